Background: an optimization exercise with open tools, aiming at small area, a short achievable clock period and few clock cycles. Do not read the settings as production practice. The RTL was checked by simulation tests, not by an equivalence proof against the original design. Runs are listed by start time; runs that overlapped did not see each other's results, and the first one shown may already differ from the original design. Some runs may be left out. An edit can pass the tests and still lose a function that they never use.

===== design/flow/run.sh =====
#!/bin/bash
# synth_recipe.tcl (not shown) runs the flow's synth.tcl, then flattens the netlist and writes it again
# the make line also repeats each setting of config.mk as NAME=value (left out here)
make -C /OpenROAD-flow-scripts/flow DESIGN_CONFIG=/design/flow/config.mk WORK_HOME=/design/flow/orfs CLKGATE_MAP_FILE= SYNTH_SCRIPT=/design/flow/synth_recipe.tcl finish

===== design/flow/config.mk =====
export PLATFORM = sky130hd
export DESIGN_NAME = sorted_list_pool
export DESIGN_NICKNAME = sorted_list_pool
export VERILOG_FILES = /design/flow/design.v
export SDC_FILE = /design/flow/constraint.sdc
export NUM_CORES = 4
export LEC_CHECK = 0
export CAP_MARGIN = 20
export CORE_MARGIN = 2
export CORE_UTILIZATION = 30
export SLEW_MARGIN = 20

===== design/flow/constraint.sdc =====
create_clock -name core_clock -period 8.0 [get_ports {clk_i}]
set_input_delay 1.6000 -clock core_clock [delete_from_list [all_inputs] [get_ports {clk_i}]]
set_output_delay 1.6000 -clock core_clock [all_outputs]
set_load 0.01 [all_outputs]

===== design/flow/design.v =====
package slp_pkg;
  localparam logic [1:0] KIND_INSERT = 2'd0;
  localparam logic [1:0] KIND_DELETE = 2'd1;
  localparam logic [1:0] KIND_SHOW   = 2'd2;
  localparam logic [1:0] STATUS_DONE  = 2'd0;
  localparam logic [1:0] STATUS_FULL  = 2'd1;
  localparam logic [1:0] STATUS_EMPTY = 2'd2;
  localparam int unsigned ValueW   = 32;
  localparam int unsigned SlotW    = 4;
  localparam int unsigned RemovedW = 5;
  typedef struct packed {
    logic [1:0]               kind;
    logic signed [ValueW-1:0] value;
  } in_t;
  typedef struct packed {
    logic [1:0]               status;
    logic [SlotW-1:0]         slot;
    logic signed [ValueW-1:0] entry_value;
    logic [RemovedW-1:0]      removed;
    logic                     last;
  } out_t;
  typedef struct packed {
    logic scan_clr;
    logic set;
    logic clr;
  } scan_ctrl_t;
endpackage
module slp_ent_ram #(
  parameter int unsigned DEPTH = 16,
  parameter int unsigned WIDTH = 36
) (
  input  logic                     clk_i,
  input  logic                     rd_en_i,
  input  logic [$clog2(DEPTH)-1:0] rd_addr_i,
  output logic [WIDTH-1:0]         rd_data_o,
  input  logic                     wr_en_i,
  input  logic [$clog2(DEPTH)-1:0] wr_addr_i,
  input  logic [WIDTH-1:0]         wr_data_i
);
  logic [WIDTH-1:0] mem [DEPTH];
  logic [WIDTH-1:0] rd_data_q;
  always_ff @(posedge clk_i) begin
    if (wr_en_i) begin
      mem[wr_addr_i] <= wr_data_i;
    end
  end
  always_ff @(posedge clk_i) begin
    if (rd_en_i) begin
      rd_data_q <= mem[rd_addr_i];
    end
  end
  assign rd_data_o = rd_data_q;
endmodule
module slp_free_scan #(
  parameter int unsigned POOL_SIZE = 16
) (
  input  logic                         clk_i,
  input  logic                         rst_ni,
  input  slp_pkg::scan_ctrl_t          ctrl_i,
  input  logic [$clog2(POOL_SIZE)-1:0] clr_idx_i,
  output logic [$clog2(POOL_SIZE)-1:0] free_idx_o
);
  localparam int unsigned IW = $clog2(POOL_SIZE);
  logic [POOL_SIZE-1:0] used_q;
  logic [IW-1:0]        idx_q;
  logic                 found_q;
  always_ff @(posedge clk_i or negedge rst_ni) begin
    if (!rst_ni) begin
      idx_q   <= '0;
      found_q <= 1'b0;
    end else if (ctrl_i.scan_clr) begin
      idx_q   <= '0;
      found_q <= 1'b0;
    end else if (!found_q) begin
      if (!used_q[idx_q]) begin
        found_q <= 1'b1;
      end else begin
        idx_q <= idx_q + IW'(1);
      end
    end
  end
  always_ff @(posedge clk_i or negedge rst_ni) begin
    if (!rst_ni) begin
      used_q <= '0;
    end else begin
      if (ctrl_i.set) begin
        used_q[idx_q] <= 1'b1;
      end
      if (ctrl_i.clr) begin
        used_q[clr_idx_i] <= 1'b0;
      end
    end
  end
  assign free_idx_o = idx_q;
endmodule
module sorted_list_pool
#(
  parameter int unsigned POOL_SIZE = 16
) (
  input  logic        clk_i,
  input  logic        rst_ni,
  input  logic        start,
  input  logic [1:0]  in_kind,
  input  logic [31:0] in_value,
  output logic        busy,
  output logic        res_valid_o,
  output logic [1:0]  res_status,
  output logic [3:0]  res_slot,
  output logic [31:0] res_entry_value,
  output logic [4:0]  res_removed,
  output logic        res_last
);
  slp_pkg::in_t  in_i;
  slp_pkg::out_t res_o;
  assign in_i.kind  = in_kind;
  assign in_i.value = in_value;
  localparam int unsigned IW = $clog2(POOL_SIZE);
  localparam int unsigned CW = $clog2(POOL_SIZE + 1);
  localparam int unsigned EW = IW + slp_pkg::ValueW;
  localparam logic [1:0] ST_IDLE    = 2'd0;
  localparam logic [1:0] ST_WALK    = 2'd1;
  localparam logic [1:0] ST_INS_FIN = 2'd2;
  logic [1:0]               state_q, state_d;
  logic [1:0]               kind_q, kind_d;
  logic signed [slp_pkg::ValueW-1:0] val_q, val_d;
  logic [CW-1:0]            cnt_q, cnt_d;
  logic [CW-1:0]            ri_q, ri_d;
  logic                     dv_q, dv_d;
  logic [IW-1:0]            pi_q, pi_d;
  logic                     placed_q, placed_d;
  logic [IW-1:0]            pos_q, pos_d;
  logic [EW-1:0]            carry_q, carry_d;
  logic [CW-1:0]            wr_q, wr_d;
  logic [CW-1:0]            rem_q, rem_d;
  logic                     out_vld_q, out_vld_d;
  slp_pkg::out_t                     out_q, out_d;
  logic                     rd_en;
  logic [IW-1:0]            rd_addr;
  logic [EW-1:0]            rd_data;
  logic                     wr_en;
  logic [IW-1:0]            wr_addr;
  logic [EW-1:0]            wr_data;
  slp_pkg::scan_ctrl_t               scan_ctrl;
  logic [IW-1:0]            clr_idx;
  logic [IW-1:0]            free_idx;
  logic [IW-1:0]            e_slot;
  logic signed [slp_pkg::ValueW-1:0] e_val;
  logic                     e_ge;
  logic                     e_eq;
  logic                     accept;
  assign e_slot = rd_data[EW-1:slp_pkg::ValueW];
  assign e_val  = $signed(rd_data[slp_pkg::ValueW-1:0]);
  assign e_ge   = (e_val >= val_q);
  assign e_eq   = (e_val == val_q);
  assign accept = start && (state_q == ST_IDLE);
  slp_ent_ram #(
    .DEPTH (POOL_SIZE),
    .WIDTH (EW)
  ) u_ram (
    .clk_i     (clk_i),
    .rd_en_i   (rd_en),
    .rd_addr_i (rd_addr),
    .rd_data_o (rd_data),
    .wr_en_i   (wr_en),
    .wr_addr_i (wr_addr),
    .wr_data_i (wr_data)
  );
  slp_free_scan #(
    .POOL_SIZE (POOL_SIZE)
  ) u_scan (
    .clk_i      (clk_i),
    .rst_ni     (rst_ni),
    .ctrl_i     (scan_ctrl),
    .clr_idx_i  (clr_idx),
    .free_idx_o (free_idx)
  );
  always_comb begin
    state_d   = state_q;
    kind_d    = kind_q;
    val_d     = val_q;
    cnt_d     = cnt_q;
    ri_d      = ri_q;
    dv_d      = 1'b0;
    pi_d      = pi_q;
    placed_d  = placed_q;
    pos_d     = pos_q;
    carry_d   = carry_q;
    wr_d      = wr_q;
    rem_d     = rem_q;
    out_vld_d = 1'b0;
    out_d     = out_q;
    rd_en     = 1'b0;
    rd_addr   = ri_q[IW-1:0];
    wr_en     = 1'b0;
    wr_addr   = pi_q;
    wr_data   = rd_data;
    scan_ctrl = '0;
    clr_idx   = e_slot;
    case (state_q)
      ST_IDLE: begin
        if (accept) begin
          kind_d   = in_i.kind;
          val_d    = in_i.value;
          ri_d     = '0;
          placed_d = 1'b0;
          wr_d     = '0;
          rem_d    = '0;
          scan_ctrl.scan_clr = 1'b1;
          out_d      = '0;
          out_d.last = 1'b1;
          case (in_i.kind)
            slp_pkg::KIND_INSERT: begin
              if (cnt_q == CW'(POOL_SIZE)) begin
                out_d.status = slp_pkg::STATUS_FULL;
                out_vld_d    = 1'b1;
              end else begin
                state_d = ST_WALK;
              end
            end
            slp_pkg::KIND_DELETE: begin
              state_d = ST_WALK;
            end
            slp_pkg::KIND_SHOW: begin
              if (cnt_q == '0) begin
                out_d.status = slp_pkg::STATUS_EMPTY;
                out_vld_d    = 1'b1;
              end else begin
                state_d = ST_WALK;
              end
            end
            default: begin
              out_vld_d = 1'b1;
            end
          endcase
        end
      end
      ST_WALK: begin
        if (dv_q) begin
          case (kind_q)
            slp_pkg::KIND_INSERT: begin
              if (placed_q) begin
                wr_en   = 1'b1;
                wr_addr = pi_q;
                wr_data = carry_q;
                carry_d = rd_data;
              end else if (e_ge) begin
                placed_d = 1'b1;
                pos_d    = pi_q;
                carry_d  = rd_data;
              end
            end
            slp_pkg::KIND_DELETE: begin
              if (e_eq) begin
                scan_ctrl.clr = 1'b1;
                rem_d         = rem_q + CW'(1);
              end else begin
                wr_en   = 1'b1;
                wr_addr = wr_q[IW-1:0];
                wr_data = rd_data;
                wr_d    = wr_q + CW'(1);
              end
            end
            default: begin
              out_vld_d         = 1'b1;
              out_d.status      = slp_pkg::STATUS_DONE;
              out_d.slot        = slp_pkg::SlotW'(e_slot);
              out_d.entry_value = e_val;
              out_d.removed     = '0;
              out_d.last        = ((CW'(pi_q) + CW'(1)) == cnt_q);
            end
          endcase
        end
        if (ri_q < cnt_q) begin
          rd_en = 1'b1;
          ri_d  = ri_q + CW'(1);
          dv_d  = 1'b1;
          pi_d  = ri_q[IW-1:0];
        end else if (!dv_q) begin
          case (kind_q)
            slp_pkg::KIND_INSERT: begin
              if (placed_q) begin
                wr_en   = 1'b1;
                wr_addr = cnt_q[IW-1:0];
                wr_data = carry_q;
              end else begin
                pos_d = cnt_q[IW-1:0];
              end
              state_d = ST_INS_FIN;
            end
            slp_pkg::KIND_DELETE: begin
              cnt_d             = wr_q;
              out_vld_d         = 1'b1;
              out_d             = '0;
              out_d.status      = slp_pkg::STATUS_DONE;
              out_d.removed     = slp_pkg::RemovedW'(rem_q);
              out_d.last        = 1'b1;
              state_d           = ST_IDLE;
            end
            default: begin
              state_d = ST_IDLE;
            end
          endcase
        end
      end
      ST_INS_FIN: begin
        wr_en             = 1'b1;
        wr_addr           = pos_q;
        wr_data           = {free_idx, val_q};
        scan_ctrl.set     = 1'b1;
        cnt_d             = cnt_q + CW'(1);
        out_vld_d         = 1'b1;
        out_d             = '0;
        out_d.status      = slp_pkg::STATUS_DONE;
        out_d.slot        = slp_pkg::SlotW'(free_idx);
        out_d.entry_value = val_q;
        out_d.last        = 1'b1;
        state_d           = ST_IDLE;
      end
      default: begin
        state_d = ST_IDLE;
      end
    endcase
  end
  always_ff @(posedge clk_i or negedge rst_ni) begin
    if (!rst_ni) begin
      state_q   <= ST_IDLE;
      cnt_q     <= '0;
      ri_q      <= '0;
      dv_q      <= 1'b0;
      placed_q  <= 1'b0;
      wr_q      <= '0;
      rem_q     <= '0;
      out_vld_q <= 1'b0;
    end else begin
      state_q   <= state_d;
      cnt_q     <= cnt_d;
      ri_q      <= ri_d;
      dv_q      <= dv_d;
      placed_q  <= placed_d;
      wr_q      <= wr_d;
      rem_q     <= rem_d;
      out_vld_q <= out_vld_d;
    end
  end
  always_ff @(posedge clk_i) begin
    kind_q  <= kind_d;
    val_q   <= val_d;
    pi_q    <= pi_d;
    pos_q   <= pos_d;
    carry_q <= carry_d;
    out_q   <= out_d;
  end
  assign busy        = (state_q != ST_IDLE);
  assign res_valid_o = out_vld_q;
  assign res_o       = out_q;
  assign res_status      = res_o.status;
  assign res_slot        = res_o.slot;
  assign res_entry_value = res_o.entry_value;
  assign res_removed     = res_o.removed;
  assign res_last        = res_o.last;
endmodule

==> results of run 1 <==
## sequential cells by signal, summed over array words and instances (netlist names)
signal,flops
u_ram.mem,576
out_q,44
carry_q,36
u_ram.rd_data_q,36
val_q,32
u_scan.used_q,16
cnt_q,5
rem_q,5
ri_q,5
wr_q,5
pi_q,4
pos_q,4
u_scan.idx_q,4
kind_q,2
state_q,2
dv_q,1
out_vld_q,1
placed_q,1
u_scan.found_q,1
## through the flow
step	instance area, µm²	utilization
after floorplan	32000	-
after global placement	34600	0.328
after detailed placement	34600	0.329
after CTS	37200	0.353
after global routing	37200	0.353
final	37200	0.353
## cell usage after synthesis, types with 9 or more instances
master	count	area share
a21oi_1	137	0.021
a222oi_1	35	0.011
buf_1	15	0.0018
clkbuf_1	67	0.0079
dfrtp_1	46	0.036
edfxtp_1	734	0.69
ha_1	56	0.022
inv_1	86	0.010
mux4_2	185	0.13
nand2_1	115	0.014
nand2b_1	9	0.0018
nand3_1	29	0.0045
nand4_1	11	0.0022
nor2_1	93	0.011
nor3_1	15	0.0023
o21ai_0	17	0.0027
xor2_1	15	0.0041
## worst max path at each step
| stage | startpoint | to | slack [ns] | depth (start not counted) |
|---|---|---|---|---|
| 2_1_floorplan | u_ram.rd_data_q[31]$_DFFE_PP_ | carry_q[0]$_DFFE_PP_ | 2.86 | 9 |
| 3_3_place_gp | state_q[0]$_DFFE_PN0P_ | u_ram.mem[3][24]$_DFFE_PP_ | 3.25 | 11 |
| 3_5_place_dp | state_q[0]$_DFFE_PN0P_ | u_ram.mem[3][24]$_DFFE_PP_ | 3.08 | 11 |
| 4_1_cts | state_q[0]$_DFFE_PN0P_ | u_ram.mem[3][34]$_DFFE_PP_ | 3.11 | 11 |
| 5_1_grt | state_q[0]$_DFFE_PN0P_ | u_ram.mem[3][34]$_DFFE_PP_ | 2.85 | 11 |
| 6_report | state_q[0]$_DFFE_PN0P_ | u_ram.mem[3][34]$_DFFE_PP_ | 3.06 | 11 |
## cells by family after synthesis
kind of cell | synth area share
DFF | 0.725
and+or+nand+nor | 0.0424
AOI/OAI and AO/OA | 0.0491
muxes | 0.134
buffers and inverters | 0.0213
adders and majority gates | 0.0219
xor gates and xnor gates | 0.00630
## area by class of cell
| class | count | area, µm² | area share |
|---|---|---|---|
| clock inverter | 49 | 514 | 0.0138 |
| tap | 1391 | 1740 | 0.0468 |
| inverter | 88 | 332 | 0.00892 |
| sequential | 780 | 23200 | 0.624 |
| clock buffer | 94 | 2030 | 0.0547 |
| timing repair buffer | 117 | 1090 | 0.0293 |
| multi-input combinational | 816 | 8280 | 0.223 |
## worst max-delay path: stages, from the launching register on
cell and delay, ns:
dfrtp_1 0.43, inv_1 0.11, ha_2 0.17, buf_4 0.61, clkinv_1 0.58, nor2_4 0.18
buf_4 0.53, a22o_1 0.23, a311oi_1 0.09, or2_2 0.45, nor2_4 0.82, buf_4 0.41
## layer usage
| metal | wire (µm) | vias to the layer above | GRT usage |
|---|---|---|---|
| met5 | 0 | - | 0 |
| met4 | 1900 | 0 | 0.0439 |
| met3 | 6880 | 123 | 0.0347 |
| met2 | 36200 | 768 | 0.222 |
| met1 | 35700 | 9156 | 0.214 |
| li1 | - | 7322 | - |
==> results.rst, run 1 <==
.. list-table::
   :header-rows: 1

   * - Metric
     - Value
   * - Hold-fix buffers, CTS
     - 0
   * - Synthesized netlist net count
     - roughly 1,900
   * - CTS H-tree depth
     - 3
   * - First-pass GRT wire length
     - between 100,000 and 150,000 µm
   * - Detailed-route wire length per cell
     - between 20 and 25 µm
   * - Number of unique standard cell types used by synthesis
     - 64
   * - Final-layout worst hold slack
     - 0.523 ns
   * - Clk slew on worst S/H paths
     - roughly 0.06 ns
   * - Hold endpoint
     - carry_q[18]$_DFFE_PP_
   * - Number of nets in the finished design
     - ~2,000
   * - Cts bufs inserted
     - between 70 and 80
   * - Global route total overflow
     - 0
   * - Commonest cells after routing, fill and taps aside
     - edfxtp_1 (734), mux4_2 (185), a21oi_1 (137), nand2_1 (113), inv_1 (85)
   * - Gate count of the mapped netlist
     - roughly 1,800
   * - Residual DRC
     - 0
   * - Clock net sink count
     - approximately 800
   * - Overall die height
     - approximately 330 µm
   * - Final cell count without fillers
     - 3,335
   * - Overall Global Routing Usage
     - 0.148
   * - Final Wtd Congestion
     - 0.842
   * - WP data arrival
     - approximately 5.3 ns
   * - Dpl hpwl
     - 46,500 µm
   * - RSZ-0062 raised after global routing
     - no
   * - Kind of critical path
     - reg2reg
   * - Final Hold Violating Endpoints
     - 0
   * - Worst slew margin relative to its limit
     - 0.267
   * - Most frequently used flop master after synthesis
     - edfxtp_1
   * - Initial antenna violation count
     - 1
   * - Fmax achieved
     - 0.203 GHz
   * - Count of antenna diodes in the layout
     - 0
   * - Kind of end point of the critical path
     - flop
   * - Number of storage elements in the synthesis netlist
     - 780
   * - Count of vias placed by the detailed router
     - around 17,000
   * - EDFF count, synth
     - roughly 730
   * - Leading cell type in the layout, fill and taps excluded
     - edfxtp_1
   * - Largest fanout of any net on the critical path
     - between 50 and 60
   * - Die area
     - ~110,000 µm²
   * - Required @ worst endpoint
     - around 8.3 ns
   * - Worst reg2reg startpoint
     - state_q[0]$_DFFE_PN0P_
   * - Total I/O pin count
     - slightly above 80
   * - Time the worst path needs with I/O delays and setup
     - about 5 ns
   * - CTS tree
     - built
   * - Outcome
     - finished clean
   * - Number of resized instances in the post-cts repair step
     - 0
   * - Total Wirelength
     - approximately 81,000 µm
   * - Post-synthesis to final-layout area growth
     - 16.3%
   * - Detailed Routing Iterations Pass 1
     - 8
   * - Reg2Reg Depth
     - 11
   * - Detailed Route Iter0 Violations
     - 2,237
   * - Total standard cell area after synthesis
     - roughly 32,000 µm²
   * - Buffers from clock root to sink, at most
     - 3
   * - Average footprint of a synthesized cell
     - 18.0 µm²
   * - Clock insertion delay at the later pin of the skew report
     - between 0.6 and 0.7 ns
   * - Setup slack, reg-to-reg
     - 3.06 ns
   * - Final setup violation count
     - 0
   * - Min-Delay Path Depth
     - 0
   * - Worst R2R End
     - u_ram.mem[3][34]$_DFFE_PP_
   * - Filler cell count in the final layout
     - 9,839
   * - Sequential element share of the synthesized area
     - 0.725
   * - Async set or reset register ratio after synthesis
     - 0.0590
   * - Placeable core region
     - between 100,000 and 150,000 µm²
   * - Final number of max-transition violations
     - 0
   * - Total Neg Setup Slack
     - 0 ns
   * - Remaining antenna violation count after routing
     - 0
   * - DP Cell Count
     - approximately 3,200
   * - Number of buffers inserted by port buffering
     - 82
   * - Vias in the first global route
     - ~18,000
   * - Share of final-layout standard cells stronger than drive strength 1
     - 0.196
   * - Hold Path Origin
     - u_ram.rd_data_q[18]$_DFFE_PP_
   * - Post-layout worst setup margin
     - 3.06 ns
   * - Std cell rows
     - 119
   * - Number of vias per cell
     - 5.21
   * - Worst Clk Skew
     - ~0.06 ns
   * - Pin count of the biggest net entering global routing
     - 62
   * - Tcrit/Tclk final
     - 0.617
   * - Post-placement worst setup slack
     - about 3 ns
   * - Effective utilization at floorplan
     - 0.303
   * - Root buffer cell
     - clkbuf_16
   * - YS warnings
     - 3
   * - DIE WIDTH
     - approximately 330 µm
   * - Max-cap viol count
     - 0
   * - Tightest Pin Transition
     - roughly 1.1 ns
   * - Worst Setup Start Kind
     - flop
   * - Setup fix buffers added after clock tree synthesis
     - 0
   * - Worst min path class
     - reg2reg
Testbench counts, summed over its fixed seeds: cycles 40,839.
Power of run 1 is not shown: the default activity estimate is doubtful for this run.
==> inputs of run 2 (changes only) <==
==> design/flow/design.v (replaced) <==
package slp_pkg;
  localparam logic [1:0] KIND_INSERT = 2'd0;
  localparam logic [1:0] KIND_DELETE = 2'd1;
  localparam logic [1:0] KIND_SHOW   = 2'd2;
  localparam logic [1:0] STATUS_DONE  = 2'd0;
  localparam logic [1:0] STATUS_FULL  = 2'd1;
  localparam logic [1:0] STATUS_EMPTY = 2'd2;
endpackage
module sorted_list_pool (
  input  logic        clk_i,
  input  logic        rst_ni,
  input  logic        start,
  input  logic [1:0]  in_kind,
  input  logic [31:0] in_value,
  output logic        busy,
  output logic        res_valid_o,
  output logic [1:0]  res_status,
  output logic [3:0]  res_slot,
  output logic [31:0] res_entry_value,
  output logic [4:0]  res_removed,
  output logic        res_last
);
  localparam int N = 16;
  logic        cmd_vld_q;
  logic [1:0]  cmd_kind_q;
  logic [31:0] cmd_val_q;
  logic        shw_act_q;
  logic [3:0]  shw_j_q;
  logic        busy_q;
  logic [4:0]  cnt_q;
  logic [N-1:0] used_q;
  logic [31:0] val_q  [N];
  logic [3:0]  rank_q [N];
  logic        accept;
  assign accept = start && !busy_q;
  logic [N-1:0] ge, eq;
  for (genvar s = 0; s < N; s++) begin : g_cmp
    assign ge[s] = $signed(val_q[s]) >= $signed(cmd_val_q);
    assign eq[s] = val_q[s] == cmd_val_q;
  end
  logic is_ins, is_del, is_show, is_nop, full, empty, ins_ok;
  assign is_ins  = cmd_vld_q && (cmd_kind_q == slp_pkg::KIND_INSERT);
  assign is_del  = cmd_vld_q && (cmd_kind_q == slp_pkg::KIND_DELETE);
  assign is_show = (cmd_vld_q && (cmd_kind_q == slp_pkg::KIND_SHOW)) || shw_act_q;
  assign is_nop  = cmd_vld_q && (cmd_kind_q == 2'd3);
  assign full    = cnt_q[4];
  assign empty   = (cnt_q == 5'd0);
  assign ins_ok  = is_ins && !full;
  logic [N-1:0] fs_oh;
  logic [3:0]   fs;
  assign fs_oh = ~used_q & (used_q + 16'd1);
  always_comb begin
    fs = '0;
    for (int s = 0; s < N; s++) if (fs_oh[s]) fs = fs | 4'(s);
  end
  logic [N-1:0] pc_in;
  logic [4:0]   pc;
  assign pc_in = used_q & (is_ins ? ~ge : eq);
  always_comb begin
    pc = '0;
    for (int s = 0; s < N; s++) pc = pc + 5'(pc_in[s]);
  end
  logic [N-1:0] sel;
  logic [31:0]  sel_val;
  logic [3:0]   sel_slot;
  for (genvar s = 0; s < N; s++) begin : g_sel
    assign sel[s] = used_q[s] && (rank_q[s] == shw_j_q);
  end
  always_comb begin
    sel_val  = '0;
    sel_slot = '0;
    for (int s = 0; s < N; s++) begin
      sel_val  = sel_val  | (sel[s] ? val_q[s] : 32'd0);
      sel_slot = sel_slot | (sel[s] ? 4'(s) : 4'd0);
    end
  end
  logic show_last;
  assign show_last = (5'(shw_j_q) + 5'd1) == cnt_q;
  logic [4:0] cnt_d;
  always_comb begin
    cnt_d = cnt_q;
    if (ins_ok)      cnt_d = cnt_q + 5'd1;
    else if (is_del) cnt_d = cnt_q - pc;
  end
  logic [3:0] delta;
  assign delta = is_ins ? 4'd1 : -pc[3:0];
  for (genvar s = 0; s < N; s++) begin : g_slot
    logic wr, bump;
    assign wr   = ins_ok && fs_oh[s];
    assign bump = used_q[s] && (is_ins ? (ins_ok && ge[s]) : (is_del && ge[s] && !eq[s]));
    always_ff @(posedge clk_i) begin
      if (wr) begin
        val_q[s]  <= cmd_val_q;
        rank_q[s] <= pc[3:0];
      end else if (bump) begin
        rank_q[s] <= rank_q[s] + delta;
      end
    end
  end
  always_ff @(posedge clk_i or negedge rst_ni) begin
    if (!rst_ni) begin
      used_q <= '0;
    end else if (ins_ok) begin
      used_q <= used_q | fs_oh;
    end else if (is_del) begin
      used_q <= used_q & ~eq;
    end
  end
  always_ff @(posedge clk_i or negedge rst_ni) begin
    if (!rst_ni) begin
      cmd_vld_q <= 1'b0;
      shw_act_q <= 1'b0;
      busy_q    <= 1'b0;
      cnt_q     <= '0;
    end else begin
      cmd_vld_q <= accept;
      cnt_q     <= cnt_d;
      shw_act_q <= is_show && !empty && !show_last;
      busy_q    <= accept ? ((in_kind == slp_pkg::KIND_SHOW) && (cnt_d > 5'd1))
                          : (is_show && ((5'(shw_j_q) + 5'd2) < cnt_q));
    end
  end
  always_ff @(posedge clk_i) begin
    if (accept) begin
      cmd_kind_q <= in_kind;
      cmd_val_q  <= in_value;
    end
    shw_j_q <= (is_show && !accept) ? shw_j_q + 4'd1 : 4'd0;
  end
  logic        out_vld_q;
  logic [1:0]  out_status_q;
  logic [3:0]  out_slot_q;
  logic [31:0] out_val_q;
  logic [4:0]  out_rem_q;
  logic        out_last_q;
  always_ff @(posedge clk_i or negedge rst_ni) begin
    if (!rst_ni) begin
      out_vld_q <= 1'b0;
    end else begin
      out_vld_q <= cmd_vld_q || shw_act_q;
    end
  end
  always_ff @(posedge clk_i) begin
    out_status_q <= slp_pkg::STATUS_DONE;
    out_slot_q   <= '0;
    out_val_q    <= '0;
    out_rem_q    <= '0;
    out_last_q   <= 1'b1;
    if (is_ins) begin
      if (full) begin
        out_status_q <= slp_pkg::STATUS_FULL;
      end else begin
        out_slot_q <= fs;
        out_val_q  <= cmd_val_q;
      end
    end else if (is_del) begin
      out_rem_q <= pc;
    end else if (is_show) begin
      if (empty) begin
        out_status_q <= slp_pkg::STATUS_EMPTY;
      end else begin
        out_slot_q <= sel_slot;
        out_val_q  <= sel_val;
        out_last_q <= show_last;
      end
    end
  end
  assign busy            = busy_q;
  assign res_valid_o     = out_vld_q;
  assign res_status      = out_status_q;
  assign res_slot        = out_slot_q;
  assign res_entry_value = out_val_q;
  assign res_removed     = out_rem_q;
  assign res_last        = out_last_q;
endmodule
==> results.rst, run 2 <==
.. list-table::
   :header-rows: 1

   * - Metric
     - Value
   * - Outcome
     - finished clean
   * - Final Wtd Congestion
     - a little under 1
   * - Clk slew on worst S/H paths
     - roughly 0.06 ns
   * - Placeable core region
     - around 130,000 µm²
   * - Leading cell type in the layout, fill and taps excluded
     - edfxtp_1
   * - Tightest Pin Transition
     - between 1 and 1.5 ns
   * - Cell taking the most area after synthesis
     - edfxtp_1
   * - Share of final-layout standard cells stronger than drive strength 1
     - 0.133
   * - Worst Setup Start Kind
     - flop
   * - Flip-flop count of the largest register, all copies and words added
     - about 510
   * - Final-layout worst hold slack
     - 0.482 ns
   * - Total standard cell area after synthesis
     - about 40,000 µm²
   * - WP data arrival
     - 8.21 ns
   * - Effective utilization at floorplan
     - 0.303
   * - First-pass GRT wire length
     - around 220,000 µm
   * - Final setup violation count
     - 0
   * - Pin count of the biggest net entering global routing
     - 48
   * - Overall die height
     - approximately 370 µm
   * - Die area
     - 136,000 µm²
   * - Clock net sink count
     - roughly 680
   * - Clock insertion delay at the later pin of the skew report
     - between 0.7 and 0.8 ns
   * - Share of the core filled with cells in the final layout
     - 0.361
   * - Residual DRC
     - 0
   * - Detailed Route Iter0 Violations
     - approximately 3,700
   * - Time the worst path needs with I/O delays and setup
     - slightly below 8 ns
   * - Dominant cells by area after synthesis
     - edfxtp_1 (46%), ha_1 (18%), a21o_1 (3.4%)
   * - Most frequent cell after synthesis
     - edfxtp_1
   * - Async set or reset register ratio after synthesis
     - 0.0366
   * - Number of vias per cell
     - around 5.8
   * - Global route total overflow
     - 0
   * - Cts bufs inserted
     - 86
   * - Number of unique standard cell types used by synthesis
     - just under 90
   * - Worst min path class
     - reg2reg
   * - Kind of end point of the critical path
     - flop
   * - Sequential element share of the synthesized area
     - 0.498
   * - Kind of critical path
     - reg2reg
   * - Slowest Stage Delay on Critical Path
     - slightly below 0.6 ns
   * - Total I/O pin count
     - between 80 and 90
   * - Final number of max-transition violations
     - 0
   * - Synthesized netlist net count
     - 3,904
   * - Dpl hpwl
     - around 110,000 µm
   * - CTS tree
     - built
   * - Most frequently used flop master after synthesis
     - edfxtp_1
   * - Root buffer cell
     - clkbuf_16
   * - Number of buffers inserted by port buffering
     - 82
   * - Post-synthesis to final-layout area growth
     - 19.2%
   * - Number of storage elements in the synthesis netlist
     - 683
   * - Largest Register
     - val_q
   * - Worst Clk Skew
     - 0.0386 ns
   * - Detailed Routing Iterations Pass 1
     - 5
   * - Average footprint of a synthesized cell
     - between 10 and 15 µm²
   * - Max-cap viol count
     - 0
   * - Fmax achieved
     - 0.129 GHz
   * - EDFF count, synth
     - just over 600
   * - Buffers from clock root to sink, at most
     - 3
   * - Vias in the first global route
     - between 30,000 and 40,000
   * - Final Hold Violating Endpoints
     - 0
   * - Most numerous cell types in the synthesized netlist
     - edfxtp_1 (610), ha_1 (579), a21oi_1 (241), a21o_1 (179), a22oi_1 (140)
   * - Worst slew margin relative to its limit
     - 0.244
   * - Gate count of the mapped netlist
     - approximately 3,300
   * - CTS H-tree depth
     - 3
   * - Setup slack, reg-to-reg
     - roughly 0.23 ns
   * - Registers with the most flip-flops
     - val_q (512), rank_q (64)
   * - DIE WIDTH
     - roughly 370 µm
   * - Number of nets in the finished design
     - 4,192
   * - Count of vias placed by the detailed router
     - slightly above 30,000
   * - Largest fanout of any net on the critical path
     - 8
   * - Slowest cell on crit path
     - or4_1
   * - Initial antenna violation count
     - 7
   * - Filler cell count in the final layout
     - approximately 13,000
   * - Tcrit/Tclk final
     - 0.971
   * - Total Wirelength
     - approximately 160,000 µm
   * - Overall Global Routing Usage
     - 0.224
   * - Post-synth top area share
     - 0.458
   * - Required @ worst endpoint
     - 8.44 ns
   * - Std cell rows
     - 133
   * - Detailed-route wire length per cell
     - approximately 29 µm
   * - Remaining antenna violation count after routing
     - 0
   * - YS warnings
     - 3
   * - Commonest cells after routing, fill and taps aside
     - edfxtp_1 (610), ha_1 (574), a21oi_1 (230), buf_4 (198), a21o_1 (179)
   * - Most common cell on crit path
     - fa_1
[run 2: changes by cell type in the layout (fill, tap and decap cells not counted), moves of 56 or more]
cell / change
a22oi_1: +140
nand4_1: +113
xnor2_1: +56
mux4_2: -185
a22o_1: +56
ha_1: +519
nand3_1: +61
a21oi_1: +93
a221oi_1: +61
buf_4: +164
o21ai_0: +77
a21o_1: +175
edfxtp_1: -124
[run 2: per-stage QoR]
| step | instance area [µm²] | cells | setup slack, ns | setup TNS [ns] |
|---|---|---|---|---|
| floorplan | 40000 | 3261 | 0.0873 | 0 |
| global placement | 44400 | 5205 | -0.363 | -5.28 |
| detailed placement | 44400 | 5205 | -0.388 | -7.04 |
| CTS | 47400 | 5368 | 0.0155 | 0 |
| global route | 47700 | 5378 | -0.0313 | -0.0320 |
| finish | 47700 | 5379 | 0.230 | 0 |
[run 2: final cells by class]
cell class / count / area [µm²] / share of cell area
well taps: 1755 / 2200 / 0.0460
clock buffers: 121 / 2420 / 0.0507
diodes: 1 / 2.50 / 0.0000525
multi-input cells: 2359 / 19600 / 0.411
inverters: 119 / 457 / 0.00958
repair buffers: 300 / 2650 / 0.0557
clock inverters: 41 / 462 / 0.00968
flip-flops and latches: 683 / 19900 / 0.417
[run 2: worst max-delay path, delay by kind of cell (launching register included)]
kind	cells	cell delay (ns)
adders and majority gates	9	3.77
and+or+nand+nor	7	1.55
buffers and inverters	6	0.77
AOI/OAI and AO/OA	4	0.59
DFF	1	0.36
xor gates and xnor gates	2	0.29
muxes	1	0.15
[run 2: repair_timing]
action | 4_1_cts | 5_1_grt
gates cloned | 0 | 1
endpoints found under the hold margin | 0 | 0
hold buffers | 0 | 0
resized for setup | 8 | 47
pin swaps | 1 | 44
setup buffers | 1 | 10
setup endpoints to repair | 47 | 46
[run 2: path summary, 6_finish.rpt]
check / end / start / cells past startpoint
setup / recovery: rank_q[1][3]$_DFFE_PP_ / cmd_val_q[31]$_DFFE_PP_ / 29
hold / removal: shw_j_q[0]$_SDFF_PN0_ / shw_j_q[0]$_SDFF_PN0_ / 1
setup reg to reg: rank_q[1][3]$_DFFE_PP_ / cmd_val_q[31]$_DFFE_PP_ / 29
hold reg to reg: shw_j_q[0]$_SDFF_PN0_ / shw_j_q[0]$_SDFF_PN0_ / 1
max in group asynchronous: used_q[3]$_DFFE_PN0P_ / rst_ni / 2
min in group asynchronous: busy_q$_DFF_PN0_ / rst_ni / 2
[run 2: kinds of logic after synthesis]
group                      synth area share
AOI/OAI and AO/OA                     0.156
and+or+nand+nor                      0.0940
DFF                                   0.498
adders and majority gates             0.195
buffers and inverters                0.0236
xor gates and xnor gates             0.0278
muxes                               0.00657
[run 2: routing by layer]
layer	GRT usage	part of all wire
met1	0.290	0.40
met5	0.00499	0.00077
met3	0.0584	0.11
met4	0.0895	0.043
met2	0.354	0.45
Testbench counts for the RTL of run 2, summed over its fixed seeds: cycles 8,436.
Power of run 2 is not shown: the default activity estimate is doubtful for this run.
==> inputs of run 3 (changes only) <==
==> design/flow/design.v (replaced) <==
package slp_pkg;
  localparam logic [1:0] KIND_INSERT = 2'd0;
  localparam logic [1:0] KIND_DELETE = 2'd1;
  localparam logic [1:0] KIND_SHOW   = 2'd2;
  localparam logic [1:0] STATUS_DONE  = 2'd0;
  localparam logic [1:0] STATUS_FULL  = 2'd1;
  localparam logic [1:0] STATUS_EMPTY = 2'd2;
endpackage
module sorted_list_pool (
  input  logic        clk_i,
  input  logic        rst_ni,
  input  logic        start,
  input  logic [1:0]  in_kind,
  input  logic [31:0] in_value,
  output logic        busy,
  output logic        res_valid_o,
  output logic [1:0]  res_status,
  output logic [3:0]  res_slot,
  output logic [31:0] res_entry_value,
  output logic [4:0]  res_removed,
  output logic        res_last
);
  localparam int N = 16;
  function automatic logic sge(input logic [31:0] a, input logic [31:0] b);
    sge = $signed(a) >= $signed(b);
  endfunction
  function automatic logic atleast3(input logic [N-1:0] x);
    logic [1:0] c;    
    c = 2'd0;
    for (int i = 0; i < N; i++) if (x[i] && c != 2'd3) c = c + 2'd1;
    atleast3 = (c == 2'd3);
  endfunction
  function automatic logic atleast4(input logic [N-1:0] x);
    logic [2:0] c;    
    c = 3'd0;
    for (int i = 0; i < N; i++) if (x[i] && c != 3'd4) c = c + 3'd1;
    atleast4 = (c == 3'd4);
  endfunction
  function automatic logic [4:0] popcnt(input logic [N-1:0] x);
    logic [1:0] p1 [8];
    logic [2:0] p2 [4];
    logic [3:0] p3 [2];
    for (int i = 0; i < 8; i++) p1[i] = {1'b0, x[2*i]} + {1'b0, x[2*i+1]};
    for (int i = 0; i < 4; i++) p2[i] = {1'b0, p1[2*i]} + {1'b0, p1[2*i+1]};
    for (int i = 0; i < 2; i++) p3[i] = {1'b0, p2[2*i]} + {1'b0, p2[2*i+1]};
    popcnt = {1'b0, p3[0]} + {1'b0, p3[1]};
  endfunction
  logic          busy_q;
  logic          accept;
  assign accept = start && !busy_q;
  logic          a_vld_q;
  logic [1:0]    a_kind_q;
  logic [31:0]   a_val_q;
  logic          b_vld_q;
  logic [1:0]    b_kind_q;
  logic [31:0]   b_val_q;
  logic [N-1:0]  ge_q, eq_q;        
  logic          byp_ge_q, byp_eq_q;
  logic [N-1:0]  wr_prev_q;         
  logic          shw_act_q;         
  logic [N-1:0]  rem_q;             
  logic [N-1:0]  used_q;
  logic [31:0]   val_q [N];
  logic [N*N-1:0] m_q;              
  logic [N-1:0]  ge_a, eq_a;
  for (genvar s = 0; s < N; s++) begin : g_cmp
    assign ge_a[s] = sge(val_q[s], a_val_q);
    assign eq_a[s] = (val_q[s] == a_val_q);
  end
  logic is_ins, is_del, is_show, show_first, full, ins_ok;
  assign is_ins     = b_vld_q && (b_kind_q == slp_pkg::KIND_INSERT);
  assign is_del     = b_vld_q && (b_kind_q == slp_pkg::KIND_DELETE);
  assign show_first = b_vld_q && (b_kind_q == slp_pkg::KIND_SHOW);
  assign is_show    = show_first || shw_act_q;
  assign full       = &used_q;
  assign ins_ok     = is_ins && !full;
  logic [N-1:0]  ge, eq;
  assign ge = (ge_q & ~wr_prev_q) | ({N{byp_ge_q}} & wr_prev_q);
  assign eq = (eq_q & ~wr_prev_q) | ({N{byp_eq_q}} & wr_prev_q);
  logic [N-1:0]  fs_oh;
  logic [3:0]    fs;
  assign fs_oh = ~used_q & (used_q + 16'd1);
  always_comb begin
    fs = '0;
    for (int s = 0; s < N; s++) if (fs_oh[s]) fs = fs | 4'(s);
  end
  logic [N-1:0]  cur, sel;
  assign cur = shw_act_q ? rem_q : used_q;
  always_comb begin
    for (int s = 0; s < N; s++) begin
      sel[s] = cur[s];
      for (int t = 0; t < N; t++) begin
        if (t < s) begin
          if (cur[t] && m_q[t*N+s]) sel[s] = 1'b0;
        end else if (t > s) begin
          if (cur[t] && !m_q[s*N+t]) sel[s] = 1'b0;
        end
      end
    end
  end
  logic [31:0]   sel_val;
  logic [3:0]    sel_slot;
  always_comb begin
    sel_val  = '0;
    sel_slot = '0;
    for (int s = 0; s < N; s++) begin
      sel_val  = sel_val  | (sel[s] ? val_q[s] : 32'd0);
      sel_slot = sel_slot | (sel[s] ? 4'(s) : 4'd0);
    end
  end
  logic          cur_empty, cur_one;
  assign cur_empty = ~|cur;
  assign cur_one   = ~cur_empty && ((cur & (cur - 16'd1)) == '0);
  logic [N-1:0]  used_d;
  always_comb begin
    used_d = used_q;
    if (ins_ok)      used_d = used_q | fs_oh;
    else if (is_del) used_d = used_q & ~eq;
  end
  for (genvar s = 0; s < N; s++) begin : g_slot
    always_ff @(posedge clk_i) begin
      if (ins_ok && fs_oh[s]) val_q[s] <= b_val_q;
    end
  end
  always_ff @(posedge clk_i) begin
    for (int s = 0; s < N; s++) begin
      for (int t = s + 1; t < N; t++) begin
        if (ins_ok && fs_oh[s])      m_q[s*N+t] <= ge[t];
        else if (ins_ok && fs_oh[t]) m_q[s*N+t] <= ~ge[s];
      end
    end
  end
  always_ff @(posedge clk_i or negedge rst_ni) begin
    if (!rst_ni) begin
      used_q    <= '0;
      a_vld_q   <= 1'b0;
      b_vld_q   <= 1'b0;
      shw_act_q <= 1'b0;
      busy_q    <= 1'b0;
    end else begin
      used_q    <= used_d;
      a_vld_q   <= accept;
      b_vld_q   <= a_vld_q;
      shw_act_q <= is_show && !cur_empty && !cur_one;
      busy_q    <= (accept && (in_kind == slp_pkg::KIND_SHOW))
                || (a_vld_q && (a_kind_q == slp_pkg::KIND_SHOW) && atleast3(used_d))
                || (is_show && atleast4(cur));
    end
  end
  always_ff @(posedge clk_i) begin
    a_kind_q  <= in_kind;
    a_val_q   <= in_value;
    b_kind_q  <= a_kind_q;
    b_val_q   <= a_val_q;
    ge_q      <= ge_a;
    eq_q      <= eq_a;
    byp_ge_q  <= sge(b_val_q, a_val_q);
    byp_eq_q  <= (b_val_q == a_val_q);
    wr_prev_q <= ins_ok ? fs_oh : '0;
    rem_q     <= cur & ~sel;
  end
  logic        out_vld_q;
  logic [1:0]  out_status_q;
  logic [3:0]  out_slot_q;
  logic [31:0] out_val_q;
  logic [4:0]  out_rem_q;
  logic        out_last_q;
  always_ff @(posedge clk_i or negedge rst_ni) begin
    if (!rst_ni) begin
      out_vld_q <= 1'b0;
    end else begin
      out_vld_q <= b_vld_q || shw_act_q;
    end
  end
  always_ff @(posedge clk_i) begin
    out_status_q <= slp_pkg::STATUS_DONE;
    out_slot_q   <= '0;
    out_val_q    <= '0;
    out_rem_q    <= '0;
    out_last_q   <= 1'b1;
    if (is_ins) begin
      if (full) begin
        out_status_q <= slp_pkg::STATUS_FULL;
      end else begin
        out_slot_q <= fs;
        out_val_q  <= b_val_q;
      end
    end else if (is_del) begin
      out_rem_q <= popcnt(used_q & eq);
    end else if (is_show) begin
      if (cur_empty) begin
        out_status_q <= slp_pkg::STATUS_EMPTY;
      end else begin
        out_slot_q <= sel_slot;
        out_val_q  <= sel_val;
        out_last_q <= cur_one;
      end
    end
  end
  assign busy            = busy_q;
  assign res_valid_o     = out_vld_q;
  assign res_status      = out_status_q;
  assign res_slot        = out_slot_q;
  assign res_entry_value = out_val_q;
  assign res_removed     = out_rem_q;
  assign res_last        = out_last_q;
endmodule
--- a/design/flow/config.mk
+++ b/design/flow/config.mk
@@ -5,7 +5,9 @@
 export SDC_FILE = /design/flow/constraint.sdc
 export NUM_CORES = 4
 export LEC_CHECK = 0
+export ABC_CLOCK_PERIOD_IN_PS = 2500
 export CAP_MARGIN = 20
 export CORE_MARGIN = 2
 export CORE_UTILIZATION = 30
+export SETUP_SLACK_MARGIN = 5
 export SLEW_MARGIN = 20
==> results.rst, run 3 <==
.. list-table::
   :header-rows: 1

   * - Metric
     - Value
   * - First-pass GRT wire length
     - 259,000 µm
   * - Clock net sink count
     - between 800 and 900
   * - Cts bufs inserted
     - 96
   * - Worst slew margin relative to its limit
     - 0.224
   * - Remaining antenna violation count after routing
     - 0
   * - Post-layout worst setup margin
     - -4.19 ns
   * - Commonest cells after routing, fill and taps aside
     - edfxtp_1 (632), ha_1 (544), buf_4 (416), nand2_1 (224), o21ai_0 (219)
   * - Residual DRC
     - 0
   * - RSZ-0062 raised after global routing
     - yes
   * - Most common cell on crit path
     - buf_4
   * - Synthesized netlist net count
     - 4,499
   * - Average footprint of a synthesized cell
     - about 12 µm²
   * - Tightest Pin Transition
     - roughly 1.1 ns
   * - Detailed Routing Iterations Pass 1
     - 8
   * - Buffers from clock root to sink, at most
     - 3
   * - Async set or reset register ratio after synthesis
     - 0.0253
   * - Root buffer cell
     - clkbuf_16
   * - Dominant cells by area after synthesis
     - edfxtp_1 (42%), ha_1 (16%), dfxtp_1 (7.9%)
   * - Flip-flop count of the largest register, all copies and words added
     - around 510
   * - Gate count of the mapped netlist
     - 3,859
   * - Kind of critical path
     - reg2reg
   * - Global route total overflow
     - 0
   * - Sequential element share of the synthesized area
     - 0.509
   * - Fmax achieved
     - slightly above 0.08 GHz
   * - Most numerous cell types in the synthesized netlist
     - edfxtp_1 (632), ha_1 (593), o21ai_0 (286), nand2_1 (234), a21oi_1 (194)
   * - Most frequent cell after synthesis
     - edfxtp_1
   * - Share of final-layout standard cells stronger than drive strength 1
     - 0.246
   * - Final number of max-transition violations
     - 0
   * - Dpl hpwl
     - 121,000 µm
   * - Worst min path class
     - reg2reg
   * - Total Wirelength
     - about 190,000 µm
   * - Post-synthesis to final-layout area growth
     - 28.6%
   * - Time the worst path needs with I/O delays and setup
     - approximately 12 ns
   * - Effective utilization at floorplan
     - 0.302
   * - Slowest Stage Delay on Critical Path
     - 0.44 ns
   * - Detailed-route wire length per cell
     - approximately 29 µm
   * - Outcome
     - failed layout checks
   * - Overall Global Routing Usage
     - 0.233
   * - Largest Register
     - val_q
   * - Std cell rows
     - 142
   * - Kind of end point of the critical path
     - flop
   * - EDFF count, synth
     - ~630
   * - Max-cap viol count
     - 0
   * - Worst Clk Skew
     - ~0.069 ns
   * - Leading cell type in the layout, fill and taps excluded
     - edfxtp_1
   * - Placeable core region
     - 150,000 µm²
   * - Pin count of the biggest net entering global routing
     - 37
   * - Tcrit/Tclk final
     - 1.52
   * - Final-layout worst hold slack
     - roughly 0.34 ns
   * - Number of storage elements in the synthesis netlist
     - 831
   * - Number of unique standard cell types used by synthesis
     - 87
   * - Slowest cell on crit path
     - dfrtp_2
   * - Total I/O pin count
     - 83
   * - Number of nets in the finished design
     - ~5,000
   * - Required @ worst endpoint
     - 8.55 ns
   * - Post-synth top area share
     - 0.419
   * - Most frequently used flop master after synthesis
     - edfxtp_1
   * - Detailed Route Iter0 Violations
     - roughly 4,800
   * - Worst Setup Start Kind
     - flop
   * - Final Wtd Congestion
     - between 0.9 and 1
   * - Count of vias placed by the detailed router
     - approximately 38,000
   * - DIE WIDTH
     - between 300 and 400 µm
   * - Die area
     - ~150,000 µm²
   * - Clk slew on worst S/H paths
     - roughly 0.060 ns
   * - CTS tree
     - built
   * - Total standard cell area after synthesis
     - 45,300 µm²
   * - Vias in the first global route
     - 35,700
   * - YS warnings
     - 5
   * - Number of buffers inserted by port buffering
     - 82
   * - Overall die height
     - approximately 400 µm
   * - Cell taking the most area after synthesis
     - edfxtp_1
   * - Hold-fix buffers, CTS
     - 0
   * - Layout violations
     - setup timing
   * - Initial antenna violation count
     - 6
   * - Final Hold Violating Endpoints
     - 0
   * - Registers with the most flip-flops
     - val_q (512), m_q (120)
   * - WP data arrival
     - between 10 and 15 ns
   * - Number of vias per cell
     - approximately 5.8
   * - Final setup violation count
     - 1
   * - Clock insertion delay at the later pin of the skew report
     - 0.75 ns
   * - CTS H-tree depth
     - 3
   * - Largest fanout of any net on the critical path
     - 4
run 3: cell count changes after synthesis, moves of 57 or more:
cell / delta
a21o_1: -109
a22o_1: +71
a22oi_1: -57
clkbuf_1: +93
dfxtp_1: +130
nand2_1: +100
nand2b_1: +105
nand3_1: -60
nor2b_1: +81
o21ai_0: +193
run 3: what timing repair did:
action,in CTS,in global routing
gates cloned,9,2
setup buffers,55,133
setup endpoints to repair,500,497
resized for setup,224,323
pin swaps,96,141
run 3: routing by layer:
layer / wire length (µm) / track usage / part of all wire / vias to the layer above
met4: 11100 / 0.111 / 0.060 / 4
li1: - / - / - / 16200
met1: 73500 / 0.310 / 0.40 / 18600
met2: 81100 / 0.359 / 0.44 / 2419
met3: 19700 / 0.0496 / 0.11 / 546
met5: 22 / 0 / 0.00012 / -
run 3: metrics by stage:
stage	worst slack [ns]	cells	area (µm²)	util	TNS [ns]
3_3_place_gp	-4.25	6106	50900	0.339	-4.25
6_report	-4.19	6492	58300	0.389	-4.19
4_1_cts	-4.09	6351	55800	0.372	-4.09
2_1_floorplan	-4.61	3859	45800	-	-4.61
5_1_grt	-4.81	6488	58300	0.388	-4.81
3_5_place_dp	-4.56	6106	50900	0.339	-4.56
run 3: cell type report:
type	count	area, µm²
timing repair buffer	577	5350
clock buffer	115	2560
multi-input combinational	2733	23300
tap	2016	2520
sequential	831	23100
fill	14300	91700
timing repair inverter	2	15.0
antenna	5	12.5
inverter	147	666
clock inverter	66	708
run 3: worst max-delay path, delay by kind of cell (launching register included):
kind | cells | cell delay (ns)
adder cells (fa/ha/maj) | 13 | 2.21
AO/OA/AOI/OAI | 18 | 2.96
buffers and inverters | 26 | 2.36
multiplexers | 7 | 1.81
AND/OR/NAND/NOR | 12 | 1.86
XOR/XNOR | 2 | 0.42
flip-flops | 1 | 0.44
run 3: kinds of logic after synthesis:
logic type,synth area share
DFF,0.509
AOI/OAI and AO/OA,0.156
buffers and inverters,0.0252
adders and majority gates,0.168
xor gates and xnor gates,0.00646
muxes,0.0217
and+or+nand+nor,0.113
run 3: final timing paths:
path | start | end | slack [ns] | cells past startpoint
setup / recovery | shw_act_q$_DFF_PN0_ | busy_q$_DFF_PN0_ | -4.19 | 78
min in group asynchronous | rst_ni | out_vld_q$_DFF_PN0_ | 0.88 | 1
setup reg to reg | shw_act_q$_DFF_PN0_ | busy_q$_DFF_PN0_ | -4.19 | 78
hold reg to reg | a_val_q[21]$_DFF_P_ | b_val_q[21]$_DFF_P_ | 0.34 | 0
max in group asynchronous | rst_ni | shw_act_q$_DFF_PN0_ | 6.72 | 1
hold / removal | a_val_q[21]$_DFF_P_ | b_val_q[21]$_DFF_P_ | 0.34 | 0
Testbench counts for the RTL of run 3, summed over its fixed seeds: cycles 8,453.
Power of run 3 is not shown: the default activity estimate is doubtful for this run.
==> inputs of run 4 (changes only) <==
==> design/flow/design.v (replaced) <==
package slp_pkg;
  localparam logic [1:0] KIND_INSERT = 2'd0;
  localparam logic [1:0] KIND_DELETE = 2'd1;
  localparam logic [1:0] KIND_SHOW   = 2'd2;
  localparam logic [1:0] STATUS_DONE  = 2'd0;
  localparam logic [1:0] STATUS_FULL  = 2'd1;
  localparam logic [1:0] STATUS_EMPTY = 2'd2;
endpackage
module sorted_list_pool (
  input  logic        clk_i,
  input  logic        rst_ni,
  input  logic        start,
  input  logic [1:0]  in_kind,
  input  logic [31:0] in_value,
  output logic        busy,
  output logic        res_valid_o,
  output logic [1:0]  res_status,
  output logic [3:0]  res_slot,
  output logic [31:0] res_entry_value,
  output logic [4:0]  res_removed,
  output logic        res_last
);
  localparam int N = 16;
  function automatic logic sge(input logic [31:0] a, input logic [31:0] b);
    sge = $signed(a) >= $signed(b);
  endfunction
  function automatic logic atleast3(input logic [N-1:0] x);
    logic [2:0] t [2*N];
    for (int i = 0; i < N; i++) t[N+i] = {2'b00, x[i]};
    for (int i = N - 1; i >= 1; i--) begin
      t[i][0] = t[2*i][0] | t[2*i+1][0];
      t[i][1] = t[2*i][1] | t[2*i+1][1] | (t[2*i][0] & t[2*i+1][0]);
      t[i][2] = t[2*i][2] | t[2*i+1][2] | (t[2*i][1] & t[2*i+1][0])
              | (t[2*i][0] & t[2*i+1][1]);
    end
    atleast3 = t[1][2];
  endfunction
  function automatic logic [4:0] popcnt(input logic [N-1:0] x);
    logic [1:0] p1 [8];
    logic [2:0] p2 [4];
    logic [3:0] p3 [2];
    for (int i = 0; i < 8; i++) p1[i] = {1'b0, x[2*i]} + {1'b0, x[2*i+1]};
    for (int i = 0; i < 4; i++) p2[i] = {1'b0, p1[2*i]} + {1'b0, p1[2*i+1]};
    for (int i = 0; i < 2; i++) p3[i] = {1'b0, p2[2*i]} + {1'b0, p2[2*i+1]};
    popcnt = {1'b0, p3[0]} + {1'b0, p3[1]};
  endfunction
  logic          busy_q;
  logic          accept;
  assign accept = start && !busy_q;
  logic          b_vld_q;
  logic [1:0]    b_kind_q;
  logic [31:0]   b_val_q;
  logic          shw_act_q;         
  logic [N-1:0]  rem_q;             
  logic [N-1:0]  used_q;
  logic [31:0]   val_q [N];
  logic [N*N-1:0] m_q;              
  logic [N-1:0]  ge, eq;
  for (genvar s = 0; s < N; s++) begin : g_cmp
    assign ge[s] = sge(val_q[s], b_val_q);
    assign eq[s] = (val_q[s] == b_val_q);
  end
  logic is_ins, is_del, is_show, full, ins_ok;
  assign is_ins  = b_vld_q && (b_kind_q == slp_pkg::KIND_INSERT);
  assign is_del  = b_vld_q && (b_kind_q == slp_pkg::KIND_DELETE);
  assign is_show = (b_vld_q && (b_kind_q == slp_pkg::KIND_SHOW)) || shw_act_q;
  assign full    = &used_q;
  assign ins_ok  = is_ins && !full;
  logic [N-1:0]  fs_oh;
  assign fs_oh = ~used_q & (used_q + 16'd1);
  logic [N-1:0]  cur, sel;
  assign cur = shw_act_q ? rem_q : used_q;
  always_comb begin
    for (int s = 0; s < N; s++) begin
      sel[s] = cur[s];
      for (int t = 0; t < N; t++) begin
        if (t < s) begin
          if (cur[t] && m_q[t*N+s]) sel[s] = 1'b0;
        end else if (t > s) begin
          if (cur[t] && !m_q[s*N+t]) sel[s] = 1'b0;
        end
      end
    end
  end
  logic          cur_empty, cur_one;
  assign cur_empty = ~|cur;
  assign cur_one   = ~cur_empty && ((cur & (cur - 16'd1)) == '0);
  logic [N-1:0]  del_mask;
  assign del_mask = used_q & eq;
  for (genvar s = 0; s < N; s++) begin : g_slot
    always_ff @(posedge clk_i) begin
      if (ins_ok && fs_oh[s]) val_q[s] <= b_val_q;
    end
  end
  always_ff @(posedge clk_i) begin
    for (int s = 0; s < N; s++) begin
      for (int t = s + 1; t < N; t++) begin
        if (ins_ok && fs_oh[s])      m_q[s*N+t] <= ge[t];
        else if (ins_ok && fs_oh[t]) m_q[s*N+t] <= ~ge[s];
      end
    end
  end
  logic          c_vld_q;
  logic [N-1:0]  c_oh_q;            
  logic [1:0]    c_status_q;
  logic          c_last_q;
  logic          c_del_q;           
  always_ff @(posedge clk_i or negedge rst_ni) begin
    if (!rst_ni) begin
      used_q    <= '0;
      b_vld_q   <= 1'b0;
      shw_act_q <= 1'b0;
      busy_q    <= 1'b0;
      c_vld_q   <= 1'b0;
    end else begin
      if (ins_ok)      used_q <= used_q | fs_oh;
      else if (is_del) used_q <= del_mask ^ used_q;
      b_vld_q   <= accept;
      shw_act_q <= is_show && !cur_empty && !cur_one;
      busy_q    <= (accept && (in_kind == slp_pkg::KIND_SHOW))
                || (is_show && atleast3(cur));
      c_vld_q   <= b_vld_q || shw_act_q;
    end
  end
  always_ff @(posedge clk_i) begin
    b_kind_q  <= in_kind;
    b_val_q   <= in_value;
    rem_q     <= cur & ~sel;
    c_oh_q     <= '0;
    c_status_q <= slp_pkg::STATUS_DONE;
    c_last_q   <= 1'b1;
    c_del_q    <= 1'b0;
    if (is_ins) begin
      if (full) c_status_q <= slp_pkg::STATUS_FULL;
      else      c_oh_q     <= fs_oh;
    end else if (is_del) begin
      c_oh_q  <= del_mask;
      c_del_q <= 1'b1;
    end else if (is_show) begin
      if (cur_empty) begin
        c_status_q <= slp_pkg::STATUS_EMPTY;
      end else begin
        c_oh_q   <= sel;
        c_last_q <= cur_one;
      end
    end
  end
  logic [31:0]   c_val;
  logic [3:0]    c_slot;
  always_comb begin
    c_val  = '0;
    c_slot = '0;
    for (int s = 0; s < N; s++) begin
      c_val  = c_val  | (c_oh_q[s] ? val_q[s] : 32'd0);
      c_slot = c_slot | (c_oh_q[s] ? 4'(s) : 4'd0);
    end
  end
  logic        out_vld_q;
  logic [1:0]  out_status_q;
  logic [3:0]  out_slot_q;
  logic [31:0] out_val_q;
  logic [4:0]  out_rem_q;
  logic        out_last_q;
  always_ff @(posedge clk_i or negedge rst_ni) begin
    if (!rst_ni) begin
      out_vld_q <= 1'b0;
    end else begin
      out_vld_q <= c_vld_q;
    end
  end
  always_ff @(posedge clk_i) begin
    out_status_q <= c_status_q;
    out_last_q   <= c_last_q;
    out_slot_q   <= c_del_q ? 4'd0 : c_slot;
    out_val_q    <= c_del_q ? 32'd0 : c_val;
    out_rem_q    <= c_del_q ? popcnt(c_oh_q) : 5'd0;
  end
  assign busy            = busy_q;
  assign res_valid_o     = out_vld_q;
  assign res_status      = out_status_q;
  assign res_slot        = out_slot_q;
  assign res_entry_value = out_val_q;
  assign res_removed     = out_rem_q;
  assign res_last        = out_last_q;
endmodule
--- a/design/flow/config.mk
+++ b/design/flow/config.mk
@@ -5,7 +5,6 @@
 export SDC_FILE = /design/flow/constraint.sdc
 export NUM_CORES = 4
 export LEC_CHECK = 0
-export ABC_CLOCK_PERIOD_IN_PS = 2500
 export CAP_MARGIN = 20
 export CORE_MARGIN = 2
 export CORE_UTILIZATION = 30
==> results.rst, run 4 <==
.. list-table::
   :header-rows: 1

   * - Metric
     - Value
   * - Outcome
     - finished clean
   * - Total standard cell area after synthesis
     - around 41,000 µm²
   * - Critical path buffers and inverters
     - 4
   * - Vias in the first global route
     - between 30,000 and 40,000
   * - Largest fanout of any net on the critical path
     - 35
   * - Flip-flop count of the largest register, all copies and words added
     - just over 500
   * - Time the worst path needs with I/O delays and setup
     - between 3 and 4 ns
   * - Commonest cells after routing, fill and taps aside
     - edfxtp_1 (632), ha_1 (469), nand2_1 (286), buf_4 (271), a21oi_1 (208)
   * - Clk slew on worst S/H paths
     - 0.06 ns
   * - Cts bufs inserted
     - 83
   * - Filler cell count in the final layout
     - approximately 13,000
   * - Residual DRC
     - 0
   * - Final number of max-transition violations
     - 0
   * - Placeable core region
     - ~140,000 µm²
   * - Dpl hpwl
     - approximately 110,000 µm
   * - Number of buffers inserted by port buffering
     - 82
   * - Most frequent cell after synthesis
     - edfxtp_1
   * - Sequential element share of the synthesized area
     - 0.530
   * - Worst min path class
     - reg2reg
   * - Dominant cells by area after synthesis
     - edfxtp_1 (46%), ha_1 (16%), dfxtp_1 (5.6%)
   * - Total I/O pin count
     - between 80 and 90
   * - Clock insertion delay at the later pin of the skew report
     - ~0.7 ns
   * - Hold Path Origin
     - c_status_q[0]$_SDFF_PN0_
   * - YS warnings
     - 6
   * - CTS H-tree depth
     - 3
   * - Std cell rows
     - between 100 and 150
   * - Slowest Stage Delay on Critical Path
     - between 0.6 and 0.7 ns
   * - Synthesized netlist net count
     - about 4,000
   * - Root buffer cell
     - clkbuf_16
   * - Final Hold Violating Endpoints
     - 0
   * - Total Wirelength
     - around 180,000 µm
   * - Fmax achieved
     - ~0.28 GHz
   * - Remaining antenna violation count after routing
     - 0
   * - Clock net sink count
     - ~770
   * - Number of vias per cell
     - slightly above 6
   * - First-pass GRT wire length
     - 249,000 µm
   * - Detailed-route wire length per cell
     - approximately 32 µm
   * - Total Neg Setup Slack
     - 0 ns
   * - Origin of the worst setup path
     - c_oh_q[10]$_DFF_P_
   * - EDFF count, synth
     - between 600 and 700
   * - Detailed Route Iter0 Violations
     - around 5,500
   * - WP data arrival
     - between 4 and 5 ns
   * - Largest Register
     - val_q
   * - Final Wtd Congestion
     - 0.967
   * - CTS tree
     - built
   * - Number of nets in the finished design
     - approximately 4,400
   * - RSZ-0062 raised after global routing
     - yes
   * - Count of vias placed by the detailed router
     - 35,200
   * - Async set or reset register ratio after synthesis
     - 0.0274
   * - Cell taking the most area after synthesis
     - edfxtp_1
   * - Post-synth top area share
     - 0.462
   * - Pin count of the biggest net entering global routing
     - 37
   * - Min-Delay Path Depth
     - 0
   * - Initial antenna violation count
     - 10
   * - Global route total overflow
     - 0
   * - Effective utilization at floorplan
     - 0.303
   * - Required @ worst endpoint
     - 8.61 ns
   * - Kind of end point of the critical path
     - flop
   * - Slowest cell on crit path
     - buf_4
   * - Most frequently used flop master after synthesis
     - edfxtp_1
   * - Overall die height
     - 374 µm
   * - Kind of critical path
     - reg2reg
   * - Die area
     - about 140,000 µm²
   * - Worst R2R End
     - out_rem_q[2]$_SDFF_PN0_
   * - Average footprint of a synthesized cell
     - 12.0 µm²
   * - Post-synthesis to final-layout area growth
     - 29.0%
   * - Max-cap viol count
     - 0
   * - Worst reg2reg startpoint
     - c_oh_q[10]$_DFF_P_
   * - DIE WIDTH
     - between 300 and 400 µm
   * - Detailed Routing Iterations Pass 1
     - 6
   * - Final setup violation count
     - 0
   * - Buffers from clock root to sink, at most
     - 3
   * - Overall Global Routing Usage
     - 0.247
   * - CP cell instances
     - buf_4, fa_1, inv_1, fa_1, fa_2, inv_2, ha_4, inv_2, fa_2, nor2b_4, nor3b_2
   * - Reg2Reg Depth
     - 11
   * - Hold endpoint
     - out_status_q[0]$_DFF_P_
   * - Number of storage elements in the synthesis netlist
     - 767
   * - Worst Clk Skew
     - about 0.034 ns
   * - Share of final-layout standard cells stronger than drive strength 1
     - 0.250
   * - Setup slack, reg-to-reg
     - around 4.5 ns
   * - Tightest Pin Transition
     - 1.05 ns
   * - Gate count of the mapped netlist
     - between 3,000 and 4,000
   * - Registers with the most flip-flops
     - val_q (512), m_q (120)
   * - Most numerous cell types in the synthesized netlist
     - edfxtp_1 (632), ha_1 (517), nand2_1 (300), a21oi_1 (240), o21ai_0 (160)
   * - Leading cell type in the layout, fill and taps excluded
     - edfxtp_1
   * - Worst Setup Start Kind
     - flop
   * - Number of unique standard cell types used by synthesis
     - 88
   * - Tcrit/Tclk final
     - 0.441
   * - Worst slew margin relative to its limit
     - 0.294
   * - Top Family by Delay on Critical Path
     - adder cells
-- run 4: changes by cell type in the layout (fill, tap and decap cells not counted), sizes merged, moves of 62 or more --
cell and change:
buf -110, dfxtp -64, ha -76, nand2 +69
nand2b -110, nand4 -62, nor2b -103, o21ai -120
-- run 4: what timing repair did --
item                                   4_1_cts  5_1_grt
setup buffers                              238       69
gates resized for setup                    472      312
pin swaps                                  109      127
hold buffers                                 0        0
gates cloned                                11        7
setup endpoints to repair                  624      430
endpoints found under the hold margin        0        0
-- run 4: cell families after synthesis --
family | Yosys count | share of synthesized area
adder cells (fa/ha/maj) | 528 | 0.162
multiplexers | 50 | 0.0135
flip-flops | 767 | 0.530
buffers and inverters | 265 | 0.0273
AND/OR/NAND/NOR | 798 | 0.0974
XOR/XNOR | 1 | 0.000213
AO/OA/AOI/OAI | 1015 | 0.169
-- run 4: metal layers --
layer  track usage  share of wire  vias to the layer above
li1              -              -                    14500
met1         0.325           0.38                    17300
met2         0.366           0.42                     2728
met3        0.0739           0.13                      665
met4         0.124          0.067                        6
met5       0.00240        0.00041                        -
-- run 4: cell type report --
type	count	area [µm²]	area share
clock buffer	107	2330	0.0440
multi-input combinational	2396	20700	0.390
antenna	3	7.51	0.000142
clock inverter	47	519	0.00980
tap	1781	2230	0.0420
sequential	767	22000	0.414
timing repair buffer	475	4710	0.0889
inverter	114	559	0.0106
-- run 4: worst register-to-register path, cell delays in order (launching register included) --
cell     delay (ns)
dfxtp_2        0.31
buf_4          0.62
fa_1           0.55
inv_1          0.10
fa_1           0.44
fa_2           0.48
inv_2          0.08
ha_4           0.13
inv_2          0.04
fa_2           0.34
nor2b_4        0.14
nor3b_2        0.22
-- run 4: through the flow --
| stage | std cells | cell area (µm²) | hold WS (ns) | worst slack, ns | util |
|---|---|---|---|---|---|
| after CTS | 5611 | 50900 | 0.326 | 4.48 | 0.375 |
| after floorplan | 3424 | 41200 | 0.310 | 4.59 | - |
| final | 5690 | 53000 | 0.325 | 4.47 | 0.390 |
| after detailed placement | 5208 | 44100 | 0.312 | 3.39 | 0.325 |
| after global routing | 5687 | 53000 | 0.329 | 4.37 | 0.390 |
| after global placement | 5207 | 44100 | 0.314 | 3.18 | 0.324 |
-- run 4: worst max-delay path by stage --
stage                     cells after the start                       to  slack [ns]
after floorplan                              13  out_rem_q[4]$_SDFF_PN0_        4.59
after global placement                        9       m_q[108]$_DFFE_PP_        3.18
after detailed placement                      9        m_q[38]$_DFFE_PP_        3.39
after CTS                                    12  out_rem_q[2]$_SDFF_PN0_        4.48
after global routing                         12  out_rem_q[2]$_SDFF_PN0_        4.37
final                                        11  out_rem_q[2]$_SDFF_PN0_        4.47
Testbench counts for the RTL of run 4, summed over its fixed seeds: cycles 8,453.
Power of run 4 is not shown: the default activity estimate is doubtful for this run.
==> inputs of run 5 (changes only) <==
--- a/design/flow/design.v
+++ b/design/flow/design.v
@@ -24,48 +24,51 @@
   function automatic logic sge(input logic [31:0] a, input logic [31:0] b);
     sge = $signed(a) >= $signed(b);
   endfunction
-  function automatic logic atleast3(input logic [N-1:0] x);
-    logic [2:0] t [2*N];
-    for (int i = 0; i < N; i++) t[N+i] = {2'b00, x[i]};
+  function automatic logic [3:0] therm4(input logic [N-1:0] x);
+    logic [3:0] t [2*N];
+    for (int i = 0; i < N; i++) t[N+i] = {3'b000, x[i]};
     for (int i = N - 1; i >= 1; i--) begin
-      t[i][0] = t[2*i][0] | t[2*i+1][0];
-      t[i][1] = t[2*i][1] | t[2*i+1][1] | (t[2*i][0] & t[2*i+1][0]);
-      t[i][2] = t[2*i][2] | t[2*i+1][2] | (t[2*i][1] & t[2*i+1][0])
-              | (t[2*i][0] & t[2*i+1][1]);
-    end
-    atleast3 = t[1][2];
+      for (int k = 0; k < 4; k++) begin
+        t[i][k] = t[2*i][k] | t[2*i+1][k];
+        for (int j = 0; j < k; j++) t[i][k] = t[i][k] | (t[2*i][j] & t[2*i+1][k-1-j]);
+      end
+    end
+    therm4 = t[1];
   endfunction
-  function automatic logic [4:0] popcnt(input logic [N-1:0] x);
-    logic [1:0] p1 [8];
-    logic [2:0] p2 [4];
-    logic [3:0] p3 [2];
-    for (int i = 0; i < 8; i++) p1[i] = {1'b0, x[2*i]} + {1'b0, x[2*i+1]};
-    for (int i = 0; i < 4; i++) p2[i] = {1'b0, p1[2*i]} + {1'b0, p1[2*i+1]};
-    for (int i = 0; i < 2; i++) p3[i] = {1'b0, p2[2*i]} + {1'b0, p2[2*i+1]};
-    popcnt = {1'b0, p3[0]} + {1'b0, p3[1]};
+  function automatic logic [2:0] popcnt4(input logic [3:0] x);
+    popcnt4 = {2'b00, x[0]} + {2'b00, x[1]} + {2'b00, x[2]} + {2'b00, x[3]};
   endfunction
   logic          busy_q;
   logic          accept;
   assign accept = start && !busy_q;
+  logic [N-1:0]  used_q;
+  logic [31:0]   val_q [N];
+  logic [N*N-1:0] m_q;              
+  logic          a_vld_q;
+  logic [1:0]    a_kind_q;
+  logic [31:0]   a_val_q;
+  logic [N-1:0]  ge_a, eq_a;
+  for (genvar s = 0; s < N; s++) begin : g_cmp
+    assign ge_a[s] = sge(val_q[s], a_val_q);
+    assign eq_a[s] = (val_q[s] == a_val_q);
+  end
   logic          b_vld_q;
   logic [1:0]    b_kind_q;
   logic [31:0]   b_val_q;
+  logic [N-1:0]  ge_q, eq_q;        
+  logic          byp_ge_q, byp_eq_q;
+  logic [N-1:0]  wr_prev_q;         
   logic          shw_act_q;         
   logic [N-1:0]  rem_q;             
-  logic [N-1:0]  used_q;
-  logic [31:0]   val_q [N];
-  logic [N*N-1:0] m_q;              
-  logic [N-1:0]  ge, eq;
-  for (genvar s = 0; s < N; s++) begin : g_cmp
-    assign ge[s] = sge(val_q[s], b_val_q);
-    assign eq[s] = (val_q[s] == b_val_q);
-  end
   logic is_ins, is_del, is_show, full, ins_ok;
   assign is_ins  = b_vld_q && (b_kind_q == slp_pkg::KIND_INSERT);
   assign is_del  = b_vld_q && (b_kind_q == slp_pkg::KIND_DELETE);
   assign is_show = (b_vld_q && (b_kind_q == slp_pkg::KIND_SHOW)) || shw_act_q;
   assign full    = &used_q;
   assign ins_ok  = is_ins && !full;
+  logic [N-1:0]  ge, eq;
+  assign ge = (ge_q & ~wr_prev_q) | ({N{byp_ge_q}} & wr_prev_q);
+  assign eq = (eq_q & ~wr_prev_q) | ({N{byp_eq_q}} & wr_prev_q);
   logic [N-1:0]  fs_oh;
   assign fs_oh = ~used_q & (used_q + 16'd1);
   logic [N-1:0]  cur, sel;
@@ -82,11 +85,17 @@
       end
     end
   end
-  logic          cur_empty, cur_one;
-  assign cur_empty = ~|cur;
-  assign cur_one   = ~cur_empty && ((cur & (cur - 16'd1)) == '0);
-  logic [N-1:0]  del_mask;
+  logic [3:0]    cur_th;
+  assign cur_th = therm4(cur);
+  logic [N-1:0]  del_mask, used_d;
   assign del_mask = used_q & eq;
+  always_comb begin
+    used_d = used_q;
+    if (ins_ok)      used_d = used_q | fs_oh;
+    else if (is_del) used_d = used_q & ~eq;
+  end
+  logic [3:0]    used_d_th;
+  assign used_d_th = therm4(used_d);
   for (genvar s = 0; s < N; s++) begin : g_slot
     always_ff @(posedge clk_i) begin
       if (ins_ok && fs_oh[s]) val_q[s] <= b_val_q;
@@ -104,44 +113,52 @@
   logic [N-1:0]  c_oh_q;            
   logic [1:0]    c_status_q;
   logic          c_last_q;
-  logic          c_del_q;           
+  logic [2:0]    c_pc_q [4];              
   always_ff @(posedge clk_i or negedge rst_ni) begin
     if (!rst_ni) begin
       used_q    <= '0;
+      a_vld_q   <= 1'b0;
       b_vld_q   <= 1'b0;
       shw_act_q <= 1'b0;
       busy_q    <= 1'b0;
       c_vld_q   <= 1'b0;
     end else begin
-      if (ins_ok)      used_q <= used_q | fs_oh;
-      else if (is_del) used_q <= del_mask ^ used_q;
-      b_vld_q   <= accept;
-      shw_act_q <= is_show && !cur_empty && !cur_one;
+      used_q    <= used_d;
+      a_vld_q   <= accept;
+      b_vld_q   <= a_vld_q;
+      shw_act_q <= is_show && cur_th[1];
       busy_q    <= (accept && (in_kind == slp_pkg::KIND_SHOW))
-                || (is_show && atleast3(cur));
+                || (a_vld_q && (a_kind_q == slp_pkg::KIND_SHOW) && used_d_th[2])
+                || (is_show && cur_th[3]);
       c_vld_q   <= b_vld_q || shw_act_q;
     end
   end
   always_ff @(posedge clk_i) begin
-    b_kind_q  <= in_kind;
-    b_val_q   <= in_value;
+    a_kind_q  <= in_kind;
+    a_val_q   <= in_value;
+    b_kind_q  <= a_kind_q;
+    b_val_q   <= a_val_q;
+    ge_q      <= ge_a;
+    eq_q      <= eq_a;
+    byp_ge_q  <= sge(b_val_q, a_val_q);
+    byp_eq_q  <= (b_val_q == a_val_q);
+    wr_prev_q <= ins_ok ? fs_oh : '0;
     rem_q     <= cur & ~sel;
     c_oh_q     <= '0;
     c_status_q <= slp_pkg::STATUS_DONE;
     c_last_q   <= 1'b1;
-    c_del_q    <= 1'b0;
+    for (int i = 0; i < 4; i++) c_pc_q[i] <= '0;
     if (is_ins) begin
       if (full) c_status_q <= slp_pkg::STATUS_FULL;
       else      c_oh_q     <= fs_oh;
     end else if (is_del) begin
-      c_oh_q  <= del_mask;
-      c_del_q <= 1'b1;
+      for (int i = 0; i < 4; i++) c_pc_q[i] <= popcnt4(del_mask[4*i +: 4]);
     end else if (is_show) begin
-      if (cur_empty) begin
+      if (!cur_th[0]) begin
         c_status_q <= slp_pkg::STATUS_EMPTY;
       end else begin
         c_oh_q   <= sel;
-        c_last_q <= cur_one;
+        c_last_q <= !cur_th[1];
       end
     end
   end
@@ -171,9 +188,10 @@
   always_ff @(posedge clk_i) begin
     out_status_q <= c_status_q;
     out_last_q   <= c_last_q;
-    out_slot_q   <= c_del_q ? 4'd0 : c_slot;
-    out_val_q    <= c_del_q ? 32'd0 : c_val;
-    out_rem_q    <= c_del_q ? popcnt(c_oh_q) : 5'd0;
+    out_slot_q   <= c_slot;
+    out_val_q    <= c_val;
+    out_rem_q    <= ({2'b00, c_pc_q[0]} + {2'b00, c_pc_q[1]})
+                  + ({2'b00, c_pc_q[2]} + {2'b00, c_pc_q[3]});
   end
   assign busy            = busy_q;
   assign res_valid_o     = out_vld_q;
==> results.rst, run 5 <==
.. list-table::
   :header-rows: 1

   * - Metric
     - Value
   * - Hold Path Origin
     - c_status_q[0]$_SDFF_PN0_
   * - Global route total overflow
     - 0
   * - Post-synth top area share
     - 0.427
   * - Std cell rows
     - 141
   * - Post-synthesis to final-layout area growth
     - 19.3%
   * - Root buffer cell
     - clkbuf_16
   * - Post-placement worst setup slack
     - 4.33 ns
   * - Setup slack, reg-to-reg
     - 4.96 ns
   * - Cell taking the most area after synthesis
     - edfxtp_1
   * - Commonest cells after routing, fill and taps aside
     - edfxtp_1 (632), ha_1 (543), nand2_1 (258), o21ai_0 (247), buf_4 (195)
   * - Sequential element share of the synthesized area
     - 0.534
   * - Cts bufs inserted
     - 94
   * - Vias in the first global route
     - between 30,000 and 40,000
   * - Hold endpoint
     - out_status_q[0]$_DFF_P_
   * - Largest fanout of any net on the critical path
     - 4
   * - Synthesized netlist net count
     - between 4,000 and 5,000
   * - Largest Register
     - val_q
   * - Async set or reset register ratio after synthesis
     - 0.0255
   * - Clk slew on worst S/H paths
     - 0.07 ns
   * - Max-cap viol count
     - 0
   * - EDFF count, synth
     - 632
   * - Worst Setup Start Kind
     - flop
   * - Number of nets in the finished design
     - 4,549
   * - Required @ worst endpoint
     - 8.60 ns
   * - Detailed-route wire length per cell
     - between 20 and 30 µm
   * - Worst min path class
     - reg2reg
   * - CTS tree
     - built
   * - Tightest Pin Transition
     - 1.21 ns
   * - Dominant cells by area after synthesis
     - edfxtp_1 (43%), ha_1 (16%), dfxtp_1 (9.4%)
   * - Share of final-layout standard cells stronger than drive strength 1
     - 0.151
   * - Number of buffers inserted by port buffering
     - 82
   * - Total I/O pin count
     - 83
   * - Total Neg Setup Slack
     - 0 ns
   * - WP data arrival
     - between 3 and 4 ns
   * - Number of storage elements in the synthesis netlist
     - around 860
   * - DIE WIDTH
     - 389 µm
   * - Hold-fix buffers, CTS
     - 0
   * - Worst Clk Skew
     - between 0.04 and 0.05 ns
   * - Outcome
     - finished clean
   * - Registers with the most flip-flops
     - val_q (512), m_q (120)
   * - Placeable core region
     - 147,000 µm²
   * - Worst reg2reg startpoint
     - a_val_q[25]$_DFF_P_
   * - Count of vias placed by the detailed router
     - roughly 35,000
   * - Gate count of the mapped netlist
     - roughly 3,700
   * - Effective utilization at floorplan
     - 0.302
   * - Kind of end point of the critical path
     - flop
   * - Flip-flop count of the largest register, all copies and words added
     - a little over 500
   * - Residual DRC
     - 0
   * - Most frequently used flop master after synthesis
     - edfxtp_1
   * - RSZ-0062 raised after global routing
     - yes
   * - Worst slew margin relative to its limit
     - 0.194
   * - Final-layout worst hold slack
     - roughly 0.33 ns
   * - Clock net sink count
     - 863
   * - Final setup violation count
     - 0
   * - Post-layout worst setup margin
     - 4.96 ns
   * - Kind of critical path
     - reg2reg
   * - Final Hold Violating Endpoints
     - 0
   * - Worst R2R End
     - ge_q[1]$_DFF_P_
   * - Final Wtd Congestion
     - ~1
   * - Average footprint of a synthesized cell
     - approximately 12 µm²
   * - Time the worst path needs with I/O delays and setup
     - ~3 ns
   * - Most numerous cell types in the synthesized netlist
     - edfxtp_1 (632), ha_1 (556), nand2_1 (263), o21ai_0 (261), dfxtp_1 (209)
   * - Final number of max-transition violations
     - 0
   * - Overall Global Routing Usage
     - 0.227
   * - Total Wirelength
     - around 180,000 µm
   * - Leading cell type in the layout, fill and taps excluded
     - edfxtp_1
   * - Die area
     - 151,000 µm²
   * - Number of vias per cell
     - between 5 and 6
   * - Total standard cell area after synthesis
     - ~44,000 µm²
   * - Share of the core filled with cells in the final layout
     - 0.360
   * - Tcrit/Tclk final
     - 0.380
   * - Min-Delay Path Depth
     - 0
   * - Clock insertion delay at the later pin of the skew report
     - roughly 0.72 ns
   * - Dpl hpwl
     - 120,000 µm
   * - Pin count of the biggest net entering global routing
     - 35
   * - First-pass GRT wire length
     - approximately 250,000 µm
   * - Most frequent cell after synthesis
     - edfxtp_1
   * - Initial antenna violation count
     - 4
   * - Detailed Route Iter0 Violations
     - about 4,400
   * - Detailed Routing Iterations Pass 1
     - 6
   * - Filler cell count in the final layout
     - roughly 14,000
   * - Fmax achieved
     - between 0.3 and 0.4 GHz
   * - Overall die height
     - 389 µm
   * - YS warnings
     - 5
   * - Buffers from clock root to sink, at most
     - 3
   * - CTS H-tree depth
     - 3
   * - Reg2Reg Depth
     - 12
   * - Remaining antenna violation count after routing
     - 0
   * - Number of unique standard cell types used by synthesis
     - 78
==> run 5: changes by cell type after synthesis, sizes merged, moves of 52 or more <==
| cell | before | now |
|---|---|---|
| a22oi | 94 | 18 |
| a21o | 45 | 138 |
| nand4 | 113 | 165 |
| o21ai | 169 | 263 |
| a21oi | 240 | 175 |
| dfxtp | 114 | 209 |
==> run 5: cell families after synthesis <==
family                     after synthesis  synth area share
adders and majority gates              578             0.164
AOI/OAI and AO/OA                     1061             0.163
muxes                                   76            0.0182
DFF                                    863             0.534
and+or+nand+nor                        846            0.0966
xor gates and xnor gates                 1          0.000197
buffers and inverters                  276            0.0243
==> run 5: how the worst max path moves through the flow <==
stage	end	startpoint	cells past startpoint	slack (ns)
2_1_floorplan	val_q[14][0]$_DFFE_PP_	b_kind_q[0]$_DFF_P_	9	5.15
3_3_place_gp	val_q[15][16]$_DFFE_PP_	b_kind_q[0]$_DFF_P_	5	4.35
5_1_grt	busy_q$_DFF_PN0_	used_q[12]$_DFF_PN0_	10	4.81
4_1_cts	busy_q$_DFF_PN0_	shw_act_q$_DFF_PN0_	10	4.71
3_5_place_dp	busy_q$_DFF_PN0_	shw_act_q$_DFF_PN0_	10	4.33
6_report	ge_q[1]$_DFF_P_	a_val_q[25]$_DFF_P_	12	4.96
==> run 5: repair_timing <==
action                                  in CTS  in global routing
setup buffers                              101                 49
gates cloned                                 1                  2
endpoints found under the setup margin     461                472
resized for setup                          150                117
pin swaps                                    9                 42
==> run 5: layout make-up <==
cell class              count  area (µm²)  share of cell area
flip-flops and latches    863       23800               0.448
multi-input cells        2563       20300               0.384
clock buffers             136        2810              0.0531
repair buffers            311        2800              0.0528
well taps                1930        2410              0.0456
inverters                 112         542              0.0102
clock inverters            42         348             0.00656
repair inverters            1        7.51            0.000142
diodes                      1        2.50           0.0000472
==> run 5: per-stage QoR <==
stage,std cells,cell area (µm²)
after floorplan,3701,44400
after global placement,5627,47600
after detailed placement,5627,47700
after CTS,5907,52000
after global routing,5958,53000
final,5959,53000
==> run 5: worst max-delay path, stage by stage (launching register included) <==
cell,delay (ns)
dfxtp_4,0.38
buf_12,0.11
clkinvlp_4,0.14
buf_4,0.18
ha_1,0.30
nand4_1,0.33
nor2_4,0.30
nand2_4,0.09
nor4_4,0.38
nand2_2,0.13
o2111a_1,0.16
o21ai_2,0.07
mux2_4,0.35
==> run 5: metal layers <==
layer | wire length (µm) | track usage | share of wire
met1 | 71500 | 0.299 | 0.40
met4 | 9270 | 0.105 | 0.052
met2 | 78600 | 0.354 | 0.44
met3 | 17500 | 0.0488 | 0.099
met5 | 13 | 0 | 0.000074
Testbench counts for the RTL of run 5, summed over its fixed seeds: cycles 8,461.
Power of run 5 is not shown: the default activity estimate is doubtful for this run.
==> inputs of run 6 (changes only) <==
--- a/design/flow/design.v
+++ b/design/flow/design.v
@@ -38,10 +38,18 @@
   function automatic logic [2:0] popcnt4(input logic [3:0] x);
     popcnt4 = {2'b00, x[0]} + {2'b00, x[1]} + {2'b00, x[2]} + {2'b00, x[3]};
   endfunction
+  function automatic logic [N-1:0] low_free(input logic [N-1:0] used);
+    logic all_below;
+    all_below = 1'b1;
+    for (int i = 0; i < N; i++) begin
+      low_free[i] = ~used[i] & all_below;
+      all_below   = all_below & used[i];
+    end
+  endfunction
   logic          busy_q;
   logic          accept;
   assign accept = start && !busy_q;
-  logic [N-1:0]  used_q;
+  logic [N-1:0]  used_q, used_d;
   logic [31:0]   val_q [N];
   logic [N*N-1:0] m_q;              
   logic          a_vld_q;
@@ -52,60 +60,57 @@
     assign ge_a[s] = sge(val_q[s], a_val_q);
     assign eq_a[s] = (val_q[s] == a_val_q);
   end
+  logic [N-1:0]  a_wr;
+  assign a_wr = (a_vld_q && (a_kind_q == slp_pkg::KIND_INSERT)) ? low_free(used_d) : '0;
+  for (genvar s = 0; s < N; s++) begin : g_val
+    always_ff @(posedge clk_i) begin
+      if (a_wr[s]) val_q[s] <= a_val_q;
+    end
+  end
   logic          b_vld_q;
   logic [1:0]    b_kind_q;
-  logic [31:0]   b_val_q;
   logic [N-1:0]  ge_q, eq_q;        
-  logic          byp_ge_q, byp_eq_q;
-  logic [N-1:0]  wr_prev_q;         
   logic          shw_act_q;         
-  logic [N-1:0]  rem_q;             
+  logic [N-1:0]  cur_q;             
   logic is_ins, is_del, is_show, full, ins_ok;
   assign is_ins  = b_vld_q && (b_kind_q == slp_pkg::KIND_INSERT);
   assign is_del  = b_vld_q && (b_kind_q == slp_pkg::KIND_DELETE);
   assign is_show = (b_vld_q && (b_kind_q == slp_pkg::KIND_SHOW)) || shw_act_q;
   assign full    = &used_q;
   assign ins_ok  = is_ins && !full;
-  logic [N-1:0]  ge, eq;
-  assign ge = (ge_q & ~wr_prev_q) | ({N{byp_ge_q}} & wr_prev_q);
-  assign eq = (eq_q & ~wr_prev_q) | ({N{byp_eq_q}} & wr_prev_q);
   logic [N-1:0]  fs_oh;
-  assign fs_oh = ~used_q & (used_q + 16'd1);
-  logic [N-1:0]  cur, sel;
-  assign cur = shw_act_q ? rem_q : used_q;
+  assign fs_oh = low_free(used_q);
+  logic [N-1:0]  sel;
   always_comb begin
     for (int s = 0; s < N; s++) begin
-      sel[s] = cur[s];
+      sel[s] = cur_q[s];
       for (int t = 0; t < N; t++) begin
         if (t < s) begin
-          if (cur[t] && m_q[t*N+s]) sel[s] = 1'b0;
+          if (cur_q[t] && m_q[t*N+s]) sel[s] = 1'b0;
         end else if (t > s) begin
-          if (cur[t] && !m_q[s*N+t]) sel[s] = 1'b0;
+          if (cur_q[t] && !m_q[s*N+t]) sel[s] = 1'b0;
         end
       end
     end
   end
   logic [3:0]    cur_th;
-  assign cur_th = therm4(cur);
-  logic [N-1:0]  del_mask, used_d;
-  assign del_mask = used_q & eq;
+  assign cur_th = therm4(cur_q);
+  logic [N-1:0]  del_mask;
+  assign del_mask = used_q & eq_q;
   always_comb begin
     used_d = used_q;
     if (ins_ok)      used_d = used_q | fs_oh;
-    else if (is_del) used_d = used_q & ~eq;
+    else if (is_del) used_d = used_q & ~eq_q;
   end
   logic [3:0]    used_d_th;
   assign used_d_th = therm4(used_d);
-  for (genvar s = 0; s < N; s++) begin : g_slot
-    always_ff @(posedge clk_i) begin
-      if (ins_ok && fs_oh[s]) val_q[s] <= b_val_q;
-    end
-  end
+  logic          shw_more;          
+  assign shw_more = is_show && cur_th[1];
   always_ff @(posedge clk_i) begin
     for (int s = 0; s < N; s++) begin
       for (int t = s + 1; t < N; t++) begin
-        if (ins_ok && fs_oh[s])      m_q[s*N+t] <= ge[t];
-        else if (ins_ok && fs_oh[t]) m_q[s*N+t] <= ~ge[s];
+        if (ins_ok && fs_oh[s])      m_q[s*N+t] <= ge_q[t];
+        else if (ins_ok && fs_oh[t]) m_q[s*N+t] <= ~ge_q[s];
       end
     end
   end
@@ -113,10 +118,11 @@
   logic [N-1:0]  c_oh_q;            
   logic [1:0]    c_status_q;
   logic          c_last_q;
-  logic [2:0]    c_pc_q [4];              
+  logic [2:0]    c_pc_q [4];        
   always_ff @(posedge clk_i or negedge rst_ni) begin
     if (!rst_ni) begin
       used_q    <= '0;
+      cur_q     <= '0;
       a_vld_q   <= 1'b0;
       b_vld_q   <= 1'b0;
       shw_act_q <= 1'b0;
@@ -124,9 +130,10 @@
       c_vld_q   <= 1'b0;
     end else begin
       used_q    <= used_d;
+      cur_q     <= shw_more ? (cur_q & ~sel) : used_d;
       a_vld_q   <= accept;
       b_vld_q   <= a_vld_q;
-      shw_act_q <= is_show && cur_th[1];
+      shw_act_q <= shw_more;
       busy_q    <= (accept && (in_kind == slp_pkg::KIND_SHOW))
                 || (a_vld_q && (a_kind_q == slp_pkg::KIND_SHOW) && used_d_th[2])
                 || (is_show && cur_th[3]);
@@ -137,13 +144,8 @@
     a_kind_q  <= in_kind;
     a_val_q   <= in_value;
     b_kind_q  <= a_kind_q;
-    b_val_q   <= a_val_q;
     ge_q      <= ge_a;
     eq_q      <= eq_a;
-    byp_ge_q  <= sge(b_val_q, a_val_q);
-    byp_eq_q  <= (b_val_q == a_val_q);
-    wr_prev_q <= ins_ok ? fs_oh : '0;
-    rem_q     <= cur & ~sel;
     c_oh_q     <= '0;
     c_status_q <= slp_pkg::STATUS_DONE;
     c_last_q   <= 1'b1;
==> results.rst, run 6 <==
.. list-table::
   :header-rows: 1

   * - Metric
     - Value
   * - Remaining antenna violation count after routing
     - 0
   * - First-pass GRT wire length
     - roughly 240,000 µm
   * - Final number of max-transition violations
     - 0
   * - Fmax achieved
     - 0.333 GHz
   * - Effective utilization at floorplan
     - 0.301
   * - Detailed Route Iter0 Violations
     - 4,363
   * - Cell taking the most area after synthesis
     - edfxtp_1
   * - Overall die height
     - between 300 and 400 µm
   * - Async set or reset register ratio after synthesis
     - 0.0467
   * - Final setup violation count
     - 0
   * - Max-cap viol count
     - 0
   * - Clock net sink count
     - 813
   * - Cts bufs inserted
     - 92
   * - CTS H-tree depth
     - 3
   * - Kind of critical path
     - reg2reg
   * - Tcrit/Tclk final
     - 0.375
   * - Residual DRC
     - 0
   * - Share of final-layout standard cells stronger than drive strength 1
     - 0.163
   * - Final Hold Violating Endpoints
     - 0
   * - Slowest cell on crit path
     - nor4_1
   * - CTS tree
     - built
   * - Most numerous cell types in the synthesized netlist
     - edfxtp_1 (632), ha_1 (524), nand2_1 (310), a21oi_1 (167), nand4_1 (151)
   * - DIE WIDTH
     - 381 µm
   * - Sequential element share of the synthesized area
     - 0.536
   * - Kind of end point of the critical path
     - flop
   * - Placed cell area
     - roughly 46,000 µm²
   * - Most frequent cell after synthesis
     - edfxtp_1
   * - EDFF count, synth
     - between 600 and 700
   * - Number of nets in the finished design
     - roughly 4,400
   * - Pin count of the biggest net entering global routing
     - 39
   * - Count of vias placed by the detailed router
     - approximately 34,000
   * - Global route total overflow
     - 0
   * - Number of vias per cell
     - 5.85
   * - Buffers from clock root to sink, at most
     - 3
   * - Share of the synthesized area in compound gates (AO/OA/AOI/OAI)
     - 0.176
   * - Worst slew margin relative to its limit
     - 0.303
   * - WP data arrival
     - ~3.5 ns
   * - Leading cell type in the layout, fill and taps excluded
     - edfxtp_1
   * - Clk slew on worst S/H paths
     - around 0.05 ns
   * - Simple-gate share of the synthesized area
     - 0.0994
   * - Post-synthesis xor/xnor area fraction
     - 0.000618
   * - Share of the core filled with cells in the final layout
     - 0.365
   * - Top Family by Delay on Critical Path
     - simple AND/OR/NAND/NOR gates
   * - Worst Setup Start Kind
     - flop
   * - YS warnings
     - 5
   * - RSZ-0062 raised after global routing
     - yes
   * - Worst min path class
     - reg2reg
   * - Critical path buffers and inverters
     - 1
   * - Die area
     - between 100,000 and 150,000 µm²
   * - Slowest Stage Delay on Critical Path
     - between 0.7 and 0.8 ns
   * - Largest fanout of any net on the critical path
     - 15
   * - Commonest cells after routing, fill and taps aside
     - edfxtp_1 (632), ha_1 (522), nand2_1 (307), buf_4 (240), a21oi_1 (153)
   * - Synthesized netlist net count
     - between 4,000 and 5,000
   * - Detailed-route wire length per cell
     - 29.3 µm
   * - CP cell instances
     - inv_1, a2bb2oi_1, o221ai_1, or3_1, nor4_1, o31ai_1
   * - Total Wirelength
     - about 170,000 µm
   * - Hold-fix buffers, CTS
     - 0
   * - Gate count of the mapped netlist
     - 3,535
   * - Detailed Routing Iterations Pass 1
     - 9
   * - Dpl hpwl
     - 113,000 µm
   * - Number of unique standard cell types used by synthesis
     - 73
   * - Adder and majority cell fraction of the synthesized area
     - 0.161
   * - Most frequently used flop master after synthesis
     - edfxtp_1
   * - Number of storage elements in the synthesis netlist
     - around 810
   * - Largest Register
     - val_q
   * - Overall Global Routing Usage
     - 0.224
   * - Total I/O pin count
     - 83
   * - Clock insertion delay at the later pin of the skew report
     - 0.74 ns
   * - Post-synthesis to final-layout area growth
     - 21.1%
   * - Tightest Pin Transition
     - between 1 and 1.5 ns
   * - Average footprint of a synthesized cell
     - ~12 µm²
   * - Dominant combinational cell family by area after synthesis
     - compound AO/OA/AOI/OAI gates
   * - Initial antenna violation count
     - 2
   * - Number of buffers inserted by port buffering
     - 82
   * - Placeable core region
     - 141,000 µm²
   * - Flip-flop count of the largest register, all copies and words added
     - slightly above 500
   * - Root buffer cell
     - clkbuf_16
   * - Outcome
     - finished clean
   * - Total standard cell area after synthesis
     - 42,500 µm²
   * - Total Neg Setup Slack
     - 0 ns
   * - Worst Clk Skew
     - just over 0.05 ns
   * - Final Wtd Congestion
     - 0.980
   * - Time the worst path needs with I/O delays and setup
     - roughly 3 ns
   * - Final standard cell area without fillers
     - around 51,000 µm²
   * - Dominant cells by area after synthesis
     - edfxtp_1 (45%), ha_1 (15%), dfxtp_1 (6.7%)
   * - Fraction of synthesized area in multiplexers
     - 0.00141
   * - Std cell rows
     - roughly 140
   * - Post-synth top area share
     - 0.446
   * - Required @ worst endpoint
     - between 8 and 9 ns
   * - Vias in the first global route
     - between 30,000 and 40,000
   * - Registers with the most flip-flops
     - val_q (512), m_q (120)
-- run 6: cell types whose count changed after synthesis, sizes merged, moves of 16 or more --
cell and change:
mux2 -25, dfxtp -66, o21a +97, dfrtp +16, ha -32, nand2 +47, o21ai -126, mux2i -45
nor2 -37
-- run 6: layout make-up --
class	instances	area [µm²]
clock buffers	120	2500
diodes	1	2.50
repair buffers	344	2960
well taps	1890	2360
multi-input cells	2443	19600
fillers	13600	89600
flip-flops and latches	813	22900
clock inverters	54	602
inverters	107	514
-- run 6: routing by layer --
layer	track usage	part of all wire
met5	0	0
met4	0.0898	0.048
met3	0.0462	0.10
met2	0.350	0.44
met1	0.303	0.41
-- run 6: path summary, 6_finish.rpt --
| path | end | cells past startpoint | start | slack (ns) |
|---|---|---|---|---|
| max in group asynchronous | used_q[3]$_DFF_PN0_ | 1 | rst_ni | 6.27 |
| hold / removal | out_last_q$_DFF_P_ | 0 | c_last_q$_SDFF_PP1_ | 0.33 |
| setup / recovery | cur_q[3]$_DFF_PN0_ | 6 | cur_q[8]$_DFF_PN0_ | 5.00 |
| min in group asynchronous | used_q[9]$_DFF_PN0_ | 1 | rst_ni | 1.05 |
| setup reg to reg | cur_q[3]$_DFF_PN0_ | 6 | cur_q[8]$_DFF_PN0_ | 5.00 |
| hold reg to reg | out_last_q$_DFF_P_ | 0 | c_last_q$_SDFF_PP1_ | 0.33 |
-- run 6: logic make-up (layout without fill, tap and decap cells) --
kind of cell    count (synthesis)  in the layout
flops                         813            813
compound gates               1047           1047
other cells                     0              1
simple gates                  840            842
mux                             6              6
xor+xnor                        3              3
buf+inv                       281            625
fa+ha+maj                     545            545
-- run 6: repair_timing --
item	4_1_cts	5_1_grt
gates resized for setup	248	87
gates cloned	4	2
setup endpoints to repair	656	323
hold endpoints to repair	0	0
setup buffers	158	39
pin swaps	31	36
-- run 6: through the flow --
stage	setup slack, ns	hold WS (ns)	instances
after floorplan	4.31	0.310	3535
after global placement	3.67	0.314	5394
after detailed placement	3.60	0.320	5394
after CTS	4.89	0.332	5730
after global routing	4.94	0.343	5771
final	5.00	0.328	5772
Testbench counts for the RTL of run 6, summed over its fixed seeds: cycles 8,461.
Power of run 6 is not shown: the default activity estimate is doubtful for this run.
==> inputs of run 7 (changes only) <==
--- a/design/flow/config.mk
+++ b/design/flow/config.mk
@@ -7,6 +7,6 @@
 export LEC_CHECK = 0
 export CAP_MARGIN = 20
 export CORE_MARGIN = 2
-export CORE_UTILIZATION = 30
+export CORE_UTILIZATION = 50
 export SETUP_SLACK_MARGIN = 5
 export SLEW_MARGIN = 20
==> results.rst, run 7 <==
.. list-table::
   :header-rows: 1

   * - Metric
     - Value
   * - Outcome
     - finished clean
   * - Overall die height
     - 296 µm
   * - CTS tree
     - built
   * - Number of nets in the finished design
     - 4,376
   * - Met3 WL
     - between 15,000 and 20,000 µm
   * - YS warnings
     - 5
   * - Synthesized netlist net count
     - ~4,100
   * - Number of unique standard cell types used by synthesis
     - 73
   * - Number of buffers inserted by port buffering
     - ~80
   * - RSZ-0062 raised after global routing
     - yes
   * - Flip-flop count of the largest register, all copies and words added
     - about 500
   * - Vias in the first global route
     - about 34,000
   * - Kind of critical path
     - reg2reg
   * - Global route total overflow
     - 0
   * - Tcrit/Tclk final
     - 0.388
   * - Total Neg Setup Slack
     - 0 ns
   * - Tightest Pin Transition
     - 1.16 ns
   * - Total Wirelength
     - around 180,000 µm
   * - Detailed-route wire length per cell
     - approximately 35 µm
   * - Worst reg2reg startpoint
     - cur_q[8]$_DFF_PN0_
   * - Required @ worst endpoint
     - 8.51 ns
   * - Post-route met1 wirelength
     - 66,300 µm
   * - Root buffer cell
     - clkbuf_16
   * - Residual DRC
     - 0
   * - Cell taking the most area after synthesis
     - edfxtp_1
   * - Remaining antenna violation count after routing
     - 0
   * - Dominant cells by area after synthesis
     - edfxtp_1 (45%), ha_1 (15%), dfxtp_1 (6.7%)
   * - Clock insertion delay at the later pin of the skew report
     - 0.69 ns
   * - Final setup violation count
     - 0
   * - Time the worst path needs with I/O delays and setup
     - about 3.1 ns
   * - CTS H-tree depth
     - 3
   * - Top layer used by detailed routing
     - met5
   * - Share of final-layout standard cells stronger than drive strength 1
     - 0.163
   * - Final standard cell area without fillers
     - 50,800 µm²
   * - Worst slew margin relative to its limit
     - 0.220
   * - Detailed Routing Iterations Pass 1
     - 6
   * - Leading cell type in the layout, fill and taps excluded
     - edfxtp_1
   * - Detailed Route Iter0 Violations
     - about 4,700
   * - Total standard cell area after synthesis
     - roughly 43,000 µm²
   * - Most frequent cell after synthesis
     - edfxtp_1
   * - Post-placement worst setup slack
     - about 3.8 ns
   * - Placeable core region
     - ~84,000 µm²
   * - Post-layout worst setup margin
     - a little under 5 ns
   * - EDFF count, synth
     - 632
   * - Worst min path class
     - reg2reg
   * - Async set or reset register ratio after synthesis
     - 0.0467
   * - Max-cap viol count
     - 0
   * - Worst Clk Skew
     - 0.0315 ns
   * - Placed cell area
     - about 45,000 µm²
   * - Clk slew on worst S/H paths
     - approximately 0.060 ns
   * - Final Hold Violating Endpoints
     - 0
   * - WP data arrival
     - around 3.6 ns
   * - Die area
     - 87,400 µm²
   * - Cts bufs inserted
     - between 80 and 90
   * - Worst Setup Start Kind
     - flop
   * - Most frequently used flop master after synthesis
     - edfxtp_1
   * - Most numerous cell types in the synthesized netlist
     - edfxtp_1 (632), ha_1 (524), nand2_1 (310), a21oi_1 (167), nand4_1 (151)
   * - Number of storage elements in the synthesis netlist
     - 813
   * - Commonest cells after routing, fill and taps aside
     - edfxtp_1 (632), ha_1 (520), nand2_1 (307), buf_4 (229)
   * - Final number of max-transition violations
     - 0
   * - Fmax achieved
     - 0.322 GHz
   * - Sequential element share of the synthesized area
     - 0.536
   * - First-pass GRT wire length
     - between 200,000 and 250,000 µm
   * - Count of vias placed by the detailed router
     - 34,700
   * - Largest Register
     - val_q
   * - Met2 Wirelength
     - between 70,000 and 80,000 µm
   * - Clock net sink count
     - 813
   * - Pin count of the biggest net entering global routing
     - 39
   * - Post-synthesis to final-layout area growth
     - 19.4%
   * - Average footprint of a synthesized cell
     - 12.0 µm²
   * - Effective utilization at floorplan
     - 0.507
   * - Std cell rows
     - 106
   * - Largest fanout of any net on the critical path
     - 15
   * - Number of vias per cell
     - roughly 6.9
   * - Gate count of the mapped netlist
     - 3,535
   * - Dpl hpwl
     - 115,000 µm
   * - Hold Path Origin
     - c_status_q[1]$_SDFF_PP0_
   * - Total I/O pin count
     - just over 80
   * - Final Wtd Congestion
     - ~1.0
   * - Post-synth top area share
     - 0.446
   * - Initial antenna violation count
     - 2
   * - Registers with the most flip-flops
     - val_q (512), m_q (120)
   * - Buffers from clock root to sink, at most
     - 3
   * - Origin of the worst setup path
     - cur_q[8]$_DFF_PN0_
   * - DIE WIDTH
     - ~300 µm
   * - Kind of end point of the critical path
     - flop
   * - Overall Global Routing Usage
     - 0.397
==> run 7: cell counts after synthesis <==
Identical to the previous run, type by type.
==> run 7: worst paths after layout <==
path / end / slack [ns] / cells past startpoint
hold reg to reg: out_status_q[1]$_DFF_P_ / 0.33 / 0
setup reg to reg: cur_q[7]$_DFF_PN0_ / 4.89 / 5
hold / removal: out_status_q[1]$_DFF_P_ / 0.33 / 0
min in group asynchronous: used_q[12]$_DFF_PN0_ / 1.06 / 1
setup / recovery: cur_q[7]$_DFF_PN0_ / 4.89 / 5
max in group asynchronous: used_q[1]$_DFF_PN0_ / 6.30 / 1
==> run 7: final cells by class <==
cell class                 count  area, µm²
antenna                        1       2.50
clock buffer                 128       2520
clock inverter                40        543
fill                        6696      33200
inverter                     107        514
multi-input combinational   2444      19600
sequential                   813      22900
tap                         1134       1420
timing repair buffer         350       3250
==> run 7: logic make-up (layout without fill, tap and decap cells) <==
kind of cell	count (synthesis)	count (layout)	synth area share
XOR/XNOR	3	3	0.000618
AND/OR/NAND/NOR	840	843	0.0994
multiplexers	6	6	0.00141
buffers and inverters	281	625	0.0252
other	0	1	0
adder cells (fa/ha/maj)	545	545	0.161
flip-flops	813	813	0.536
AO/OA/AOI/OAI	1047	1047	0.176
==> run 7: layer usage <==
metal / track usage / up-vias
met5: 0 / -
met4: 0.242 / 2
met3: 0.0700 / 626
met2: 0.622 / 2503
met1: 0.514 / 17000
li1: - / 14500
==> run 7: repair_timing <==
item,in CTS,in global routing
hold buffers,0,0
gates resized for setup,242,87
pin swaps,27,44
gates cloned,9,6
setup endpoints to repair,646,369
setup buffers,143,51
==> run 7: metrics by stage <==
stage	instances	util	hold WS, ns
after floorplan	3535	-	0.310
after global placement	4638	0.534	0.312
after detailed placement	4639	0.534	0.313
after CTS	4959	0.594	0.326
after global routing	5016	0.605	0.334
final	5017	0.605	0.328
==> run 7: critical path, stage by stage, from the launching register on <==
cell       delay (ns)
dfrtp_1          0.68
inv_1            0.65
a2bb2oi_1        0.28
o221ai_1         0.17
nor4_1           0.98
o31ai_1          0.17
Power of run 7 is not shown: the default activity estimate is doubtful for this run.
==> inputs of run 8 (changes only) <==
--- a/design/flow/config.mk
+++ b/design/flow/config.mk
@@ -7,6 +7,7 @@
 export LEC_CHECK = 0
 export CAP_MARGIN = 20
 export CORE_MARGIN = 2
-export CORE_UTILIZATION = 50
+export CORE_UTILIZATION = 30
 export SETUP_SLACK_MARGIN = 5
 export SLEW_MARGIN = 20
+export TNS_END_PERCENT = 10
==> results.rst, run 8 <==
.. list-table::
   :header-rows: 1

   * - Metric
     - Value
   * - Cts bufs inserted
     - slightly above 90
   * - Kind of end point of the critical path
     - output pin
   * - Clock insertion delay at the later pin of the skew report
     - approximately 0.74 ns
   * - Async set or reset register ratio after synthesis
     - 0.0467
   * - Total Wirelength
     - about 170,000 µm
   * - Max-cap viol count
     - 0
   * - Dpl hpwl
     - 112,000 µm
   * - Simple-gate share of the synthesized area
     - 0.0994
   * - Slowest Stage Delay on Critical Path
     - around 0.55 ns
   * - WP data arrival
     - 1.60 ns
   * - Hold Path Origin
     - c_status_q[0]$_SDFF_PN0_
   * - Number of vias per cell
     - between 5 and 6
   * - Worst Clk Skew
     - between 0.05 and 0.06 ns
   * - Fraction of synthesized area in multiplexers
     - 0.00141
   * - Post-synthesis xor/xnor area fraction
     - 0.000618
   * - Flip-flop count of the largest register, all copies and words added
     - 512
   * - Tcrit/Tclk final
     - 0.400
   * - EDFF count, synth
     - around 630
   * - Detailed-route wire length per cell
     - a little under 30 µm
   * - Final-layout worst hold slack
     - about 0.33 ns
   * - Largest Register
     - val_q
   * - Worst min path class
     - reg2reg
   * - Die area
     - about 140,000 µm²
   * - CTS H-tree depth
     - 3
   * - Number of storage elements in the synthesis netlist
     - 813
   * - Total I/O pin count
     - 83
   * - Dominant combinational cell family by area after synthesis
     - compound AO/OA/AOI/OAI gates
   * - Clk slew on worst S/H paths
     - roughly 0.06 ns
   * - Placed cell area
     - between 40,000 and 50,000 µm²
   * - Fmax achieved
     - 0.313 GHz
   * - Most frequently used flop master after synthesis
     - edfxtp_1
   * - Origin of the worst setup path
     - out_val_q[27]$_DFF_P_
   * - Final Hold Violating Endpoints
     - 0
   * - DIE WIDTH
     - between 300 and 400 µm
   * - RSZ-0062 raised after global routing
     - yes
   * - Placeable core region
     - roughly 140,000 µm²
   * - Post-synthesis to final-layout area growth
     - 20.6%
   * - Overall die height
     - 381 µm
   * - Adder and majority cell fraction of the synthesized area
     - 0.161
   * - Pin count of the biggest net entering global routing
     - 39
   * - YS warnings
     - 5
   * - Dominant cells by area after synthesis
     - edfxtp_1 (45%), ha_1 (15%), dfxtp_1 (6.7%)
   * - Time the worst path needs with I/O delays and setup
     - around 3.2 ns
   * - Clock net sink count
     - about 810
   * - Total standard cell area after synthesis
     - 42,500 µm²
   * - Worst Setup Start Kind
     - flop
   * - Detailed Route Iter0 Violations
     - between 4,000 and 5,000
   * - Most frequent cell after synthesis
     - edfxtp_1
   * - Post-synth top area share
     - 0.446
   * - Number of unique standard cell types used by synthesis
     - between 70 and 80
   * - Registers with the most flip-flops
     - val_q (512), m_q (120)
   * - Detailed Routing Iterations Pass 1
     - 6
   * - Root buffer cell
     - clkbuf_16
   * - Initial antenna violation count
     - 4
   * - Worst slew margin relative to its limit
     - 0.196
   * - Leading cell type in the layout, fill and taps excluded
     - edfxtp_1
   * - Largest fanout of any net on the critical path
     - 1
   * - Global route total overflow
     - 0
   * - CTS tree
     - built
   * - Hold-fix buffers, CTS
     - 0
   * - Filler cell count in the final layout
     - roughly 14,000
   * - CP cell instances
     - clkdlybuf4s50_1
   * - Cell taking the most area after synthesis
     - edfxtp_1
   * - Final standard cell area without fillers
     - 51,300 µm²
   * - Effective utilization at floorplan
     - 0.301
   * - Number of nets in the finished design
     - ~4,400
   * - Number of buffers inserted by port buffering
     - 82
   * - Final Wtd Congestion
     - roughly 1
   * - Overall Global Routing Usage
     - 0.223
   * - Tightest Pin Transition
     - between 1 and 1.5 ns
   * - Buffers from clock root to sink, at most
     - 3
   * - Slowest cell on crit path
     - clkdlybuf4s50_1
   * - Std cell rows
     - 138
   * - Setup slack, reg-to-reg
     - 4.87 ns
   * - Critical path buffers and inverters
     - 1
   * - Average footprint of a synthesized cell
     - 12.0 µm²
   * - Commonest cells after routing, fill and taps aside
     - edfxtp_1 (632), ha_1 (517), nand2_1 (307), buf_4 (232), nand4_1 (151)
   * - Residual DRC
     - 0
   * - Kind of critical path
     - reg2out
   * - Top Family by Delay on Critical Path
     - buffers and inverters
   * - Final setup violation count
     - 0
   * - Remaining antenna violation count after routing
     - 0
   * - Most numerous cell types in the synthesized netlist
     - edfxtp_1 (632), ha_1 (524), nand2_1 (310), a21oi_1 (167), nand4_1 (151)
   * - Final number of max-transition violations
     - 0
   * - Synthesized netlist net count
     - between 4,000 and 5,000
   * - Outcome
     - finished clean
   * - Worst reg2reg startpoint
     - used_q[3]$_DFF_PN0_
   * - Required @ worst endpoint
     - ~6.4 ns
   * - Total Neg Setup Slack
     - 0 ns
   * - First-pass GRT wire length
     - ~230,000 µm
   * - Share of final-layout standard cells stronger than drive strength 1
     - 0.160
   * - Vias in the first global route
     - ~32,000
   * - Sequential element share of the synthesized area
     - 0.536
   * - Gate count of the mapped netlist
     - approximately 3,500
   * - Count of vias placed by the detailed router
     - 33,700
   * - Share of the synthesized area in compound gates (AO/OA/AOI/OAI)
     - 0.176
## run 8: changes by cell type in the layout (fill, tap and decap cells not counted), moves of 5 or more
cell / previous run / this run
o21ai_1: 10 / 15
inv_6: 6 / 0
buf_16: 10 / 0
clkinv_2: 9 / 21
clkdlybuf4s50_1: 35 / 73
dlygate4sd2_1: 46 / 4
buf_12: 12 / 6
## run 8: worst paths after layout
path | end | cells after the start
worst max-delay path | res_entry_value[27] | 1
min in group asynchronous | out_vld_q$_DFF_PN0_ | 1
worst min register to register | out_status_q[0]$_DFF_P_ | 0
worst max register to register | val_q[3][27]$_DFFE_PP_ | 8
worst min-delay path | out_status_q[0]$_DFF_P_ | 0
max in group asynchronous | used_q[13]$_DFF_PN0_ | 1
## run 8: routing by layer
metal	GRT usage	vias up	wire length (µm)
li1	-	14400	-
met1	0.304	16700	68600
met4	0.0975	4	9190
met3	0.0409	455	16200
met2	0.344	2071	73400
met5	0	-	27
## run 8: area by class of cell
type / instances / area [µm²] / share of cell area
antenna: 1 / 2.50 / 0.0000488
clock buffer: 129 / 2520 / 0.0491
clock inverter: 42 / 510 / 0.00995
inverter: 107 / 518 / 0.0101
multi-input combinational: 2443 / 19600 / 0.382
sequential: 813 / 22900 / 0.447
tap: 1890 / 2360 / 0.0461
timing repair buffer: 331 / 2850 / 0.0556
## run 8: cell families (layout without fill, tap and decap cells)
logic type      Yosys count  after routing
fa+ha+maj               545            545
mux                       6              6
flops                   813            813
compound gates         1047           1048
buf+inv                 281            609
xor+xnor                  3              3
simple gates            840            841
other cells               0              1
## run 8: metrics by stage
| stage | utilization | cells | setup WS [ns] |
|---|---|---|---|
| floorplan | - | 3535 | 4.31 |
| global placement | 0.324 | 5390 | 3.43 |
| detailed placement | 0.324 | 5391 | 3.38 |
| CTS | 0.356 | 5678 | 4.73 |
| global route | 0.364 | 5755 | 4.73 |
| finish | 0.364 | 5756 | 4.80 |
## run 8: repair_timing
item	CTS	global route
pin swaps	18	51
endpoints found under the setup margin	665	433
cloned	2	2
resized for setup	132	135
setup buffers	114	75
Power of run 8 is not shown: the default activity estimate is doubtful for this run.
==> inputs of run 9 (changes only) <==
--- a/design/flow/config.mk
+++ b/design/flow/config.mk
@@ -8,6 +8,7 @@
 export CAP_MARGIN = 20
 export CORE_MARGIN = 2
 export CORE_UTILIZATION = 30
+export CTS_CLUSTER_DIAMETER = 133
+export CTS_CLUSTER_SIZE = 24
 export SETUP_SLACK_MARGIN = 5
 export SLEW_MARGIN = 20
-export TNS_END_PERCENT = 10
==> results.rst, run 9 <==
.. list-table::
   :header-rows: 1

   * - Metric
     - Value
   * - Outcome
     - finished clean
   * - Buffers from clock root to sink, at most
     - 3
   * - First-pass GRT wire length
     - roughly 230,000 µm
   * - Count of vias placed by the detailed router
     - 33,500
   * - Dpl hpwl
     - between 100,000 and 150,000 µm
   * - EDFF count, synth
     - 632
   * - Commonest cells after routing, fill and taps aside
     - edfxtp_1 (632), ha_1 (520), nand2_1 (307), buf_4 (228), nand4_1 (151)
   * - Share of final-layout standard cells stronger than drive strength 1
     - 0.140
   * - Cell count along the critical path
     - 12
   * - Detailed Route Iter0 Violations
     - roughly 4,300
   * - WP data arrival
     - 3.62 ns
   * - Min-Delay Path Depth
     - 0
   * - Number of nets in the finished design
     - 4,310
   * - Async set or reset register ratio after synthesis
     - 0.0467
   * - Die area
     - about 140,000 µm²
   * - Worst Clk Skew
     - approximately 0.069 ns
   * - Flip-flop count of the largest register, all copies and words added
     - roughly 510
   * - Cts bufs inserted
     - 40
   * - Final number of max-transition violations
     - 0
   * - Tcrit/Tclk final
     - 0.380
   * - Worst slew margin relative to its limit
     - 0.300
   * - Synthesized netlist net count
     - just over 4,000
   * - Most frequent cell after synthesis
     - edfxtp_1
   * - Clock net sink count
     - 813
   * - Total Neg Setup Slack
     - 0 ns
   * - Fmax achieved
     - 0.329 GHz
   * - Total standard cell area after synthesis
     - around 43,000 µm²
   * - Post-layout worst setup margin
     - ~5.0 ns
   * - Overall die height
     - 381 µm
   * - Largest fanout of any net on the critical path
     - 4
   * - Clock insertion delay at the later pin of the skew report
     - a little under 0.7 ns
   * - Post-synth top area share
     - 0.446
   * - Gate count of the mapped netlist
     - 3,535
   * - Most frequently used flop master after synthesis
     - edfxtp_1
   * - Cell taking the most area after synthesis
     - edfxtp_1
   * - Critical path buffers and inverters
     - 3
   * - Initial antenna violation count
     - 3
   * - Tightest Pin Transition
     - between 1 and 1.5 ns
   * - Adder and majority cell fraction of the synthesized area
     - 0.161
   * - Required @ worst endpoint
     - 8.58 ns
   * - Average footprint of a synthesized cell
     - around 12 µm²
   * - Filler cell count in the final layout
     - about 14,000
   * - Post-synthesis to final-layout area growth
     - 16.4%
   * - Vias in the first global route
     - between 30,000 and 40,000
   * - Max-cap viol count
     - 0
   * - Effective utilization at floorplan
     - 0.301
   * - RSZ-0062 raised after global routing
     - yes
   * - Placeable core region
     - approximately 140,000 µm²
   * - Kind of end point of the critical path
     - flop
   * - Time the worst path needs with I/O delays and setup
     - between 3 and 4 ns
   * - Final setup violation count
     - 0
   * - Root buffer cell
     - clkbuf_16
   * - YS warnings
     - 5
   * - Share of the synthesized area in compound gates (AO/OA/AOI/OAI)
     - 0.176
   * - Slowest cell on crit path
     - or3_4
   * - Number of vias per cell
     - between 5 and 6
   * - Dominant cells by area after synthesis
     - edfxtp_1 (45%), ha_1 (15%), dfxtp_1 (6.7%)
   * - DIE WIDTH
     - around 380 µm
   * - Sequential element share of the synthesized area
     - 0.536
   * - Registers with the most flip-flops
     - val_q (512), m_q (120)
   * - Worst Setup Start Kind
     - flop
   * - Simple-gate share of the synthesized area
     - 0.0994
   * - CP cell instances
     - clkinvlp_4, ha_2, nand4_1, nor2_2, nand3_1, or3_4, nor2_2, and3_2, inv_1, nor4_4, buf_4, nand2b_1
   * - CTS tree
     - built
   * - Number of buffers inserted by port buffering
     - 82
   * - Remaining antenna violation count after routing
     - 0
   * - Overall Global Routing Usage
     - 0.221
   * - Most common cell on crit path
     - nor2_2
   * - Residual DRC
     - 0
   * - Leading cell type in the layout, fill and taps excluded
     - edfxtp_1
   * - Number of storage elements in the synthesis netlist
     - just over 800
   * - Std cell rows
     - 138
   * - Reg2Reg Depth
     - 12
   * - Kind of critical path
     - reg2reg
   * - Detailed Routing Iterations Pass 1
     - 6
   * - Total I/O pin count
     - 83
   * - Pin count of the biggest net entering global routing
     - 39
   * - Dominant combinational cell family by area after synthesis
     - compound AO/OA/AOI/OAI gates
   * - Largest Register
     - val_q
   * - Worst min path class
     - reg2reg
   * - Clk slew on worst S/H paths
     - about 0.1 ns
   * - Total Wirelength
     - between 150,000 and 200,000 µm
   * - Post-synthesis xor/xnor area fraction
     - 0.000618
   * - Detailed-route wire length per cell
     - 29.4 µm
   * - Slowest Stage Delay on Critical Path
     - 0.44 ns
   * - Final Hold Violating Endpoints
     - 0
   * - Global route total overflow
     - 0
   * - Post-placement worst setup slack
     - around 3.6 ns
   * - Final Wtd Congestion
     - around 1
   * - Most numerous cell types in the synthesized netlist
     - edfxtp_1 (632), ha_1 (524), nand2_1 (310), a21oi_1 (167), nand4_1 (151)
   * - Top Family by Delay on Critical Path
     - simple AND/OR/NAND/NOR gates
   * - CTS H-tree depth
     - 2
   * - Fraction of synthesized area in multiplexers
     - 0.00141
   * - Number of unique standard cell types used by synthesis
     - 73
==> run 9: changes by cell type in the layout (fill, tap and decap cells not counted), moves of 5 or more <==
cell / before / now
clkbuf_16: 92 / 41
clkbuf_8: 8 / 1
clkdlybuf4s50_1: 73 / 32
clkinvlp_4: 35 / 30
clkinv_2: 21 / 0
dlygate4sd2_1: 4 / 45
bufinv_16: 7 / 0
buf_6: 6 / 13
==> run 9: kinds of logic after synthesis <==
kind of cell,Yosys count
flip-flops,813
buffers and inverters,281
XOR/XNOR,3
AO/OA/AOI/OAI,1047
multiplexers,6
adder cells (fa/ha/maj),545
AND/OR/NAND/NOR,840
==> run 9: final timing paths <==
path / startpoint / end / slack (ns)
worst max-delay path: a_val_q[31]$_DFF_P_ / ge_q[5]$_DFF_P_ / 4.96
worst min-delay path: c_status_q[0]$_SDFF_PN0_ / out_status_q[0]$_DFF_P_ / 0.34
worst max register to register: a_val_q[31]$_DFF_P_ / ge_q[5]$_DFF_P_ / 4.96
worst min register to register: c_status_q[0]$_SDFF_PN0_ / out_status_q[0]$_DFF_P_ / 0.34
max in group asynchronous: rst_ni / cur_q[4]$_DFF_PN0_ / 6.24
min in group asynchronous: rst_ni / out_vld_q$_DFF_PN0_ / 1.09
==> run 9: routing by layer <==
metal,GRT usage,share of wire,vias up
li1,-,-,14300
met4,0.0833,0.044,4
met1,0.304,0.41,16800
met2,0.348,0.45,2032
met5,0,0.00015,-
met3,0.0334,0.099,339
==> run 9: final cells by class <==
class                   count  area [µm²]  share of cell area
diodes                      1        2.50           0.0000506
clock buffers              67        1100              0.0223
clock inverters             7        82.6             0.00167
inverters                 107         514              0.0104
multi-input cells        2443       19600               0.397
flip-flops and latches    813       22900               0.463
well taps                1890        2360              0.0478
repair buffers            334        2850              0.0577
==> run 9: what timing repair did <==
action / 4_1_cts / 5_1_grt
gates resized for setup: 247 / 81
gates cloned: 3 / 2
pin swaps: 24 / 41
setup endpoints to repair: 665 / 404
hold buffers: 0 / 0
setup buffers: 142 / 46
==> run 9: per-stage QoR <==
step,instances,area [µm²],hold slack (ns),util
2_1_floorplan,3535,42700,0.310,-
3_3_place_gp,5394,45800,0.314,0.324
3_5_place_dp,5394,45800,0.320,0.324
4_1_cts,5613,48800,0.349,0.346
5_1_grt,5661,49500,0.357,0.351
6_report,5662,49500,0.342,0.351
==> run 9: worst register-to-register path: cells and delay by family (launching register included) <==
family / cells / cell delay, ns
simple gates: 8 / 1.67
buf+inv: 3 / 0.46
fa+ha+maj: 1 / 0.41
flops: 1 / 0.39
Power of run 9 is not shown: the default activity estimate is doubtful for this run.
==> inputs of run 10 (changes only) <==
--- a/design/flow/design.v
+++ b/design/flow/design.v
@@ -72,12 +72,11 @@
   logic [N-1:0]  ge_q, eq_q;        
   logic          shw_act_q;         
   logic [N-1:0]  cur_q;             
-  logic is_ins, is_del, is_show, full, ins_ok;
+  logic is_ins, is_del, is_show, full;
   assign is_ins  = b_vld_q && (b_kind_q == slp_pkg::KIND_INSERT);
   assign is_del  = b_vld_q && (b_kind_q == slp_pkg::KIND_DELETE);
   assign is_show = (b_vld_q && (b_kind_q == slp_pkg::KIND_SHOW)) || shw_act_q;
   assign full    = &used_q;
-  assign ins_ok  = is_ins && !full;
   logic [N-1:0]  fs_oh;
   assign fs_oh = low_free(used_q);
   logic [N-1:0]  sel;
@@ -99,18 +98,20 @@
   assign del_mask = used_q & eq_q;
   always_comb begin
     used_d = used_q;
-    if (ins_ok)      used_d = used_q | fs_oh;
+    if (is_ins)      used_d = used_q | fs_oh;
     else if (is_del) used_d = used_q & ~eq_q;
   end
-  logic [3:0]    used_d_th;
-  assign used_d_th = therm4(used_d);
+  logic [3:0]    used_th;
+  logic          ge3_next;
+  assign used_th  = therm4(used_q);
+  assign ge3_next = used_th[2] || (is_ins && used_th[1]);
   logic          shw_more;          
   assign shw_more = is_show && cur_th[1];
   always_ff @(posedge clk_i) begin
     for (int s = 0; s < N; s++) begin
       for (int t = s + 1; t < N; t++) begin
-        if (ins_ok && fs_oh[s])      m_q[s*N+t] <= ge_q[t];
-        else if (ins_ok && fs_oh[t]) m_q[s*N+t] <= ~ge_q[s];
+        if (is_ins && fs_oh[s])      m_q[s*N+t] <= ge_q[t];
+        else if (is_ins && fs_oh[t]) m_q[s*N+t] <= ~ge_q[s];
       end
     end
   end
@@ -135,7 +136,7 @@
       b_vld_q   <= a_vld_q;
       shw_act_q <= shw_more;
       busy_q    <= (accept && (in_kind == slp_pkg::KIND_SHOW))
-                || (a_vld_q && (a_kind_q == slp_pkg::KIND_SHOW) && used_d_th[2])
+                || (a_vld_q && (a_kind_q == slp_pkg::KIND_SHOW) && ge3_next)
                 || (is_show && cur_th[3]);
       c_vld_q   <= b_vld_q || shw_act_q;
     end
==> results.rst, run 10 <==
.. list-table::
   :header-rows: 1

   * - Metric
     - Value
   * - Hold-fix buffers, CTS
     - 0
   * - Number of unique standard cell types used by synthesis
     - roughly 90
   * - Top Family by Delay on Critical Path
     - simple AND/OR/NAND/NOR gates
   * - Final setup violation count
     - 0
   * - Gate count of the mapped netlist
     - 3,507
   * - Min-Delay Path Depth
     - 0
   * - Leading cell type in the layout, fill and taps excluded
     - edfxtp_1
   * - Clock net sink count
     - 813
   * - Simple-gate share of the synthesized area
     - 0.0959
   * - Most common cell on crit path
     - buf_4
   * - Slowest Stage Delay on Critical Path
     - approximately 0.45 ns
   * - Vias in the first global route
     - ~32,000
   * - Post-synthesis to final-layout area growth
     - 16.0%
   * - Dominant cells by area after synthesis
     - edfxtp_1 (45%), ha_1 (15%), dfxtp_1 (6.7%)
   * - Synthesized netlist net count
     - around 4,100
   * - Worst reg2reg startpoint
     - b_vld_q$_DFF_PN0_
   * - Total I/O pin count
     - 83
   * - YS warnings
     - 5
   * - Final Wtd Congestion
     - between 0.9 and 1
   * - Hold Path Origin
     - c_status_q[1]$_SDFF_PP0_
   * - Cell count along the critical path
     - 11
   * - Dpl hpwl
     - 115,000 µm
   * - Largest fanout of any net on the critical path
     - 7
   * - Worst slew margin relative to its limit
     - 0.193
   * - Final number of max-transition violations
     - 0
   * - Residual DRC
     - 0
   * - CTS tree
     - built
   * - Pin count of the biggest net entering global routing
     - 39
   * - Flip-flop count of the largest register, all copies and words added
     - ~510
   * - Most frequently used flop master after synthesis
     - edfxtp_1
   * - Detailed Routing Iterations Pass 1
     - 8
   * - Worst R2R End
     - val_q[15][12]$_DFFE_PP_
   * - First-pass GRT wire length
     - 241,000 µm
   * - Filler cell count in the final layout
     - between 10,000 and 15,000
   * - Overall Global Routing Usage
     - 0.230
   * - Clk slew on worst S/H paths
     - approximately 0.10 ns
   * - Detailed Route Iter0 Violations
     - 4,907
   * - Global route total overflow
     - 0
   * - Cell taking the most area after synthesis
     - edfxtp_1
   * - Share of the synthesized area in compound gates (AO/OA/AOI/OAI)
     - 0.182
   * - Hold endpoint
     - out_status_q[1]$_DFF_P_
   * - Async set or reset register ratio after synthesis
     - 0.0467
   * - Sequential element share of the synthesized area
     - 0.535
   * - Total Neg Setup Slack
     - 0 ns
   * - Time the worst path needs with I/O delays and setup
     - between 3 and 4 ns
   * - Root buffer cell
     - clkbuf_16
   * - Overall die height
     - roughly 380 µm
   * - Max-cap viol count
     - 0
   * - Outcome
     - finished clean
   * - Count of vias placed by the detailed router
     - ~34,000
   * - Kind of end point of the critical path
     - flop
   * - Tightest Pin Transition
     - 1.21 ns
   * - RSZ-0062 raised after global routing
     - yes
   * - Die area
     - approximately 150,000 µm²
   * - Total standard cell area after synthesis
     - between 40,000 and 50,000 µm²
   * - WP data arrival
     - 3.48 ns
   * - Most numerous cell types in the synthesized netlist
     - edfxtp_1 (632), ha_1 (524), nand2_1 (288), a21oi_1 (159), a21o_1 (154)
   * - Cts bufs inserted
     - 40
   * - Reg2Reg Depth
     - 11
   * - Setup slack, reg-to-reg
     - between 4 and 5 ns
   * - Worst min path class
     - reg2reg
   * - Buffers from clock root to sink, at most
     - 3
   * - Initial antenna violation count
     - 8
   * - Worst Clk Skew
     - around 0.026 ns
   * - Kind of critical path
     - reg2reg
   * - Post-synth top area share
     - 0.445
   * - Final Hold Violating Endpoints
     - 0
   * - Average footprint of a synthesized cell
     - 12.2 µm²
   * - Largest Register
     - val_q
   * - Effective utilization at floorplan
     - 0.302
   * - Post-synthesis xor/xnor area fraction
     - 0.000205
   * - Slowest cell on crit path
     - and4bb_4
   * - CTS H-tree depth
     - 2
   * - Registers with the most flip-flops
     - val_q (512), m_q (120)
   * - Number of nets in the finished design
     - 4,299
   * - Remaining antenna violation count after routing
     - 0
   * - Total Wirelength
     - 174,000 µm
   * - Dominant combinational cell family by area after synthesis
     - compound AO/OA/AOI/OAI gates
   * - Share of final-layout standard cells stronger than drive strength 1
     - 0.133
   * - Detailed-route wire length per cell
     - a little over 30 µm
   * - CP cell instances
     - nor3b_4, buf_4, and4_4, a2bb2oi_4, a32oi_4, nor4_4, buf_4, nand3_4, buf_6, and4bb_4, buf_12
   * - Number of buffers inserted by port buffering
     - between 80 and 90
   * - Critical path buffers and inverters
     - 4
   * - EDFF count, synth
     - between 600 and 700
   * - Most frequent cell after synthesis
     - edfxtp_1
   * - Adder and majority cell fraction of the synthesized area
     - 0.160
   * - Clock insertion delay at the later pin of the skew report
     - approximately 0.64 ns
   * - Fmax achieved
     - ~0.32 GHz
   * - Placeable core region
     - between 100,000 and 150,000 µm²
   * - Required @ worst endpoint
     - ~8.3 ns
   * - Std cell rows
     - ~140
   * - Tcrit/Tclk final
     - 0.392
   * - Worst Setup Start Kind
     - flop
   * - Number of vias per cell
     - 6.04
   * - Fraction of synthesized area in multiplexers
     - 0.00129
   * - Commonest cells after routing, fill and taps aside
     - edfxtp_1 (632), ha_1 (524), nand2_1 (285), buf_4 (235), a21o_1 (154)
   * - DIE WIDTH
     - between 300 and 400 µm
   * - Number of storage elements in the synthesis netlist
     - a little over 800
==> run 10: changes by cell type in the layout (fill, tap and decap cells not counted), sizes merged, moves of 11 or more <==
| cell | previous run | this run |
|---|---|---|
| a21o | 137 | 154 |
| nand2 | 310 | 289 |
| o21ai | 137 | 114 |
| o21a | 148 | 135 |
| or3 | 24 | 4 |
| a211oi | 22 | 11 |
| inv | 78 | 89 |
| a2111oi | 1 | 12 |
==> run 10: how the worst max path moves through the flow <==
stage | start | end | slack [ns]
4_1_cts | a_val_q[31]$_DFF_P_ | ge_q[6]$_DFF_P_ | 4.99
2_1_floorplan | b_vld_q$_DFF_PN0_ | val_q[13][0]$_DFFE_PP_ | 4.25
3_5_place_dp | a_val_q[16]$_DFF_P_ | ge_q[6]$_DFF_P_ | 3.58
6_report | b_vld_q$_DFF_PN0_ | val_q[15][12]$_DFFE_PP_ | 4.86
3_3_place_gp | a_val_q[16]$_DFF_P_ | ge_q[6]$_DFF_P_ | 3.65
5_1_grt | b_kind_q[1]$_DFF_P_ | val_q[15][20]$_DFFE_PP_ | 4.83
==> run 10: logic make-up (layout without fill, tap and decap cells) <==
| kind of cell | after synthesis | count (layout) |
|---|---|---|
| xor gates and xnor gates | 1 | 1 |
| muxes | 5 | 5 |
| buffers and inverters | 291 | 541 |
| other | 0 | 2 |
| DFF | 813 | 813 |
| adders and majority gates | 542 | 542 |
| AOI/OAI and AO/OA | 1061 | 1061 |
| and+or+nand+nor | 794 | 795 |
==> run 10: timing repair <==
item,4_1_cts,5_1_grt
setup buffers,172,29
pin swaps,14,12
endpoints found under the setup margin,551,356
gates cloned,3,4
resized for setup,190,62
==> run 10: metal layers <==
metal	wire length, µm	track usage	vias up
met4	8880	0.103	4
met5	26	0	-
li1	-	-	14300
met1	70900	0.324	16900
met2	72600	0.335	2471
met3	21600	0.0503	489
==> run 10: area by class of cell <==
type | count | area [µm²] | area share
clock buffers | 71 | 1180 | 0.0239
repair buffers | 347 | 3050 | 0.0616
inverters | 122 | 574 | 0.0116
multi-input cells | 2404 | 19300 | 0.391
diodes | 2 | 5.00 | 0.000101
clock inverters | 1 | 20.0 | 0.000405
flip-flops and latches | 813 | 22900 | 0.463
well taps | 1890 | 2360 | 0.0478
==> run 10: metrics by stage <==
step,utilization,cells,instance area [µm²],hold WS (ns),setup slack (ns)
2_1_floorplan,-,3507,42700,0.310,4.25
3_3_place_gp,0.324,5367,45800,0.311,3.65
3_5_place_dp,0.324,5368,45800,0.313,3.58
4_1_cts,0.346,5615,48800,0.338,4.99
5_1_grt,0.350,5649,49400,0.344,4.83
6_report,0.350,5650,49400,0.335,4.86
Testbench counts for the RTL of run 10, summed over its fixed seeds: cycles 8,461.
Power of run 10 is not shown: the default activity estimate is doubtful for this run.
==> inputs of run 11 (changes only) <==
--- a/design/flow/config.mk
+++ b/design/flow/config.mk
@@ -8,6 +8,7 @@
 export CAP_MARGIN = 20
 export CORE_MARGIN = 2
 export CORE_UTILIZATION = 30
+export CTS_BUF_LIST = sky130_fd_sc_hd__clkbuf_8 sky130_fd_sc_hd__clkbuf_16
 export CTS_CLUSTER_DIAMETER = 133
 export CTS_CLUSTER_SIZE = 24
 export SETUP_SLACK_MARGIN = 5
==> results.rst, run 11 <==
.. list-table::
   :header-rows: 1

   * - Metric
     - Value
   * - Placed cell area
     - between 40,000 and 50,000 µm²
   * - Most numerous cell types in the synthesized netlist
     - edfxtp_1 (632), ha_1 (524), nand2_1 (288), a21oi_1 (159), a21o_1 (154)
   * - Final number of max-transition violations
     - 0
   * - Synthesized netlist net count
     - 4,078
   * - Placeable core region
     - between 100,000 and 150,000 µm²
   * - Registers with the most flip-flops
     - val_q (512), m_q (120)
   * - Initial antenna violation count
     - 8
   * - Number of unique standard cell types used by synthesis
     - slightly below 90
   * - Global route total overflow
     - 0
   * - RSZ-0062 raised after global routing
     - yes
   * - Hold Path Origin
     - c_status_q[1]$_SDFF_PP0_
   * - Worst Clk Skew
     - around 0.026 ns
   * - Slowest Stage Delay on Critical Path
     - roughly 0.41 ns
   * - Final standard cell area without fillers
     - 49,300 µm²
   * - Detailed Route Iter0 Violations
     - roughly 5,000
   * - Worst reg2reg startpoint
     - b_vld_q$_DFF_PN0_
   * - Total Wirelength
     - between 150,000 and 200,000 µm
   * - Tightest Pin Transition
     - 1.22 ns
   * - Most frequently used flop master after synthesis
     - edfxtp_1
   * - Number of vias per cell
     - about 6.0
   * - Pin count of the biggest net entering global routing
     - 39
   * - Effective utilization at floorplan
     - 0.302
   * - Total I/O pin count
     - 83
   * - Final Hold Violating Endpoints
     - 0
   * - Max-cap viol count
     - 0
   * - Overall Global Routing Usage
     - 0.230
   * - Sequential element share of the synthesized area
     - 0.535
   * - Commonest cells after routing, fill and taps aside
     - edfxtp_1 (632), ha_1 (524), nand2_1 (285), buf_4 (228), a21o_1 (154)
   * - Detailed-route wire length per cell
     - about 31 µm
   * - Clock net sink count
     - ~810
   * - Fmax achieved
     - about 0.32 GHz
   * - Residual DRC
     - 0
   * - Number of storage elements in the synthesis netlist
     - approximately 800
   * - Total standard cell area after synthesis
     - 42,600 µm²
   * - Worst Setup Start Kind
     - flop
   * - CTS H-tree depth
     - 2
   * - Kind of critical path
     - reg2reg
   * - Outcome
     - finished clean
   * - Reg2Reg Depth
     - 11
   * - Time the worst path needs with I/O delays and setup
     - approximately 3.1 ns
   * - Number of nets in the finished design
     - 4,288
   * - Slowest cell on crit path
     - dfrtp_2
   * - Cell taking the most area after synthesis
     - edfxtp_1
   * - Gate count of the mapped netlist
     - 3,507
   * - Average footprint of a synthesized cell
     - 12.2 µm²
   * - Overall die height
     - roughly 380 µm
   * - First-pass GRT wire length
     - ~240,000 µm
   * - Min-Delay Path Depth
     - 0
   * - Setup slack, reg-to-reg
     - about 5 ns
   * - Total Neg Setup Slack
     - 0 ns
   * - Dominant cells by area after synthesis
     - edfxtp_1 (45%), ha_1 (15%), dfxtp_1 (6.7%)
   * - Buffers from clock root to sink, at most
     - 3
   * - Critical path buffers and inverters
     - 4
   * - Die area
     - about 150,000 µm²
   * - Vias in the first global route
     - between 30,000 and 40,000
   * - Worst R2R End
     - val_q[15][12]$_DFFE_PP_
   * - Largest Register
     - val_q
   * - Clk slew on worst S/H paths
     - 0.10 ns
   * - Final setup violation count
     - 0
   * - Final Wtd Congestion
     - a little under 1
   * - Share of final-layout standard cells stronger than drive strength 1
     - 0.130
   * - Dpl hpwl
     - between 100,000 and 150,000 µm
   * - Remaining antenna violation count after routing
     - 0
   * - Cts bufs inserted
     - 40
   * - Required @ worst endpoint
     - around 8.3 ns
   * - Detailed Routing Iterations Pass 1
     - 8
   * - Top Family by Delay on Critical Path
     - simple AND/OR/NAND/NOR gates
   * - Leading cell type in the layout, fill and taps excluded
     - edfxtp_1
   * - Post-synthesis to final-layout area growth
     - 15.7%
   * - Post-synth top area share
     - 0.445
   * - Root buffer cell
     - clkbuf_16
   * - Worst min path class
     - reg2reg
   * - DIE WIDTH
     - ~380 µm
   * - Flip-flop count of the largest register, all copies and words added
     - about 510
   * - YS warnings
     - 5
   * - Count of vias placed by the detailed router
     - around 34,000
   * - Async set or reset register ratio after synthesis
     - 0.0467
   * - Number of buffers inserted by port buffering
     - about 80
   * - EDFF count, synth
     - ~630
   * - Clock insertion delay at the later pin of the skew report
     - 0.64 ns
   * - WP data arrival
     - ~3.4 ns
   * - Tcrit/Tclk final
     - 0.387
   * - Std cell rows
     - 138
   * - Hold endpoint
     - out_status_q[1]$_DFF_P_
   * - Most frequent cell after synthesis
     - edfxtp_1
   * - Kind of end point of the critical path
     - flop
   * - CTS tree
     - built
   * - CP cell instances
     - nor3b_4, buf_4, and4_4, a2bb2oi_4, a32oi_4, nor4_4, buf_4, nand3_4, buf_4, and4bb_4, buf_12
   * - Worst slew margin relative to its limit
     - 0.189
   * - Largest fanout of any net on the critical path
     - 13
   * - Most common cell on crit path
     - buf_4
-- run 11: cell counts after synthesis --
Identical to the previous run, type by type.
-- run 11: worst register-to-register path, cell delays in order, from the launching register on --
cell	delay (ns)
dfrtp_2	0.41
nor3b_4	0.28
buf_4	0.16
and4_4	0.22
a2bb2oi_4	0.20
a32oi_4	0.16
nor4_4	0.27
buf_4	0.18
nand3_4	0.14
buf_4	0.20
and4bb_4	0.36
buf_12	0.20
-- run 11: through the flow --
stage | utilization | hold slack, ns | worst slack (ns) | std cells
2_1_floorplan | - | 0.310 | 4.25 | 3507
3_3_place_gp | 0.324 | 0.311 | 3.65 | 5367
3_5_place_dp | 0.324 | 0.313 | 3.58 | 5368
4_1_cts | 0.346 | 0.338 | 4.99 | 5614
5_1_grt | 0.349 | 0.344 | 4.85 | 5639
6_report | 0.349 | 0.335 | 4.90 | 5642
-- run 11: final cells by class --
class,count,area [µm²]
sequential,813,22900
tap,1890,2360
multi-input combinational,2404,19300
fill,14100,91900
clock inverter,29,125
antenna,5,12.5
inverter,122,574
clock buffer,43,1080
timing repair buffer,336,2930
-- run 11: how the worst max path moves through the flow --
stage	start	to	depth (start not counted)
floorplan	b_vld_q$_DFF_PN0_	val_q[13][0]$_DFFE_PP_	7
global placement	a_val_q[16]$_DFF_P_	ge_q[6]$_DFF_P_	8
detailed placement	a_val_q[16]$_DFF_P_	ge_q[6]$_DFF_P_	8
CTS	a_val_q[31]$_DFF_P_	ge_q[6]$_DFF_P_	9
global route	b_vld_q$_DFF_PN0_	val_q[14][26]$_DFFE_PP_	11
finish	b_vld_q$_DFF_PN0_	val_q[15][12]$_DFFE_PP_	11
-- run 11: what timing repair did --
item	4_1_cts	5_1_grt
setup buffers	171	20
resized for setup	190	60
pin swaps	14	12
gates cloned	3	3
setup endpoints to repair	551	356
hold buffers	0	0
-- run 11: layer usage --
metal	GRT usage	wire length, µm	vias to the layer above
met3	0.0503	21500	476
met4	0.104	8990	4
met5	0	29	-
li1	-	-	14300
met1	0.324	70600	16900
met2	0.335	72300	2452
-- run 11: kinds of logic (layout without fill, tap and decap cells) --
kind of cell | count (synthesis) | after routing | share of synthesized area
other cells | 0 | 5 | 0
simple gates | 794 | 795 | 0.0959
flops | 813 | 813 | 0.535
fa+ha+maj | 542 | 542 | 0.160
buf+inv | 291 | 530 | 0.0261
xor+xnor | 1 | 1 | 0.000205
compound gates | 1061 | 1061 | 0.182
mux | 5 | 5 | 0.00129
Power of run 11 is not shown: the default activity estimate is doubtful for this run.
==> inputs of run 12 (changes only) <==
--- a/design/flow/design.v
+++ b/design/flow/design.v
@@ -72,11 +72,12 @@
   logic [N-1:0]  ge_q, eq_q;        
   logic          shw_act_q;         
   logic [N-1:0]  cur_q;             
-  logic is_ins, is_del, is_show, full;
+  logic is_ins, is_del, is_show, full, ins_ok;
   assign is_ins  = b_vld_q && (b_kind_q == slp_pkg::KIND_INSERT);
   assign is_del  = b_vld_q && (b_kind_q == slp_pkg::KIND_DELETE);
   assign is_show = (b_vld_q && (b_kind_q == slp_pkg::KIND_SHOW)) || shw_act_q;
   assign full    = &used_q;
+  assign ins_ok  = is_ins && !full;
   logic [N-1:0]  fs_oh;
   assign fs_oh = low_free(used_q);
   logic [N-1:0]  sel;
@@ -98,20 +99,18 @@
   assign del_mask = used_q & eq_q;
   always_comb begin
     used_d = used_q;
-    if (is_ins)      used_d = used_q | fs_oh;
+    if (ins_ok)      used_d = used_q | fs_oh;
     else if (is_del) used_d = used_q & ~eq_q;
   end
-  logic [3:0]    used_th;
-  logic          ge3_next;
-  assign used_th  = therm4(used_q);
-  assign ge3_next = used_th[2] || (is_ins && used_th[1]);
+  logic [3:0]    used_d_th;
+  assign used_d_th = therm4(used_d);
   logic          shw_more;          
   assign shw_more = is_show && cur_th[1];
   always_ff @(posedge clk_i) begin
     for (int s = 0; s < N; s++) begin
       for (int t = s + 1; t < N; t++) begin
-        if (is_ins && fs_oh[s])      m_q[s*N+t] <= ge_q[t];
-        else if (is_ins && fs_oh[t]) m_q[s*N+t] <= ~ge_q[s];
+        if (ins_ok && fs_oh[s])      m_q[s*N+t] <= ge_q[t];
+        else if (ins_ok && fs_oh[t]) m_q[s*N+t] <= ~ge_q[s];
       end
     end
   end
@@ -136,7 +135,7 @@
       b_vld_q   <= a_vld_q;
       shw_act_q <= shw_more;
       busy_q    <= (accept && (in_kind == slp_pkg::KIND_SHOW))
-                || (a_vld_q && (a_kind_q == slp_pkg::KIND_SHOW) && ge3_next)
+                || (a_vld_q && (a_kind_q == slp_pkg::KIND_SHOW) && used_d_th[2])
                 || (is_show && cur_th[3]);
       c_vld_q   <= b_vld_q || shw_act_q;
     end
--- a/design/flow/config.mk
+++ b/design/flow/config.mk
@@ -7,8 +7,7 @@
 export LEC_CHECK = 0
 export CAP_MARGIN = 20
 export CORE_MARGIN = 2
-export CORE_UTILIZATION = 30
-export CTS_BUF_LIST = sky130_fd_sc_hd__clkbuf_8 sky130_fd_sc_hd__clkbuf_16
+export CORE_UTILIZATION = 45
 export CTS_CLUSTER_DIAMETER = 133
 export CTS_CLUSTER_SIZE = 24
 export SETUP_SLACK_MARGIN = 5
==> results.rst, run 12 <==
.. list-table::
   :header-rows: 1

   * - Metric
     - Value
   * - Outcome
     - finished clean
   * - Simple-gate share of the synthesized area
     - 0.0994
   * - WP data arrival
     - between 3 and 4 ns
   * - YS warnings
     - 5
   * - Clock insertion delay at the later pin of the skew report
     - ~0.65 ns
   * - Total Neg Setup Slack
     - 0 ns
   * - Share of final-layout standard cells stronger than drive strength 1
     - 0.143
   * - DIE WIDTH
     - 311 µm
   * - Die area
     - 97,000 µm²
   * - Std cell rows
     - roughly 110
   * - Layer carrying the most global-route usage
     - met2
   * - Detailed-route wire length per cell
     - 33.0 µm
   * - Most frequent cell after synthesis
     - edfxtp_1
   * - EDFF count, synth
     - between 600 and 700
   * - Final number of max-transition violations
     - 0
   * - Initial antenna violation count
     - 5
   * - Post-synth top area share
     - 0.446
   * - Total Wirelength
     - approximately 170,000 µm
   * - Post-synthesis to final-layout area growth
     - 15.2%
   * - Cell taking the most area after synthesis
     - edfxtp_1
   * - CTS H-tree depth
     - 2
   * - Hold Path Origin
     - c_status_q[1]$_SDFF_PP0_
   * - Number of nets in the finished design
     - approximately 4,300
   * - Tightest Pin Transition
     - around 1.1 ns
   * - Reg2Reg Depth
     - 12
   * - Dominant cells by area after synthesis
     - edfxtp_1 (45%), ha_1 (15%), dfxtp_1 (6.7%)
   * - Time the worst path needs with I/O delays and setup
     - 3.07 ns
   * - Worst Setup Start Kind
     - flop
   * - Gate count of the mapped netlist
     - approximately 3,500
   * - Final Wtd Congestion
     - roughly 1.0
   * - Number of unique standard cell types used by synthesis
     - between 70 and 80
   * - Fraction of synthesized area in multiplexers
     - 0.00141
   * - Registers with the most flip-flops
     - val_q (512), m_q (120)
   * - Cts bufs inserted
     - 39
   * - Met1 track utilization from global routing
     - 0.453
   * - Share of the synthesized area in compound gates (AO/OA/AOI/OAI)
     - 0.176
   * - Number of storage elements in the synthesis netlist
     - a little over 800
   * - Kind of end point of the critical path
     - flop
   * - Placeable core region
     - about 93,000 µm²
   * - Post-synthesis xor/xnor area fraction
     - 0.000618
   * - Tcrit/Tclk final
     - 0.384
   * - Worst R2R End
     - val_q[14][26]$_DFFE_PP_
   * - Pin count of the biggest net entering global routing
     - 39
   * - Flip-flop count of the largest register, all copies and words added
     - a little over 500
   * - Buffers from clock root to sink, at most
     - 3
   * - Final Hold Violating Endpoints
     - 0
   * - Dpl hpwl
     - about 110,000 µm
   * - Detailed Routing Iterations Pass 1
     - 6
   * - Detailed Route Iter0 Violations
     - approximately 4,600
   * - Met2 Use GR
     - 0.514
   * - Leading cell type in the layout, fill and taps excluded
     - edfxtp_1
   * - Count of vias placed by the detailed router
     - 33,400
   * - Overall die height
     - roughly 310 µm
   * - Worst slew margin relative to its limit
     - 0.233
   * - Setup slack, reg-to-reg
     - between 4 and 5 ns
   * - Kind of critical path
     - reg2reg
   * - Effective utilization at floorplan
     - 0.455
   * - Most numerous cell types in the synthesized netlist
     - edfxtp_1 (632), ha_1 (524), nand2_1 (310), a21oi_1 (167), nand4_1 (151)
   * - Worst Clk Skew
     - between 0.03 and 0.04 ns
   * - Fmax achieved
     - 0.325 GHz
   * - Min-Delay Path Depth
     - 0
   * - Count of antenna diodes in the layout
     - 0
   * - Total I/O pin count
     - between 80 and 90
   * - Synthesized netlist net count
     - a little over 4,000
   * - Largest Register
     - val_q
   * - Overall Global Routing Usage
     - 0.329
   * - Hold endpoint
     - out_status_q[1]$_DFF_P_
   * - Number of buffers inserted by port buffering
     - 82
   * - Filler cell count in the final layout
     - roughly 8,100
   * - Remaining antenna violation count after routing
     - 0
   * - Worst reg2reg startpoint
     - b_vld_q$_DFF_PN0_
   * - Clk slew on worst S/H paths
     - approximately 0.11 ns
   * - Commonest cells after routing, fill and taps aside
     - edfxtp_1 (632), ha_1 (519), nand2_1 (308), buf_4 (235)
   * - Async set or reset register ratio after synthesis
     - 0.0467
   * - RSZ-0062 raised after global routing
     - yes
   * - Required @ worst endpoint
     - between 8 and 9 ns
   * - Largest fanout of any net on the critical path
     - 8
   * - Global route total overflow
     - 0
   * - Root buffer cell
     - clkbuf_16
   * - Clock net sink count
     - between 800 and 900
   * - Adder and majority cell fraction of the synthesized area
     - 0.161
   * - Total standard cell area after synthesis
     - 42,500 µm²
   * - Most frequently used flop master after synthesis
     - edfxtp_1
   * - CTS tree
     - built
   * - Dominant combinational cell family by area after synthesis
     - compound AO/OA/AOI/OAI gates
   * - Max-cap viol count
     - 0
   * - Sequential element share of the synthesized area
     - 0.536
   * - Hold-fix buffers, CTS
     - 0
   * - First-pass GRT wire length
     - approximately 230,000 µm
   * - Average footprint of a synthesized cell
     - 12.0 µm²
   * - Residual DRC
     - 0
   * - Worst min path class
     - reg2reg
   * - Number of vias per cell
     - 6.63
   * - Final setup violation count
     - 0
   * - Vias in the first global route
     - ~32,000
   * - Met3 usage
     - 0.0525
run 12: cell types whose count changed in the layout (fill, tap and decap cells not counted), moves of 9 or more:
| cell | previous run | this run |
|---|---|---|
| nor3_1 | 16 | 25 |
| o21a_1 | 135 | 148 |
| inv_1 | 116 | 77 |
| and3_1 | 17 | 6 |
| clkbuf_1 | 0 | 29 |
| nand2_1 | 285 | 308 |
| a21o_1 | 154 | 137 |
| or3_1 | 4 | 17 |
| nor2b_1 | 33 | 43 |
| o21ai_0 | 111 | 125 |
run 12: kinds of logic after synthesis:
kind of cell             count (synthesis)
multiplexers                             6
flip-flops                             813
AO/OA/AOI/OAI                         1047
adder cells (fa/ha/maj)                545
buffers and inverters                  281
XOR/XNOR                                 3
AND/OR/NAND/NOR                        840
run 12: per-layer routing:
metal,share of wire,wire (µm)
met1,0.40,66900
met2,0.44,74000
met3,0.10,16900
met4,0.052,8730
met5,0,0
run 12: layout make-up:
| class | instances | area, µm² | share of cell area |
|---|---|---|---|
| repair buffers | 357 | 3250 | 0.0664 |
| clock buffers | 70 | 1130 | 0.0232 |
| clock inverters | 1 | 5.00 | 0.000102 |
| flip-flops and latches | 813 | 22900 | 0.468 |
| well taps | 1254 | 1570 | 0.0320 |
| inverters | 107 | 510 | 0.0104 |
| multi-input cells | 2442 | 19600 | 0.400 |
run 12: critical path: stages (launching register included):
cell and delay [ns]:
dfrtp_2 0.43, or3b_4 0.46, or3_4 0.45, buf_4 0.17, o2bb2ai_4 0.14, nand2_2 0.09, nor2_4 0.13, nand3_4 0.10
buf_6 0.16, nor3_4 0.21, buf_12 0.18, buf_12 0.13, buf_12 0.14
run 12: worst max-delay path by stage:
stage / startpoint / endpoint / slack, ns / cells after the start
3_3_place_gp: b_vld_q$_DFF_PN0_ / val_q[11][13]$_DFFE_PP_ / 3.76 / 10
2_1_floorplan: b_kind_q[1]$_DFF_P_ / val_q[15][0]$_DFFE_PP_ / 4.31 / 10
6_report: b_vld_q$_DFF_PN0_ / val_q[14][26]$_DFFE_PP_ / 4.93 / 12
3_5_place_dp: b_vld_q$_DFF_PN0_ / val_q[11][18]$_DFFE_PP_ / 3.71 / 10
5_1_grt: used_q[3]$_DFF_PN0_ / val_q[15][17]$_DFFE_PP_ / 4.84 / 16
4_1_cts: used_q[2]$_DFF_PN0_ / val_q[12][25]$_DFFE_PP_ / 4.94 / 13
run 12: what timing repair did:
item	CTS	global route
gates cloned	3	11
setup endpoints to repair	619	444
gates resized for setup	231	94
setup buffers	155	48
pin swaps	18	42
run 12: per-stage QoR:
| step | cells | hold slack [ns] | area [µm²] | utilization | setup slack, ns |
|---|---|---|---|---|---|
| 4_1_cts | 4985 | 0.339 | 47900 | 0.513 | 4.94 |
| 6_report | 5044 | 0.337 | 49000 | 0.524 | 4.93 |
| 5_1_grt | 5044 | 0.344 | 49000 | 0.524 | 4.84 |
| 3_3_place_gp | 4756 | 0.311 | 44900 | 0.481 | 3.76 |
| 3_5_place_dp | 4756 | 0.313 | 44900 | 0.481 | 3.71 |
| 2_1_floorplan | 3535 | 0.310 | 42700 | - | 4.31 |
Testbench counts for the RTL of run 12, summed over its fixed seeds: cycles 8,461.
Power of run 12 is not shown: the default activity estimate is doubtful for this run.
==> inputs of run 13 (changes only) <==
--- a/design/flow/config.mk
+++ b/design/flow/config.mk
@@ -9,6 +9,6 @@
 export CORE_MARGIN = 2
 export CORE_UTILIZATION = 45
 export CTS_CLUSTER_DIAMETER = 133
-export CTS_CLUSTER_SIZE = 24
+export CTS_CLUSTER_SIZE = 20
 export SETUP_SLACK_MARGIN = 5
 export SLEW_MARGIN = 20
==> results.rst, run 13 <==
.. list-table::
   :header-rows: 1

   * - Metric
     - Value
   * - Tightest Pin Transition
     - roughly 1.2 ns
   * - EDFF count, synth
     - 632
   * - Hold-fix buffers, CTS
     - 0
   * - Clk slew on worst S/H paths
     - 0.09 ns
   * - Synthesized netlist net count
     - roughly 4,100
   * - Worst min path class
     - reg2reg
   * - Tcrit/Tclk final
     - 0.376
   * - Flip-flop count of the largest register, all copies and words added
     - between 500 and 600
   * - Root buffer cell
     - clkbuf_16
   * - Post-synthesis to final-layout area growth
     - 15.0%
   * - Dpl hpwl
     - about 110,000 µm
   * - Number of storage elements in the synthesis netlist
     - a little over 800
   * - Global route total overflow
     - 0
   * - Post-synth top area share
     - 0.446
   * - Number of unique standard cell types used by synthesis
     - 73
   * - Initial antenna violation count
     - 3
   * - Final setup violation count
     - 0
   * - Commonest cells after routing, fill and taps aside
     - edfxtp_1 (632), ha_1 (516), nand2_1 (307), buf_4 (231), nand4_1 (151)
   * - Worst Clk Skew
     - between 0.03 and 0.04 ns
   * - Final Wtd Congestion
     - 0.997
   * - Outcome
     - finished clean
   * - Final number of max-transition violations
     - 0
   * - Effective utilization at floorplan
     - 0.455
   * - Fmax achieved
     - around 0.33 GHz
   * - Sequential element share of the synthesized area
     - 0.536
   * - Worst reg2reg startpoint
     - a_val_q[30]$_DFF_P_
   * - Gate count of the mapped netlist
     - 3,535
   * - DIE WIDTH
     - roughly 310 µm
   * - Min-Delay Path Depth
     - 0
   * - Number of buffers inserted by port buffering
     - 82
   * - Vias in the first global route
     - between 30,000 and 40,000
   * - Total Neg Setup Slack
     - 0 ns
   * - Required @ worst endpoint
     - 8.56 ns
   * - Residual DRC
     - 0
   * - Most numerous cell types in the synthesized netlist
     - edfxtp_1 (632), ha_1 (524), nand2_1 (310), a21oi_1 (167), nand4_1 (151)
   * - First-pass GRT wire length
     - 230,000 µm
   * - Buffers from clock root to sink, at most
     - 3
   * - Registers with the most flip-flops
     - val_q (512), m_q (120)
   * - Count of vias placed by the detailed router
     - between 30,000 and 40,000
   * - Remaining antenna violation count after routing
     - 0
   * - Cell taking the most area after synthesis
     - edfxtp_1
   * - Final standard cell area without fillers
     - about 49,000 µm²
   * - Number of vias per cell
     - 6.62
   * - Cts bufs inserted
     - 46
   * - Time the worst path needs with I/O delays and setup
     - 3.01 ns
   * - Register area
     - roughly 23,000 µm²
   * - Filler cell count in the final layout
     - slightly above 8,000
   * - Total Wirelength
     - approximately 160,000 µm
   * - Total standard cell area after synthesis
     - between 40,000 and 50,000 µm²
   * - Hold Path Origin
     - c_status_q[1]$_SDFF_PP0_
   * - Total I/O pin count
     - 83
   * - Dominant cells by area after synthesis
     - edfxtp_1 (45%), ha_1 (15%), dfxtp_1 (6.7%)
   * - Worst Setup Start Kind
     - flop
   * - Placed cell area
     - around 45,000 µm²
   * - Most frequent cell after synthesis
     - edfxtp_1
   * - Hold endpoint
     - out_status_q[1]$_DFF_P_
   * - Largest fanout of any net on the critical path
     - 14
   * - RSZ-0062 raised after global routing
     - yes
   * - Worst R2R End
     - ge_q[8]$_DFF_P_
   * - Kind of critical path
     - reg2reg
   * - Clock insertion delay at the later pin of the skew report
     - 0.66 ns
   * - Largest Register
     - val_q
   * - CTS tree
     - built
   * - Detailed Routing Iterations Pass 1
     - 6
   * - Share of the core filled with cells in the final layout
     - 0.523
   * - Async set or reset register ratio after synthesis
     - 0.0467
   * - CTS H-tree depth
     - 2
   * - Origin of the worst setup path
     - a_val_q[30]$_DFF_P_
   * - Leading cell type in the layout, fill and taps excluded
     - edfxtp_1
   * - Setup slack, reg-to-reg
     - between 4 and 5 ns
   * - Placeable core region
     - 93,500 µm²
   * - Most frequently used flop master after synthesis
     - edfxtp_1
   * - Share of final-layout standard cells stronger than drive strength 1
     - 0.142
   * - Clock net sink count
     - between 800 and 900
   * - Reg2Reg Depth
     - 11
   * - YS warnings
     - 5
   * - Number of nets in the finished design
     - around 4,300
   * - WP data arrival
     - 3.57 ns
   * - Std cell rows
     - approximately 110
   * - Detailed-route wire length per cell
     - around 33 µm
   * - Pin count of the biggest net entering global routing
     - 39
   * - Die area
     - between 90,000 and 100,000 µm²
   * - Detailed Route Iter0 Violations
     - about 4,400
   * - Combined area of the multi-input logic cells
     - ~20,000 µm²
   * - Overall Global Routing Usage
     - 0.329
   * - Final Hold Violating Endpoints
     - 0
   * - Average footprint of a synthesized cell
     - between 10 and 15 µm²
   * - Kind of end point of the critical path
     - flop
   * - Max-cap viol count
     - 0
   * - Overall die height
     - just over 300 µm
   * - Worst slew margin relative to its limit
     - 0.224
## run 13: how the worst max path moves through the flow
stage                               to  slack (ns)  depth (start not counted)
6_report               ge_q[8]$_DFF_P_        4.99                         11
5_1_grt               busy_q$_DFF_PN0_        4.90                         10
4_1_cts        val_q[15][24]$_DFFE_PP_        4.95                         13
3_5_place_dp   val_q[11][18]$_DFFE_PP_        3.71                         10
3_3_place_gp   val_q[11][13]$_DFFE_PP_        3.76                         10
2_1_floorplan   val_q[15][0]$_DFFE_PP_        4.31                         10
## run 13: worst max-delay path: stages, from the launching register on
cell and delay (ns):
dfxtp_4 0.45, clkinvlp_4 0.18, buf_4 0.19, buf_4 0.14, ha_1 0.29, nand4_1 0.28
nor4_1 0.36, buf_4 0.22, nand2_1 0.24, nor3_4 0.36, nor2_1 0.07, mux2i_1 0.13
## run 13: layout make-up
cell class | instances | share of cell area
timing repair buffer | 336 | 0.0594
antenna | 2 | 0.000102
multi-input combinational | 2443 | 0.402
sequential | 813 | 0.469
clock buffer | 83 | 0.0268
clock inverter | 2 | 0.000358
tap | 1254 | 0.0321
inverter | 107 | 0.0105
## run 13: kinds of logic (layout without fill, tap and decap cells)
| kind of cell | after synthesis | in the layout | share of synthesized area |
|---|---|---|---|
| buf+inv | 281 | 528 | 0.0252 |
| simple gates | 840 | 842 | 0.0994 |
| other cells | 0 | 2 | 0 |
| xor+xnor | 3 | 3 | 0.000618 |
| fa+ha+maj | 545 | 545 | 0.161 |
| compound gates | 1047 | 1047 | 0.176 |
| flops | 813 | 813 | 0.536 |
| mux | 6 | 6 | 0.00141 |
## run 13: per-layer routing
layer,track usage,part of all wire
met5,0,0.000079
met4,0.152,0.057
met3,0.0576,0.097
met2,0.512,0.44
met1,0.448,0.40
## run 13: stage by stage
step	instances	setup slack, ns	hold WS, ns
5_1_grt	5038	4.90	0.341
3_5_place_dp	4756	3.71	0.313
2_1_floorplan	3535	4.31	0.310
6_report	5040	4.99	0.335
4_1_cts	4996	4.95	0.337
3_3_place_gp	4756	3.76	0.311
## run 13: what timing repair did
item | in CTS | in global routing
setup endpoints to repair | 618 | 445
gates resized for setup | 243 | 86
cloned | 2 | 6
setup buffers | 153 | 36
pin swaps | 24 | 49
Power of run 13 is not shown: the default activity estimate is doubtful for this run.
==> inputs of run 14 (changes only) <==
--- a/design/flow/config.mk
+++ b/design/flow/config.mk
@@ -9,6 +9,7 @@
 export CORE_MARGIN = 2
 export CORE_UTILIZATION = 45
 export CTS_CLUSTER_DIAMETER = 133
-export CTS_CLUSTER_SIZE = 20
+export CTS_CLUSTER_SIZE = 24
+export PLACE_DENSITY = 0.75
 export SETUP_SLACK_MARGIN = 5
 export SLEW_MARGIN = 20
==> results.rst, run 14 <==
.. list-table::
   :header-rows: 1

   * - Metric
     - Value
   * - Overall die height
     - 311 µm
   * - Detailed Route Iter0 Violations
     - between 4,000 and 5,000
   * - Commonest cells after routing, fill and taps aside
     - edfxtp_1 (632), ha_1 (521), nand2_1 (306), buf_4 (205), nand4_1 (151)
   * - Final Hold Violating Endpoints
     - 0
   * - Share of the synthesized area in compound gates (AO/OA/AOI/OAI)
     - 0.176
   * - Async set or reset register ratio after synthesis
     - 0.0467
   * - Placeable core region
     - ~93,000 µm²
   * - First-pass GRT wire length
     - 222,000 µm
   * - Root buffer cell
     - clkbuf_16
   * - Clock insertion delay at the later pin of the skew report
     - roughly 0.65 ns
   * - Final setup violation count
     - 0
   * - CTS H-tree depth
     - 2
   * - Reg2Reg Depth
     - 12
   * - Sequential element share of the synthesized area
     - 0.536
   * - Worst reg2reg startpoint
     - a_val_q[17]$_DFF_P_
   * - Total Neg Setup Slack
     - 0 ns
   * - Number of buffers inserted by port buffering
     - between 80 and 90
   * - Setup slack, reg-to-reg
     - about 4.9 ns
   * - Tcrit/Tclk final
     - 0.385
   * - Total Wirelength
     - around 160,000 µm
   * - Post-synthesis to final-layout area growth
     - 13.7%
   * - Average footprint of a synthesized cell
     - 12.0 µm²
   * - Pin count of the biggest net entering global routing
     - 39
   * - Number of unique standard cell types used by synthesis
     - between 70 and 80
   * - Worst Clk Skew
     - around 0.054 ns
   * - Number of vias per cell
     - about 6.7
   * - Global route total overflow
     - 0
   * - Detailed Routing Iterations Pass 1
     - 6
   * - Time the worst path needs with I/O delays and setup
     - a little over 3 ns
   * - WP data arrival
     - approximately 3.6 ns
   * - Final number of max-transition violations
     - 0
   * - Adder and majority cell fraction of the synthesized area
     - 0.161
   * - Hold-fix buffers, CTS
     - 0
   * - Share of final-layout standard cells stronger than drive strength 1
     - 0.131
   * - CTS tree
     - built
   * - Residual DRC
     - 0
   * - Kind of end point of the critical path
     - flop
   * - Max-cap viol count
     - 0
   * - Overall Global Routing Usage
     - 0.312
   * - Dominant combinational cell family by area after synthesis
     - compound AO/OA/AOI/OAI gates
   * - Count of antenna diodes in the layout
     - 0
   * - Dpl hpwl
     - between 100,000 and 150,000 µm
   * - Remaining antenna violation count after routing
     - 0
   * - Post-synthesis xor/xnor area fraction
     - 0.000618
   * - Std cell rows
     - 112
   * - Dominant cells by area after synthesis
     - edfxtp_1 (45%), ha_1 (15%), dfxtp_1 (6.7%)
   * - Post-synth top area share
     - 0.446
   * - Worst Setup Start Kind
     - flop
   * - Synthesized netlist net count
     - approximately 4,100
   * - Effective utilization at floorplan
     - 0.455
   * - Cts bufs inserted
     - 39
   * - Required @ worst endpoint
     - between 8 and 9 ns
   * - Count of vias placed by the detailed router
     - 33,600
   * - Worst R2R End
     - ge_q[8]$_DFF_P_
   * - Vias in the first global route
     - between 30,000 and 40,000
   * - Number of nets in the finished design
     - about 4,300
   * - Final-layout worst hold slack
     - roughly 0.34 ns
   * - Registers with the most flip-flops
     - val_q (512), m_q (120)
   * - Flip-flop count of the largest register, all copies and words added
     - 512
   * - Final Wtd Congestion
     - about 1
   * - Clk slew on worst S/H paths
     - 0.10 ns
   * - Total standard cell area after synthesis
     - roughly 43,000 µm²
   * - Share of the core filled with cells in the final layout
     - 0.517
   * - Most numerous cell types in the synthesized netlist
     - edfxtp_1 (632), ha_1 (524), nand2_1 (310), a21oi_1 (167), nand4_1 (151)
   * - Number of storage elements in the synthesis netlist
     - 813
   * - Gate count of the mapped netlist
     - approximately 3,500
   * - Origin of the worst setup path
     - a_val_q[17]$_DFF_P_
   * - Leading cell type in the layout, fill and taps excluded
     - edfxtp_1
   * - Cell taking the most area after synthesis
     - edfxtp_1
   * - Kind of critical path
     - reg2reg
   * - Fmax achieved
     - between 0.3 and 0.4 GHz
   * - Filler cell count in the final layout
     - approximately 8,100
   * - Total I/O pin count
     - between 80 and 90
   * - EDFF count, synth
     - 632
   * - Fraction of synthesized area in multiplexers
     - 0.00141
   * - RSZ-0062 raised after global routing
     - yes
   * - Largest Register
     - val_q
   * - Detailed-route wire length per cell
     - ~31 µm
   * - Clock net sink count
     - just over 800
   * - Initial antenna violation count
     - 4
   * - DIE WIDTH
     - ~310 µm
   * - Die area
     - 97,000 µm²
   * - Worst setup path endpoint
     - ge_q[8]$_DFF_P_
   * - Worst min path class
     - reg2reg
   * - Buffers from clock root to sink, at most
     - 3
   * - Largest fanout of any net on the critical path
     - 5
   * - Simple-gate share of the synthesized area
     - 0.0994
   * - Most frequently used flop master after synthesis
     - edfxtp_1
   * - Outcome
     - finished clean
   * - Most frequent cell after synthesis
     - edfxtp_1
   * - YS warnings
     - 5
   * - Worst slew margin relative to its limit
     - 0.311
   * - Tightest Pin Transition
     - roughly 1.0 ns
## run 14: changes by cell type in the layout (fill, tap and decap cells not counted), sizes merged, moves of 2 or more
| cell | delta |
|---|---|
| clkinv | +2 |
| buf | -33 |
| inv | -2 |
| diode | -2 |
| clkbuf | -16 |
## run 14: metal layers
metal  global-route usage  routed length, µm
met2                0.476              68800
met4                0.174              10100
met5                    0                 47
met1                0.419              59300
met3               0.0608              18500
## run 14: final cells by class
type | instances | area (µm²) | share of cell area
Clock buffer | 68 | 1110 | 0.0229
Inverter | 107 | 518 | 0.0107
Clock inverter | 3 | 28.8 | 0.000595
Tap cell | 1254 | 1570 | 0.0324
Multi-Input combinational cell | 2444 | 19600 | 0.406
Timing Repair Buffer | 302 | 2560 | 0.0530
Sequential cell | 813 | 22900 | 0.474
## run 14: cells by family after synthesis
family                   count (synthesis)
flip-flops                             813
buffers and inverters                  281
adder cells (fa/ha/maj)                545
XOR/XNOR                                 3
AO/OA/AOI/OAI                         1047
AND/OR/NAND/NOR                        840
multiplexers                             6
## run 14: critical path: stages, from the launching register on
cell and delay (ns):
dfxtp_4 0.38, clkinvlp_4 0.14, buf_4 0.19, ha_1 0.31
a21o_1 0.16, a21o_1 0.18, a21oi_1 0.22, o21ai_0 0.14
nand3_1 0.16, a211oi_2 0.16, or3_1 0.39, a211oi_2 0.21
mux2i_2 0.31
## run 14: timing repair
action                                  4_1_cts  5_1_grt
pin swaps                                    23       38
endpoints found under the setup margin      667      273
gates cloned                                  2        4
resized for setup                           225       89
setup buffers                               133       31
## run 14: stage by stage
stage | std cells | setup slack (ns) | instance area (µm²)
6_report | 4991 | 4.92 | 48400
5_1_grt | 4991 | 4.83 | 48400
4_1_cts | 4956 | 4.91 | 47700
3_5_place_dp | 4750 | 3.51 | 44900
3_3_place_gp | 4750 | 3.56 | 44900
2_1_floorplan | 3535 | 4.31 | 42700
## run 14: how the worst min path moves through the flow
stage	startpoint	cells after the start	endpoint	slack, ns
after floorplan	c_last_q$_SDFF_PP1_	0	out_last_q$_DFF_P_	0.31
after global placement	c_last_q$_SDFF_PP1_	0	out_last_q$_DFF_P_	0.31
after detailed placement	c_status_q[0]$_SDFF_PN0_	0	out_status_q[0]$_DFF_P_	0.31
after CTS	c_status_q[0]$_SDFF_PN0_	0	out_status_q[0]$_DFF_P_	0.34
after global routing	c_status_q[1]$_SDFF_PP0_	0	out_status_q[1]$_DFF_P_	0.34
final	c_status_q[0]$_SDFF_PN0_	0	out_status_q[0]$_DFF_P_	0.34
Power of run 14 is not shown: the default activity estimate is doubtful for this run.
==> inputs of run 15 (changes only) <==
--- a/design/flow/config.mk
+++ b/design/flow/config.mk
@@ -9,7 +9,7 @@
 export CORE_MARGIN = 2
 export CORE_UTILIZATION = 45
 export CTS_CLUSTER_DIAMETER = 133
-export CTS_CLUSTER_SIZE = 24
+export CTS_CLUSTER_SIZE = 20
 export PLACE_DENSITY = 0.75
 export SETUP_SLACK_MARGIN = 5
 export SLEW_MARGIN = 20
==> results.rst, run 15 <==
.. list-table::
   :header-rows: 1

   * - Metric
     - Value
   * - Outcome
     - finished clean
   * - Largest fanout of any net on the critical path
     - 16
   * - CTS tree
     - built
   * - EDFF count, synth
     - roughly 630
   * - Total standard cell area after synthesis
     - 42,500 µm²
   * - Buffers from clock root to sink, at most
     - 3
   * - Worst min path class
     - reg2reg
   * - Global route total overflow
     - 0
   * - Average footprint of a synthesized cell
     - around 12 µm²
   * - Time the worst path needs with I/O delays and setup
     - between 3 and 4 ns
   * - Max-cap viol count
     - 0
   * - Required @ worst endpoint
     - 8.36 ns
   * - Synthesized netlist net count
     - ~4,100
   * - Dpl hpwl
     - roughly 100,000 µm
   * - Number of vias per cell
     - between 6 and 7
   * - Placeable core region
     - 93,500 µm²
   * - Flip-flop count of the largest register, all copies and words added
     - about 500
   * - Clock insertion delay at the later pin of the skew report
     - ~0.66 ns
   * - Largest Register
     - val_q
   * - Final setup violation count
     - 0
   * - Effective utilization at floorplan
     - 0.455
   * - Leading cell type in the layout, fill and taps excluded
     - edfxtp_1
   * - Worst slew margin relative to its limit
     - 0.296
   * - Filler cell count in the final layout
     - between 8,000 and 9,000
   * - DIE WIDTH
     - 311 µm
   * - Setup slack, reg-to-reg
     - 4.98 ns
   * - Register area
     - around 23,000 µm²
   * - Tcrit/Tclk final
     - 0.377
   * - Number of unique standard cell types used by synthesis
     - 73
   * - Dominant cells by area after synthesis
     - edfxtp_1 (45%), ha_1 (15%), dfxtp_1 (6.7%)
   * - Pin count of the biggest net entering global routing
     - 39
   * - Post-synth top area share
     - 0.446
   * - Clock net sink count
     - 813
   * - Commonest cells after routing, fill and taps aside
     - edfxtp_1 (632), ha_1 (521), nand2_1 (305), buf_4 (207)
   * - Kind of end point of the critical path
     - flop
   * - Number of nets in the finished design
     - between 4,000 and 5,000
   * - Count of vias placed by the detailed router
     - 33,800
   * - Worst R2R End
     - val_q[15][10]$_DFFE_PP_
   * - YS warnings
     - 5
   * - Number of storage elements in the synthesis netlist
     - a little over 800
   * - Clk slew on worst S/H paths
     - roughly 0.090 ns
   * - Origin of the worst setup path
     - b_vld_q$_DFF_PN0_
   * - Gate count of the mapped netlist
     - about 3,500
   * - Worst setup path endpoint
     - val_q[15][10]$_DFFE_PP_
   * - Detailed-route wire length per cell
     - 31.3 µm
   * - Final Hold Violating Endpoints
     - 0
   * - Total Wirelength
     - around 160,000 µm
   * - Kind of critical path
     - reg2reg
   * - Initial antenna violation count
     - 2
   * - Registers with the most flip-flops
     - val_q (512), m_q (120)
   * - Worst Setup Start Kind
     - flop
   * - Final number of max-transition violations
     - 0
   * - Remaining antenna violation count after routing
     - 0
   * - Hold Path Origin
     - c_status_q[0]$_SDFF_PN0_
   * - Overall Global Routing Usage
     - 0.314
   * - Std cell rows
     - 112
   * - Fmax achieved
     - roughly 0.33 GHz
   * - Most numerous cell types in the synthesized netlist
     - edfxtp_1 (632), ha_1 (524), nand2_1 (310), a21oi_1 (167), nand4_1 (151)
   * - Vias in the first global route
     - around 32,000
   * - Root buffer cell
     - clkbuf_16
   * - Detailed Route Iter0 Violations
     - 4,919
   * - Share of final-layout standard cells stronger than drive strength 1
     - 0.135
   * - Number of buffers inserted by port buffering
     - 82
   * - WP data arrival
     - around 3.4 ns
   * - Reg2Reg Depth
     - 10
   * - Worst reg2reg startpoint
     - b_vld_q$_DFF_PN0_
   * - Total Neg Setup Slack
     - 0 ns
   * - First-pass GRT wire length
     - 223,000 µm
   * - Tightest Pin Transition
     - about 1.0 ns
   * - RSZ-0062 raised after global routing
     - yes
   * - Residual DRC
     - 0
   * - Async set or reset register ratio after synthesis
     - 0.0467
   * - Worst Clk Skew
     - between 0.03 and 0.04 ns
   * - Overall die height
     - roughly 310 µm
   * - Combined area of the multi-input logic cells
     - 19,700 µm²
   * - Sequential element share of the synthesized area
     - 0.536
   * - Post-synthesis to final-layout area growth
     - 14.5%
   * - Die area
     - roughly 97,000 µm²
   * - Total I/O pin count
     - 83
   * - CTS H-tree depth
     - 2
   * - Detailed Routing Iterations Pass 1
     - 9
   * - Most frequently used flop master after synthesis
     - edfxtp_1
   * - Final Wtd Congestion
     - roughly 1
   * - Cts bufs inserted
     - 46
   * - Cell taking the most area after synthesis
     - edfxtp_1
   * - Most frequent cell after synthesis
     - edfxtp_1
==> run 15: changes by cell type in the layout (fill, tap and decap cells not counted), sizes merged <==
cell           change
clkbuf            +11
buf                +7
diode              +3
clkinv             -2
inv                +2
and3b              +1
bufbuf             +1
clkdlybuf4s15      +1
dlygate4sd2        -1
or2                -1
==> run 15: worst min-delay path by stage <==
| stage | depth (start not counted) | endpoint |
|---|---|---|
| final | 0 | out_status_q[0]$_DFF_P_ |
| after global routing | 0 | out_status_q[0]$_DFF_P_ |
| after CTS | 0 | out_status_q[0]$_DFF_P_ |
| after detailed placement | 0 | out_status_q[0]$_DFF_P_ |
| after global placement | 0 | out_last_q$_DFF_P_ |
| after floorplan | 0 | out_last_q$_DFF_P_ |
==> run 15: per-layer routing <==
| layer | vias up | track usage | wire length (µm) |
|---|---|---|---|
| met5 | - | 0 | 14 |
| met4 | 2 | 0.170 | 10600 |
| met3 | 549 | 0.0611 | 18700 |
| met2 | 2591 | 0.481 | 68600 |
| met1 | 16400 | 0.420 | 59200 |
| li1 | 14300 | - | - |
==> run 15: timing repair <==
item,4_1_cts,5_1_grt
pin swaps,24,36
cloned,4,2
setup buffers,138,33
endpoints found under the setup margin,666,307
hold buffers,0,0
resized for setup,234,95
endpoints found under the hold margin,0,0
==> run 15: cell families (layout without fill, tap and decap cells) <==
| group | after synthesis | count (layout) | synth area share |
|---|---|---|---|
| other | 0 | 3 | 0 |
| multiplexers | 6 | 6 | 0.00141 |
| flip-flops | 813 | 813 | 0.536 |
| adder cells (fa/ha/maj) | 545 | 545 | 0.161 |
| buffers and inverters | 281 | 499 | 0.0252 |
| AO/OA/AOI/OAI | 1047 | 1048 | 0.176 |
| XOR/XNOR | 3 | 3 | 0.000618 |
| AND/OR/NAND/NOR | 840 | 842 | 0.0994 |
==> run 15: critical path, stage by stage (launching register included) <==
cell and delay [ns]:
dfrtp_2 0.40, or3b_4 0.43, o32ai_1 0.38, nand2_2 0.16, nor2_4 0.17, nand3_4 0.15
nor2_4 0.15, nand3_4 0.09, nor4_4 0.22, buf_4 0.20, bufbuf_16 0.35
==> run 15: per-stage QoR <==
| stage | area (µm²) | instances | setup WS (ns) | util | hold WS, ns |
|---|---|---|---|---|---|
| floorplan | 42700 | 3535 | 4.31 | - | 0.310 |
| global placement | 44900 | 4750 | 3.56 | 0.480 | 0.313 |
| detailed placement | 44900 | 4750 | 3.51 | 0.480 | 0.315 |
| CTS | 48000 | 4975 | 4.91 | 0.513 | 0.337 |
| global route | 48700 | 5010 | 4.86 | 0.521 | 0.343 |
| finish | 48700 | 5013 | 4.98 | 0.521 | 0.333 |
==> run 15: area by class of cell <==
class,instances,share of cell area
Clock buffer,80,0.0267
Sequential cell,813,0.471
Clock inverter,3,0.000771
Tap cell,1254,0.0322
Multi-Input combinational cell,2444,0.404
Timing Repair Buffer,309,0.0543
Antenna cell,3,0.000154
Inverter,107,0.0106
Power of run 15 is not shown: the default activity estimate is doubtful for this run.
==> inputs of run 16 (changes only) <==
--- a/design/flow/config.mk
+++ b/design/flow/config.mk
@@ -9,7 +9,6 @@
 export CORE_MARGIN = 2
 export CORE_UTILIZATION = 45
 export CTS_CLUSTER_DIAMETER = 133
-export CTS_CLUSTER_SIZE = 20
-export PLACE_DENSITY = 0.75
+export CTS_CLUSTER_SIZE = 16
 export SETUP_SLACK_MARGIN = 5
 export SLEW_MARGIN = 20
==> results.rst, run 16 <==
.. list-table::
   :header-rows: 1

   * - Metric
     - Value
   * - Share of the synthesized area in compound gates (AO/OA/AOI/OAI)
     - 0.176
   * - Final number of max-transition violations
     - 0
   * - Met2 Use GR
     - 0.514
   * - Cell taking the most area after synthesis
     - edfxtp_1
   * - Final Wtd Congestion
     - approximately 1
   * - Dominant combinational cell family by area after synthesis
     - compound AO/OA/AOI/OAI gates
   * - Outcome
     - finished clean
   * - Pin count of the biggest net entering global routing
     - 39
   * - Total Wirelength
     - ~160,000 µm
   * - CP cell instances
     - clkinv_1, o21ai_0, or4_1, nor4_1, nand2_1, nand2_1
   * - Detailed Route Iter0 Violations
     - 4,336
   * - Slowest cell on crit path
     - nor4_1
   * - Final setup violation count
     - 0
   * - Tcrit/Tclk final
     - 0.384
   * - Fmax achieved
     - ~0.33 GHz
   * - Layer carrying the most global-route usage
     - met2
   * - Leading cell type in the layout, fill and taps excluded
     - edfxtp_1
   * - Sequential element share of the synthesized area
     - 0.536
   * - Slowest Stage Delay on Critical Path
     - about 0.93 ns
   * - Most common cell on crit path
     - nand2_1
   * - Largest fanout of any net on the critical path
     - 18
   * - Total Neg Setup Slack
     - 0 ns
   * - Number of nets in the finished design
     - between 4,000 and 5,000
   * - Number of vias per cell
     - approximately 6.6
   * - Hold-fix buffers, CTS
     - 0
   * - Worst Clk Skew
     - 0.0549 ns
   * - Count of vias placed by the detailed router
     - ~33,000
   * - CTS tree
     - built
   * - Post-synthesis to final-layout area growth
     - 15.7%
   * - RSZ-0062 raised after global routing
     - yes
   * - Std cell rows
     - ~110
   * - YS warnings
     - 5
   * - CTS H-tree depth
     - 2
   * - Max-cap viol count
     - 0
   * - Synthesized netlist net count
     - around 4,100
   * - Most frequently used flop master after synthesis
     - edfxtp_1
   * - Dominant cells by area after synthesis
     - edfxtp_1 (45%), ha_1 (15%), dfxtp_1 (6.7%)
   * - Critical path buffers and inverters
     - 1
   * - Clk slew on worst S/H paths
     - approximately 0.08 ns
   * - EDFF count, synth
     - 632
   * - Dpl hpwl
     - 109,000 µm
   * - Overall Global Routing Usage
     - 0.331
   * - Registers with the most flip-flops
     - val_q (512), m_q (120)
   * - Effective utilization at floorplan
     - 0.455
   * - Most numerous cell types in the synthesized netlist
     - edfxtp_1 (632), ha_1 (524), nand2_1 (310), a21oi_1 (167), nand4_1 (151)
   * - Average footprint of a synthesized cell
     - ~12 µm²
   * - Residual DRC
     - 0
   * - Number of unique standard cell types used by synthesis
     - 73
   * - Largest Register
     - val_q
   * - Total I/O pin count
     - between 80 and 90
   * - Adder and majority cell fraction of the synthesized area
     - 0.161
   * - Vias in the first global route
     - about 32,000
   * - Clock net sink count
     - just over 800
   * - DIE WIDTH
     - roughly 310 µm
   * - Number of buffers inserted by port buffering
     - between 80 and 90
   * - Root buffer cell
     - clkbuf_16
   * - Filler cell count in the final layout
     - between 8,000 and 9,000
   * - Time the worst path needs with I/O delays and setup
     - 3.07 ns
   * - First-pass GRT wire length
     - about 230,000 µm
   * - Post-synth top area share
     - 0.446
   * - Final Hold Violating Endpoints
     - 0
   * - Gate count of the mapped netlist
     - around 3,500
   * - Met1 track utilization from global routing
     - 0.448
   * - Commonest cells after routing, fill and taps aside
     - edfxtp_1 (632), ha_1 (518), nand2_1 (308), buf_4 (235), nand4_1 (151)
   * - Tightest Pin Transition
     - ~1.2 ns
   * - Worst Setup Start Kind
     - flop
   * - Post-synthesis xor/xnor area fraction
     - 0.000618
   * - Async set or reset register ratio after synthesis
     - 0.0467
   * - Top Family by Delay on Critical Path
     - simple AND/OR/NAND/NOR gates
   * - Kind of end point of the critical path
     - flop
   * - Remaining antenna violation count after routing
     - 0
   * - Buffers from clock root to sink, at most
     - 3
   * - Met3 usage
     - 0.0609
   * - Placeable core region
     - 93,500 µm²
   * - Worst slew margin relative to its limit
     - 0.193
   * - Initial antenna violation count
     - 7
   * - WP data arrival
     - around 3.7 ns
   * - Detailed Routing Iterations Pass 1
     - 6
   * - Number of storage elements in the synthesis netlist
     - roughly 800
   * - Flip-flop count of the largest register, all copies and words added
     - about 500
   * - Required @ worst endpoint
     - ~8.6 ns
   * - Global route total overflow
     - 0
   * - Fraction of synthesized area in multiplexers
     - 0.00141
   * - Total standard cell area after synthesis
     - between 40,000 and 50,000 µm²
   * - Kind of critical path
     - reg2reg
   * - Most frequent cell after synthesis
     - edfxtp_1
   * - Worst min path class
     - reg2reg
   * - Overall die height
     - about 310 µm
   * - Clock insertion delay at the later pin of the skew report
     - a little over 0.7 ns
   * - Simple-gate share of the synthesized area
     - 0.0994
   * - Detailed-route wire length per cell
     - between 30 and 40 µm
   * - Share of final-layout standard cells stronger than drive strength 1
     - 0.145
   * - Setup slack, reg-to-reg
     - around 4.9 ns
   * - Die area
     - 97,000 µm²
   * - Cts bufs inserted
     - 56
## run 16: cell counts after synthesis
No cell type changed its count.
## run 16: worst paths after layout
path	depth (start not counted)	endpoint	from
setup / recovery	6	c_oh_q[6]$_DFF_P_	cur_q[9]$_DFF_PN0_
hold / removal	0	out_status_q[1]$_DFF_P_	c_status_q[1]$_SDFF_PP0_
setup reg to reg	6	c_oh_q[6]$_DFF_P_	cur_q[9]$_DFF_PN0_
hold reg to reg	0	out_status_q[1]$_DFF_P_	c_status_q[1]$_SDFF_PP0_
max in group asynchronous	1	cur_q[13]$_DFF_PN0_	rst_ni
min in group asynchronous	1	a_vld_q$_DFF_PN0_	rst_ni
## run 16: layer usage
layer / part of all wire / wire, µm
met5: 0.00012 / 20
met4: 0.055 / 9090
met3: 0.097 / 16100
met2: 0.44 / 73100
met1: 0.40 / 66500
## run 16: per-stage QoR
step           cell area [µm²]  instances  setup WS [ns]   util  hold slack (ns)
5_1_grt                  49200       5065           4.89  0.527            0.337
2_1_floorplan            42700       3535           4.31      -            0.310
6_report                 49200       5067           4.93  0.527            0.331
4_1_cts                  48500       5018           4.95  0.518            0.333
3_3_place_gp             44900       4756           3.76  0.481            0.311
3_5_place_dp             44900       4756           3.71  0.481            0.313
## run 16: area by class of cell
cell class | count | area (µm²) | area share
Antenna cell | 2 | 5.00 | 0.000102
Sequential cell | 813 | 22900 | 0.466
Clock buffer | 100 | 1570 | 0.0318
Timing Repair Buffer | 345 | 2980 | 0.0605
Tap cell | 1254 | 1570 | 0.0319
Inverter | 107 | 514 | 0.0104
Clock inverter | 4 | 50.0 | 0.00102
Multi-Input combinational cell | 2442 | 19600 | 0.398
## run 16: kinds of logic (layout without fill, tap and decap cells)
kind of cell | count (synthesis) | in the layout
AOI/OAI and AO/OA | 1047 | 1047
xor gates and xnor gates | 3 | 3
adders and majority gates | 545 | 545
buffers and inverters | 281 | 556
DFF | 813 | 813
muxes | 6 | 6
other | 0 | 2
and+or+nand+nor | 840 | 841
## run 16: repair_timing
action	in CTS	in global routing
setup buffers	155	46
endpoints found under the setup margin	618	456
pin swaps	25	42
gates cloned	3	1
resized for setup	236	83
Power of run 16 is not shown: the default activity estimate is doubtful for this run.
==> inputs of run 17 (changes only) <==
--- a/design/flow/design.v
+++ b/design/flow/design.v
@@ -69,7 +69,7 @@
   end
   logic          b_vld_q;
   logic [1:0]    b_kind_q;
-  logic [N-1:0]  ge_q, eq_q;        
+  logic [N-1:0]  x_q;               
   logic          shw_act_q;         
   logic [N-1:0]  cur_q;             
   logic is_ins, is_del, is_show, full, ins_ok;
@@ -96,11 +96,11 @@
   logic [3:0]    cur_th;
   assign cur_th = therm4(cur_q);
   logic [N-1:0]  del_mask;
-  assign del_mask = used_q & eq_q;
+  assign del_mask = used_q & x_q;
   always_comb begin
     used_d = used_q;
     if (ins_ok)      used_d = used_q | fs_oh;
-    else if (is_del) used_d = used_q & ~eq_q;
+    else if (is_del) used_d = used_q & ~x_q;
   end
   logic [3:0]    used_d_th;
   assign used_d_th = therm4(used_d);
@@ -109,8 +109,8 @@
   always_ff @(posedge clk_i) begin
     for (int s = 0; s < N; s++) begin
       for (int t = s + 1; t < N; t++) begin
-        if (ins_ok && fs_oh[s])      m_q[s*N+t] <= ge_q[t];
-        else if (ins_ok && fs_oh[t]) m_q[s*N+t] <= ~ge_q[s];
+        if (ins_ok && fs_oh[s])      m_q[s*N+t] <= x_q[t];
+        else if (ins_ok && fs_oh[t]) m_q[s*N+t] <= ~x_q[s];
       end
     end
   end
@@ -144,8 +144,7 @@
     a_kind_q  <= in_kind;
     a_val_q   <= in_value;
     b_kind_q  <= a_kind_q;
-    ge_q      <= ge_a;
-    eq_q      <= eq_a;
+    x_q       <= (a_kind_q == slp_pkg::KIND_DELETE) ? eq_a : ge_a;
     c_oh_q     <= '0;
     c_status_q <= slp_pkg::STATUS_DONE;
     c_last_q   <= 1'b1;
--- a/design/flow/config.mk
+++ b/design/flow/config.mk
@@ -9,6 +9,6 @@
 export CORE_MARGIN = 2
 export CORE_UTILIZATION = 45
 export CTS_CLUSTER_DIAMETER = 133
-export CTS_CLUSTER_SIZE = 16
+export CTS_CLUSTER_SIZE = 20
 export SETUP_SLACK_MARGIN = 5
 export SLEW_MARGIN = 20
==> results.rst, run 17 <==
.. list-table::
   :header-rows: 1

   * - Metric
     - Value
   * - Hold Path Origin
     - c_last_q$_SDFF_PP1_
   * - Kind of end point of the critical path
     - flop
   * - Total I/O pin count
     - between 80 and 90
   * - Clock net sink count
     - 797
   * - Detailed Routing Iterations Pass 1
     - 6
   * - Overall die height
     - just over 300 µm
   * - Detailed Route Iter0 Violations
     - between 4,000 and 5,000
   * - Cell taking the most area after synthesis
     - edfxtp_1
   * - Registers with the most flip-flops
     - val_q (512), m_q (120)
   * - Pin count of the biggest net entering global routing
     - 39
   * - EDFF count, synth
     - roughly 630
   * - Worst Clk Skew
     - about 0.042 ns
   * - Sequential element share of the synthesized area
     - 0.528
   * - Buffers from clock root to sink, at most
     - 3
   * - Clk slew on worst S/H paths
     - ~0.10 ns
   * - Remaining antenna violation count after routing
     - 0
   * - Worst slew margin relative to its limit
     - 0.190
   * - Max-cap viol count
     - 0
   * - Largest fanout of any net on the critical path
     - 8
   * - Outcome
     - finished clean
   * - Number of storage elements in the synthesis netlist
     - 797
   * - Leading cell type in the layout, fill and taps excluded
     - edfxtp_1
   * - Worst R2R End
     - val_q[14][28]$_DFFE_PP_
   * - DIE WIDTH
     - between 300 and 400 µm
   * - Total Neg Setup Slack
     - 0 ns
   * - Final setup violation count
     - 0
   * - Number of buffers inserted by port buffering
     - slightly above 80
   * - Flip-flop count of the largest register, all copies and words added
     - 512
   * - Fmax achieved
     - ~0.32 GHz
   * - Reg2Reg Depth
     - 11
   * - Total Wirelength
     - between 150,000 and 200,000 µm
   * - Std cell rows
     - 112
   * - Final Wtd Congestion
     - roughly 0.97
   * - Die area
     - between 90,000 and 100,000 µm²
   * - RSZ-0062 raised after global routing
     - yes
   * - Most numerous cell types in the synthesized netlist
     - edfxtp_1 (632), ha_1 (524), nand2_1 (320), a21o_1 (224), a21oi_1 (161)
   * - First-pass GRT wire length
     - 238,000 µm
   * - Global route total overflow
     - 0
   * - Number of vias per cell
     - between 6 and 7
   * - Kind of critical path
     - reg2reg
   * - Count of vias placed by the detailed router
     - 34,000
   * - Required @ worst endpoint
     - 8.37 ns
   * - Min-Delay Path Depth
     - 0
   * - Root buffer cell
     - clkbuf_16
   * - Average footprint of a synthesized cell
     - approximately 12 µm²
   * - Worst reg2reg startpoint
     - b_vld_q$_DFF_PN0_
   * - YS warnings
     - 5
   * - Hold endpoint
     - out_last_q$_DFF_P_
   * - Vias in the first global route
     - 32,500
   * - Tcrit/Tclk final
     - 0.393
   * - Post-synth top area share
     - 0.446
   * - Tightest Pin Transition
     - around 1.2 ns
   * - Worst min path class
     - reg2reg
   * - Commonest cells after routing, fill and taps aside
     - edfxtp_1 (632), ha_1 (523), nand2_1 (316), a21o_1 (224), buf_4 (215)
   * - Synthesized netlist net count
     - ~4,100
   * - Total standard cell area after synthesis
     - 42,600 µm²
   * - Async set or reset register ratio after synthesis
     - 0.0477
   * - Final number of max-transition violations
     - 0
   * - Placeable core region
     - 93,600 µm²
   * - WP data arrival
     - 3.51 ns
   * - Post-synthesis to final-layout area growth
     - 14.4%
   * - Most frequently used flop master after synthesis
     - edfxtp_1
   * - Gate count of the mapped netlist
     - 3,575
   * - Number of nets in the finished design
     - roughly 4,400
   * - Cts bufs inserted
     - 45
   * - Share of final-layout standard cells stronger than drive strength 1
     - 0.133
   * - Overall Global Routing Usage
     - 0.341
   * - CTS tree
     - built
   * - Worst Setup Start Kind
     - flop
   * - Dpl hpwl
     - approximately 110,000 µm
   * - CTS H-tree depth
     - 2
   * - Largest Register
     - val_q
   * - Effective utilization at floorplan
     - 0.455
   * - Most frequent cell after synthesis
     - edfxtp_1
   * - Residual DRC
     - 0
   * - Hold-fix buffers, CTS
     - 0
   * - Initial antenna violation count
     - 3
   * - Detailed-route wire length per cell
     - approximately 34 µm
   * - Time the worst path needs with I/O delays and setup
     - ~3.1 ns
   * - Clock insertion delay at the later pin of the skew report
     - 0.69 ns
   * - Dominant cells by area after synthesis
     - edfxtp_1 (45%), ha_1 (15%), dfxtp_1 (6.0%)
   * - Final Hold Violating Endpoints
     - 0
   * - Setup slack, reg-to-reg
     - around 4.9 ns
   * - Number of unique standard cell types used by synthesis
     - 85
[run 17: changes by cell type after synthesis, moves of 14 or more]
cell,delta
nor2_1,+32
a21o_1,+87
o21a_1,-86
dfxtp_1,-16
inv_1,-14
nand2b_1,-15
[run 17: through the flow]
stage	setup slack, ns	cell area [µm²]	instances	util	hold WS, ns
finish	4.86	48700	5074	0.521	0.334
global route	4.76	48700	5073	0.521	0.345
CTS	4.90	48000	5019	0.513	0.335
detailed placement	3.04	44900	4790	0.480	0.314
global placement	3.16	44900	4789	0.480	0.311
floorplan	4.27	42700	3575	-	0.310
[run 17: timing repair]
| action | CTS | global route |
|---|---|---|
| endpoints found under the setup margin | 685 | 434 |
| cloned | 9 | 8 |
| setup buffers | 137 | 46 |
| gates resized for setup | 203 | 71 |
| pin swaps | 13 | 14 |
[run 17: final cells by class]
class	instances	area, µm²
repair buffers	337	3190
clock inverters	3	22.5
clock buffers	80	1260
diodes	1	2.50
flip-flops and latches	797	22600
multi-input cells	2506	19600
inverters	96	478
fillers	8338	44900
well taps	1254	1570
[run 17: routing by layer]
layer | up-vias | share of wire | track usage
met4 | 0 | 0.066 | 0.188
met5 | - | 0 | 0
li1 | 14500 | - | -
met3 | 460 | 0.093 | 0.0503
met1 | 16800 | 0.39 | 0.450
met2 | 2199 | 0.45 | 0.541
[run 17: worst max path at each step]
stage / startpoint / end / slack, ns / cells after the start
2_1_floorplan: b_vld_q$_DFF_PN0_ / val_q[15][0]$_DFFE_PP_ / 4.27 / 8
3_3_place_gp: b_vld_q$_DFF_PN0_ / val_q[15][19]$_DFFE_PP_ / 3.16 / 8
3_5_place_dp: b_vld_q$_DFF_PN0_ / val_q[15][19]$_DFFE_PP_ / 3.04 / 8
4_1_cts: b_vld_q$_DFF_PN0_ / val_q[15][2]$_DFFE_PP_ / 4.90 / 11
5_1_grt: b_vld_q$_DFF_PN0_ / val_q[14][29]$_DFFE_PP_ / 4.76 / 11
6_report: b_vld_q$_DFF_PN0_ / val_q[14][28]$_DFFE_PP_ / 4.86 / 11
[run 17: critical path, stage by stage (launching register included)]
cell and delay, ns:
dfrtp_2 0.46, nand4b_1 0.15, nand2_2 0.09, or3_1 0.38, a221o_1 0.37, nor2b_2 0.14
nand4_1 0.14, nand4bb_4 0.31, buf_6 0.17, nor3_4 0.21, buf_12 0.19, clkbuf_16 0.20
[run 17: cells by family after synthesis]
logic type	after synthesis	synth area share
compound gates	1094	0.184
simple gates	865	0.102
xor+xnor	1	0.000206
flops	797	0.528
mux	3	0.000705
buf+inv	274	0.0252
fa+ha+maj	541	0.160
Testbench counts for the RTL of run 17, summed over its fixed seeds: cycles 8,461.
Power of run 17 is not shown: the default activity estimate is doubtful for this run.
==> inputs of run 18 (changes only) <==
--- a/design/flow/config.mk
+++ b/design/flow/config.mk
@@ -10,5 +10,6 @@
 export CORE_UTILIZATION = 45
 export CTS_CLUSTER_DIAMETER = 133
 export CTS_CLUSTER_SIZE = 20
+export PLACE_DENSITY = 0.75
 export SETUP_SLACK_MARGIN = 5
 export SLEW_MARGIN = 20
==> results.rst, run 18 <==
.. list-table::
   :header-rows: 1

   * - Metric
     - Value
   * - Placeable core region
     - ~94,000 µm²
   * - CTS tree
     - built
   * - Leading cell type in the layout, fill and taps excluded
     - edfxtp_1
   * - YS warnings
     - 5
   * - Overall die height
     - about 310 µm
   * - DIE WIDTH
     - 312 µm
   * - Effective utilization at floorplan
     - 0.455
   * - Detailed-route wire length per cell
     - between 30 and 40 µm
   * - Total Neg Setup Slack
     - 0 ns
   * - Synthesized netlist net count
     - 4,146
   * - Post-synth top area share
     - 0.446
   * - Std cell rows
     - 112
   * - Overall Global Routing Usage
     - 0.323
   * - Async set or reset register ratio after synthesis
     - 0.0477
   * - Required @ worst endpoint
     - ~8.4 ns
   * - Clock insertion delay at the later pin of the skew report
     - a little under 0.7 ns
   * - Count of antenna diodes in the layout
     - 0
   * - RSZ-0062 raised after global routing
     - yes
   * - Commonest cells after routing, fill and taps aside
     - edfxtp_1 (632), ha_1 (523), nand2_1 (316), a21o_1 (224), buf_4 (217)
   * - Filler cell count in the final layout
     - roughly 8,200
   * - CTS H-tree depth
     - 2
   * - Die area
     - between 90,000 and 100,000 µm²
   * - Max-cap viol count
     - 0
   * - Worst Clk Skew
     - 0.0648 ns
   * - Largest Register
     - val_q
   * - Clock net sink count
     - 797
   * - Final Wtd Congestion
     - between 1 and 1.5
   * - Residual DRC
     - 0
   * - Dominant cells by area after synthesis
     - edfxtp_1 (45%), ha_1 (15%), dfxtp_1 (6.0%)
   * - Vias in the first global route
     - ~33,000
   * - Most frequently used flop master after synthesis
     - edfxtp_1
   * - Total I/O pin count
     - 83
   * - Post-synthesis to final-layout area growth
     - 15.3%
   * - Worst slew margin relative to its limit
     - 0.170
   * - Tightest Pin Transition
     - 1.24 ns
   * - Number of vias per cell
     - around 7
   * - Detailed Route Iter0 Violations
     - ~5,600
   * - Count of vias placed by the detailed router
     - roughly 35,000
   * - Time the worst path needs with I/O delays and setup
     - around 3.2 ns
   * - Worst min path class
     - reg2reg
   * - Buffers from clock root to sink, at most
     - 3
   * - Number of buffers inserted by port buffering
     - around 80
   * - Largest fanout of any net on the critical path
     - 13
   * - Total Wirelength
     - approximately 160,000 µm
   * - Fmax achieved
     - between 0.3 and 0.4 GHz
   * - Final setup violation count
     - 0
   * - Most frequent cell after synthesis
     - edfxtp_1
   * - Detailed Routing Iterations Pass 1
     - 7
   * - Kind of end point of the critical path
     - flop
   * - Outcome
     - finished clean
   * - Pin count of the biggest net entering global routing
     - 39
   * - Final number of max-transition violations
     - 0
   * - Share of the core filled with cells in the final layout
     - 0.525
   * - Total standard cell area after synthesis
     - around 43,000 µm²
   * - First-pass GRT wire length
     - between 200,000 and 250,000 µm
   * - Root buffer cell
     - clkbuf_16
   * - Number of storage elements in the synthesis netlist
     - approximately 800
   * - Combined area of the multi-input logic cells
     - ~20,000 µm²
   * - Gate count of the mapped netlist
     - about 3,600
   * - Registers with the most flip-flops
     - val_q (512), m_q (120)
   * - Average footprint of a synthesized cell
     - approximately 12 µm²
   * - Kind of critical path
     - reg2reg
   * - Worst Setup Start Kind
     - flop
   * - Number of nets in the finished design
     - approximately 4,400
   * - Share of final-layout standard cells stronger than drive strength 1
     - 0.137
   * - Tcrit/Tclk final
     - 0.395
   * - Initial antenna violation count
     - 5
   * - Remaining antenna violation count after routing
     - 0
   * - EDFF count, synth
     - roughly 630
   * - Number of unique standard cell types used by synthesis
     - 85
   * - Dpl hpwl
     - between 100,000 and 150,000 µm
   * - Global route total overflow
     - 0
   * - Hold-fix buffers, CTS
     - 0
   * - Flip-flop count of the largest register, all copies and words added
     - a little over 500
   * - Cts bufs inserted
     - 46
   * - Final Hold Violating Endpoints
     - 0
   * - Cell taking the most area after synthesis
     - edfxtp_1
   * - Clk slew on worst S/H paths
     - 0.10 ns
   * - Register area
     - approximately 23,000 µm²
   * - WP data arrival
     - 3.54 ns
   * - Most numerous cell types in the synthesized netlist
     - edfxtp_1 (632), ha_1 (524), nand2_1 (320), a21o_1 (224), a21oi_1 (161)
   * - Sequential element share of the synthesized area
     - 0.528
-- run 18: cell counts after synthesis --
Identical to the previous run, type by type.
-- run 18: metal layers --
metal  up-vias  GRT usage  wire, µm  share of wire
li1      14500          -         -              -
met3       758     0.0732     20700           0.13
met2      2841      0.491     70100           0.43
met4         8      0.223     15000          0.091
met1     16700      0.409     58900           0.36
met5         -          0        53        0.00032
-- run 18: timing repair --
| item | in CTS | in global routing |
|---|---|---|
| pin swaps | 17 | 9 |
| gates resized for setup | 214 | 83 |
| setup endpoints to repair | 665 | 435 |
| gates cloned | 9 | 13 |
| setup buffers | 156 | 45 |
-- run 18: cell type report --
class	count	share of cell area
repair buffers	354	0.0707
flip-flops and latches	797	0.460
multi-input cells	2506	0.400
clock inverters	5	0.00171
well taps	1254	0.0320
inverters	96	0.00973
clock buffers	78	0.0259
-- run 18: critical path, cell delays in order (launching register included) --
cell       delay [ns]
dfrtp_2          0.45
or3b_4           0.51
nor4_4           0.47
a31o_2           0.44
nand4bb_4        0.19
buf_12           0.18
nor3b_4          0.18
buf_6            0.18
buf_6            0.14
buf_16           0.14
-- run 18: logic make-up after synthesis --
family	Yosys count	share of synthesized area
compound gates	1094	0.184
xor+xnor	1	0.000206
fa+ha+maj	541	0.160
buf+inv	274	0.0252
flops	797	0.528
mux	3	0.000705
simple gates	865	0.102
-- run 18: worst paths after layout --
path / slack, ns / startpoint / cells past startpoint / end
setup / recovery: 4.84 / b_vld_q$_DFF_PN0_ / 9 / val_q[13][19]$_DFFE_PP_
hold / removal: 0.33 / c_status_q[1]$_SDFF_PP0_ / 0 / out_status_q[1]$_DFF_P_
setup reg to reg: 4.84 / b_vld_q$_DFF_PN0_ / 9 / val_q[13][19]$_DFFE_PP_
hold reg to reg: 0.33 / c_status_q[1]$_SDFF_PP0_ / 0 / out_status_q[1]$_DFF_P_
max in group asynchronous: 6.47 / rst_ni / 2 / used_q[0]$_DFF_PN0_
min in group asynchronous: 1.05 / rst_ni / 2 / out_vld_q$_DFF_PN0_
-- run 18: through the flow --
step,cell area [µm²],hold WS (ns),setup WS [ns],instances
2_1_floorplan,42700,0.310,4.27,3575
3_3_place_gp,44800,0.315,3.23,4782
3_5_place_dp,44800,0.314,3.05,4782
4_1_cts,48100,0.331,4.86,5030
5_1_grt,49100,0.338,4.78,5090
6_report,49100,0.325,4.84,5090
Power of run 18 is not shown: the default activity estimate is doubtful for this run.
==> inputs of run 19 (changes only) <==
--- a/design/flow/design.v
+++ b/design/flow/design.v
@@ -69,7 +69,7 @@
   end
   logic          b_vld_q;
   logic [1:0]    b_kind_q;
-  logic [N-1:0]  x_q;               
+  logic [N-1:0]  ge_q, eq_q;        
   logic          shw_act_q;         
   logic [N-1:0]  cur_q;             
   logic is_ins, is_del, is_show, full, ins_ok;
@@ -96,11 +96,11 @@
   logic [3:0]    cur_th;
   assign cur_th = therm4(cur_q);
   logic [N-1:0]  del_mask;
-  assign del_mask = used_q & x_q;
+  assign del_mask = used_q & eq_q;
   always_comb begin
     used_d = used_q;
     if (ins_ok)      used_d = used_q | fs_oh;
-    else if (is_del) used_d = used_q & ~x_q;
+    else if (is_del) used_d = used_q & ~eq_q;
   end
   logic [3:0]    used_d_th;
   assign used_d_th = therm4(used_d);
@@ -109,8 +109,8 @@
   always_ff @(posedge clk_i) begin
     for (int s = 0; s < N; s++) begin
       for (int t = s + 1; t < N; t++) begin
-        if (ins_ok && fs_oh[s])      m_q[s*N+t] <= x_q[t];
-        else if (ins_ok && fs_oh[t]) m_q[s*N+t] <= ~x_q[s];
+        if (ins_ok && fs_oh[s])      m_q[s*N+t] <= ge_q[t];
+        else if (ins_ok && fs_oh[t]) m_q[s*N+t] <= ~ge_q[s];
       end
     end
   end
@@ -144,7 +144,8 @@
     a_kind_q  <= in_kind;
     a_val_q   <= in_value;
     b_kind_q  <= a_kind_q;
-    x_q       <= (a_kind_q == slp_pkg::KIND_DELETE) ? eq_a : ge_a;
+    ge_q      <= ge_a;
+    eq_q      <= eq_a;
     c_oh_q     <= '0;
     c_status_q <= slp_pkg::STATUS_DONE;
     c_last_q   <= 1'b1;
==> design/flow/config.mk (replaced) <==
export PLATFORM = sky130hd
export DESIGN_NAME = sorted_list_pool
export DESIGN_NICKNAME = sorted_list_pool
export VERILOG_FILES = /design/flow/design.v
export SDC_FILE = /design/flow/constraint.sdc
export NUM_CORES = 4
export LEC_CHECK = 0
export CAP_MARGIN = 5
export CORE_MARGIN = 2
export CORE_UTILIZATION = 45
export CTS_CLUSTER_DIAMETER = 133
export CTS_CLUSTER_SIZE = 20
export SETUP_SLACK_MARGIN = 5
export SLEW_MARGIN = 5
==> results.rst, run 19 <==
.. list-table::
   :header-rows: 1

   * - Metric
     - Value
   * - Tcrit/Tclk final
     - 0.375
   * - Time the worst path needs with I/O delays and setup
     - about 3 ns
   * - Commonest cells after routing, fill and taps aside
     - edfxtp_1 (632), ha_1 (517), nand2_1 (307), buf_4 (231), nand4_1 (151)
   * - Required @ worst endpoint
     - roughly 8.6 ns
   * - Number of buffers inserted by port buffering
     - 82
   * - Detailed-route wire length per cell
     - 32.7 µm
   * - Total standard cell area after synthesis
     - around 43,000 µm²
   * - Total Wirelength
     - approximately 160,000 µm
   * - Most frequently used flop master after synthesis
     - edfxtp_1
   * - Worst slew margin relative to its limit
     - 0.244
   * - Cell taking the most area after synthesis
     - edfxtp_1
   * - Total I/O pin count
     - 83
   * - Kind of critical path
     - reg2reg
   * - Vias in the first global route
     - about 32,000
   * - Flip-flop count of the largest register, all copies and words added
     - 512
   * - EDFF count, synth
     - around 630
   * - Dpl hpwl
     - around 110,000 µm
   * - RSZ-0062 raised after global routing
     - yes
   * - Die area
     - ~97,000 µm²
   * - Final standard cell area without fillers
     - slightly below 50,000 µm²
   * - Tightest Pin Transition
     - between 1 and 1.5 ns
   * - Number of nets in the finished design
     - between 4,000 and 5,000
   * - Kind of end point of the critical path
     - flop
   * - Async set or reset register ratio after synthesis
     - 0.0467
   * - Residual DRC
     - 0
   * - Average footprint of a synthesized cell
     - 12.0 µm²
   * - Overall Global Routing Usage
     - 0.329
   * - Final setup violation count
     - 0
   * - Number of unique standard cell types used by synthesis
     - 73
   * - Share of final-layout standard cells stronger than drive strength 1
     - 0.143
   * - Number of vias per cell
     - 6.60
   * - Post-synthesis to final-layout area growth
     - 15.1%
   * - Worst min path class
     - reg2reg
   * - Placed cell area
     - between 40,000 and 50,000 µm²
   * - Placeable core region
     - between 90,000 and 100,000 µm²
   * - CTS tree
     - built
   * - Number of storage elements in the synthesis netlist
     - just over 800
   * - Worst Setup Start Kind
     - flop
   * - Buffers from clock root to sink, at most
     - 3
   * - Sequential element share of the synthesized area
     - 0.536
   * - Count of vias placed by the detailed router
     - 33,300
   * - Worst Clk Skew
     - 0.0415 ns
   * - Most frequent cell after synthesis
     - edfxtp_1
   * - Overall die height
     - around 310 µm
   * - Initial antenna violation count
     - 3
   * - Detailed Route Iter0 Violations
     - ~4,300
   * - Synthesized netlist net count
     - approximately 4,000
   * - Total Neg Setup Slack
     - 0 ns
   * - Clock insertion delay at the later pin of the skew report
     - between 0.6 and 0.7 ns
   * - Post-synth top area share
     - 0.446
   * - Global route total overflow
     - 0
   * - Hold-fix buffers, CTS
     - 0
   * - Pin count of the biggest net entering global routing
     - 39
   * - Largest Register
     - val_q
   * - Detailed Routing Iterations Pass 1
     - 6
   * - Final Wtd Congestion
     - between 0.9 and 1
   * - Clk slew on worst S/H paths
     - ~0.10 ns
   * - Filler cell count in the final layout
     - 8,146
   * - Root buffer cell
     - clkbuf_16
   * - WP data arrival
     - approximately 3.6 ns
   * - Final Hold Violating Endpoints
     - 0
   * - Most numerous cell types in the synthesized netlist
     - edfxtp_1 (632), ha_1 (524), nand2_1 (310), a21oi_1 (167), nand4_1 (151)
   * - Leading cell type in the layout, fill and taps excluded
     - edfxtp_1
   * - First-pass GRT wire length
     - around 230,000 µm
   * - Share of the core filled with cells in the final layout
     - 0.524
   * - Effective utilization at floorplan
     - 0.455
   * - Max-cap viol count
     - 0
   * - Outcome
     - finished clean
   * - Fmax achieved
     - about 0.33 GHz
   * - Clock net sink count
     - 813
   * - CTS H-tree depth
     - 2
   * - Cts bufs inserted
     - 46
   * - Setup slack, reg-to-reg
     - between 4 and 5 ns
   * - Largest fanout of any net on the critical path
     - 12
   * - DIE WIDTH
     - 311 µm
   * - Registers with the most flip-flops
     - val_q (512), m_q (120)
   * - Std cell rows
     - 112
   * - Post-layout worst setup margin
     - 5.00 ns
   * - Final number of max-transition violations
     - 0
   * - YS warnings
     - 5
   * - Dominant cells by area after synthesis
     - edfxtp_1 (45%), ha_1 (15%), dfxtp_1 (6.7%)
   * - Post-placement worst setup slack
     - 3.71 ns
   * - Remaining antenna violation count after routing
     - 0
   * - Gate count of the mapped netlist
     - roughly 3,500
-- run 19: cell count changes in the layout (fill, tap and decap cells not counted), moves of 11 or more --
cell and delta:
nand2b_1 +15, nor2_1 -39, a21oi_2 +12, nor2b_1 +14, and3_1 -11, dfxtp_1 +12
a22oi_1 -11, o21ai_0 -15, inv_1 +16, a21o_1 -87, buf_4 +14, buf_12 -13
o21a_1 +87
-- run 19: per-layer routing --
layer | wire, µm | up-vias | part of all wire | track usage
met5 | 13 | - | 0.000079 | 0
met4 | 9540 | 2 | 0.058 | 0.152
met3 | 16500 | 399 | 0.10 | 0.0576
met2 | 72800 | 2096 | 0.44 | 0.512
met1 | 65800 | 16500 | 0.40 | 0.448
li1 | - | 14300 | - | -
-- run 19: logic make-up after synthesis --
group                      Yosys count  synth area share
xor gates and xnor gates             3          0.000618
adders and majority gates          545             0.161
and+or+nand+nor                    840            0.0994
DFF                                813             0.536
AOI/OAI and AO/OA                 1047             0.176
muxes                                6           0.00141
buffers and inverters              281            0.0252
-- run 19: per-stage QoR --
step / hold WS, ns / cells
4_1_cts: 0.337 / 4996
3_5_place_dp: 0.313 / 4756
6_report: 0.335 / 5040
2_1_floorplan: 0.310 / 3535
3_3_place_gp: 0.311 / 4756
5_1_grt: 0.341 / 5038
-- run 19: path summary, 6_finish.rpt --
check	startpoint	endpoint	depth (start not counted)
worst max-delay path	a_val_q[30]$_DFF_P_	ge_q[11]$_DFF_P_	9
worst min register to register	c_status_q[1]$_SDFF_PP0_	out_status_q[1]$_DFF_P_	0
min in group asynchronous	rst_ni	a_vld_q$_DFF_PN0_	1
max in group asynchronous	rst_ni	used_q[13]$_DFF_PN0_	1
worst max register to register	a_val_q[30]$_DFF_P_	ge_q[11]$_DFF_P_	9
worst min-delay path	c_status_q[1]$_SDFF_PP0_	out_status_q[1]$_DFF_P_	0
-- run 19: repair_timing --
| item | CTS | global route |
|---|---|---|
| pin swaps | 24 | 54 |
| gates cloned | 2 | 6 |
| resized for setup | 243 | 95 |
| setup buffers | 153 | 36 |
| setup endpoints to repair | 618 | 448 |
-- run 19: area by class of cell --
| cell class | instances | area, µm² | area share |
|---|---|---|---|
| clock buffers | 83 | 1310 | 0.0268 |
| flip-flops and latches | 813 | 22900 | 0.468 |
| multi-input cells | 2443 | 19700 | 0.402 |
| diodes | 2 | 5.00 | 0.000102 |
| well taps | 1254 | 1570 | 0.0320 |
| inverters | 107 | 510 | 0.0104 |
| repair buffers | 336 | 2910 | 0.0595 |
| clock inverters | 2 | 17.5 | 0.000358 |
-- run 19: critical path: stages (launching register included) --
cell and delay, ns:
dfxtp_4 0.44, clkinvlp_4 0.17, buf_4 0.19, buf_4 0.14, ha_1 0.29, nand4_1 0.25
nor4_4 0.43, nand2_1 0.15, nor4_1 0.65, or3b_4 0.25
Testbench counts for the RTL of run 19, summed over its fixed seeds: cycles 8,461.
Power of run 19 is not shown: the default activity estimate is doubtful for this run.
==> inputs of run 20 (changes only) <==
--- a/design/flow/config.mk
+++ b/design/flow/config.mk
@@ -5,10 +5,11 @@
 export SDC_FILE = /design/flow/constraint.sdc
 export NUM_CORES = 4
 export LEC_CHECK = 0
-export CAP_MARGIN = 5
+export CAP_MARGIN = 20
 export CORE_MARGIN = 2
 export CORE_UTILIZATION = 45
 export CTS_CLUSTER_DIAMETER = 133
 export CTS_CLUSTER_SIZE = 20
+export GPL_ROUTABILITY_DRIVEN = 0
 export SETUP_SLACK_MARGIN = 5
-export SLEW_MARGIN = 5
+export SLEW_MARGIN = 20
==> results.rst, run 20 <==
.. list-table::
   :header-rows: 1

   * - Metric
     - Value
   * - Clk slew on worst S/H paths
     - around 0.10 ns
   * - Met1 track utilization from global routing
     - 0.443
   * - Layer carrying the most global-route usage
     - met2
   * - Share of final-layout standard cells stronger than drive strength 1
     - 0.136
   * - Total I/O pin count
     - 83
   * - Residual DRC
     - 0
   * - Filler cell count in the final layout
     - 8,119
   * - Std cell rows
     - 112
   * - CTS H-tree depth
     - 2
   * - Slowest Stage Delay on Critical Path
     - between 0.4 and 0.5 ns
   * - Detailed Routing Iterations Pass 1
     - 6
   * - Flip-flop count of the largest register, all copies and words added
     - roughly 510
   * - Global route total overflow
     - 0
   * - YS warnings
     - 5
   * - Dominant cells by area after synthesis
     - edfxtp_1 (45%), ha_1 (15%), dfxtp_1 (6.7%)
   * - Hold-fix buffers, CTS
     - 0
   * - Required @ worst endpoint
     - approximately 8.6 ns
   * - Worst Setup Start Kind
     - flop
   * - Async set or reset register ratio after synthesis
     - 0.0467
   * - Synthesized netlist net count
     - 4,106
   * - Outcome
     - finished clean
   * - Post-synthesis to final-layout area growth
     - 14.6%
   * - Sequential element share of the synthesized area
     - 0.536
   * - Number of buffers inserted by port buffering
     - slightly above 80
   * - Detailed Route Iter0 Violations
     - 4,449
   * - Final setup violation count
     - 0
   * - Overall Global Routing Usage
     - 0.326
   * - Worst Clk Skew
     - 0.0228 ns
   * - Cts bufs inserted
     - between 40 and 50
   * - Most frequent cell after synthesis
     - edfxtp_1
   * - DIE WIDTH
     - 311 µm
   * - Dominant combinational cell family by area after synthesis
     - compound AO/OA/AOI/OAI gates
   * - Pin count of the biggest net entering global routing
     - 39
   * - Total standard cell area after synthesis
     - 42,500 µm²
   * - EDFF count, synth
     - between 600 and 700
   * - Kind of end point of the critical path
     - flop
   * - Hold Path Origin
     - c_last_q$_SDFF_PP1_
   * - Tcrit/Tclk final
     - 0.382
   * - Fmax achieved
     - around 0.33 GHz
   * - Clock net sink count
     - between 800 and 900
   * - Overall die height
     - slightly above 300 µm
   * - Critical path buffers and inverters
     - 3
   * - Share of the synthesized area in compound gates (AO/OA/AOI/OAI)
     - 0.176
   * - Total Neg Setup Slack
     - 0 ns
   * - Effective utilization at floorplan
     - 0.455
   * - Number of vias per cell
     - between 6 and 7
   * - Worst min path class
     - reg2reg
   * - CP cell instances
     - inv_1, buf_4, ha_1, nand4_1, nor2_2, nand3_1, or3_4, nor2_2, and3_4, inv_1, nor4_4, nand2b_1
   * - Placeable core region
     - 93,500 µm²
   * - Time the worst path needs with I/O delays and setup
     - ~3 ns
   * - Met2 Use GR
     - 0.497
   * - Fraction of synthesized area in multiplexers
     - 0.00141
   * - Largest fanout of any net on the critical path
     - 15
   * - Average footprint of a synthesized cell
     - 12.0 µm²
   * - Worst reg2reg startpoint
     - a_val_q[27]$_DFF_P_
   * - CTS tree
     - built
   * - Cell taking the most area after synthesis
     - edfxtp_1
   * - Leading cell type in the layout, fill and taps excluded
     - edfxtp_1
   * - Most frequently used flop master after synthesis
     - edfxtp_1
   * - Registers with the most flip-flops
     - val_q (512), m_q (120)
   * - Number of nets in the finished design
     - approximately 4,300
   * - Count of vias placed by the detailed router
     - about 33,000
   * - Worst slew margin relative to its limit
     - 0.297
   * - Root buffer cell
     - clkbuf_16
   * - RSZ-0062 raised after global routing
     - yes
   * - Largest Register
     - val_q
   * - Number of storage elements in the synthesis netlist
     - between 800 and 900
   * - Vias in the first global route
     - approximately 32,000
   * - Buffers from clock root to sink, at most
     - 3
   * - Simple-gate share of the synthesized area
     - 0.0994
   * - Most numerous cell types in the synthesized netlist
     - edfxtp_1 (632), ha_1 (524), nand2_1 (310), a21oi_1 (167), nand4_1 (151)
   * - Number of unique standard cell types used by synthesis
     - 73
   * - Commonest cells after routing, fill and taps aside
     - edfxtp_1 (632), ha_1 (518), nand2_1 (308), buf_4 (214), a21oi_1 (155)
   * - Clock insertion delay at the later pin of the skew report
     - 0.65 ns
   * - Adder and majority cell fraction of the synthesized area
     - 0.161
   * - Origin of the worst setup path
     - a_val_q[27]$_DFF_P_
   * - Post-synthesis xor/xnor area fraction
     - 0.000618
   * - Remaining antenna violation count after routing
     - 0
   * - Dpl hpwl
     - ~110,000 µm
   * - Kind of critical path
     - reg2reg
   * - Initial antenna violation count
     - 4
   * - Die area
     - about 97,000 µm²
   * - Post-synth top area share
     - 0.446
   * - Detailed-route wire length per cell
     - around 32 µm
   * - Final number of max-transition violations
     - 0
   * - Top Family by Delay on Critical Path
     - simple AND/OR/NAND/NOR gates
   * - Final Hold Violating Endpoints
     - 0
   * - Gate count of the mapped netlist
     - between 3,000 and 4,000
   * - Total Wirelength
     - 162,000 µm
   * - Tightest Pin Transition
     - between 1 and 1.5 ns
   * - Max-cap viol count
     - 0
   * - Slowest cell on crit path
     - or3_4
   * - First-pass GRT wire length
     - between 200,000 and 250,000 µm
   * - Met3 usage
     - 0.0690
   * - WP data arrival
     - about 3.7 ns
==> run 20: cell count changes in the layout (fill, tap and decap cells not counted), moves of 3 or more <==
cell      delta
a21oi_2      -7
a21oi_1      +9
a211oi_1     +4
o21ai_1      -3
buf_4       -17
buf_12       +3
o21ai_0      +3
==> run 20: worst reg2reg max path: stages, from the launching register on <==
cell and delay, ns:
dfxtp_4 0.36, inv_1 0.05, buf_4 0.21, ha_1 0.32
nand4_1 0.22, nor2_2 0.21, nand3_1 0.20, or3_4 0.48
nor2_2 0.17, and3_4 0.23, inv_1 0.08, nor4_4 0.34
nand2b_1 0.14
==> run 20: final cells by class <==
| cell class | count | area (µm²) | share of cell area |
|---|---|---|---|
| antenna | 1 | 2.50 | 0.0000513 |
| timing repair buffer | 322 | 2780 | 0.0570 |
| sequential | 813 | 22900 | 0.470 |
| tap | 1254 | 1570 | 0.0322 |
| inverter | 107 | 518 | 0.0106 |
| multi-input combinational | 2442 | 19600 | 0.402 |
| clock inverter | 1 | 8.76 | 0.000180 |
| clock buffer | 84 | 1360 | 0.0279 |
==> run 20: final timing paths <==
path / to / slack (ns) / cells after the start
max: ge_q[5]$_DFF_P_ / 4.94 / 12
min: out_last_q$_DFF_P_ / 0.33 / 0
max reg2reg: ge_q[5]$_DFF_P_ / 4.94 / 12
min reg2reg: out_last_q$_DFF_P_ / 0.33 / 0
max in group asynchronous: used_q[3]$_DFF_PN0_ / 6.24 / 1
min in group asynchronous: a_vld_q$_DFF_PN0_ / 1.09 / 1
==> run 20: metrics by stage <==
step                      area, µm²  hold slack, ns   util  worst slack (ns)  instances
after floorplan               42700           0.310      -              4.31       3535
after global placement        44900           0.312  0.481              3.84       4753
after detailed placement      44900           0.312  0.481              3.75       4753
after CTS                     48000           0.334  0.514              4.93       4980
after global routing          48700           0.338  0.521              4.82       5023
final                         48700           0.335  0.521              4.94       5024
==> run 20: routing by layer <==
layer / vias to the layer above / share of wire
met3: 464 / 0.12
met4: 0 / 0.057
met5: - / 0
met2: 2387 / 0.44
met1: 16300 / 0.39
li1: 14300 / -
==> run 20: what timing repair did <==
item | in CTS | in global routing
cloned | 3 | 0
pin swaps | 19 | 32
setup buffers | 139 | 43
gates resized for setup | 220 | 86
setup endpoints to repair | 630 | 426
==> run 20: cells by family after synthesis <==
kind of cell,count (synthesis)
compound gates,1047
xor+xnor,3
fa+ha+maj,545
buf+inv,281
flops,813
mux,6
simple gates,840
Power of run 20 is not shown: the default activity estimate is doubtful for this run.

afterwards: timing with drivers on the ports:
No port has a modelled driver above. Below, the same layouts with a new extraction and two added sets of constraints.
Step 1 assumes that a clkbuf_16 drives the clock port and a buf_2 every other input.
Step 2 moves the port delays by t, midway between the first and last clock arrival at a register: inputs arrive t later, outputs are due t later. That takes back most of the time a late clock gives input paths.
a / b / c = ideal ports / drivers / drivers and shift; a / b = the first two.
run	shift t [ns]	slack for setup (ns)	worst hold slack (ns)	pins driven straight from the clock port
run 1	0.688	3.063 / 3.063 / 3.063	0.523 / 0.523 / 0.523	1
run 2	0.768	0.230 / 0.230 / 0.230	0.482 / 0.482 / 0.482	1
run 3	0.792	-4.195 / -4.195 / -4.195	0.335 / 0.335 / 0.335	1
run 4	0.762	4.469 / 4.469 / 4.469	0.325 / 0.325 / 0.325	1
run 5	0.776	4.963 / 4.963 / 4.874	0.325 / 0.325 / 0.325	1
run 6	0.792	4.996 / 4.959 / 4.585	0.328 / 0.328 / 0.328	1
run 7	0.748	4.894 / 4.894 / 4.318	0.328 / 0.328 / 0.328	1
run 8	0.786	4.803 / 4.731 / 4.483	0.329 / 0.329 / 0.329	1
run 9	0.725	4.959 / 4.958 / 4.589	0.342 / 0.342 / 0.342	1
run 10	0.704	4.865 / 4.865 / 4.509	0.335 / 0.335 / 0.335	1
run 11	0.703	4.905 / 4.905 / 4.505	0.335 / 0.335 / 0.335	1
run 12	0.697	4.926 / 4.926 / 4.395	0.337 / 0.337 / 0.337	1
run 13	0.706	4.988 / 4.988 / 4.393	0.335 / 0.335 / 0.335	1
run 14	0.692	4.924 / 4.924 / 4.337	0.336 / 0.336 / 0.336	1
run 15	0.716	4.981 / 4.981 / 4.349	0.333 / 0.333 / 0.333	1
run 16	0.748	4.930 / 4.930 / 4.432	0.331 / 0.331 / 0.331	1
run 17	0.748	4.857 / 4.857 / 4.857	0.334 / 0.334 / 0.334	1
run 18	0.721	4.842 / 4.842 / 4.842	0.325 / 0.325 / 0.325	1
run 19	0.710	4.997 / 4.997 / 4.453	0.335 / 0.335 / 0.335	1
run 20	0.712	4.940 / 4.940 / 4.371	0.335 / 0.335 / 0.335	1
The setup slack of run 15, which loses most, moves by 0.000 ns with the drivers and by -0.632 ns with both steps.
